Source: an optimization exercise on an open RTL-to-GDS flow (aim: small area and few clock cycles per item). Production flows keep margins and buffers that such runs may drop. Only simulation tests tie the RTL to the original design; equivalence was not proved. Order is by start time. A run may have started before the one above it ended, and the first run may already hold edits. Not every run is shown, and edits may drop behaviour that the tests do not exercise.

**design/flow/design.v**
```verilog
package hnem_pkg;
  localparam int unsigned MaxColsDef   = 32;
  localparam int unsigned MaxRowsDef   = 1024;
  localparam int unsigned MaxColsLimit = 62;
  localparam int unsigned ColLimW      = 6;
  localparam int unsigned RowLimW      = 16;
  localparam int unsigned ChanW    = 8;
  localparam int unsigned ThrW     = 18;
  localparam int unsigned WeightW  = 16;
  localparam int unsigned WidthW   = 6;
  localparam int unsigned ColOutW  = 5;
  localparam int unsigned RowOutW  = 10;
  localparam int unsigned IdxW     = 3;
  localparam int unsigned CfgDataW = 18;
  localparam int unsigned ProdW    = ChanW + WeightW;
  localparam int unsigned SumW     = ProdW + 2;
  localparam int unsigned NbCount  = 4;
  localparam int unsigned QueueDepth = 4;
  localparam int unsigned CntW       = $clog2(QueueDepth + 1);
  localparam logic [ChanW-1:0]   ChanMax     = 8'd255;
  localparam logic [ChanW-1:0]   HueHalf     = ChanMax / 2;
  localparam logic [ThrW-1:0]    ThrReset    = 18'd10;
  localparam logic [WeightW-1:0] WeightReset = 16'd256;
  localparam logic [WidthW-1:0]  WidthReset  = 6'd32;
  typedef enum logic [IdxW-1:0] {
    REG_EDGE_THRESHOLD    = 3'd0,
    REG_HUE_WEIGHT        = 3'd1,
    REG_SATURATION_WEIGHT = 3'd2,
    REG_LIGHTNESS_WEIGHT  = 3'd3,
    REG_FRAME_WIDTH       = 3'd4
  } cfg_reg_e;
  typedef struct packed {
    logic [ChanW-1:0] light;
    logic [ChanW-1:0] sat;
    logic [ChanW-1:0] hue;
  } color_t;
  typedef struct packed {
    logic [ChanW-1:0] pix_hue;
    logic [ChanW-1:0] pix_sat;
    logic [ChanW-1:0] pix_light;
    logic             frame_end;
  } pix_t;
  typedef struct packed {
    logic               edge_flag;
    logic [ColOutW-1:0] out_col;
    logic [RowOutW-1:0] out_row;
    logic               run_last;
    logic               frame_done;
  } res_t;
  typedef struct packed {
    logic [IdxW-1:0]     cfg_index;
    logic [CfgDataW-1:0] cfg_data;
  } cfg_wr_t;
  typedef struct packed {
    logic [ThrW-1:0]    edge_threshold;
    logic [WeightW-1:0] hue_weight;
    logic [WeightW-1:0] saturation_weight;
    logic [WeightW-1:0] lightness_weight;
    logic [WidthW-1:0]  frame_width;
  } cfg_t;
  typedef struct packed {
    logic [MaxColsLimit-1:0] prev_flags;
    logic [MaxColsLimit-1:0] curr_flags;
    logic                    has_prev;
    logic                    has_curr;
    logic [ColLimW-1:0]      p_start;
    logic [ColLimW-1:0]      p_end;
    logic [ColLimW-1:0]      c_end;
    logic [RowLimW-1:0]      prow;
    logic [RowLimW-1:0]      row;
  } job_t;
endpackage
module hnem_front #(
  parameter int unsigned MAX_COLS = hnem_pkg::MaxColsDef,
  parameter int unsigned MAX_ROWS = hnem_pkg::MaxRowsDef
) (
  input  logic            clk_i,
  input  logic            rst_ni,
  input  logic            pix_valid_i,
  output logic            pix_ready_o,
  input  hnem_pkg::pix_t            pix_data_i,
  input  hnem_pkg::cfg_t            cfg_i,
  input  logic [hnem_pkg::CntW-1:0] q_count_i,
  output logic            push_o,
  output hnem_pkg::job_t            job_o
);
  localparam int unsigned ColW = $clog2(MAX_COLS);
  localparam int unsigned RowW = $clog2(MAX_ROWS);
  localparam logic [ColW-1:0] LastCol = ColW'(MAX_COLS - 1);
  localparam logic [RowW-1:0] LastRow = RowW'(MAX_ROWS - 1);
  localparam int unsigned NbLeft    = 0;
  localparam int unsigned NbUp      = 1;
  localparam int unsigned NbUpLeft  = 2;
  localparam int unsigned NbUpRight = 3;
  typedef struct packed {
    logic [ColW-1:0] col;
    logic [ColW-1:0] col_m1;
    logic [ColW-1:0] col_p1;
    logic            row_end;
    logic            frame_end;
    logic            above;
    logic            has_left;
    logic            has_right;
    logic [RowW-1:0] row;
    logic [RowW-1:0] prow;
  } ctrl_t;
  function automatic logic [hnem_pkg::ChanW-1:0] chan_dist(input logic [hnem_pkg::ChanW-1:0] a,
                                                 input logic [hnem_pkg::ChanW-1:0] b);
    chan_dist = (a > b) ? a - b : b - a;
  endfunction
  function automatic logic [hnem_pkg::ChanW-1:0] hue_dist(input logic [hnem_pkg::ChanW-1:0] a,
                                                input logic [hnem_pkg::ChanW-1:0] b);
    logic [hnem_pkg::ChanW-1:0] d;
    d = chan_dist(a, b);
    hue_dist = (d > hnem_pkg::HueHalf) ? hnem_pkg::ChanMax - d : d;
  endfunction
  logic [3*hnem_pkg::ChanW-1:0] line_mem [MAX_COLS];
  hnem_pkg::color_t          up_rd_q;
  hnem_pkg::color_t          ur_rd_q;
  hnem_pkg::color_t          left_q;
  hnem_pkg::color_t          upleft_q;
  hnem_pkg::color_t          cur_q;
  hnem_pkg::color_t          nb_left_q;
  ctrl_t           s1_q;
  ctrl_t           s2_q;
  logic [hnem_pkg::NbCount-1:0][hnem_pkg::ProdW-1:0] prod_hue_q;
  logic [hnem_pkg::NbCount-1:0][hnem_pkg::ProdW-1:0] prod_sat_q;
  logic [hnem_pkg::NbCount-1:0][hnem_pkg::ProdW-1:0] prod_light_q;
  logic [hnem_pkg::NbCount-1:0][hnem_pkg::ProdW-1:0] prod_hue_d;
  logic [hnem_pkg::NbCount-1:0][hnem_pkg::ProdW-1:0] prod_sat_d;
  logic [hnem_pkg::NbCount-1:0][hnem_pkg::ProdW-1:0] prod_light_d;
  logic            s1_v_q;
  logic            s2_v_q;
  logic [ColW-1:0] col_q;
  logic [RowW-1:0] row_q;
  logic            above_q;
  logic [MAX_COLS-1:0] prev_q;
  logic [MAX_COLS-1:0] curr_q;
  hnem_pkg::color_t          cur;
  logic            accept;
  logic [ColW-1:0] wm1;
  logic [ColW-1:0] col;
  logic [ColW-1:0] col_nx;
  logic            row_end;
  ctrl_t           s1_d;
  logic [hnem_pkg::NbCount-1:0][hnem_pkg::ChanW-1:0] nb_hue;
  logic [hnem_pkg::NbCount-1:0][hnem_pkg::ChanW-1:0] nb_sat;
  logic [hnem_pkg::NbCount-1:0][hnem_pkg::ChanW-1:0] nb_light;
  logic [hnem_pkg::NbCount-1:0][hnem_pkg::SumW-1:0] sum;
  logic [hnem_pkg::NbCount-1:0] hit;
  logic            hit_left;
  logic            hit_up;
  logic            hit_ul;
  logic            hit_ur;
  logic [MAX_COLS-1:0] prev_upd;
  logic [MAX_COLS-1:0] curr_upd;
  logic [MAX_COLS-1:0] prev_d;
  logic [MAX_COLS-1:0] curr_d;
  logic            has_prev;
  assign cur.light = pix_data_i.pix_light;
  assign cur.sat   = pix_data_i.pix_sat;
  assign cur.hue   = pix_data_i.pix_hue;
  assign accept = pix_valid_i && pix_ready_o;
  assign pix_ready_o = (q_count_i + hnem_pkg::CntW'(s1_v_q) + hnem_pkg::CntW'(s2_v_q)) < hnem_pkg::CntW'(hnem_pkg::QueueDepth);
  always_comb begin
    if (cfg_i.frame_width == '0) begin
      wm1 = '0;
    end else if (7'(cfg_i.frame_width) > 7'(MAX_COLS)) begin
      wm1 = LastCol;
    end else begin
      wm1 = ColW'(cfg_i.frame_width - hnem_pkg::WidthW'(1));
    end
    col     = (col_q > wm1) ? wm1 : col_q;
    col_nx  = (col == LastCol) ? col : col + ColW'(1);
    row_end = (col == wm1) || pix_data_i.frame_end;
    s1_d.col = col;
    s1_d.col_m1 = col - ColW'(1);
    s1_d.col_p1 = col_nx;
    s1_d.row_end = row_end;
    s1_d.frame_end = pix_data_i.frame_end;
    s1_d.above = above_q;
    s1_d.has_left = col != '0;
    s1_d.has_right = col < wm1;
    s1_d.row = row_q;
    s1_d.prow = (row_q == '0) ? LastRow : row_q - RowW'(1);
  end
  always_comb begin
    nb_hue[NbLeft]      = nb_left_q.hue;
    nb_sat[NbLeft]      = nb_left_q.sat;
    nb_light[NbLeft]    = nb_left_q.light;
    nb_hue[NbUp]        = up_rd_q.hue;
    nb_sat[NbUp]        = up_rd_q.sat;
    nb_light[NbUp]      = up_rd_q.light;
    nb_hue[NbUpLeft]    = upleft_q.hue;
    nb_sat[NbUpLeft]    = upleft_q.sat;
    nb_light[NbUpLeft]  = upleft_q.light;
    nb_hue[NbUpRight]   = ur_rd_q.hue;
    nb_sat[NbUpRight]   = ur_rd_q.sat;
    nb_light[NbUpRight] = ur_rd_q.light;
    for (int n = 0; n < hnem_pkg::NbCount; n++) begin
      prod_hue_d[n]   = hnem_pkg::ProdW'(hue_dist(cur_q.hue, nb_hue[n])) *
                        hnem_pkg::ProdW'(cfg_i.hue_weight);
      prod_sat_d[n]   = hnem_pkg::ProdW'(chan_dist(cur_q.sat, nb_sat[n])) *
                        hnem_pkg::ProdW'(cfg_i.saturation_weight);
      prod_light_d[n] = hnem_pkg::ProdW'(chan_dist(cur_q.light, nb_light[n])) *
                        hnem_pkg::ProdW'(cfg_i.lightness_weight);
    end
  end
  always_comb begin
    for (int n = 0; n < hnem_pkg::NbCount; n++) begin
      sum[n] = hnem_pkg::SumW'(prod_hue_q[n]) + hnem_pkg::SumW'(prod_sat_q[n]) +
               hnem_pkg::SumW'(prod_light_q[n]);
      hit[n] = sum[n][hnem_pkg::SumW-1 -: hnem_pkg::ThrW] > cfg_i.edge_threshold;
    end
    hit_left = hit[NbLeft] && s2_q.has_left;
    hit_up   = hit[NbUp] && s2_q.above;
    hit_ul   = hit[NbUpLeft] && s2_q.above && s2_q.has_left;
    hit_ur   = hit[NbUpRight] && s2_q.above && s2_q.has_right;
    prev_upd = prev_q;
    curr_upd = curr_q;
    if (hit_left) begin
      curr_upd[s2_q.col]    = 1'b1;
      curr_upd[s2_q.col_m1] = 1'b1;
    end
    if (hit_up) begin
      curr_upd[s2_q.col] = 1'b1;
      prev_upd[s2_q.col] = 1'b1;
    end
    if (hit_ul) begin
      curr_upd[s2_q.col]    = 1'b1;
      prev_upd[s2_q.col_m1] = 1'b1;
    end
    if (hit_ur) begin
      curr_upd[s2_q.col]    = 1'b1;
      prev_upd[s2_q.col_p1] = 1'b1;
    end
    if (s2_q.frame_end) begin
      prev_d = '0;
      curr_d = '0;
    end else if (s2_q.row_end) begin
      prev_d = curr_upd;
      curr_d = '0;
    end else begin
      prev_d = prev_upd;
      curr_d = curr_upd;
    end
    has_prev = s2_q.above && (s2_q.has_left || s2_q.row_end);
    job_o.prev_flags = hnem_pkg::MaxColsLimit'(prev_upd);
    job_o.curr_flags = hnem_pkg::MaxColsLimit'(curr_upd);
    job_o.has_prev = has_prev;
    job_o.has_curr = s2_q.frame_end;
    job_o.p_start = hnem_pkg::ColLimW'(s2_q.has_left ? s2_q.col_m1 : s2_q.col);
    job_o.p_end = hnem_pkg::ColLimW'(s2_q.row_end ? wm1 : s2_q.col_m1);
    job_o.c_end = hnem_pkg::ColLimW'(s2_q.col);
    job_o.prow = hnem_pkg::RowLimW'(s2_q.prow);
    job_o.row = hnem_pkg::RowLimW'(s2_q.row);
    push_o = s2_v_q && (has_prev || s2_q.frame_end);
  end
  always_ff @(posedge clk_i or negedge rst_ni) begin
    if (!rst_ni) begin
      s1_v_q  <= 1'b0;
      s2_v_q  <= 1'b0;
      col_q   <= '0;
      row_q   <= '0;
      above_q <= 1'b0;
      prev_q  <= '0;
      curr_q  <= '0;
    end else begin
      s1_v_q <= accept;
      s2_v_q <= s1_v_q;
      if (accept) begin
        if (pix_data_i.frame_end) begin
          col_q   <= '0;
          row_q   <= '0;
          above_q <= 1'b0;
        end else if (row_end) begin
          col_q   <= '0;
          row_q   <= (row_q == LastRow) ? '0 : row_q + RowW'(1);
          above_q <= 1'b1;
        end else begin
          col_q <= col + ColW'(1);
        end
      end
      if (s2_v_q) begin
        prev_q <= prev_d;
        curr_q <= curr_d;
      end
    end
  end
  always_ff @(posedge clk_i) begin
    if (accept) begin
      line_mem[col] <= cur;
      up_rd_q       <= line_mem[col];
      ur_rd_q       <= line_mem[col_nx];
      nb_left_q     <= left_q;
      left_q        <= cur;
      cur_q         <= cur;
      s1_q          <= s1_d;
    end
    if (s1_v_q) begin
      upleft_q <= up_rd_q;
      s2_q     <= s1_q;
      prod_hue_q   <= prod_hue_d;
      prod_sat_q   <= prod_sat_d;
      prod_light_q <= prod_light_d;
    end
  end
endmodule
module hnem_queue (
  input  logic            clk_i,
  input  logic            rst_ni,
  input  logic            push_i,
  input  hnem_pkg::job_t            job_i,
  input  logic            pop_i,
  output hnem_pkg::job_t            head_o,
  output logic [hnem_pkg::CntW-1:0] count_o
);
  localparam int unsigned PtrW = $clog2(hnem_pkg::QueueDepth);
  logic [2*hnem_pkg::MaxColsLimit+3*hnem_pkg::ColLimW+2*hnem_pkg::RowLimW+1:0] slot_q [hnem_pkg::QueueDepth];
  logic [PtrW-1:0] wr_ptr_q;
  logic [PtrW-1:0] rd_ptr_q;
  logic [hnem_pkg::CntW-1:0] count_q;
  always_ff @(posedge clk_i or negedge rst_ni) begin
    if (!rst_ni) begin
      wr_ptr_q <= '0;
      rd_ptr_q <= '0;
      count_q  <= '0;
    end else begin
      if (push_i) begin
        wr_ptr_q <= wr_ptr_q + PtrW'(1);
      end
      if (pop_i) begin
        rd_ptr_q <= rd_ptr_q + PtrW'(1);
      end
      if (push_i && !pop_i) begin
        count_q <= count_q + hnem_pkg::CntW'(1);
      end else if (!push_i && pop_i) begin
        count_q <= count_q - hnem_pkg::CntW'(1);
      end
    end
  end
  always_ff @(posedge clk_i) begin
    if (push_i) begin
      slot_q[wr_ptr_q] <= job_i;
    end
  end
  assign head_o  = slot_q[rd_ptr_q];
  assign count_o = count_q;
endmodule
module hnem_back #(
  parameter int unsigned MAX_COLS = hnem_pkg::MaxColsDef
) (
  input  logic            clk_i,
  input  logic            rst_ni,
  input  hnem_pkg::job_t            head_i,
  input  logic [hnem_pkg::CntW-1:0] q_count_i,
  output logic            pop_o,
  output logic            res_valid_o,
  input  logic            res_ready_i,
  output hnem_pkg::res_t            res_data_o
);
  localparam int unsigned ColW = $clog2(MAX_COLS);
  typedef enum logic {
    SEG_PREV,
    SEG_CURR
  } seg_e;
  logic            active_q;
  seg_e            seg_q;
  logic [ColW-1:0] k_q;
  logic            out_v_q;
  hnem_pkg::res_t            out_q;
  seg_e            seg;
  logic [ColW-1:0] k;
  logic [ColW-1:0] seg_end;
  logic [MAX_COLS-1:0] prev_flags;
  logic [MAX_COLS-1:0] curr_flags;
  logic            seg_last;
  logic            job_last;
  logic            load;
  always_comb begin
    prev_flags = head_i.prev_flags[MAX_COLS-1:0];
    curr_flags = head_i.curr_flags[MAX_COLS-1:0];
    if (active_q) begin
      seg = seg_q;
      k   = k_q;
    end else if (head_i.has_prev) begin
      seg = SEG_PREV;
      k   = ColW'(head_i.p_start);
    end else begin
      seg = SEG_CURR;
      k   = '0;
    end
    seg_end  = (seg == SEG_PREV) ? ColW'(head_i.p_end) : ColW'(head_i.c_end);
    seg_last = (k == seg_end);
    job_last = seg_last && ((seg == SEG_CURR) || !head_i.has_curr);
    load     = (q_count_i != '0) && (!out_v_q || res_ready_i);
  end
  assign pop_o = load && job_last;
  always_ff @(posedge clk_i or negedge rst_ni) begin
    if (!rst_ni) begin
      active_q <= 1'b0;
      seg_q    <= SEG_PREV;
      k_q      <= '0;
      out_v_q  <= 1'b0;
      out_q    <= '0;
    end else begin
      if (load) begin
        out_v_q          <= 1'b1;
        out_q.edge_flag  <= (seg == SEG_PREV) ? prev_flags[k] : curr_flags[k];
        out_q.out_col    <= hnem_pkg::ColOutW'(k);
        out_q.out_row    <= hnem_pkg::RowOutW'((seg == SEG_PREV) ? head_i.prow : head_i.row);
        out_q.run_last   <= job_last;
        out_q.frame_done <= job_last && head_i.has_curr;
        if (job_last) begin
          active_q <= 1'b0;
        end else if (seg_last) begin
          active_q <= 1'b1;
          seg_q    <= SEG_CURR;
          k_q      <= '0;
        end else begin
          active_q <= 1'b1;
          seg_q    <= seg;
          k_q      <= k + ColW'(1);
        end
      end else if (res_ready_i) begin
        out_v_q <= 1'b0;
      end
    end
  end
  assign res_valid_o = out_v_q;
  assign res_data_o  = out_q;
endmodule
module hsl_neighbor_edge_map #(
  parameter int unsigned MAX_COLS = hnem_pkg::MaxColsDef,
  parameter int unsigned MAX_ROWS = hnem_pkg::MaxRowsDef
) (
  input  logic          clk_i,
  input  logic          rst_ni,
  input  logic          pix_valid_i,
  output logic          pix_ready_o,
  input  logic [7:0]    pix_hue_i,
  input  logic [7:0]    pix_sat_i,
  input  logic [7:0]    pix_light_i,
  input  logic          pix_frame_end_i,
  input  logic          cfg_valid_i,
  output logic          cfg_ready_o,
  input  logic [2:0]    cfg_index_i,
  input  logic [17:0]   cfg_data_i,
  output logic          res_valid_o,
  input  logic          res_ready_i,
  output logic          res_edge_o,
  output logic [4:0]    res_col_o,
  output logic [9:0]    res_row_o,
  output logic          res_run_last_o,
  output logic          res_frame_done_o
);
  hnem_pkg::cfg_t            cfg_q;
  logic            push;
  logic            pop;
  hnem_pkg::job_t            job;
  hnem_pkg::job_t            head;
  logic [hnem_pkg::CntW-1:0] q_count;
  hnem_pkg::pix_t            pix_data;
  hnem_pkg::res_t            res_data;
  assign pix_data.pix_hue = pix_hue_i;
  assign pix_data.pix_sat = pix_sat_i;
  assign pix_data.pix_light = pix_light_i;
  assign pix_data.frame_end = pix_frame_end_i;
  assign res_edge_o       = res_data.edge_flag;
  assign res_col_o        = res_data.out_col;
  assign res_row_o        = res_data.out_row;
  assign res_run_last_o   = res_data.run_last;
  assign res_frame_done_o = res_data.frame_done;
  assign cfg_ready_o = 1'b1;
  always_ff @(posedge clk_i or negedge rst_ni) begin
    if (!rst_ni) begin
      cfg_q.edge_threshold    <= hnem_pkg::ThrReset;
      cfg_q.hue_weight        <= hnem_pkg::WeightReset;
      cfg_q.saturation_weight <= hnem_pkg::WeightReset;
      cfg_q.lightness_weight  <= hnem_pkg::WeightReset;
      cfg_q.frame_width       <= hnem_pkg::WidthReset;
    end else if (cfg_valid_i && cfg_ready_o) begin
      case (cfg_index_i)
        hnem_pkg::REG_EDGE_THRESHOLD: begin
          cfg_q.edge_threshold <= cfg_data_i[hnem_pkg::ThrW-1:0];
        end
        hnem_pkg::REG_HUE_WEIGHT: begin
          cfg_q.hue_weight <= cfg_data_i[hnem_pkg::WeightW-1:0];
        end
        hnem_pkg::REG_SATURATION_WEIGHT: begin
          cfg_q.saturation_weight <= cfg_data_i[hnem_pkg::WeightW-1:0];
        end
        hnem_pkg::REG_LIGHTNESS_WEIGHT: begin
          cfg_q.lightness_weight <= cfg_data_i[hnem_pkg::WeightW-1:0];
        end
        hnem_pkg::REG_FRAME_WIDTH: begin
          cfg_q.frame_width <= cfg_data_i[hnem_pkg::WidthW-1:0];
        end
        default: begin
        end
      endcase
    end
  end
  hnem_front #(
    .MAX_COLS (MAX_COLS),
    .MAX_ROWS (MAX_ROWS)
  ) u_front (
    .clk_i     (clk_i),
    .rst_ni    (rst_ni),
    .pix_valid_i (pix_valid_i),
    .pix_ready_o (pix_ready_o),
    .pix_data_i  (pix_data),
    .cfg_i     (cfg_q),
    .q_count_i (q_count),
    .push_o    (push),
    .job_o     (job)
  );
  hnem_queue u_queue (
    .clk_i   (clk_i),
    .rst_ni  (rst_ni),
    .push_i  (push),
    .job_i   (job),
    .pop_i   (pop),
    .head_o  (head),
    .count_o (q_count)
  );
  hnem_back #(
    .MAX_COLS (MAX_COLS)
  ) u_back (
    .clk_i     (clk_i),
    .rst_ni    (rst_ni),
    .head_i    (head),
    .q_count_i (q_count),
    .pop_o     (pop),
    .res_valid_o (res_valid_o),
    .res_ready_i (res_ready_i),
    .res_data_o  (res_data)
  );
endmodule
```
**design/flow/run.sh**
```bash
#!/bin/bash
# synth_recipe.tcl (not shown) runs the flow's synth.tcl, then flattens the netlist and writes it again
# the make line also repeats each setting of config.mk as NAME=value (left out here)
make -C /OpenROAD-flow-scripts/flow DESIGN_CONFIG=/design/flow/config.mk WORK_HOME=/design/flow/orfs CLKGATE_MAP_FILE= SYNTH_SCRIPT=/design/flow/synth_recipe.tcl finish
```
**design/flow/config.mk**
```make
export PLATFORM = sky130hd
export DESIGN_NAME = hsl_neighbor_edge_map
export DESIGN_NICKNAME = hsl_neighbor_edge_map
export VERILOG_FILES = /design/flow/design.v
export SDC_FILE = /design/flow/constraint.sdc
export NUM_CORES = 4
export LEC_CHECK = 0
export CAP_MARGIN = 20
export CORE_MARGIN = 2
export CORE_UTILIZATION = 40
export SLEW_MARGIN = 20
```
**design/flow/constraint.sdc**
```tcl
create_clock -name core_clock -period 12.0 [get_ports {clk_i}]
set_input_delay 2.4000 -clock core_clock [delete_from_list [all_inputs] [get_ports {clk_i}]]
set_output_delay 2.4000 -clock core_clock [all_outputs]
set_load 0.01 [all_outputs]
```
==> results.txt, run 1 <==
outcome=complete, no violations; DIE AREA=349000 µm²; top cell type's share of synthesized area=36.20%; Setup crit start=u_front.left_q[7]$_DFFE_PP_; commonest non-fill, non-tap cell in the layout=edfxtp_1; Setup WS pre-CTS=1.835 ns; DRC violations left=0; Post-CTS Setup Repair Bufs=0; Worst Slack Setup Final=1.755 ns; Final TNS setup=0 ns; period utilization=85.37%; Hold Crit Start=u_front.s1_q[19]$_DFFE_PP_; first-pass GRT wire length=620500 µm; Starting Density=40.18%; DR iter-0 viols=9179; total grt overflow=0; final max-slew violation count=0; # hold bufs at CTS=0; reg2reg start=u_front.left_q[7]$_DFFE_PP_; Hold Vio Cnt, Final=0; CTS tree=built; io pins=72; most frequent cells in the layout=edfxtp_1 (1660), nand2_1 (1354), inv_1 (1296), fa_1 (1037), ha_1 (1010); Layout Skew=0.1145 ns; top cells by area, synth=edfxtp_1 (36%), fa_1 (15%), ha_1 (9.2%); Die Wd=590.8 µm; DP HPWL=291400 µm; CTS root buf=clkbuf_16; Slew HR=19.65%; Worst-Margin Slew=1.202 ns; largest net degree at the start of global routing=140; H-tree levels=4; Clock Latency Late Sink=0.94 ns; nets=13810; fillcell total=31270; layout cell share with drive strength beyond 1=10.67%; Post-synth EDFFs=1660; CTS max path bufs=4; core area=342700 µm²; Resize count post-CTS=0; Max Freq=97.61 MHz; register clock-pin slew on the reported worst setup and hold paths=0.06 ns; synth warn=4; Critical Path AT=10.89 ns; WL/cell=25.13 µm; first drt pass iteration count=6; Worst Path Required=12.64 ns; Crit. End Element=register; type of origin of the critical path=register; Synth area leader=edfxtp_1; Area Growth Syn to Fin=9.811%; Seq/Total Area, Yosys=39.60%; Mapped Cells=11610; Syn Area/Cell=11.86 µm²; CP most frequent cell=fa_1; Synth Cell Area=137700 µm²; routability-driven placement congestion ratio=0.9477; minimum clock period=10.24 ns; final setup violation count=0; CTS sink cnt=1847; slowest stage delay, CP=0.92 ns; max cap viols=0; critical path type=register to register; port bufs=70; post-detailed-route count of antenna-violating nets=0; Top FF cell, synth=edfxtp_1; Total GRT Usage=23.62%; vias in the first global route=97940; CTS Buf Count=205; Synth cell types=111; critical path's slowest cell=o31ai_2; synthesis-stage register bit count=1847; post-detailed-routing wire length=413300 µm; RSZ-0062 raised after global routing=no; initial antenna violation count=30; Final Instance Area=151200 µm²; vias after detailed routing=94420; HP Class=register to register; placed instance area=144700 µm²; Max FO, Critical Path=21; Std-Cell Rows=215; Die Ht=590.8 µm; asr flop ratio synth=10.12%; vias per cell=5.742
-- cell families after synthesis --
group / Yosys count / share of synthesized area, %
other cells: 2 / 0.005453
fa+ha+maj: 2048 / 24.26
mux: 692 / 9.117
simple gates: 3194 / 11.25
compound gates: 1573 / 7.597
buf+inv: 1780 / 5.014
xor+xnor: 476 / 3.157
flops: 1847 / 39.60
-- sequential cells by signal (all words and copies together) (netlist names), 2 cells and up --
register and count:
u_queue.wr_ptr_q 2, u_back.k_q 5, u_front.upleft_q 24, u_front.line_mem 768, u_front.curr_q 32, u_front.prod_hue_q 96
u_front.nb_left_q 24, u_front.s2_q 40, u_front.left_q 24, u_back.out_q 18, u_front.s1_q 40, u_queue.slot_q 404
u_front.col_q 5, u_front.prod_light_q 96, u_queue.count_q 3, cfg_q 72, u_front.up_rd_q 24, u_front.ur_rd_q 24
u_queue.rd_ptr_q 2, u_front.prod_sat_q 96, u_front.prev_q 32, u_front.row_q 10
-- layer usage --
layer	global-route usage [%]	part of all wire (%)	vias up
met5	0	0.030	-
met4	9.126	4.4	18
met3	4.248	8.3	777
met2	38.52	47	4058
met1	31.35	41	48800
li1	-	-	40760
-- synthesized netlist by cell type, types with 24 or more instances --
cell,instances
nand3_1,139
nand2b_1,169
mux4_2,438
dfrtp_1,181
inv_1,1297
xnor2_1,343
o21bai_1,40
a21o_1,160
a211oi_1,42
nand2_1,1356
xor2_1,119
and2_1,513
a221o_1,31
nor2_1,373
nor2b_1,288
or2_2,26
o211ai_1,30
and3_1,50
a31oi_1,70
a22oi_1,64
o2111ai_1,29
buf_1,24
edfxtp_1,1660
o21a_1,76
nand4_1,57
nor3_1,109
o221ai_1,29
o31ai_1,31
o21ai_0,287
clkbuf_1,352
ha_1,1010
mux2i_1,143
o22ai_1,72
a221oi_1,29
buf_2,78
fa_1,1037
mux2_2,107
or3_1,30
a21oi_1,388
-- critical path, delay by kind of cell, from the launching register on --
family,cells,cell delay (ns)
AO/OA/AOI/OAI,12,3.80
adder cells (fa/ha/maj),6,2.94
XOR/XNOR,2,0.92
buffers and inverters,3,0.81
AND/OR/NAND/NOR,4,0.72
flip-flops,1,0.52
multiplexers,1,0.26
-- path summary, 6_finish.rpt --
kind,to,slack [ns],cells after the start
max in group asynchronous,cfg_q[33]$_DFFE_PN0P_,8.97,2
worst max register to register,u_front.prod_hue_q[70]$_DFFE_PP_,1.76,28
worst max-delay path,u_front.prod_hue_q[70]$_DFFE_PP_,1.76,28
min in group asynchronous,u_back.out_q[12]$_DFFE_PN0P_,1.54,1
worst min-delay path,u_front.s2_q[19]$_DFFE_PP_,0.42,0
worst min register to register,u_front.s2_q[19]$_DFFE_PP_,0.42,0
-- through the flow --
stage	hold WS, ns	std cells	utilization [%]
floorplan	0.4003	11680	-
global placement	0.4013	16060	42.21
detailed placement	0.4045	16060	42.22
CTS	0.4171	16440	44.13
global route	0.4184	16440	44.12
finish	0.4180	16440	44.12
-- layout make-up --
cell class	count	area, µm²	share of cell area, %
multi-input cells	8048	77010	50.92
flip-flops and latches	1847	54550	36.07
well taps	4557	5702	3.770
clock buffers	261	5524	3.653
inverters	1304	4912	3.248
repair buffers	310	2466	1.631
clock inverters	112	1046	0.6917
diodes	5	12.51	0.008274
Testbench counts, summed over its fixed seeds: cycles 8,488, items 8,192.
Power of run 1 is left out: the tool's default activity adds up to more than one toggle a clock period on the data nets, which glitch-free logic cannot reach.
==> run 2, diff against run 1 <==
==> design/flow/design.v (replaced) <==
package hnem_pkg;
  localparam int unsigned MaxColsDef = 32;
  localparam int unsigned ChanW      = 8;
  localparam int unsigned PixW       = 3 * ChanW;
  localparam int unsigned ThrW       = 18;
  localparam int unsigned WeightW    = 16;
  localparam int unsigned Weight3W   = WeightW + 2;
  localparam int unsigned WidthW     = 6;
  localparam int unsigned ColW       = 5;
  localparam int unsigned RowOutW    = 10;
  localparam int unsigned IdxW       = 3;
  localparam int unsigned CfgDataW   = 18;
  localparam int unsigned NumBanks   = 3;
  localparam logic [ThrW-1:0]    ThrReset    = 18'd10;
  localparam logic [WeightW-1:0] WeightReset = 16'd256;
  localparam logic [WidthW-1:0]  WidthReset  = 6'd32;
  localparam logic [IdxW-1:0] REG_EDGE_THRESHOLD    = 3'd0;
  localparam logic [IdxW-1:0] REG_HUE_WEIGHT        = 3'd1;
  localparam logic [IdxW-1:0] REG_SATURATION_WEIGHT = 3'd2;
  localparam logic [IdxW-1:0] REG_LIGHTNESS_WEIGHT  = 3'd3;
  localparam logic [IdxW-1:0] REG_FRAME_WIDTH       = 3'd4;
endpackage
module hnem_front (
  input  logic                             clk_i,
  input  logic                             rst_ni,
  input  logic                             pix_valid_i,
  output logic                             pix_ready_o,
  input  logic [hnem_pkg::PixW-1:0]        pix_i,
  input  logic                             frame_end_i,
  input  logic [hnem_pkg::ThrW-1:0]        thr_i,
  input  logic [hnem_pkg::WeightW-1:0]     hw_i,
  input  logic [hnem_pkg::WeightW-1:0]     sw_i,
  input  logic [hnem_pkg::WeightW-1:0]     lw_i,
  input  logic [hnem_pkg::Weight3W-1:0]    hw3_i,
  input  logic [hnem_pkg::Weight3W-1:0]    sw3_i,
  input  logic [hnem_pkg::Weight3W-1:0]    lw3_i,
  input  logic [hnem_pkg::ColW-1:0]        wm1_i,
  input  logic [hnem_pkg::ColW-1:0]        rem_i,
  input  logic                             use15_i,
  input  logic                             rot_ok_i,
  output logic                             acc_o,
  output logic [hnem_pkg::ColW-1:0]        col_o,
  output logic                             row_end_o,
  output logic                             frame_end_o,
  output logic                             hit_left_o,
  output logic                             hit_up_o,
  output logic                             hit_ul_o,
  output logic                             hit_ur_o
);
  localparam int unsigned PixW = hnem_pkg::PixW;
  localparam int unsigned ColW = hnem_pkg::ColW;
  logic            v_q;
  logic [PixW-1:0] cur_q;
  logic            fe_q;
  logic [ColW-1:0] col_q;
  logic            above_q;
  logic [PixW-1:0] left_q;
  logic [PixW-1:0] up_q;
  logic [PixW-1:0] ul_q;
  logic [PixW-1:0] seg1_q;
  logic [PixW-1:0] seg2_q [2];
  logic [PixW-1:0] seg4_q [4];
  logic [PixW-1:0] seg8_q [8];
  logic [PixW-1:0] seg15_q [15];
  logic            accept;
  logic            row_end;
  logic            has_left;
  logic            has_right;
  logic [PixW-1:0] o1, o2, o4, o8, o15;
  logic [PixW-1:0] ur;
  logic            h_left, h_up, h_ul, h_ur;
  assign row_end     = (col_q == wm1_i) || fe_q;
  assign accept      = v_q && (rot_ok_i || !row_end);
  assign pix_ready_o = !v_q || accept;
  assign has_left    = col_q != '0;
  assign has_right   = col_q != wm1_i;
  always_ff @(posedge clk_i or negedge rst_ni) begin
    if (!rst_ni) begin
      v_q <= 1'b0;
    end else if (pix_valid_i && pix_ready_o) begin
      v_q <= 1'b1;
    end else if (accept) begin
      v_q <= 1'b0;
    end
  end
  always_ff @(posedge clk_i) begin
    if (pix_valid_i && pix_ready_o) begin
      cur_q <= pix_i;
      fe_q  <= frame_end_i;
    end
  end
  assign o1  = rem_i[0] ? seg1_q : left_q;
  assign o2  = rem_i[1] ? seg2_q[1] : o1;
  assign o4  = rem_i[2] ? seg4_q[3] : o2;
  assign o8  = rem_i[3] ? seg8_q[7] : o4;
  assign o15 = use15_i ? seg15_q[14] : o8;
  assign ur  = o15;
  always_ff @(posedge clk_i) begin
    if (accept) begin
      left_q <= cur_q;
      up_q   <= ur;
      ul_q   <= up_q;
      seg1_q <= left_q;
      seg2_q[0] <= o1;
      seg2_q[1] <= seg2_q[0];
      seg4_q[0] <= o2;
      for (int i = 1; i < 4; i++) seg4_q[i] <= seg4_q[i-1];
      seg8_q[0] <= o4;
      for (int i = 1; i < 8; i++) seg8_q[i] <= seg8_q[i-1];
      seg15_q[0] <= o8;
      for (int i = 1; i < 15; i++) seg15_q[i] <= seg15_q[i-1];
    end
  end
  always_ff @(posedge clk_i or negedge rst_ni) begin
    if (!rst_ni) begin
      col_q   <= '0;
      above_q <= 1'b0;
    end else if (accept) begin
      if (fe_q) begin
        col_q   <= '0;
        above_q <= 1'b0;
      end else if (row_end) begin
        col_q   <= '0;
        above_q <= 1'b1;
      end else begin
        col_q <= col_q + ColW'(1);
      end
    end
  end
  hnem_pair u_left (
    .a_i (cur_q), .b_i (left_q),
    .hw_i (hw_i), .sw_i (sw_i), .lw_i (lw_i), .hw3_i (hw3_i), .sw3_i (sw3_i), .lw3_i (lw3_i),
    .thr_i (thr_i), .hit_o (h_left)
  );
  hnem_pair u_up (
    .a_i (cur_q), .b_i (up_q),
    .hw_i (hw_i), .sw_i (sw_i), .lw_i (lw_i), .hw3_i (hw3_i), .sw3_i (sw3_i), .lw3_i (lw3_i),
    .thr_i (thr_i), .hit_o (h_up)
  );
  hnem_pair u_ul (
    .a_i (cur_q), .b_i (ul_q),
    .hw_i (hw_i), .sw_i (sw_i), .lw_i (lw_i), .hw3_i (hw3_i), .sw3_i (sw3_i), .lw3_i (lw3_i),
    .thr_i (thr_i), .hit_o (h_ul)
  );
  hnem_pair u_ur (
    .a_i (cur_q), .b_i (ur),
    .hw_i (hw_i), .sw_i (sw_i), .lw_i (lw_i), .hw3_i (hw3_i), .sw3_i (sw3_i), .lw3_i (lw3_i),
    .thr_i (thr_i), .hit_o (h_ur)
  );
  assign acc_o       = accept;
  assign col_o       = col_q;
  assign row_end_o   = row_end;
  assign frame_end_o = fe_q;
  assign hit_left_o  = h_left && has_left;
  assign hit_up_o    = ((wm1_i == '0) ? h_left : h_up) && above_q;
  assign hit_ul_o    = h_ul && above_q && has_left;
  assign hit_ur_o    = h_ur && above_q && has_right;
endmodule
module hnem_pair (
  input  logic [23:0] a_i,
  input  logic [23:0] b_i,
  input  logic [15:0] hw_i,
  input  logic [15:0] sw_i,
  input  logic [15:0] lw_i,
  input  logic [17:0] hw3_i,
  input  logic [17:0] sw3_i,
  input  logic [17:0] lw3_i,
  input  logic [17:0] thr_i,
  output logic        hit_o
);
  logic [7:0] dh, ds, dl;
  logic [6:0] dhf;
  logic [8:0] dh_x;
  assign dh_x = {1'b0, a_i[7:0]} - {1'b0, b_i[7:0]};
  assign dh = (dh_x[7:0] ^ {8{dh_x[8]}}) + 8'(dh_x[8]);
  logic [8:0] ds_x;
  assign ds_x = {1'b0, a_i[15:8]} - {1'b0, b_i[15:8]};
  assign ds = (ds_x[7:0] ^ {8{ds_x[8]}}) + 8'(ds_x[8]);
  logic [8:0] dl_x;
  assign dl_x = {1'b0, a_i[23:16]} - {1'b0, b_i[23:16]};
  assign dl = (dl_x[7:0] ^ {8{dl_x[8]}}) + 8'(dl_x[8]);
  assign dhf = dh[7] ? ~dh[6:0] : dh[6:0];
  logic h0_s1, h0_s2, h0_s3;
  assign h0_s1 = dhf[0] & ~dhf[1];
  assign h0_s2 = ~dhf[0] & dhf[1];
  assign h0_s3 = dhf[0] & dhf[1];
  logic [17:0] h0_n;
  assign h0_n[0] = ~((h0_s1 & hw_i[0]) | (h0_s3 & hw3_i[0]));
  assign h0_n[1] = ~((h0_s1 & hw_i[1]) | (h0_s2 & hw_i[0]) | (h0_s3 & hw3_i[1]));
  assign h0_n[2] = ~((h0_s1 & hw_i[2]) | (h0_s2 & hw_i[1]) | (h0_s3 & hw3_i[2]));
  assign h0_n[3] = ~((h0_s1 & hw_i[3]) | (h0_s2 & hw_i[2]) | (h0_s3 & hw3_i[3]));
  assign h0_n[4] = ~((h0_s1 & hw_i[4]) | (h0_s2 & hw_i[3]) | (h0_s3 & hw3_i[4]));
  assign h0_n[5] = ~((h0_s1 & hw_i[5]) | (h0_s2 & hw_i[4]) | (h0_s3 & hw3_i[5]));
  assign h0_n[6] = ~((h0_s1 & hw_i[6]) | (h0_s2 & hw_i[5]) | (h0_s3 & hw3_i[6]));
  assign h0_n[7] = ~((h0_s1 & hw_i[7]) | (h0_s2 & hw_i[6]) | (h0_s3 & hw3_i[7]));
  assign h0_n[8] = ~((h0_s1 & hw_i[8]) | (h0_s2 & hw_i[7]) | (h0_s3 & hw3_i[8]));
  assign h0_n[9] = ~((h0_s1 & hw_i[9]) | (h0_s2 & hw_i[8]) | (h0_s3 & hw3_i[9]));
  assign h0_n[10] = ~((h0_s1 & hw_i[10]) | (h0_s2 & hw_i[9]) | (h0_s3 & hw3_i[10]));
  assign h0_n[11] = ~((h0_s1 & hw_i[11]) | (h0_s2 & hw_i[10]) | (h0_s3 & hw3_i[11]));
  assign h0_n[12] = ~((h0_s1 & hw_i[12]) | (h0_s2 & hw_i[11]) | (h0_s3 & hw3_i[12]));
  assign h0_n[13] = ~((h0_s1 & hw_i[13]) | (h0_s2 & hw_i[12]) | (h0_s3 & hw3_i[13]));
  assign h0_n[14] = ~((h0_s1 & hw_i[14]) | (h0_s2 & hw_i[13]) | (h0_s3 & hw3_i[14]));
  assign h0_n[15] = ~((h0_s1 & hw_i[15]) | (h0_s2 & hw_i[14]) | (h0_s3 & hw3_i[15]));
  assign h0_n[16] = ~((h0_s2 & hw_i[15]) | (h0_s3 & hw3_i[16]));
  assign h0_n[17] = ~((h0_s3 & hw3_i[17]));
  logic h1_s1, h1_s2, h1_s3;
  assign h1_s1 = dhf[2] & ~dhf[3];
  assign h1_s2 = ~dhf[2] & dhf[3];
  assign h1_s3 = dhf[2] & dhf[3];
  logic [17:0] h1_n;
  assign h1_n[0] = ~((h1_s1 & hw_i[0]) | (h1_s3 & hw3_i[0]));
  assign h1_n[1] = ~((h1_s1 & hw_i[1]) | (h1_s2 & hw_i[0]) | (h1_s3 & hw3_i[1]));
  assign h1_n[2] = ~((h1_s1 & hw_i[2]) | (h1_s2 & hw_i[1]) | (h1_s3 & hw3_i[2]));
  assign h1_n[3] = ~((h1_s1 & hw_i[3]) | (h1_s2 & hw_i[2]) | (h1_s3 & hw3_i[3]));
  assign h1_n[4] = ~((h1_s1 & hw_i[4]) | (h1_s2 & hw_i[3]) | (h1_s3 & hw3_i[4]));
  assign h1_n[5] = ~((h1_s1 & hw_i[5]) | (h1_s2 & hw_i[4]) | (h1_s3 & hw3_i[5]));
  assign h1_n[6] = ~((h1_s1 & hw_i[6]) | (h1_s2 & hw_i[5]) | (h1_s3 & hw3_i[6]));
  assign h1_n[7] = ~((h1_s1 & hw_i[7]) | (h1_s2 & hw_i[6]) | (h1_s3 & hw3_i[7]));
  assign h1_n[8] = ~((h1_s1 & hw_i[8]) | (h1_s2 & hw_i[7]) | (h1_s3 & hw3_i[8]));
  assign h1_n[9] = ~((h1_s1 & hw_i[9]) | (h1_s2 & hw_i[8]) | (h1_s3 & hw3_i[9]));
  assign h1_n[10] = ~((h1_s1 & hw_i[10]) | (h1_s2 & hw_i[9]) | (h1_s3 & hw3_i[10]));
  assign h1_n[11] = ~((h1_s1 & hw_i[11]) | (h1_s2 & hw_i[10]) | (h1_s3 & hw3_i[11]));
  assign h1_n[12] = ~((h1_s1 & hw_i[12]) | (h1_s2 & hw_i[11]) | (h1_s3 & hw3_i[12]));
  assign h1_n[13] = ~((h1_s1 & hw_i[13]) | (h1_s2 & hw_i[12]) | (h1_s3 & hw3_i[13]));
  assign h1_n[14] = ~((h1_s1 & hw_i[14]) | (h1_s2 & hw_i[13]) | (h1_s3 & hw3_i[14]));
  assign h1_n[15] = ~((h1_s1 & hw_i[15]) | (h1_s2 & hw_i[14]) | (h1_s3 & hw3_i[15]));
  assign h1_n[16] = ~((h1_s2 & hw_i[15]) | (h1_s3 & hw3_i[16]));
  assign h1_n[17] = ~((h1_s3 & hw3_i[17]));
  logic h2_s1, h2_s2, h2_s3;
  assign h2_s1 = dhf[4] & ~dhf[5];
  assign h2_s2 = ~dhf[4] & dhf[5];
  assign h2_s3 = dhf[4] & dhf[5];
  logic [17:0] h2_n;
  assign h2_n[0] = ~((h2_s1 & hw_i[0]) | (h2_s3 & hw3_i[0]));
  assign h2_n[1] = ~((h2_s1 & hw_i[1]) | (h2_s2 & hw_i[0]) | (h2_s3 & hw3_i[1]));
  assign h2_n[2] = ~((h2_s1 & hw_i[2]) | (h2_s2 & hw_i[1]) | (h2_s3 & hw3_i[2]));
  assign h2_n[3] = ~((h2_s1 & hw_i[3]) | (h2_s2 & hw_i[2]) | (h2_s3 & hw3_i[3]));
  assign h2_n[4] = ~((h2_s1 & hw_i[4]) | (h2_s2 & hw_i[3]) | (h2_s3 & hw3_i[4]));
  assign h2_n[5] = ~((h2_s1 & hw_i[5]) | (h2_s2 & hw_i[4]) | (h2_s3 & hw3_i[5]));
  assign h2_n[6] = ~((h2_s1 & hw_i[6]) | (h2_s2 & hw_i[5]) | (h2_s3 & hw3_i[6]));
  assign h2_n[7] = ~((h2_s1 & hw_i[7]) | (h2_s2 & hw_i[6]) | (h2_s3 & hw3_i[7]));
  assign h2_n[8] = ~((h2_s1 & hw_i[8]) | (h2_s2 & hw_i[7]) | (h2_s3 & hw3_i[8]));
  assign h2_n[9] = ~((h2_s1 & hw_i[9]) | (h2_s2 & hw_i[8]) | (h2_s3 & hw3_i[9]));
  assign h2_n[10] = ~((h2_s1 & hw_i[10]) | (h2_s2 & hw_i[9]) | (h2_s3 & hw3_i[10]));
  assign h2_n[11] = ~((h2_s1 & hw_i[11]) | (h2_s2 & hw_i[10]) | (h2_s3 & hw3_i[11]));
  assign h2_n[12] = ~((h2_s1 & hw_i[12]) | (h2_s2 & hw_i[11]) | (h2_s3 & hw3_i[12]));
  assign h2_n[13] = ~((h2_s1 & hw_i[13]) | (h2_s2 & hw_i[12]) | (h2_s3 & hw3_i[13]));
  assign h2_n[14] = ~((h2_s1 & hw_i[14]) | (h2_s2 & hw_i[13]) | (h2_s3 & hw3_i[14]));
  assign h2_n[15] = ~((h2_s1 & hw_i[15]) | (h2_s2 & hw_i[14]) | (h2_s3 & hw3_i[15]));
  assign h2_n[16] = ~((h2_s2 & hw_i[15]) | (h2_s3 & hw3_i[16]));
  assign h2_n[17] = ~((h2_s3 & hw3_i[17]));
  logic [15:0] h3_n;
  assign h3_n = ~(hw_i & {16{dhf[6]}});
  logic s0_s1, s0_s2, s0_s3;
  assign s0_s1 = ds[0] & ~ds[1];
  assign s0_s2 = ~ds[0] & ds[1];
  assign s0_s3 = ds[0] & ds[1];
  logic [17:0] s0_n;
  assign s0_n[0] = ~((s0_s1 & sw_i[0]) | (s0_s3 & sw3_i[0]));
  assign s0_n[1] = ~((s0_s1 & sw_i[1]) | (s0_s2 & sw_i[0]) | (s0_s3 & sw3_i[1]));
  assign s0_n[2] = ~((s0_s1 & sw_i[2]) | (s0_s2 & sw_i[1]) | (s0_s3 & sw3_i[2]));
  assign s0_n[3] = ~((s0_s1 & sw_i[3]) | (s0_s2 & sw_i[2]) | (s0_s3 & sw3_i[3]));
  assign s0_n[4] = ~((s0_s1 & sw_i[4]) | (s0_s2 & sw_i[3]) | (s0_s3 & sw3_i[4]));
  assign s0_n[5] = ~((s0_s1 & sw_i[5]) | (s0_s2 & sw_i[4]) | (s0_s3 & sw3_i[5]));
  assign s0_n[6] = ~((s0_s1 & sw_i[6]) | (s0_s2 & sw_i[5]) | (s0_s3 & sw3_i[6]));
  assign s0_n[7] = ~((s0_s1 & sw_i[7]) | (s0_s2 & sw_i[6]) | (s0_s3 & sw3_i[7]));
  assign s0_n[8] = ~((s0_s1 & sw_i[8]) | (s0_s2 & sw_i[7]) | (s0_s3 & sw3_i[8]));
  assign s0_n[9] = ~((s0_s1 & sw_i[9]) | (s0_s2 & sw_i[8]) | (s0_s3 & sw3_i[9]));
  assign s0_n[10] = ~((s0_s1 & sw_i[10]) | (s0_s2 & sw_i[9]) | (s0_s3 & sw3_i[10]));
  assign s0_n[11] = ~((s0_s1 & sw_i[11]) | (s0_s2 & sw_i[10]) | (s0_s3 & sw3_i[11]));
  assign s0_n[12] = ~((s0_s1 & sw_i[12]) | (s0_s2 & sw_i[11]) | (s0_s3 & sw3_i[12]));
  assign s0_n[13] = ~((s0_s1 & sw_i[13]) | (s0_s2 & sw_i[12]) | (s0_s3 & sw3_i[13]));
  assign s0_n[14] = ~((s0_s1 & sw_i[14]) | (s0_s2 & sw_i[13]) | (s0_s3 & sw3_i[14]));
  assign s0_n[15] = ~((s0_s1 & sw_i[15]) | (s0_s2 & sw_i[14]) | (s0_s3 & sw3_i[15]));
  assign s0_n[16] = ~((s0_s2 & sw_i[15]) | (s0_s3 & sw3_i[16]));
  assign s0_n[17] = ~((s0_s3 & sw3_i[17]));
  logic s1_s1, s1_s2, s1_s3;
  assign s1_s1 = ds[2] & ~ds[3];
  assign s1_s2 = ~ds[2] & ds[3];
  assign s1_s3 = ds[2] & ds[3];
  logic [17:0] s1_n;
  assign s1_n[0] = ~((s1_s1 & sw_i[0]) | (s1_s3 & sw3_i[0]));
  assign s1_n[1] = ~((s1_s1 & sw_i[1]) | (s1_s2 & sw_i[0]) | (s1_s3 & sw3_i[1]));
  assign s1_n[2] = ~((s1_s1 & sw_i[2]) | (s1_s2 & sw_i[1]) | (s1_s3 & sw3_i[2]));
  assign s1_n[3] = ~((s1_s1 & sw_i[3]) | (s1_s2 & sw_i[2]) | (s1_s3 & sw3_i[3]));
  assign s1_n[4] = ~((s1_s1 & sw_i[4]) | (s1_s2 & sw_i[3]) | (s1_s3 & sw3_i[4]));
  assign s1_n[5] = ~((s1_s1 & sw_i[5]) | (s1_s2 & sw_i[4]) | (s1_s3 & sw3_i[5]));
  assign s1_n[6] = ~((s1_s1 & sw_i[6]) | (s1_s2 & sw_i[5]) | (s1_s3 & sw3_i[6]));
  assign s1_n[7] = ~((s1_s1 & sw_i[7]) | (s1_s2 & sw_i[6]) | (s1_s3 & sw3_i[7]));
  assign s1_n[8] = ~((s1_s1 & sw_i[8]) | (s1_s2 & sw_i[7]) | (s1_s3 & sw3_i[8]));
  assign s1_n[9] = ~((s1_s1 & sw_i[9]) | (s1_s2 & sw_i[8]) | (s1_s3 & sw3_i[9]));
  assign s1_n[10] = ~((s1_s1 & sw_i[10]) | (s1_s2 & sw_i[9]) | (s1_s3 & sw3_i[10]));
  assign s1_n[11] = ~((s1_s1 & sw_i[11]) | (s1_s2 & sw_i[10]) | (s1_s3 & sw3_i[11]));
  assign s1_n[12] = ~((s1_s1 & sw_i[12]) | (s1_s2 & sw_i[11]) | (s1_s3 & sw3_i[12]));
  assign s1_n[13] = ~((s1_s1 & sw_i[13]) | (s1_s2 & sw_i[12]) | (s1_s3 & sw3_i[13]));
  assign s1_n[14] = ~((s1_s1 & sw_i[14]) | (s1_s2 & sw_i[13]) | (s1_s3 & sw3_i[14]));
  assign s1_n[15] = ~((s1_s1 & sw_i[15]) | (s1_s2 & sw_i[14]) | (s1_s3 & sw3_i[15]));
  assign s1_n[16] = ~((s1_s2 & sw_i[15]) | (s1_s3 & sw3_i[16]));
  assign s1_n[17] = ~((s1_s3 & sw3_i[17]));
  logic s2_s1, s2_s2, s2_s3;
  assign s2_s1 = ds[4] & ~ds[5];
  assign s2_s2 = ~ds[4] & ds[5];
  assign s2_s3 = ds[4] & ds[5];
  logic [17:0] s2_n;
  assign s2_n[0] = ~((s2_s1 & sw_i[0]) | (s2_s3 & sw3_i[0]));
  assign s2_n[1] = ~((s2_s1 & sw_i[1]) | (s2_s2 & sw_i[0]) | (s2_s3 & sw3_i[1]));
  assign s2_n[2] = ~((s2_s1 & sw_i[2]) | (s2_s2 & sw_i[1]) | (s2_s3 & sw3_i[2]));
  assign s2_n[3] = ~((s2_s1 & sw_i[3]) | (s2_s2 & sw_i[2]) | (s2_s3 & sw3_i[3]));
  assign s2_n[4] = ~((s2_s1 & sw_i[4]) | (s2_s2 & sw_i[3]) | (s2_s3 & sw3_i[4]));
  assign s2_n[5] = ~((s2_s1 & sw_i[5]) | (s2_s2 & sw_i[4]) | (s2_s3 & sw3_i[5]));
  assign s2_n[6] = ~((s2_s1 & sw_i[6]) | (s2_s2 & sw_i[5]) | (s2_s3 & sw3_i[6]));
  assign s2_n[7] = ~((s2_s1 & sw_i[7]) | (s2_s2 & sw_i[6]) | (s2_s3 & sw3_i[7]));
  assign s2_n[8] = ~((s2_s1 & sw_i[8]) | (s2_s2 & sw_i[7]) | (s2_s3 & sw3_i[8]));
  assign s2_n[9] = ~((s2_s1 & sw_i[9]) | (s2_s2 & sw_i[8]) | (s2_s3 & sw3_i[9]));
  assign s2_n[10] = ~((s2_s1 & sw_i[10]) | (s2_s2 & sw_i[9]) | (s2_s3 & sw3_i[10]));
  assign s2_n[11] = ~((s2_s1 & sw_i[11]) | (s2_s2 & sw_i[10]) | (s2_s3 & sw3_i[11]));
  assign s2_n[12] = ~((s2_s1 & sw_i[12]) | (s2_s2 & sw_i[11]) | (s2_s3 & sw3_i[12]));
  assign s2_n[13] = ~((s2_s1 & sw_i[13]) | (s2_s2 & sw_i[12]) | (s2_s3 & sw3_i[13]));
  assign s2_n[14] = ~((s2_s1 & sw_i[14]) | (s2_s2 & sw_i[13]) | (s2_s3 & sw3_i[14]));
  assign s2_n[15] = ~((s2_s1 & sw_i[15]) | (s2_s2 & sw_i[14]) | (s2_s3 & sw3_i[15]));
  assign s2_n[16] = ~((s2_s2 & sw_i[15]) | (s2_s3 & sw3_i[16]));
  assign s2_n[17] = ~((s2_s3 & sw3_i[17]));
  logic s3_s1, s3_s2, s3_s3;
  assign s3_s1 = ds[6] & ~ds[7];
  assign s3_s2 = ~ds[6] & ds[7];
  assign s3_s3 = ds[6] & ds[7];
  logic [17:0] s3_n;
  assign s3_n[0] = ~((s3_s1 & sw_i[0]) | (s3_s3 & sw3_i[0]));
  assign s3_n[1] = ~((s3_s1 & sw_i[1]) | (s3_s2 & sw_i[0]) | (s3_s3 & sw3_i[1]));
  assign s3_n[2] = ~((s3_s1 & sw_i[2]) | (s3_s2 & sw_i[1]) | (s3_s3 & sw3_i[2]));
  assign s3_n[3] = ~((s3_s1 & sw_i[3]) | (s3_s2 & sw_i[2]) | (s3_s3 & sw3_i[3]));
  assign s3_n[4] = ~((s3_s1 & sw_i[4]) | (s3_s2 & sw_i[3]) | (s3_s3 & sw3_i[4]));
  assign s3_n[5] = ~((s3_s1 & sw_i[5]) | (s3_s2 & sw_i[4]) | (s3_s3 & sw3_i[5]));
  assign s3_n[6] = ~((s3_s1 & sw_i[6]) | (s3_s2 & sw_i[5]) | (s3_s3 & sw3_i[6]));
  assign s3_n[7] = ~((s3_s1 & sw_i[7]) | (s3_s2 & sw_i[6]) | (s3_s3 & sw3_i[7]));
  assign s3_n[8] = ~((s3_s1 & sw_i[8]) | (s3_s2 & sw_i[7]) | (s3_s3 & sw3_i[8]));
  assign s3_n[9] = ~((s3_s1 & sw_i[9]) | (s3_s2 & sw_i[8]) | (s3_s3 & sw3_i[9]));
  assign s3_n[10] = ~((s3_s1 & sw_i[10]) | (s3_s2 & sw_i[9]) | (s3_s3 & sw3_i[10]));
  assign s3_n[11] = ~((s3_s1 & sw_i[11]) | (s3_s2 & sw_i[10]) | (s3_s3 & sw3_i[11]));
  assign s3_n[12] = ~((s3_s1 & sw_i[12]) | (s3_s2 & sw_i[11]) | (s3_s3 & sw3_i[12]));
  assign s3_n[13] = ~((s3_s1 & sw_i[13]) | (s3_s2 & sw_i[12]) | (s3_s3 & sw3_i[13]));
  assign s3_n[14] = ~((s3_s1 & sw_i[14]) | (s3_s2 & sw_i[13]) | (s3_s3 & sw3_i[14]));
  assign s3_n[15] = ~((s3_s1 & sw_i[15]) | (s3_s2 & sw_i[14]) | (s3_s3 & sw3_i[15]));
  assign s3_n[16] = ~((s3_s2 & sw_i[15]) | (s3_s3 & sw3_i[16]));
  assign s3_n[17] = ~((s3_s3 & sw3_i[17]));
  logic l0_s1, l0_s2, l0_s3;
  assign l0_s1 = dl[0] & ~dl[1];
  assign l0_s2 = ~dl[0] & dl[1];
  assign l0_s3 = dl[0] & dl[1];
  logic [17:0] l0_n;
  assign l0_n[0] = ~((l0_s1 & lw_i[0]) | (l0_s3 & lw3_i[0]));
  assign l0_n[1] = ~((l0_s1 & lw_i[1]) | (l0_s2 & lw_i[0]) | (l0_s3 & lw3_i[1]));
  assign l0_n[2] = ~((l0_s1 & lw_i[2]) | (l0_s2 & lw_i[1]) | (l0_s3 & lw3_i[2]));
  assign l0_n[3] = ~((l0_s1 & lw_i[3]) | (l0_s2 & lw_i[2]) | (l0_s3 & lw3_i[3]));
  assign l0_n[4] = ~((l0_s1 & lw_i[4]) | (l0_s2 & lw_i[3]) | (l0_s3 & lw3_i[4]));
  assign l0_n[5] = ~((l0_s1 & lw_i[5]) | (l0_s2 & lw_i[4]) | (l0_s3 & lw3_i[5]));
  assign l0_n[6] = ~((l0_s1 & lw_i[6]) | (l0_s2 & lw_i[5]) | (l0_s3 & lw3_i[6]));
  assign l0_n[7] = ~((l0_s1 & lw_i[7]) | (l0_s2 & lw_i[6]) | (l0_s3 & lw3_i[7]));
  assign l0_n[8] = ~((l0_s1 & lw_i[8]) | (l0_s2 & lw_i[7]) | (l0_s3 & lw3_i[8]));
  assign l0_n[9] = ~((l0_s1 & lw_i[9]) | (l0_s2 & lw_i[8]) | (l0_s3 & lw3_i[9]));
  assign l0_n[10] = ~((l0_s1 & lw_i[10]) | (l0_s2 & lw_i[9]) | (l0_s3 & lw3_i[10]));
  assign l0_n[11] = ~((l0_s1 & lw_i[11]) | (l0_s2 & lw_i[10]) | (l0_s3 & lw3_i[11]));
  assign l0_n[12] = ~((l0_s1 & lw_i[12]) | (l0_s2 & lw_i[11]) | (l0_s3 & lw3_i[12]));
  assign l0_n[13] = ~((l0_s1 & lw_i[13]) | (l0_s2 & lw_i[12]) | (l0_s3 & lw3_i[13]));
  assign l0_n[14] = ~((l0_s1 & lw_i[14]) | (l0_s2 & lw_i[13]) | (l0_s3 & lw3_i[14]));
  assign l0_n[15] = ~((l0_s1 & lw_i[15]) | (l0_s2 & lw_i[14]) | (l0_s3 & lw3_i[15]));
  assign l0_n[16] = ~((l0_s2 & lw_i[15]) | (l0_s3 & lw3_i[16]));
  assign l0_n[17] = ~((l0_s3 & lw3_i[17]));
  logic l1_s1, l1_s2, l1_s3;
  assign l1_s1 = dl[2] & ~dl[3];
  assign l1_s2 = ~dl[2] & dl[3];
  assign l1_s3 = dl[2] & dl[3];
  logic [17:0] l1_n;
  assign l1_n[0] = ~((l1_s1 & lw_i[0]) | (l1_s3 & lw3_i[0]));
  assign l1_n[1] = ~((l1_s1 & lw_i[1]) | (l1_s2 & lw_i[0]) | (l1_s3 & lw3_i[1]));
  assign l1_n[2] = ~((l1_s1 & lw_i[2]) | (l1_s2 & lw_i[1]) | (l1_s3 & lw3_i[2]));
  assign l1_n[3] = ~((l1_s1 & lw_i[3]) | (l1_s2 & lw_i[2]) | (l1_s3 & lw3_i[3]));
  assign l1_n[4] = ~((l1_s1 & lw_i[4]) | (l1_s2 & lw_i[3]) | (l1_s3 & lw3_i[4]));
  assign l1_n[5] = ~((l1_s1 & lw_i[5]) | (l1_s2 & lw_i[4]) | (l1_s3 & lw3_i[5]));
  assign l1_n[6] = ~((l1_s1 & lw_i[6]) | (l1_s2 & lw_i[5]) | (l1_s3 & lw3_i[6]));
  assign l1_n[7] = ~((l1_s1 & lw_i[7]) | (l1_s2 & lw_i[6]) | (l1_s3 & lw3_i[7]));
  assign l1_n[8] = ~((l1_s1 & lw_i[8]) | (l1_s2 & lw_i[7]) | (l1_s3 & lw3_i[8]));
  assign l1_n[9] = ~((l1_s1 & lw_i[9]) | (l1_s2 & lw_i[8]) | (l1_s3 & lw3_i[9]));
  assign l1_n[10] = ~((l1_s1 & lw_i[10]) | (l1_s2 & lw_i[9]) | (l1_s3 & lw3_i[10]));
  assign l1_n[11] = ~((l1_s1 & lw_i[11]) | (l1_s2 & lw_i[10]) | (l1_s3 & lw3_i[11]));
  assign l1_n[12] = ~((l1_s1 & lw_i[12]) | (l1_s2 & lw_i[11]) | (l1_s3 & lw3_i[12]));
  assign l1_n[13] = ~((l1_s1 & lw_i[13]) | (l1_s2 & lw_i[12]) | (l1_s3 & lw3_i[13]));
  assign l1_n[14] = ~((l1_s1 & lw_i[14]) | (l1_s2 & lw_i[13]) | (l1_s3 & lw3_i[14]));
  assign l1_n[15] = ~((l1_s1 & lw_i[15]) | (l1_s2 & lw_i[14]) | (l1_s3 & lw3_i[15]));
  assign l1_n[16] = ~((l1_s2 & lw_i[15]) | (l1_s3 & lw3_i[16]));
  assign l1_n[17] = ~((l1_s3 & lw3_i[17]));
  logic l2_s1, l2_s2, l2_s3;
  assign l2_s1 = dl[4] & ~dl[5];
  assign l2_s2 = ~dl[4] & dl[5];
  assign l2_s3 = dl[4] & dl[5];
  logic [17:0] l2_n;
  assign l2_n[0] = ~((l2_s1 & lw_i[0]) | (l2_s3 & lw3_i[0]));
  assign l2_n[1] = ~((l2_s1 & lw_i[1]) | (l2_s2 & lw_i[0]) | (l2_s3 & lw3_i[1]));
  assign l2_n[2] = ~((l2_s1 & lw_i[2]) | (l2_s2 & lw_i[1]) | (l2_s3 & lw3_i[2]));
  assign l2_n[3] = ~((l2_s1 & lw_i[3]) | (l2_s2 & lw_i[2]) | (l2_s3 & lw3_i[3]));
  assign l2_n[4] = ~((l2_s1 & lw_i[4]) | (l2_s2 & lw_i[3]) | (l2_s3 & lw3_i[4]));
  assign l2_n[5] = ~((l2_s1 & lw_i[5]) | (l2_s2 & lw_i[4]) | (l2_s3 & lw3_i[5]));
  assign l2_n[6] = ~((l2_s1 & lw_i[6]) | (l2_s2 & lw_i[5]) | (l2_s3 & lw3_i[6]));
  assign l2_n[7] = ~((l2_s1 & lw_i[7]) | (l2_s2 & lw_i[6]) | (l2_s3 & lw3_i[7]));
  assign l2_n[8] = ~((l2_s1 & lw_i[8]) | (l2_s2 & lw_i[7]) | (l2_s3 & lw3_i[8]));
  assign l2_n[9] = ~((l2_s1 & lw_i[9]) | (l2_s2 & lw_i[8]) | (l2_s3 & lw3_i[9]));
  assign l2_n[10] = ~((l2_s1 & lw_i[10]) | (l2_s2 & lw_i[9]) | (l2_s3 & lw3_i[10]));
  assign l2_n[11] = ~((l2_s1 & lw_i[11]) | (l2_s2 & lw_i[10]) | (l2_s3 & lw3_i[11]));
  assign l2_n[12] = ~((l2_s1 & lw_i[12]) | (l2_s2 & lw_i[11]) | (l2_s3 & lw3_i[12]));
  assign l2_n[13] = ~((l2_s1 & lw_i[13]) | (l2_s2 & lw_i[12]) | (l2_s3 & lw3_i[13]));
  assign l2_n[14] = ~((l2_s1 & lw_i[14]) | (l2_s2 & lw_i[13]) | (l2_s3 & lw3_i[14]));
  assign l2_n[15] = ~((l2_s1 & lw_i[15]) | (l2_s2 & lw_i[14]) | (l2_s3 & lw3_i[15]));
  assign l2_n[16] = ~((l2_s2 & lw_i[15]) | (l2_s3 & lw3_i[16]));
  assign l2_n[17] = ~((l2_s3 & lw3_i[17]));
  logic l3_s1, l3_s2, l3_s3;
  assign l3_s1 = dl[6] & ~dl[7];
  assign l3_s2 = ~dl[6] & dl[7];
  assign l3_s3 = dl[6] & dl[7];
  logic [17:0] l3_n;
  assign l3_n[0] = ~((l3_s1 & lw_i[0]) | (l3_s3 & lw3_i[0]));
  assign l3_n[1] = ~((l3_s1 & lw_i[1]) | (l3_s2 & lw_i[0]) | (l3_s3 & lw3_i[1]));
  assign l3_n[2] = ~((l3_s1 & lw_i[2]) | (l3_s2 & lw_i[1]) | (l3_s3 & lw3_i[2]));
  assign l3_n[3] = ~((l3_s1 & lw_i[3]) | (l3_s2 & lw_i[2]) | (l3_s3 & lw3_i[3]));
  assign l3_n[4] = ~((l3_s1 & lw_i[4]) | (l3_s2 & lw_i[3]) | (l3_s3 & lw3_i[4]));
  assign l3_n[5] = ~((l3_s1 & lw_i[5]) | (l3_s2 & lw_i[4]) | (l3_s3 & lw3_i[5]));
  assign l3_n[6] = ~((l3_s1 & lw_i[6]) | (l3_s2 & lw_i[5]) | (l3_s3 & lw3_i[6]));
  assign l3_n[7] = ~((l3_s1 & lw_i[7]) | (l3_s2 & lw_i[6]) | (l3_s3 & lw3_i[7]));
  assign l3_n[8] = ~((l3_s1 & lw_i[8]) | (l3_s2 & lw_i[7]) | (l3_s3 & lw3_i[8]));
  assign l3_n[9] = ~((l3_s1 & lw_i[9]) | (l3_s2 & lw_i[8]) | (l3_s3 & lw3_i[9]));
  assign l3_n[10] = ~((l3_s1 & lw_i[10]) | (l3_s2 & lw_i[9]) | (l3_s3 & lw3_i[10]));
  assign l3_n[11] = ~((l3_s1 & lw_i[11]) | (l3_s2 & lw_i[10]) | (l3_s3 & lw3_i[11]));
  assign l3_n[12] = ~((l3_s1 & lw_i[12]) | (l3_s2 & lw_i[11]) | (l3_s3 & lw3_i[12]));
  assign l3_n[13] = ~((l3_s1 & lw_i[13]) | (l3_s2 & lw_i[12]) | (l3_s3 & lw3_i[13]));
  assign l3_n[14] = ~((l3_s1 & lw_i[14]) | (l3_s2 & lw_i[13]) | (l3_s3 & lw3_i[14]));
  assign l3_n[15] = ~((l3_s1 & lw_i[15]) | (l3_s2 & lw_i[14]) | (l3_s3 & lw3_i[15]));
  assign l3_n[16] = ~((l3_s2 & lw_i[15]) | (l3_s3 & lw3_i[16]));
  assign l3_n[17] = ~((l3_s3 & lw3_i[17]));
  logic t1, t2;
  assign t1 = h0_n[6] ^ h1_n[4] ^ h2_n[2];
  assign t2 = (h0_n[6] & h1_n[4]) | (h0_n[6] & h2_n[2]) | (h1_n[4] & h2_n[2]);
  logic t3, t4;
  assign t3 = ~(h3_n[0] ^ s0_n[6]);
  assign t4 = h3_n[0] | s0_n[6];
  logic t5, t6;
  assign t5 = h0_n[7] ^ h1_n[5] ^ h2_n[3];
  assign t6 = (h0_n[7] & h1_n[5]) | (h0_n[7] & h2_n[3]) | (h1_n[5] & h2_n[3]);
  logic t7, t8;
  assign t7 = h3_n[1] ^ s0_n[7] ^ s1_n[5];
  assign t8 = (h3_n[1] & s0_n[7]) | (h3_n[1] & s1_n[5]) | (s0_n[7] & s1_n[5]);
  logic t9, t10;
  assign t9 = ~(s2_n[3] ^ s3_n[1]);
  assign t10 = s2_n[3] | s3_n[1];
  logic t11, t12;
  assign t11 = h0_n[8] ^ h1_n[6] ^ h2_n[4];
  assign t12 = (h0_n[8] & h1_n[6]) | (h0_n[8] & h2_n[4]) | (h1_n[6] & h2_n[4]);
  logic t13, t14;
  assign t13 = h3_n[2] ^ s0_n[8] ^ s1_n[6];
  assign t14 = (h3_n[2] & s0_n[8]) | (h3_n[2] & s1_n[6]) | (s0_n[8] & s1_n[6]);
  logic t15, t16;
  assign t15 = s2_n[4] ^ s3_n[2] ^ l0_n[8];
  assign t16 = (s2_n[4] & s3_n[2]) | (s2_n[4] & l0_n[8]) | (s3_n[2] & l0_n[8]);
  logic t17, t18;
  assign t17 = ~(l1_n[6] ^ l2_n[4]);
  assign t18 = l1_n[6] | l2_n[4];
  logic t19, t20;
  assign t19 = h0_n[9] ^ h1_n[7] ^ h2_n[5];
  assign t20 = (h0_n[9] & h1_n[7]) | (h0_n[9] & h2_n[5]) | (h1_n[7] & h2_n[5]);
  logic t21, t22;
  assign t21 = h3_n[3] ^ s0_n[9] ^ s1_n[7];
  assign t22 = (h3_n[3] & s0_n[9]) | (h3_n[3] & s1_n[7]) | (s0_n[9] & s1_n[7]);
  logic t23, t24;
  assign t23 = s2_n[5] ^ s3_n[3] ^ l0_n[9];
  assign t24 = (s2_n[5] & s3_n[3]) | (s2_n[5] & l0_n[9]) | (s3_n[3] & l0_n[9]);
  logic t25, t26;
  assign t25 = l1_n[7] ^ l2_n[5] ^ l3_n[3];
  assign t26 = (l1_n[7] & l2_n[5]) | (l1_n[7] & l3_n[3]) | (l2_n[5] & l3_n[3]);
  logic t27, t28;
  assign t27 = h0_n[10] ^ h1_n[8] ^ h2_n[6];
  assign t28 = (h0_n[10] & h1_n[8]) | (h0_n[10] & h2_n[6]) | (h1_n[8] & h2_n[6]);
  logic t29, t30;
  assign t29 = h3_n[4] ^ s0_n[10] ^ s1_n[8];
  assign t30 = (h3_n[4] & s0_n[10]) | (h3_n[4] & s1_n[8]) | (s0_n[10] & s1_n[8]);
  logic t31, t32;
  assign t31 = s2_n[6] ^ s3_n[4] ^ l0_n[10];
  assign t32 = (s2_n[6] & s3_n[4]) | (s2_n[6] & l0_n[10]) | (s3_n[4] & l0_n[10]);
  logic t33, t34;
  assign t33 = l1_n[8] ^ l2_n[6] ^ l3_n[4];
  assign t34 = (l1_n[8] & l2_n[6]) | (l1_n[8] & l3_n[4]) | (l2_n[6] & l3_n[4]);
  logic t35, t36;
  assign t35 = h0_n[11] ^ h1_n[9] ^ h2_n[7];
  assign t36 = (h0_n[11] & h1_n[9]) | (h0_n[11] & h2_n[7]) | (h1_n[9] & h2_n[7]);
  logic t37, t38;
  assign t37 = h3_n[5] ^ s0_n[11] ^ s1_n[9];
  assign t38 = (h3_n[5] & s0_n[11]) | (h3_n[5] & s1_n[9]) | (s0_n[11] & s1_n[9]);
  logic t39, t40;
  assign t39 = s2_n[7] ^ s3_n[5] ^ l0_n[11];
  assign t40 = (s2_n[7] & s3_n[5]) | (s2_n[7] & l0_n[11]) | (s3_n[5] & l0_n[11]);
  logic t41, t42;
  assign t41 = l1_n[9] ^ l2_n[7] ^ l3_n[5];
  assign t42 = (l1_n[9] & l2_n[7]) | (l1_n[9] & l3_n[5]) | (l2_n[7] & l3_n[5]);
  logic t43, t44;
  assign t43 = h0_n[12] ^ h1_n[10] ^ h2_n[8];
  assign t44 = (h0_n[12] & h1_n[10]) | (h0_n[12] & h2_n[8]) | (h1_n[10] & h2_n[8]);
  logic t45, t46;
  assign t45 = h3_n[6] ^ s0_n[12] ^ s1_n[10];
  assign t46 = (h3_n[6] & s0_n[12]) | (h3_n[6] & s1_n[10]) | (s0_n[12] & s1_n[10]);
  logic t47, t48;
  assign t47 = s2_n[8] ^ s3_n[6] ^ l0_n[12];
  assign t48 = (s2_n[8] & s3_n[6]) | (s2_n[8] & l0_n[12]) | (s3_n[6] & l0_n[12]);
  logic t49, t50;
  assign t49 = l1_n[10] ^ l2_n[8] ^ l3_n[6];
  assign t50 = (l1_n[10] & l2_n[8]) | (l1_n[10] & l3_n[6]) | (l2_n[8] & l3_n[6]);
  logic t51, t52;
  assign t51 = h0_n[13] ^ h1_n[11] ^ h2_n[9];
  assign t52 = (h0_n[13] & h1_n[11]) | (h0_n[13] & h2_n[9]) | (h1_n[11] & h2_n[9]);
  logic t53, t54;
  assign t53 = h3_n[7] ^ s0_n[13] ^ s1_n[11];
  assign t54 = (h3_n[7] & s0_n[13]) | (h3_n[7] & s1_n[11]) | (s0_n[13] & s1_n[11]);
  logic t55, t56;
  assign t55 = s2_n[9] ^ s3_n[7] ^ l0_n[13];
  assign t56 = (s2_n[9] & s3_n[7]) | (s2_n[9] & l0_n[13]) | (s3_n[7] & l0_n[13]);
  logic t57, t58;
  assign t57 = l1_n[11] ^ l2_n[9] ^ l3_n[7];
  assign t58 = (l1_n[11] & l2_n[9]) | (l1_n[11] & l3_n[7]) | (l2_n[9] & l3_n[7]);
  logic t59, t60;
  assign t59 = h0_n[14] ^ h1_n[12] ^ h2_n[10];
  assign t60 = (h0_n[14] & h1_n[12]) | (h0_n[14] & h2_n[10]) | (h1_n[12] & h2_n[10]);
  logic t61, t62;
  assign t61 = h3_n[8] ^ s0_n[14] ^ s1_n[12];
  assign t62 = (h3_n[8] & s0_n[14]) | (h3_n[8] & s1_n[12]) | (s0_n[14] & s1_n[12]);
  logic t63, t64;
  assign t63 = s2_n[10] ^ s3_n[8] ^ l0_n[14];
  assign t64 = (s2_n[10] & s3_n[8]) | (s2_n[10] & l0_n[14]) | (s3_n[8] & l0_n[14]);
  logic t65, t66;
  assign t65 = l1_n[12] ^ l2_n[10] ^ l3_n[8];
  assign t66 = (l1_n[12] & l2_n[10]) | (l1_n[12] & l3_n[8]) | (l2_n[10] & l3_n[8]);
  logic t67, t68;
  assign t67 = h0_n[15] ^ h1_n[13] ^ h2_n[11];
  assign t68 = (h0_n[15] & h1_n[13]) | (h0_n[15] & h2_n[11]) | (h1_n[13] & h2_n[11]);
  logic t69, t70;
  assign t69 = h3_n[9] ^ s0_n[15] ^ s1_n[13];
  assign t70 = (h3_n[9] & s0_n[15]) | (h3_n[9] & s1_n[13]) | (s0_n[15] & s1_n[13]);
  logic t71, t72;
  assign t71 = s2_n[11] ^ s3_n[9] ^ l0_n[15];
  assign t72 = (s2_n[11] & s3_n[9]) | (s2_n[11] & l0_n[15]) | (s3_n[9] & l0_n[15]);
  logic t73, t74;
  assign t73 = l1_n[13] ^ l2_n[11] ^ l3_n[9];
  assign t74 = (l1_n[13] & l2_n[11]) | (l1_n[13] & l3_n[9]) | (l2_n[11] & l3_n[9]);
  logic t75, t76;
  assign t75 = h0_n[16] ^ h1_n[14] ^ h2_n[12];
  assign t76 = (h0_n[16] & h1_n[14]) | (h0_n[16] & h2_n[12]) | (h1_n[14] & h2_n[12]);
  logic t77, t78;
  assign t77 = h3_n[10] ^ s0_n[16] ^ s1_n[14];
  assign t78 = (h3_n[10] & s0_n[16]) | (h3_n[10] & s1_n[14]) | (s0_n[16] & s1_n[14]);
  logic t79, t80;
  assign t79 = s2_n[12] ^ s3_n[10] ^ l0_n[16];
  assign t80 = (s2_n[12] & s3_n[10]) | (s2_n[12] & l0_n[16]) | (s3_n[10] & l0_n[16]);
  logic t81, t82;
  assign t81 = l1_n[14] ^ l2_n[12] ^ l3_n[10];
  assign t82 = (l1_n[14] & l2_n[12]) | (l1_n[14] & l3_n[10]) | (l2_n[12] & l3_n[10]);
  logic t83, t84;
  assign t83 = h0_n[17] ^ h1_n[15] ^ h2_n[13];
  assign t84 = (h0_n[17] & h1_n[15]) | (h0_n[17] & h2_n[13]) | (h1_n[15] & h2_n[13]);
  logic t85, t86;
  assign t85 = h3_n[11] ^ s0_n[17] ^ s1_n[15];
  assign t86 = (h3_n[11] & s0_n[17]) | (h3_n[11] & s1_n[15]) | (s0_n[17] & s1_n[15]);
  logic t87, t88;
  assign t87 = s2_n[13] ^ s3_n[11] ^ l0_n[17];
  assign t88 = (s2_n[13] & s3_n[11]) | (s2_n[13] & l0_n[17]) | (s3_n[11] & l0_n[17]);
  logic t89, t90;
  assign t89 = l1_n[15] ^ l2_n[13] ^ l3_n[11];
  assign t90 = (l1_n[15] & l2_n[13]) | (l1_n[15] & l3_n[11]) | (l2_n[13] & l3_n[11]);
  logic t91, t92;
  assign t91 = h1_n[16] ^ h2_n[14] ^ h3_n[12];
  assign t92 = (h1_n[16] & h2_n[14]) | (h1_n[16] & h3_n[12]) | (h2_n[14] & h3_n[12]);
  logic t93, t94;
  assign t93 = s1_n[16] ^ s2_n[14] ^ s3_n[12];
  assign t94 = (s1_n[16] & s2_n[14]) | (s1_n[16] & s3_n[12]) | (s2_n[14] & s3_n[12]);
  logic t95, t96;
  assign t95 = ~(l1_n[16] ^ l2_n[14]);
  assign t96 = l1_n[16] | l2_n[14];
  logic t97, t98;
  assign t97 = h1_n[17] ^ h2_n[15] ^ h3_n[13];
  assign t98 = (h1_n[17] & h2_n[15]) | (h1_n[17] & h3_n[13]) | (h2_n[15] & h3_n[13]);
  logic t99, t100;
  assign t99 = s1_n[17] ^ s2_n[15] ^ s3_n[13];
  assign t100 = (s1_n[17] & s2_n[15]) | (s1_n[17] & s3_n[13]) | (s2_n[15] & s3_n[13]);
  logic t101, t102;
  assign t101 = h0_n[4] ^ h1_n[2] ^ h2_n[0];
  assign t102 = (h0_n[4] & h1_n[2]) | (h0_n[4] & h2_n[0]) | (h1_n[2] & h2_n[0]);
  logic t103, t104;
  assign t103 = ~(s0_n[4] ^ s1_n[2]);
  assign t104 = s0_n[4] | s1_n[2];
  logic t105, t106;
  assign t105 = h0_n[5] ^ h1_n[3] ^ h2_n[1];
  assign t106 = (h0_n[5] & h1_n[3]) | (h0_n[5] & h2_n[1]) | (h1_n[3] & h2_n[1]);
  logic t107, t108;
  assign t107 = s0_n[5] ^ s1_n[3] ^ s2_n[1];
  assign t108 = (s0_n[5] & s1_n[3]) | (s0_n[5] & s2_n[1]) | (s1_n[3] & s2_n[1]);
  logic t109, t110;
  assign t109 = ~(l0_n[5] ^ l1_n[3]);
  assign t110 = l0_n[5] | l1_n[3];
  logic t111, t112;
  assign t111 = s1_n[4] ^ s2_n[2] ^ s3_n[0];
  assign t112 = (s1_n[4] & s2_n[2]) | (s1_n[4] & s3_n[0]) | (s2_n[2] & s3_n[0]);
  logic t113, t114;
  assign t113 = l0_n[6] ^ l1_n[4] ^ l2_n[2];
  assign t114 = (l0_n[6] & l1_n[4]) | (l0_n[6] & l2_n[2]) | (l1_n[4] & l2_n[2]);
  logic t115, t116;
  assign t115 = l3_n[0] ^ t1 ^ t3;
  assign t116 = (l3_n[0] & t1) | (l3_n[0] & t3) | (t1 & t3);
  logic t117, t118;
  assign t117 = l0_n[7] ^ l1_n[5] ^ l2_n[3];
  assign t118 = (l0_n[7] & l1_n[5]) | (l0_n[7] & l2_n[3]) | (l1_n[5] & l2_n[3]);
  logic t119, t120;
  assign t119 = l3_n[1] ^ t2 ^ t4;
  assign t120 = (l3_n[1] & t2) | (l3_n[1] & t4) | (t2 & t4);
  logic t121, t122;
  assign t121 = t5 ^ t7 ^ t9;
  assign t122 = (t5 & t7) | (t5 & t9) | (t7 & t9);
  logic t123, t124;
  assign t123 = l3_n[2] ^ thr_i[0] ^ t6;
  assign t124 = (l3_n[2] & thr_i[0]) | (l3_n[2] & t6) | (thr_i[0] & t6);
  logic t125, t126;
  assign t125 = t8 ^ t10 ^ t11;
  assign t126 = (t8 & t10) | (t8 & t11) | (t10 & t11);
  logic t127, t128;
  assign t127 = t13 ^ t15 ^ t17;
  assign t128 = (t13 & t15) | (t13 & t17) | (t15 & t17);
  logic t129, t130;
  assign t129 = thr_i[1] ^ t12 ^ t14;
  assign t130 = (thr_i[1] & t12) | (thr_i[1] & t14) | (t12 & t14);
  logic t131, t132;
  assign t131 = t16 ^ t18 ^ t19;
  assign t132 = (t16 & t18) | (t16 & t19) | (t18 & t19);
  logic t133, t134;
  assign t133 = t21 ^ t23 ^ t25;
  assign t134 = (t21 & t23) | (t21 & t25) | (t23 & t25);
  logic t135, t136;
  assign t135 = thr_i[2] ^ t20 ^ t22;
  assign t136 = (thr_i[2] & t20) | (thr_i[2] & t22) | (t20 & t22);
  logic t137, t138;
  assign t137 = t24 ^ t26 ^ t27;
  assign t138 = (t24 & t26) | (t24 & t27) | (t26 & t27);
  logic t139, t140;
  assign t139 = t29 ^ t31 ^ t33;
  assign t140 = (t29 & t31) | (t29 & t33) | (t31 & t33);
  logic t141, t142;
  assign t141 = thr_i[3] ^ t28 ^ t30;
  assign t142 = (thr_i[3] & t28) | (thr_i[3] & t30) | (t28 & t30);
  logic t143, t144;
  assign t143 = t32 ^ t34 ^ t35;
  assign t144 = (t32 & t34) | (t32 & t35) | (t34 & t35);
  logic t145, t146;
  assign t145 = t37 ^ t39 ^ t41;
  assign t146 = (t37 & t39) | (t37 & t41) | (t39 & t41);
  logic t147, t148;
  assign t147 = thr_i[4] ^ t36 ^ t38;
  assign t148 = (thr_i[4] & t36) | (thr_i[4] & t38) | (t36 & t38);
  logic t149, t150;
  assign t149 = t40 ^ t42 ^ t43;
  assign t150 = (t40 & t42) | (t40 & t43) | (t42 & t43);
  logic t151, t152;
  assign t151 = t45 ^ t47 ^ t49;
  assign t152 = (t45 & t47) | (t45 & t49) | (t47 & t49);
  logic t153, t154;
  assign t153 = thr_i[5] ^ t44 ^ t46;
  assign t154 = (thr_i[5] & t44) | (thr_i[5] & t46) | (t44 & t46);
  logic t155, t156;
  assign t155 = t48 ^ t50 ^ t51;
  assign t156 = (t48 & t50) | (t48 & t51) | (t50 & t51);
  logic t157, t158;
  assign t157 = t53 ^ t55 ^ t57;
  assign t158 = (t53 & t55) | (t53 & t57) | (t55 & t57);
  logic t159, t160;
  assign t159 = thr_i[6] ^ t52 ^ t54;
  assign t160 = (thr_i[6] & t52) | (thr_i[6] & t54) | (t52 & t54);
  logic t161, t162;
  assign t161 = t56 ^ t58 ^ t59;
  assign t162 = (t56 & t58) | (t56 & t59) | (t58 & t59);
  logic t163, t164;
  assign t163 = t61 ^ t63 ^ t65;
  assign t164 = (t61 & t63) | (t61 & t65) | (t63 & t65);
  logic t165, t166;
  assign t165 = thr_i[7] ^ t60 ^ t62;
  assign t166 = (thr_i[7] & t60) | (thr_i[7] & t62) | (t60 & t62);
  logic t167, t168;
  assign t167 = t64 ^ t66 ^ t67;
  assign t168 = (t64 & t66) | (t64 & t67) | (t66 & t67);
  logic t169, t170;
  assign t169 = t69 ^ t71 ^ t73;
  assign t170 = (t69 & t71) | (t69 & t73) | (t71 & t73);
  logic t171, t172;
  assign t171 = thr_i[8] ^ t68 ^ t70;
  assign t172 = (thr_i[8] & t68) | (thr_i[8] & t70) | (t68 & t70);
  logic t173, t174;
  assign t173 = t72 ^ t74 ^ t75;
  assign t174 = (t72 & t74) | (t72 & t75) | (t74 & t75);
  logic t175, t176;
  assign t175 = t77 ^ t79 ^ t81;
  assign t176 = (t77 & t79) | (t77 & t81) | (t79 & t81);
  logic t177, t178;
  assign t177 = thr_i[9] ^ t76 ^ t78;
  assign t178 = (thr_i[9] & t76) | (thr_i[9] & t78) | (t76 & t78);
  logic t179, t180;
  assign t179 = t80 ^ t82 ^ t83;
  assign t180 = (t80 & t82) | (t80 & t83) | (t82 & t83);
  logic t181, t182;
  assign t181 = t85 ^ t87 ^ t89;
  assign t182 = (t85 & t87) | (t85 & t89) | (t87 & t89);
  logic t183, t184;
  assign t183 = l3_n[12] ^ thr_i[10] ^ t84;
  assign t184 = (l3_n[12] & thr_i[10]) | (l3_n[12] & t84) | (thr_i[10] & t84);
  logic t185, t186;
  assign t185 = t86 ^ t88 ^ t90;
  assign t186 = (t86 & t88) | (t86 & t90) | (t88 & t90);
  logic t187, t188;
  assign t187 = t91 ^ t93 ^ t95;
  assign t188 = (t91 & t93) | (t91 & t95) | (t93 & t95);
  logic t189, t190;
  assign t189 = l1_n[17] ^ l2_n[15] ^ l3_n[13];
  assign t190 = (l1_n[17] & l2_n[15]) | (l1_n[17] & l3_n[13]) | (l2_n[15] & l3_n[13]);
  logic t191, t192;
  assign t191 = thr_i[11] ^ t92 ^ t94;
  assign t192 = (thr_i[11] & t92) | (thr_i[11] & t94) | (t92 & t94);
  logic t193, t194;
  assign t193 = t96 ^ t97 ^ t99;
  assign t194 = (t96 & t97) | (t96 & t99) | (t97 & t99);
  logic t195, t196;
  assign t195 = h2_n[16] ^ h3_n[14] ^ s2_n[16];
  assign t196 = (h2_n[16] & h3_n[14]) | (h2_n[16] & s2_n[16]) | (h3_n[14] & s2_n[16]);
  logic t197, t198;
  assign t197 = s3_n[14] ^ l2_n[16] ^ l3_n[14];
  assign t198 = (s3_n[14] & l2_n[16]) | (s3_n[14] & l3_n[14]) | (l2_n[16] & l3_n[14]);
  logic t199, t200;
  assign t199 = thr_i[12] ^ t98 ^ t100;
  assign t200 = (thr_i[12] & t98) | (thr_i[12] & t100) | (t98 & t100);
  logic t201, t202;
  assign t201 = h2_n[17] ^ h3_n[15] ^ s2_n[17];
  assign t202 = (h2_n[17] & h3_n[15]) | (h2_n[17] & s2_n[17]) | (h3_n[15] & s2_n[17]);
  logic t203, t204;
  assign t203 = s3_n[15] ^ l2_n[17] ^ l3_n[15];
  assign t204 = (s3_n[15] & l2_n[17]) | (s3_n[15] & l3_n[15]) | (l2_n[17] & l3_n[15]);
  logic t205, t206;
  assign t205 = h0_n[2] ^ h1_n[0] ^ s0_n[2];
  assign t206 = (h0_n[2] & h1_n[0]) | (h0_n[2] & s0_n[2]) | (h1_n[0] & s0_n[2]);
  logic t207, t208;
  assign t207 = h0_n[3] ^ h1_n[1] ^ s0_n[3];
  assign t208 = (h0_n[3] & h1_n[1]) | (h0_n[3] & s0_n[3]) | (h1_n[1] & s0_n[3]);
  logic t209, t210;
  assign t209 = ~(s1_n[1] ^ l0_n[3]);
  assign t210 = s1_n[1] | l0_n[3];
  logic t211, t212;
  assign t211 = s2_n[0] ^ l0_n[4] ^ l1_n[2];
  assign t212 = (s2_n[0] & l0_n[4]) | (s2_n[0] & l1_n[2]) | (l0_n[4] & l1_n[2]);
  logic t213, t214;
  assign t213 = l2_n[0] ^ t101 ^ t103;
  assign t214 = (l2_n[0] & t101) | (l2_n[0] & t103) | (t101 & t103);
  logic t215, t216;
  assign t215 = l2_n[1] ^ t102 ^ t104;
  assign t216 = (l2_n[1] & t102) | (l2_n[1] & t104) | (t102 & t104);
  logic t217, t218;
  assign t217 = t105 ^ t107 ^ t109;
  assign t218 = (t105 & t107) | (t105 & t109) | (t107 & t109);
  logic t219, t220;
  assign t219 = t106 ^ t108 ^ t110;
  assign t220 = (t106 & t108) | (t106 & t110) | (t108 & t110);
  logic t221, t222;
  assign t221 = t111 ^ t113 ^ t115;
  assign t222 = (t111 & t113) | (t111 & t115) | (t113 & t115);
  logic t223, t224;
  assign t223 = t112 ^ t114 ^ t116;
  assign t224 = (t112 & t114) | (t112 & t116) | (t114 & t116);
  logic t225, t226;
  assign t225 = t117 ^ t119 ^ t121;
  assign t226 = (t117 & t119) | (t117 & t121) | (t119 & t121);
  logic t227, t228;
  assign t227 = t118 ^ t120 ^ t122;
  assign t228 = (t118 & t120) | (t118 & t122) | (t120 & t122);
  logic t229, t230;
  assign t229 = t123 ^ t125 ^ t127;
  assign t230 = (t123 & t125) | (t123 & t127) | (t125 & t127);
  logic t231, t232;
  assign t231 = t124 ^ t126 ^ t128;
  assign t232 = (t124 & t126) | (t124 & t128) | (t126 & t128);
  logic t233, t234;
  assign t233 = t129 ^ t131 ^ t133;
  assign t234 = (t129 & t131) | (t129 & t133) | (t131 & t133);
  logic t235, t236;
  assign t235 = t130 ^ t132 ^ t134;
  assign t236 = (t130 & t132) | (t130 & t134) | (t132 & t134);
  logic t237, t238;
  assign t237 = t135 ^ t137 ^ t139;
  assign t238 = (t135 & t137) | (t135 & t139) | (t137 & t139);
  logic t239, t240;
  assign t239 = t136 ^ t138 ^ t140;
  assign t240 = (t136 & t138) | (t136 & t140) | (t138 & t140);
  logic t241, t242;
  assign t241 = t141 ^ t143 ^ t145;
  assign t242 = (t141 & t143) | (t141 & t145) | (t143 & t145);
  logic t243, t244;
  assign t243 = t142 ^ t144 ^ t146;
  assign t244 = (t142 & t144) | (t142 & t146) | (t144 & t146);
  logic t245, t246;
  assign t245 = t147 ^ t149 ^ t151;
  assign t246 = (t147 & t149) | (t147 & t151) | (t149 & t151);
  logic t247, t248;
  assign t247 = t148 ^ t150 ^ t152;
  assign t248 = (t148 & t150) | (t148 & t152) | (t150 & t152);
  logic t249, t250;
  assign t249 = t153 ^ t155 ^ t157;
  assign t250 = (t153 & t155) | (t153 & t157) | (t155 & t157);
  logic t251, t252;
  assign t251 = t154 ^ t156 ^ t158;
  assign t252 = (t154 & t156) | (t154 & t158) | (t156 & t158);
  logic t253, t254;
  assign t253 = t159 ^ t161 ^ t163;
  assign t254 = (t159 & t161) | (t159 & t163) | (t161 & t163);
  logic t255, t256;
  assign t255 = t160 ^ t162 ^ t164;
  assign t256 = (t160 & t162) | (t160 & t164) | (t162 & t164);
  logic t257, t258;
  assign t257 = t165 ^ t167 ^ t169;
  assign t258 = (t165 & t167) | (t165 & t169) | (t167 & t169);
  logic t259, t260;
  assign t259 = t166 ^ t168 ^ t170;
  assign t260 = (t166 & t168) | (t166 & t170) | (t168 & t170);
  logic t261, t262;
  assign t261 = t171 ^ t173 ^ t175;
  assign t262 = (t171 & t173) | (t171 & t175) | (t173 & t175);
  logic t263, t264;
  assign t263 = t172 ^ t174 ^ t176;
  assign t264 = (t172 & t174) | (t172 & t176) | (t174 & t176);
  logic t265, t266;
  assign t265 = t177 ^ t179 ^ t181;
  assign t266 = (t177 & t179) | (t177 & t181) | (t179 & t181);
  logic t267, t268;
  assign t267 = t178 ^ t180 ^ t182;
  assign t268 = (t178 & t180) | (t178 & t182) | (t180 & t182);
  logic t269, t270;
  assign t269 = t183 ^ t185 ^ t187;
  assign t270 = (t183 & t185) | (t183 & t187) | (t185 & t187);
  logic t271, t272;
  assign t271 = t184 ^ t186 ^ t188;
  assign t272 = (t184 & t186) | (t184 & t188) | (t186 & t188);
  logic t273, t274;
  assign t273 = t189 ^ t191 ^ t193;
  assign t274 = (t189 & t191) | (t189 & t193) | (t191 & t193);
  logic t275, t276;
  assign t275 = t190 ^ t192 ^ t194;
  assign t276 = (t190 & t192) | (t190 & t194) | (t192 & t194);
  logic t277, t278;
  assign t277 = t195 ^ t197 ^ t199;
  assign t278 = (t195 & t197) | (t195 & t199) | (t197 & t199);
  logic t279, t280;
  assign t279 = thr_i[13] ^ t196 ^ t198;
  assign t280 = (thr_i[13] & t196) | (thr_i[13] & t198) | (t196 & t198);
  logic t281, t282;
  assign t281 = t200 ^ t201 ^ t203;
  assign t282 = (t200 & t201) | (t200 & t203) | (t201 & t203);
  logic t283, t284;
  assign t283 = s3_n[16] ^ l3_n[16] ^ thr_i[14];
  assign t284 = (s3_n[16] & l3_n[16]) | (s3_n[16] & thr_i[14]) | (l3_n[16] & thr_i[14]);
  logic t285, t286;
  assign t285 = ~(t202 ^ t204);
  assign t286 = t202 | t204;
  logic t287, t288;
  assign t287 = ~(s3_n[17] ^ l3_n[17]);
  assign t288 = s3_n[17] | l3_n[17];
  logic t289, t290;
  assign t289 = ~(s1_n[0] ^ l0_n[2]);
  assign t290 = s1_n[0] | l0_n[2];
  logic t291, t292;
  assign t291 = l1_n[1] ^ t206 ^ t207;
  assign t292 = (l1_n[1] & t206) | (l1_n[1] & t207) | (t206 & t207);
  logic t293, t294;
  assign t293 = t208 ^ t210 ^ t211;
  assign t294 = (t208 & t210) | (t208 & t211) | (t210 & t211);
  logic t295, t296;
  assign t295 = t212 ^ t214 ^ t215;
  assign t296 = (t212 & t214) | (t212 & t215) | (t214 & t215);
  logic t297, t298;
  assign t297 = t216 ^ t218 ^ t219;
  assign t298 = (t216 & t218) | (t216 & t219) | (t218 & t219);
  logic t299, t300;
  assign t299 = t220 ^ t222 ^ t223;
  assign t300 = (t220 & t222) | (t220 & t223) | (t222 & t223);
  logic t301, t302;
  assign t301 = t224 ^ t226 ^ t227;
  assign t302 = (t224 & t226) | (t224 & t227) | (t226 & t227);
  logic t303, t304;
  assign t303 = t228 ^ t230 ^ t231;
  assign t304 = (t228 & t230) | (t228 & t231) | (t230 & t231);
  logic t305, t306;
  assign t305 = t232 ^ t234 ^ t235;
  assign t306 = (t232 & t234) | (t232 & t235) | (t234 & t235);
  logic t307, t308;
  assign t307 = t236 ^ t238 ^ t239;
  assign t308 = (t236 & t238) | (t236 & t239) | (t238 & t239);
  logic t309, t310;
  assign t309 = t240 ^ t242 ^ t243;
  assign t310 = (t240 & t242) | (t240 & t243) | (t242 & t243);
  logic t311, t312;
  assign t311 = t244 ^ t246 ^ t247;
  assign t312 = (t244 & t246) | (t244 & t247) | (t246 & t247);
  logic t313, t314;
  assign t313 = t248 ^ t250 ^ t251;
  assign t314 = (t248 & t250) | (t248 & t251) | (t250 & t251);
  logic t315, t316;
  assign t315 = t252 ^ t254 ^ t255;
  assign t316 = (t252 & t254) | (t252 & t255) | (t254 & t255);
  logic t317, t318;
  assign t317 = t256 ^ t258 ^ t259;
  assign t318 = (t256 & t258) | (t256 & t259) | (t258 & t259);
  logic t319, t320;
  assign t319 = t260 ^ t262 ^ t263;
  assign t320 = (t260 & t262) | (t260 & t263) | (t262 & t263);
  logic t321, t322;
  assign t321 = t264 ^ t266 ^ t267;
  assign t322 = (t264 & t266) | (t264 & t267) | (t266 & t267);
  logic t323, t324;
  assign t323 = t268 ^ t270 ^ t271;
  assign t324 = (t268 & t270) | (t268 & t271) | (t270 & t271);
  logic t325, t326;
  assign t325 = t272 ^ t274 ^ t275;
  assign t326 = (t272 & t274) | (t272 & t275) | (t274 & t275);
  logic t327, t328;
  assign t327 = t276 ^ t278 ^ t279;
  assign t328 = (t276 & t278) | (t276 & t279) | (t278 & t279);
  logic t329, t330;
  assign t329 = t280 ^ t282 ^ t283;
  assign t330 = (t280 & t282) | (t280 & t283) | (t282 & t283);
  logic t331, t332;
  assign t331 = thr_i[15] ^ t284 ^ t286;
  assign t332 = (thr_i[15] & t284) | (thr_i[15] & t286) | (t284 & t286);
  logic t333, t334;
  assign t333 = ~(h0_n[0] ^ s0_n[0]);
  assign t334 = h0_n[0] | s0_n[0];
  logic t335, t336;
  assign t335 = h0_n[1] ^ s0_n[1] ^ l0_n[1];
  assign t336 = (h0_n[1] & s0_n[1]) | (h0_n[1] & l0_n[1]) | (s0_n[1] & l0_n[1]);
  logic t337, t338;
  assign t337 = l1_n[0] ^ t205 ^ t289;
  assign t338 = (l1_n[0] & t205) | (l1_n[0] & t289) | (t205 & t289);
  logic t339, t340;
  assign t339 = t209 ^ t290 ^ t291;
  assign t340 = (t209 & t290) | (t209 & t291) | (t290 & t291);
  logic t341, t342;
  assign t341 = t213 ^ t292 ^ t293;
  assign t342 = (t213 & t292) | (t213 & t293) | (t292 & t293);
  logic t343, t344;
  assign t343 = t217 ^ t294 ^ t295;
  assign t344 = (t217 & t294) | (t217 & t295) | (t294 & t295);
  logic t345, t346;
  assign t345 = t221 ^ t296 ^ t297;
  assign t346 = (t221 & t296) | (t221 & t297) | (t296 & t297);
  logic t347, t348;
  assign t347 = t225 ^ t298 ^ t299;
  assign t348 = (t225 & t298) | (t225 & t299) | (t298 & t299);
  logic t349, t350;
  assign t349 = t229 ^ t300 ^ t301;
  assign t350 = (t229 & t300) | (t229 & t301) | (t300 & t301);
  logic t351, t352;
  assign t351 = t233 ^ t302 ^ t303;
  assign t352 = (t233 & t302) | (t233 & t303) | (t302 & t303);
  logic t353, t354;
  assign t353 = t237 ^ t304 ^ t305;
  assign t354 = (t237 & t304) | (t237 & t305) | (t304 & t305);
  logic t355, t356;
  assign t355 = t241 ^ t306 ^ t307;
  assign t356 = (t241 & t306) | (t241 & t307) | (t306 & t307);
  logic t357, t358;
  assign t357 = t245 ^ t308 ^ t309;
  assign t358 = (t245 & t308) | (t245 & t309) | (t308 & t309);
  logic t359, t360;
  assign t359 = t249 ^ t310 ^ t311;
  assign t360 = (t249 & t310) | (t249 & t311) | (t310 & t311);
  logic t361, t362;
  assign t361 = t253 ^ t312 ^ t313;
  assign t362 = (t253 & t312) | (t253 & t313) | (t312 & t313);
  logic t363, t364;
  assign t363 = t257 ^ t314 ^ t315;
  assign t364 = (t257 & t314) | (t257 & t315) | (t314 & t315);
  logic t365, t366;
  assign t365 = t261 ^ t316 ^ t317;
  assign t366 = (t261 & t316) | (t261 & t317) | (t316 & t317);
  logic t367, t368;
  assign t367 = t265 ^ t318 ^ t319;
  assign t368 = (t265 & t318) | (t265 & t319) | (t318 & t319);
  logic t369, t370;
  assign t369 = t269 ^ t320 ^ t321;
  assign t370 = (t269 & t320) | (t269 & t321) | (t320 & t321);
  logic t371, t372;
  assign t371 = t273 ^ t322 ^ t323;
  assign t372 = (t273 & t322) | (t273 & t323) | (t322 & t323);
  logic t373, t374;
  assign t373 = t277 ^ t324 ^ t325;
  assign t374 = (t277 & t324) | (t277 & t325) | (t324 & t325);
  logic t375, t376;
  assign t375 = t281 ^ t326 ^ t327;
  assign t376 = (t281 & t326) | (t281 & t327) | (t326 & t327);
  logic t377, t378;
  assign t377 = t285 ^ t328 ^ t329;
  assign t378 = (t285 & t328) | (t285 & t329) | (t328 & t329);
  logic t379, t380;
  assign t379 = t287 ^ t330 ^ t331;
  assign t380 = (t287 & t330) | (t287 & t331) | (t330 & t331);
  logic t381, t382;
  assign t381 = thr_i[16] ^ t288 ^ t332;
  assign t382 = (thr_i[16] & t288) | (thr_i[16] & t332) | (t288 & t332);
  logic [26:0] xr, yr, tr;
  assign xr[0] = ~l0_n[0];
  assign yr[0] = ~t333;
  assign xr[1] = ~t334;
  assign yr[1] = ~t335;
  assign xr[2] = ~t336;
  assign yr[2] = ~t337;
  assign xr[3] = ~t338;
  assign yr[3] = ~t339;
  assign xr[4] = ~t340;
  assign yr[4] = ~t341;
  assign xr[5] = ~t342;
  assign yr[5] = ~t343;
  assign xr[6] = ~t344;
  assign yr[6] = ~t345;
  assign xr[7] = ~t346;
  assign yr[7] = ~t347;
  assign xr[8] = ~t348;
  assign yr[8] = ~t349;
  assign xr[9] = ~t350;
  assign yr[9] = ~t351;
  assign xr[10] = ~t352;
  assign yr[10] = ~t353;
  assign xr[11] = ~t354;
  assign yr[11] = ~t355;
  assign xr[12] = ~t356;
  assign yr[12] = ~t357;
  assign xr[13] = ~t358;
  assign yr[13] = ~t359;
  assign xr[14] = ~t360;
  assign yr[14] = ~t361;
  assign xr[15] = ~t362;
  assign yr[15] = ~t363;
  assign xr[16] = ~t364;
  assign yr[16] = ~t365;
  assign xr[17] = ~t366;
  assign yr[17] = ~t367;
  assign xr[18] = ~t368;
  assign yr[18] = ~t369;
  assign xr[19] = ~t370;
  assign yr[19] = ~t371;
  assign xr[20] = ~t372;
  assign yr[20] = ~t373;
  assign xr[21] = ~t374;
  assign yr[21] = ~t375;
  assign xr[22] = ~t376;
  assign yr[22] = ~t377;
  assign xr[23] = ~t378;
  assign yr[23] = ~t379;
  assign xr[24] = ~t380;
  assign yr[24] = ~t381;
  assign xr[25] = ~thr_i[17];
  assign yr[25] = ~t382;
  assign xr[26] = 1'b0;
  assign yr[26] = 1'b0;
  assign tr = xr + yr;
  assign hit_o = tr[26];
endmodule
module hnem_back (
  input  logic                       clk_i,
  input  logic                       rst_ni,
  input  logic [hnem_pkg::ColW-1:0]  wm1_i,
  input  logic                       acc_i,
  input  logic [hnem_pkg::ColW-1:0]  col_i,
  input  logic                       row_end_i,
  input  logic                       frame_end_i,
  input  logic                       hit_left_i,
  input  logic                       hit_up_i,
  input  logic                       hit_ul_i,
  input  logic                       hit_ur_i,
  output logic                       rot_ok_o,
  output logic                       res_valid_o,
  input  logic                       res_ready_i,
  output logic                       res_edge_o,
  output logic [hnem_pkg::ColW-1:0]  res_col_o,
  output logic [hnem_pkg::RowOutW-1:0] res_row_o,
  output logic                       res_run_last_o,
  output logic                       res_frame_done_o
);
  localparam int unsigned ColW    = hnem_pkg::ColW;
  localparam int unsigned NumCols = hnem_pkg::MaxColsDef;
  logic [NumCols-1:0] bank_q [3];
  logic [2:0]         last_q;
  logic [ColW-1:0]    endc_q [3];
  logic [1:0]         cb_q;
  logic [1:0]         ob_q;
  logic [ColW-1:0]    ocol_q;
  logic [hnem_pkg::RowOutW-1:0] orow_q;
  function automatic logic [1:0] inc3(input logic [1:0] b);
    inc3 = (b == 2'd2) ? 2'd0 : b + 2'd1;
  endfunction
  logic [1:0]         cb_n;
  logic [1:0]         pb;
  logic [1:0]         ob_n;
  logic               any_hit;
  logic [NumCols-1:0] cdec;
  logic [NumCols-1:0] set_curr;
  logic [NumCols-1:0] set_prev;
  logic               valid;
  logic               fire;
  logic               at_end;
  assign cb_n    = inc3(cb_q);
  assign pb      = inc3(cb_n);
  assign ob_n    = inc3(ob_q);
  assign any_hit = hit_left_i || hit_up_i || hit_ul_i || hit_ur_i;
  assign rot_ok_o = ob_q != cb_n;
  always_comb begin
    cdec = '0;
    cdec[col_i] = 1'b1;
    set_curr = (cdec >> 1) & {NumCols{hit_left_i}};
    set_prev = (cdec & {NumCols{hit_up_i}}) | ((cdec >> 1) & {NumCols{hit_ul_i}}) |
               ((cdec << 1) & {NumCols{hit_ur_i}});
  end
  always_ff @(posedge clk_i) begin
    if (acc_i) begin
      for (int b = 0; b < 3; b++) begin
        if (cb_q == 2'(b)) begin
          bank_q[b] <= ((bank_q[b] | set_curr) & ~cdec) | (cdec & {NumCols{any_hit}});
        end else if (pb == 2'(b)) begin
          bank_q[b] <= bank_q[b] | set_prev;
        end
      end
      if (frame_end_i) begin
        endc_q[cb_q] <= col_i;
      end
    end
  end
  always_ff @(posedge clk_i or negedge rst_ni) begin
    if (!rst_ni) begin
      last_q <= '0;
      cb_q   <= '0;
    end else if (acc_i && row_end_i) begin
      cb_q         <= cb_n;
      last_q[cb_q] <= frame_end_i;
      last_q[cb_n] <= 1'b0;
    end
  end
  always_comb begin
    if (ob_q == cb_q) begin
      valid = 1'b0;
    end else if (ob_q == pb) begin
      valid = last_q[ob_q] || ({1'b0, ocol_q} + 6'd1 < {1'b0, col_i});
    end else begin
      valid = 1'b1;
    end
    at_end = last_q[ob_q] && (ocol_q == endc_q[ob_q]);
    if (last_q[ob_q]) begin
      res_run_last_o = at_end;
    end else if (last_q[ob_n]) begin
      res_run_last_o = {1'b0, ocol_q} + 6'd1 < {1'b0, endc_q[ob_n]};
    end else begin
      res_run_last_o = {1'b0, ocol_q} + 6'd1 != {1'b0, wm1_i};
    end
  end
  assign fire             = valid && res_ready_i;
  assign res_valid_o      = valid;
  assign res_edge_o       = bank_q[ob_q][ocol_q];
  assign res_col_o        = ocol_q;
  assign res_row_o        = orow_q;
  assign res_frame_done_o = at_end;
  always_ff @(posedge clk_i or negedge rst_ni) begin
    if (!rst_ni) begin
      ob_q   <= '0;
      ocol_q <= '0;
      orow_q <= '0;
    end else if (fire) begin
      if (at_end) begin
        ob_q   <= ob_n;
        ocol_q <= '0;
        orow_q <= '0;
      end else if (ocol_q == wm1_i) begin
        ob_q   <= ob_n;
        ocol_q <= '0;
        orow_q <= orow_q + 1'b1;
      end else begin
        ocol_q <= ocol_q + 1'b1;
      end
    end
  end
endmodule
module hsl_neighbor_edge_map (
  input  logic          clk_i,
  input  logic          rst_ni,
  input  logic          pix_valid_i,
  output logic          pix_ready_o,
  input  logic [7:0]    pix_hue_i,
  input  logic [7:0]    pix_sat_i,
  input  logic [7:0]    pix_light_i,
  input  logic          pix_frame_end_i,
  input  logic          cfg_valid_i,
  output logic          cfg_ready_o,
  input  logic [2:0]    cfg_index_i,
  input  logic [17:0]   cfg_data_i,
  output logic          res_valid_o,
  input  logic          res_ready_i,
  output logic          res_edge_o,
  output logic [4:0]    res_col_o,
  output logic [9:0]    res_row_o,
  output logic          res_run_last_o,
  output logic          res_frame_done_o
);
  localparam int unsigned ColW = hnem_pkg::ColW;
  logic [hnem_pkg::ThrW-1:0]     edge_threshold_q;
  logic [hnem_pkg::WeightW-1:0]  hue_weight_q;
  logic [hnem_pkg::WeightW-1:0]  saturation_weight_q;
  logic [hnem_pkg::WeightW-1:0]  lightness_weight_q;
  logic [ColW-1:0]               wm1_q;
  logic [ColW-1:0]               rem_q;
  logic                          use15_q;
  logic [ColW-1:0]               wm1_d;
  logic [hnem_pkg::Weight3W-1:0] hw3, sw3, lw3;
  logic                          rot_ok;
  logic                          acc;
  logic [ColW-1:0]               col;
  logic                          row_end;
  logic                          frame_end;
  logic                          hit_left, hit_up, hit_ul, hit_ur;
  assign cfg_ready_o = 1'b1;
  always_ff @(posedge clk_i or negedge rst_ni) begin
    if (!rst_ni) begin
      edge_threshold_q    <= hnem_pkg::ThrReset;
      hue_weight_q        <= hnem_pkg::WeightReset;
      saturation_weight_q <= hnem_pkg::WeightReset;
      lightness_weight_q  <= hnem_pkg::WeightReset;
      wm1_q               <= ColW'(hnem_pkg::WidthReset - 6'd1);
    end else if (cfg_valid_i && cfg_ready_o) begin
      case (cfg_index_i)
        hnem_pkg::REG_EDGE_THRESHOLD: begin
          edge_threshold_q <= cfg_data_i[hnem_pkg::ThrW-1:0];
        end
        hnem_pkg::REG_HUE_WEIGHT: begin
          hue_weight_q <= cfg_data_i[hnem_pkg::WeightW-1:0];
        end
        hnem_pkg::REG_SATURATION_WEIGHT: begin
          saturation_weight_q <= cfg_data_i[hnem_pkg::WeightW-1:0];
        end
        hnem_pkg::REG_LIGHTNESS_WEIGHT: begin
          lightness_weight_q <= cfg_data_i[hnem_pkg::WeightW-1:0];
        end
        hnem_pkg::REG_FRAME_WIDTH: begin
          wm1_q <= wm1_d;
        end
        default: begin
        end
      endcase
    end
  end
  always_comb begin
    if (cfg_data_i[hnem_pkg::WidthW-1:0] == '0) begin
      wm1_d = '0;
    end else if (cfg_data_i[hnem_pkg::WidthW-1:0] > 6'd32) begin
      wm1_d = 5'd31;
    end else begin
      wm1_d = ColW'(cfg_data_i[hnem_pkg::WidthW-1:0] - 6'd1);
    end
  end
  always_ff @(posedge clk_i) begin
    use15_q <= wm1_q >= ColW'(16);
    rem_q   <= (wm1_q >= ColW'(16)) ? wm1_q - ColW'(16) : wm1_q - ColW'(1);
  end
  always_comb begin
    hw3 = {2'b00, hue_weight_q} + {1'b0, hue_weight_q, 1'b0};
    sw3 = {2'b00, saturation_weight_q} + {1'b0, saturation_weight_q, 1'b0};
    lw3 = {2'b00, lightness_weight_q} + {1'b0, lightness_weight_q, 1'b0};
  end
  hnem_front u_front (
    .clk_i       (clk_i),
    .rst_ni      (rst_ni),
    .pix_valid_i (pix_valid_i),
    .pix_ready_o (pix_ready_o),
    .pix_i       ({pix_light_i, pix_sat_i, pix_hue_i}),
    .frame_end_i (pix_frame_end_i),
    .thr_i       (edge_threshold_q),
    .hw_i        (hue_weight_q),
    .sw_i        (saturation_weight_q),
    .lw_i        (lightness_weight_q),
    .hw3_i       (hw3),
    .sw3_i       (sw3),
    .lw3_i       (lw3),
    .wm1_i       (wm1_q),
    .rem_i       (rem_q),
    .use15_i     (use15_q),
    .rot_ok_i    (rot_ok),
    .acc_o       (acc),
    .col_o       (col),
    .row_end_o   (row_end),
    .frame_end_o (frame_end),
    .hit_left_o  (hit_left),
    .hit_up_o    (hit_up),
    .hit_ul_o    (hit_ul),
    .hit_ur_o    (hit_ur)
  );
  hnem_back u_back (
    .clk_i            (clk_i),
    .rst_ni           (rst_ni),
    .wm1_i            (wm1_q),
    .acc_i            (acc),
    .col_i            (col),
    .row_end_i        (row_end),
    .frame_end_i      (frame_end),
    .hit_left_i       (hit_left),
    .hit_up_i         (hit_up),
    .hit_ul_i         (hit_ul),
    .hit_ur_i         (hit_ur),
    .rot_ok_o         (rot_ok),
    .res_valid_o      (res_valid_o),
    .res_ready_i      (res_ready_i),
    .res_edge_o       (res_edge_o),
    .res_col_o        (res_col_o),
    .res_row_o        (res_row_o),
    .res_run_last_o   (res_run_last_o),
    .res_frame_done_o (res_frame_done_o)
  );
endmodule
==> run 2 against run 1 <==
- critical path depth increased by 10
- cell count decreased by 35%
- routed wire length shrank 28%
- core utilization is 0.34 points higher
- sequential cell count is 814 lower
- clock skew shrank 0.023 ns
- via count shrank 34%
- critical endpoint is now u_back.bank_q[0][21]$_DFFE_PP_
==> results.txt, run 2 <==
WL/cell=28.05 µm; top-count cell post-synth=inv_1; hold_ws=0.3965 ns; CP bufs+invs=7; first drt pass iteration count=15; Post-CTS Setup Repair Bufs=0; Total GRT Usage=27.84%; vias after detailed routing=62700; asr flop ratio synth=9.681%; CTS Buf Count=111; max reg flops=360; DP HPWL=210400 µm; Synth cell types=105; Worst Path Required=12.50 ns; biggest regs=u_front.seg15_q (360), u_front.seg8_q (192), u_front.seg4_q (96); synthesis-stage register bit count=1033; most frequent cells in the layout=inv_1 (1094), edfxtp_1 (928), fa_1 (735), mux2i_1 (603), nand2_1 (476); Resize count post-CTS=0; Crit path max-delay family=adder cells; Post-synth EDFFs=928; register clock-pin slew on the reported worst setup and hold paths=0.06 ns; largest net degree at the start of global routing=180; CTS root buf=clkbuf_16; CTS max path bufs=3; critical path's slowest cell=xor2_1; commonest non-fill, non-tap cell in the layout=inv_1; outcome=complete, no violations; period utilization=96.06%; # hold bufs at CTS=0; port bufs=70; Mapped Cells=7819; post-detailed-route count of antenna-violating nets=0; Hold Vio Cnt, Final=0; Crit path depth=38; slowest stage delay, CP=0.66 ns; H-tree levels=3; Top FF cell, synth=edfxtp_1; largest register by flop count=u_front.seg15_q; nets=8857; first-pass GRT wire length=431600 µm; CTS sink cnt=1033; vias in the first global route=62190; layout cell share with drive strength beyond 1=9.939%; routability-driven placement congestion ratio=1.024; Worst-Margin Slew=1.230 ns; Area Growth Syn to Fin=10.34%; Die Ht=461 µm; reg2reg path depth=38; total grt overflow=0; max cap viols=0; CTS tree=built; top cells by area, synth=edfxtp_1 (33%), fa_1 (18%), mux2i_1 (7.3%); vias per cell=5.897; Max FO, Critical Path=35; RSZ-0062 raised after global routing=no; fillcell total=19460; Worst Hold Depth=0; Die Wd=461 µm; Std-Cell Rows=167; core area=207300 µm²; initial antenna violation count=28; Syn Area/Cell=10.68 µm²; Final TNS setup=0 ns; DRC violations left=0; Clock Latency Late Sink=0.83 ns; Seq/Total Area, Yosys=36.49%; DIE AREA=212500 µm²; final core occ=44.47%; CP most frequent cell=fa_1; top cell type's share of synthesized area=33.36%; io pins=72; Synth area leader=edfxtp_1; Max Freq=86.75 MHz; synth warn=8; Crit. End Element=register; final setup violation count=0; HP Class=register to register; Post-synth top cells=inv_1 (1096), edfxtp_1 (928), fa_1 (735); DR iter-0 viols=8685; Critical Path AT=12.03 ns; critical path type=register to register; final max-slew violation count=0; Starting Density=40.30%; Layout Skew=0.09176 ns; post-detailed-routing wire length=298200 µm; Slew HR=17.43%; Synth Cell Area=83540 µm²; minimum clock period=11.53 ns; type of origin of the critical path=register
## run 2: area by class of cell
cell class	count	area, µm²	area share (%)
Clock buffer	125	2850	3.092
Sequential cell	1033	30490	33.07
Antenna cell	6	15.01	0.01629
Inverter	1101	4139	4.490
Multi-Input combinational cell	5136	47190	51.20
Timing Repair Buffer	359	2972	3.224
Tap cell	2788	3488	3.784
Clock inverter	84	1033	1.121
## run 2: layer usage
layer / global-route usage (%) / vias to the layer above / wire [µm]
met3: 7.093 / 885 / 30570
li1: - / 27030 / -
met2: 40.82 / 3508 / 125600
met1: 36.36 / 31270 / 118500
met5: 0 / - / 85
met4: 18.34 / 12 / 23520
## run 2: worst paths after layout
path | slack, ns | endpoint | startpoint
worst min register to register | 0.40 | u_front.seg15_q[5][12]$_DFFE_PP_ | u_front.seg15_q[4][12]$_DFFE_PP_
worst max register to register | 0.47 | u_back.bank_q[0][21]$_DFFE_PP_ | rem_q[0]$_DFF_P_
max in group asynchronous | 8.97 | saturation_weight_q[2]$_DFFE_PN0P_ | rst_ni
min in group asynchronous | 1.62 | hue_weight_q[9]$_DFFE_PN0P_ | rst_ni
worst max-delay path | 0.47 | u_back.bank_q[0][21]$_DFFE_PP_ | rem_q[0]$_DFF_P_
worst min-delay path | 0.40 | u_front.seg15_q[5][12]$_DFFE_PP_ | u_front.seg15_q[4][12]$_DFFE_PP_
## run 2: worst reg2reg max path: cells and delay by family, from the launching register on
family / cells / cell delay (ns)
adder cells (fa/ha/maj): 9 / 3.50
AO/OA/AOI/OAI: 11 / 2.98
multiplexers: 7 / 1.78
XOR/XNOR: 3 / 1.10
buffers and inverters: 7 / 1.03
flip-flops: 1 / 0.49
AND/OR/NAND/NOR: 1 / 0.36
## run 2: metrics by stage
step	setup slack [ns]	std cells	cell area, µm²
global placement	0.4928	10420	88230
detailed placement	0.4834	10420	88260
global route	0.07225	10630	92160
CTS	0.3781	10630	92150
finish	0.4726	10630	92170
floorplan	-2.239	7819	83580
## run 2: logic make-up (layout without fill, tap and decap cells)
| logic type | Yosys count | count (layout) | share of synthesized area, % |
|---|---|---|---|
| muxes | 778 | 778 | 9.723 |
| and+or+nand+nor | 1393 | 1393 | 7.650 |
| AOI/OAI and AO/OA | 1634 | 1634 | 13.10 |
| DFF | 1033 | 1033 | 36.49 |
| buffers and inverters | 1650 | 1669 | 7.520 |
| adders and majority gates | 1067 | 1067 | 22.58 |
| xor gates and xnor gates | 263 | 263 | 2.933 |
| other | 1 | 7 | 0.004489 |
Testbench counts for the RTL of run 2, summed over its fixed seeds: cycles 8,472, items 8,192.
Power of run 2 is left out for the same reason.
==> run 3: too many edits to list; what changed since run 2 <==
design/flow/design.v: 1324 -> 2132 lines; modules unchanged: 0
  hnem_front: edited, 136 -> 140 lines
  hnem_pair: edited, 910 -> 75 lines
  hnem_csa: new, 1627 lines, shown in part
  hnem_back: edited, 122 -> 128 lines
  hsl_neighbor_edge_map: edited, 134 -> 140 lines
==> module hnem_front, changes in run 3 <==
@@ -14,7 +14,9 @@
   input  logic [hnem_pkg::Weight3W-1:0]    lw3_i,
   input  logic [hnem_pkg::ColW-1:0]        wm1_i,
   input  logic [hnem_pkg::ColW-1:0]        rem_i,
-  input  logic                             use15_i,
+  input  logic                             use14_i,
+  input  logic                             w1_i,
+  input  logic                             w2_i,
   input  logic                             rot_ok_i,
   output logic                             acc_o,
   output logic [hnem_pkg::ColW-1:0]        col_o,
@@ -35,17 +37,18 @@
   logic [PixW-1:0] left_q;
   logic [PixW-1:0] up_q;
   logic [PixW-1:0] ul_q;
+  logic [PixW-1:0] ur_q;
   logic [PixW-1:0] seg1_q;
   logic [PixW-1:0] seg2_q [2];
   logic [PixW-1:0] seg4_q [4];
   logic [PixW-1:0] seg8_q [8];
-  logic [PixW-1:0] seg15_q [15];
+  logic [PixW-1:0] seg14_q [14];
   logic            accept;
   logic            row_end;
   logic            has_left;
   logic            has_right;
-  logic [PixW-1:0] o1, o2, o4, o8, o15;
-  logic [PixW-1:0] ur;
+  logic [PixW-1:0] o1, o2, o4, o8, o14;
+  logic [PixW-1:0] ur_next;
   logic            h_left, h_up, h_ul, h_ur;
   assign row_end     = (col_q == wm1_i) || fe_q;
   assign accept      = v_q && (rot_ok_i || !row_end);
@@ -67,16 +70,17 @@
       fe_q  <= frame_end_i;
     end
   end
-  assign o1  = rem_i[0] ? seg1_q : left_q;
-  assign o2  = rem_i[1] ? seg2_q[1] : o1;
-  assign o4  = rem_i[2] ? seg4_q[3] : o2;
-  assign o8  = rem_i[3] ? seg8_q[7] : o4;
-  assign o15 = use15_i ? seg15_q[14] : o8;
-  assign ur  = o15;
+  assign o1      = rem_i[0] ? seg1_q : left_q;
+  assign o2      = rem_i[1] ? seg2_q[1] : o1;
+  assign o4      = rem_i[2] ? seg4_q[3] : o2;
+  assign o8      = rem_i[3] ? seg8_q[7] : o4;
+  assign o14     = use14_i ? seg14_q[13] : o8;
+  assign ur_next = w2_i ? cur_q : o14;
   always_ff @(posedge clk_i) begin
     if (accept) begin
       left_q <= cur_q;
-      up_q   <= ur;
+      ur_q   <= ur_next;
+      up_q   <= ur_q;
       ul_q   <= up_q;
       seg1_q <= left_q;
       seg2_q[0] <= o1;
@@ -85,8 +89,8 @@
       for (int i = 1; i < 4; i++) seg4_q[i] <= seg4_q[i-1];
       seg8_q[0] <= o4;
       for (int i = 1; i < 8; i++) seg8_q[i] <= seg8_q[i-1];
-      seg15_q[0] <= o8;
-      for (int i = 1; i < 15; i++) seg15_q[i] <= seg15_q[i-1];
+      seg14_q[0] <= o8;
+      for (int i = 1; i < 14; i++) seg14_q[i] <= seg14_q[i-1];
     end
   end
   always_ff @(posedge clk_i or negedge rst_ni) begin
@@ -121,7 +125,7 @@
     .thr_i (thr_i), .hit_o (h_ul)
   );
   hnem_pair u_ur (
-    .a_i (cur_q), .b_i (ur),
+    .a_i (cur_q), .b_i (ur_q),
     .hw_i (hw_i), .sw_i (sw_i), .lw_i (lw_i), .hw3_i (hw3_i), .sw3_i (sw3_i), .lw3_i (lw3_i),
     .thr_i (thr_i), .hit_o (h_ur)
   );
@@ -130,7 +134,7 @@
   assign row_end_o   = row_end;
   assign frame_end_o = fe_q;
   assign hit_left_o  = h_left && has_left;
-  assign hit_up_o    = ((wm1_i == '0) ? h_left : h_up) && above_q;
+  assign hit_up_o    = (w1_i ? h_left : h_up) && above_q;
   assign hit_ul_o    = h_ul && above_q && has_left;
   assign hit_ur_o    = h_ur && above_q && has_right;
 endmodule
==> module hnem_pair as of run 3 <==
module hnem_pair (
  input  logic [23:0] a_i,
  input  logic [23:0] b_i,
  input  logic [15:0] hw_i,
  input  logic [15:0] sw_i,
  input  logic [15:0] lw_i,
  input  logic [17:0] hw3_i,
  input  logic [17:0] sw3_i,
  input  logic [17:0] lw3_i,
  input  logic [17:0] thr_i,
  output logic        hit_o
);
  logic [51:0] fb_n;
  logic [26:0] xr, yr, tr;
  hnem_csa u_csa (
    .a_i (a_i), .b_i (b_i), .hw_i (hw_i), .sw_i (sw_i), .lw_i (lw_i),
    .hw3_i (hw3_i), .sw3_i (sw3_i), .lw3_i (lw3_i), .thr_i (thr_i), .fb_n_o (fb_n)
  );
  assign xr[0] = ~fb_n[0];
  assign yr[0] = ~fb_n[1];
  assign xr[1] = ~fb_n[2];
  assign yr[1] = ~fb_n[3];
  assign xr[2] = ~fb_n[4];
  assign yr[2] = ~fb_n[5];
  assign xr[3] = ~fb_n[6];
  assign yr[3] = ~fb_n[7];
  assign xr[4] = ~fb_n[8];
  assign yr[4] = ~fb_n[9];
  assign xr[5] = ~fb_n[10];
  assign yr[5] = ~fb_n[11];
  assign xr[6] = ~fb_n[12];
  assign yr[6] = ~fb_n[13];
  assign xr[7] = ~fb_n[14];
  assign yr[7] = ~fb_n[15];
  assign xr[8] = ~fb_n[16];
  assign yr[8] = ~fb_n[17];
  assign xr[9] = ~fb_n[18];
  assign yr[9] = ~fb_n[19];
  assign xr[10] = ~fb_n[20];
  assign yr[10] = ~fb_n[21];
  assign xr[11] = ~fb_n[22];
  assign yr[11] = ~fb_n[23];
  assign xr[12] = ~fb_n[24];
  assign yr[12] = ~fb_n[25];
  assign xr[13] = ~fb_n[26];
  assign yr[13] = ~fb_n[27];
  assign xr[14] = ~fb_n[28];
  assign yr[14] = ~fb_n[29];
  assign xr[15] = ~fb_n[30];
  assign yr[15] = ~fb_n[31];
  assign xr[16] = ~fb_n[32];
  assign yr[16] = ~fb_n[33];
  assign xr[17] = ~fb_n[34];
  assign yr[17] = ~fb_n[35];
  assign xr[18] = ~fb_n[36];
  assign yr[18] = ~fb_n[37];
  assign xr[19] = ~fb_n[38];
  assign yr[19] = ~fb_n[39];
  assign xr[20] = ~fb_n[40];
  assign yr[20] = ~fb_n[41];
  assign xr[21] = ~fb_n[42];
  assign yr[21] = ~fb_n[43];
  assign xr[22] = ~fb_n[44];
  assign yr[22] = ~fb_n[45];
  assign xr[23] = ~fb_n[46];
  assign yr[23] = ~fb_n[47];
  assign xr[24] = ~fb_n[48];
  assign yr[24] = ~fb_n[49];
  assign xr[25] = ~fb_n[50];
  assign yr[25] = ~fb_n[51];
  assign xr[26] = 1'b0;
  assign yr[26] = 1'b0;
  assign tr = xr + yr;
  assign hit_o = tr[26];
endmodule
==> module hnem_csa as of run 3, first 118 of 1627 lines <==
module hnem_csa (
  input  logic [23:0] a_i,
  input  logic [23:0] b_i,
  input  logic [15:0] hw_i,
  input  logic [15:0] sw_i,
  input  logic [15:0] lw_i,
  input  logic [17:0] hw3_i,
  input  logic [17:0] sw3_i,
  input  logic [17:0] lw3_i,
  input  logic [17:0] thr_i,
  output logic [51:0] fb_n_o
);
  logic h_d0;
  logic h_d1;
  logic h_d2;
  logic h_d3;
  logic h_d4;
  logic h_d5;
  logic h_d6;
  logic h_d7;
  logic h_c1;
  logic h_c2;
  logic h_c3;
  logic h_c4;
  logic h_c5;
  logic h_c6;
  logic h_c7;
  logic h_c8;
  logic h_nb1;
  logic h_nb2;
  logic h_nb3;
  logic h_nb4;
  logic h_nb5;
  logic h_nb6;
  logic h_nb7;
  logic h_o2;
  logic h_o3;
  logic h_o4;
  logic h_o5;
  logic h_o6;
  logic h_o7;
  logic h_r1;
  logic h_r2;
  logic h_r3;
  logic h_r4;
  logic h_r5;
  logic h_r6;
  logic h_r7;
  logic h_m1;
  logic h_m2;
  logic h_m3;
  logic h_m4;
  logic h_m5;
  logic h_m6;
  logic h_m7;
  logic dhf0;
  logic dhf1;
  logic dhf2;
  logic dhf3;
  logic dhf4;
  logic dhf5;
  logic dhf6;
  logic s_d0;
  logic s_d1;
  logic s_d2;
  logic s_d3;
  logic s_d4;
  logic s_d5;
  logic s_d6;
  logic s_d7;
  logic s_c1;
  logic s_c2;
  logic s_c3;
  logic s_c4;
  logic s_c5;
  logic s_c6;
  logic s_c7;
  logic s_c8;
  logic s_nb1;
  logic s_nb2;
  logic s_nb3;
  logic s_nb4;
  logic s_nb5;
  logic s_nb6;
  logic s_nb7;
  logic s_o2;
  logic s_o3;
  logic s_o4;
  logic s_o5;
  logic s_o6;
  logic s_o7;
  logic s_r1;
  logic s_r2;
  logic s_r3;
  logic s_r4;
  logic s_r5;
  logic s_r6;
  logic s_r7;
  logic s_m1;
  logic s_m2;
  logic s_m3;
  logic s_m4;
  logic s_m5;
  logic s_m6;
  logic s_m7;
  logic ds0;
  logic ds1;
  logic ds2;
  logic ds3;
  logic ds4;
  logic ds5;
  logic ds6;
  logic ds7;
  logic l_d0;
  logic l_d1;
  logic l_d2;
  logic l_d3;
  logic l_d4;
==> module hnem_back, changes in run 3 <==
@@ -36,8 +36,11 @@
   logic [1:0]         ob_n;
   logic               any_hit;
   logic [NumCols-1:0] cdec;
-  logic [NumCols-1:0] set_curr;
+  logic [NumCols-1:0] wr_curr;
   logic [NumCols-1:0] set_prev;
+  logic [NumCols-1:0] bank_d;
+  logic [2:0]         is_curr;
+  logic [2:0]         is_prev;
   logic               valid;
   logic               fire;
   logic               at_end;
@@ -49,22 +52,25 @@
   always_comb begin
     cdec = '0;
     cdec[col_i] = 1'b1;
-    set_curr = (cdec >> 1) & {NumCols{hit_left_i}};
+    wr_curr  = cdec | ((cdec >> 1) & {NumCols{hit_left_i}});
     set_prev = (cdec & {NumCols{hit_up_i}}) | ((cdec >> 1) & {NumCols{hit_ul_i}}) |
                ((cdec << 1) & {NumCols{hit_ur_i}});
+    bank_d   = ~cdec | {NumCols{any_hit}};
+    for (int b = 0; b < 3; b++) begin
+      is_curr[b] = acc_i && (cb_q == 2'(b));
+      is_prev[b] = acc_i && (pb == 2'(b));
+    end
   end
   always_ff @(posedge clk_i) begin
-    if (acc_i) begin
-      for (int b = 0; b < 3; b++) begin
-        if (cb_q == 2'(b)) begin
-          bank_q[b] <= ((bank_q[b] | set_curr) & ~cdec) | (cdec & {NumCols{any_hit}});
-        end else if (pb == 2'(b)) begin
-          bank_q[b] <= bank_q[b] | set_prev;
+    for (int b = 0; b < 3; b++) begin
+      for (int k = 0; k < NumCols; k++) begin
+        if ((is_curr[b] && wr_curr[k]) || (is_prev[b] && set_prev[k])) begin
+          bank_q[b][k] <= bank_d[k];
         end
       end
-      if (frame_end_i) begin
-        endc_q[cb_q] <= col_i;
-      end
+    end
+    if (acc_i && frame_end_i) begin
+      endc_q[cb_q] <= col_i;
     end
   end
   always_ff @(posedge clk_i or negedge rst_ni) begin
==> module hsl_neighbor_edge_map, changes in run 3 <==
@@ -26,7 +26,9 @@
   logic [hnem_pkg::WeightW-1:0]  lightness_weight_q;
   logic [ColW-1:0]               wm1_q;
   logic [ColW-1:0]               rem_q;
-  logic                          use15_q;
+  logic                          use14_q;
+  logic                          w1_q;
+  logic                          w2_q;
   logic [ColW-1:0]               wm1_d;
   logic [hnem_pkg::Weight3W-1:0] hw3, sw3, lw3;
   logic                          rot_ok;
@@ -75,8 +77,10 @@
     end
   end
   always_ff @(posedge clk_i) begin
-    use15_q <= wm1_q >= ColW'(16);
-    rem_q   <= (wm1_q >= ColW'(16)) ? wm1_q - ColW'(16) : wm1_q - ColW'(1);
+    use14_q <= wm1_q >= ColW'(16);
+    rem_q   <= (wm1_q >= ColW'(16)) ? wm1_q - ColW'(16) : wm1_q - ColW'(2);
+    w1_q    <= wm1_q == ColW'(0);
+    w2_q    <= wm1_q == ColW'(1);
   end
   always_comb begin
     hw3 = {2'b00, hue_weight_q} + {1'b0, hue_weight_q, 1'b0};
@@ -99,7 +103,9 @@
     .lw3_i       (lw3),
     .wm1_i       (wm1_q),
     .rem_i       (rem_q),
-    .use15_i     (use15_q),
+    .use14_i     (use14_q),
+    .w1_i        (w1_q),
+    .w2_i        (w2_q),
     .rot_ok_i    (rot_ok),
     .acc_o       (acc),
     .col_o       (col),
removed: design/flow/run.sh
==> design/flow/flow/run.sh (new file) <==
#!/bin/bash
# Layout flow: the standard flow, except that the carry-save core of each neighbour-pair
# compare (module hnem_csa) is laid down as the cell netlist that flow/gen_csa.py writes
# (and-or-invert partial products and full adders) instead of being left to Yosys and ABC.
#
#  1. gen_csa.py writes hnem_csa as sky130 cells; Yosys proves it equal to the design's own
#     hnem_csa (SAT on a miter).
#  3. The standard synthesis runs again with hnem_csa as a black box, so every other part of
#     the design, registers included, is synthesized the way the standard flow does it.
#  4. Yosys puts the cell netlist in place of each black box and flattens it into the top.
#  5. regs.py gives each register the instance name it has in the reference (Yosys leaves a
#     few registers with numbered names) and checks that the registers, names and cell types,
#     are exactly the reference's.
set -euo pipefail

W=$PWD
RES=$W/orfs/results/$FLOW_PLATFORM/hsl_neighbor_edge_map/base
LIB=$FLOW_HOME/platforms/$FLOW_PLATFORM/lib/sky130_fd_sc_hd__tt_025C_1v80.lib

python3 flow/gen_csa.py cells > hnem_csa_cells.v 2> gen_csa.log

cat > csa_equiv.ys <<EOF
read_liberty -ignore_miss_func $LIB
read_verilog hnem_csa_cells.v
rename hnem_csa gate
read_verilog -sv $FLOW_DESIGN
rename hnem_csa gold
miter -equiv -flatten -make_outputs gold gate miter
hierarchy -top miter
sat -verify -prove trigger 0 miter
EOF

cat > csa_insert.ys <<EOF
read_liberty -lib $LIB
read_verilog hnem_csa_cells.v
read_verilog 1_2_yosys_blackbox.v
hierarchy -check -top $FLOW_TOP
flatten
opt_clean -purge
check -assert
stat -liberty $LIB
write_verilog -noattr -nohex -nodec 1_2_yosys_cells.v
EOF

bash standard.sh "$RES/1_2_yosys.v" > synth_ref.log 2>&1
cp "$RES/1_2_yosys.v" 1_2_yosys_ref.v
mv orfs orfs_ref

ok=0
if yosys -l csa_equiv.log -s csa_equiv.ys > csa_equiv.out 2>&1; then
  if bash standard.sh SYNTH_BLACKBOXES=hnem_csa "$RES/1_2_yosys.v" > synth.log 2>&1; then
    cp "$RES/1_2_yosys.v" 1_2_yosys_blackbox.v
    if yosys -l csa_insert.log -s csa_insert.ys > csa_insert.out 2>&1 &&
       python3 flow/regs.py 1_2_yosys_ref.v 1_2_yosys_cells.v 1_2_yosys_final.v > regs.log 2>&1; then
      ok=1
    fi
  fi
fi

if [[ $ok == 1 ]]; then
  cp 1_2_yosys_final.v "$RES/1_2_yosys.v"
else
  echo "cell netlist not used: laying out the standard synthesis" > fallback.log
  rm -rf orfs
  cp -a orfs_ref orfs
fi
touch "$RES/1_2_yosys.v"
bash standard.sh "${1:-finish}" > layout.log 2>&1
==> design/flow/flow/gen_csa.py (new file) <==
#!/usr/bin/env python3
"""Generates the neighbour-pair edge test.

  python3 gen_csa.py rtl   > hnem_queue.sv     (modules hnem_pair and hnem_csa, plain SystemVerilog)
  python3 gen_csa.py cells > hnem_csa_cells.v  (module hnem_csa as sky130_fd_sc_hd cells)

hnem_csa takes the two pixels, forms the channel distances (ripple subtraction, conditional
negation, hue fold), the radix-4 partial products of dh*hw + ds*sw + dl*lw (each base-4 digit
of a distance selects 0, w, 2w or 3w) and the threshold row {~thr, 8'b0}, and compresses them
with a Dadda tree of full adders to two rows. Every partial-product bit is produced inverted
(one and-or-invert gate); the tree runs on inverted bits (a full adder of inverted inputs gives
inverted outputs) and hands out the final two rows inverted, as the flat vector fb_n_o.
hnem_pair calls hnem_csa and adds the two rows: the edge hit is bit 26.
Both outputs describe the same gates, so the cell netlist can stand in for the RTL module."""
import sys

MODE = sys.argv[1] if len(sys.argv) > 1 else "rtl"
NB = 27

cols = [[] for _ in range(NB + 2)]
# nodes: list of (kind, output names, input names)
gates = []
decl = []
nid = [0]
def new(p="t"):
    nid[0] += 1
    return f"{p}{nid[0]}"

# Channel distances |a - b|: a ripple subtraction a + ~b + 1 (carry out: a >= b), then a
# conditional negation (each bit flips when a < b and a lower bit is set). The hue distance
# is folded: bits 6..0 flip when bit 7 is set (255 - d for d > 127).
for (c, lo) in (("h", 0), ("s", 8), ("l", 16)):
    a = [f"a_i[{lo+i}]" for i in range(8)]
    b = [f"b_i[{lo+i}]" for i in range(8)]
    d = [f"{c}_d{i}" for i in range(8)]
    cy = [None] + [f"{c}_c{i}" for i in range(1, 9)]
    decl += d + cy[1:]
    gates.append(("xor2", [d[0]], [a[0], b[0]]))
    gates.append(("or2b", [cy[1]], [a[0], b[0]]))
    for i in range(1, 8):
        nb = f"{c}_nb{i}"
        decl.append(nb)
        gates.append(("inv", [nb], [b[i]]))
        gates.append(("fa", [d[i], cy[i + 1]], [a[i], nb, cy[i]]))
    o = [None, d[0]]
    for i in range(2, 8):
        o.append(f"{c}_o{i}")
        decl.append(o[i])
        gates.append(("or2", [o[i]], [o[i - 1], d[i - 1]]))
    r = [d[0]] + [f"{c}_r{i}" for i in range(1, 8)]
    decl += r[1:]
    for i in range(1, 8):
        m = f"{c}_m{i}"
        decl.append(m)
        gates.append(("and2b", [m], [cy[8], o[i]]))
        gates.append(("xor2", [r[i]], [d[i], m]))
    if c == "h":
        for i in range(7):
            decl.append(f"dhf{i}")
            gates.append(("xor2", [f"dhf{i}"], [r[i], r[7]]))
    else:
        for i in range(8):
            decl.append(f"d{c}{i}")
            gates.append(("buf", [f"d{c}{i}"], [r[i]]))

chans = [("h", "dhf", 7, "hw_i", "hw3_i"), ("s", "ds", 8, "sw_i", "sw3_i"), ("l", "dl", 8, "lw_i", "lw3_i")]
for (c, d, nbits, wv, w3v) in chans:
    ndig = (nbits + 1) // 2
    for j in range(ndig):
        sh = 2 * j
        if 2 * j + 1 < nbits:
            s1, s2, s3 = f"{c}{j}_s1", f"{c}{j}_s2", f"{c}{j}_s3"
            d0, d1 = f"{d}{2*j}", f"{d}{2*j+1}"
            decl += [s1, s2, s3]
            gates.append(("and2b", [s1], [d1, d0]))   # ~d1 & d0
            gates.append(("and2b", [s2], [d0, d1]))   # ~d0 & d1
            gates.append(("and2", [s3], [d0, d1]))
            for k in range(18):
                o = f"{c}{j}_n{k}"
                decl.append(o)
                terms = []
                if k < 16: terms.append((s1, f"{wv}[{k}]"))
                if 1 <= k <= 16: terms.append((s2, f"{wv}[{k-1}]"))
                terms.append((s3, f"{w3v}[{k}]"))
                gates.append(("aoi", [o], terms))
                cols[sh + k].append(o)
        else:
            for k in range(16):
                o = f"{c}{j}_n{k}"
                decl.append(o)
                gates.append(("nand2", [o], [f"{d}{2*j}", f"{wv}[{k}]"]))
                cols[sh + k].append(o)
for k in range(18):
    cols[8 + k].append(f"thr_i[{k}]")   # inverted {~thr, 8'b0}

heights = [2]
while heights[-1] * 3 // 2 < max(len(c) for c in cols):
    heights.append(heights[-1] * 3 // 2)
for target in reversed(heights):
    newcols = [[] for _ in range(len(cols) + 1)]
    carry_in = [[] for _ in range(len(cols) + 1)]
    for i in range(len(cols)):
        bits = list(cols[i])
        out = carry_in[i]
        while len(bits) + len(out) > target:
            excess = len(bits) + len(out) - target
            if excess >= 2 and len(bits) >= 3:
                x, y, z = bits.pop(0), bits.pop(0), bits.pop(0)
                s, co = new(), new()
                decl += [s, co]
                gates.append(("fa", [s, co], [x, y, z]))
                out.append(s); carry_in[i + 1].append(co)
            elif len(bits) >= 2:
                x, y = bits.pop(0), bits.pop(0)
                s, co = new(), new()
                decl += [s, co]
                gates.append(("hai", [s, co], [x, y]))   # inverted-domain half adder
                out.append(s); carry_in[i + 1].append(co)
            else:
                break
        newcols[i] = bits + out
    newcols[len(cols)] = carry_in[len(cols)]
    cols = newcols
for i in range(NB, len(cols)):
    assert not cols[i], (i, cols[i])

fb = []      # (column, signal)
xmap, ymap = {}, {}
for i in range(NB):
    c = cols[i]
    assert len(c) <= 2
    if len(c) > 0:
        xmap[i] = len(fb); fb.append(c[0])
    if len(c) > 1:
        ymap[i] = len(fb); fb.append(c[1])
NF = len(fb)

PORTS = """(
  input  logic [23:0] a_i,
  input  logic [23:0] b_i,
  input  logic [15:0] hw_i,
  input  logic [15:0] sw_i,
  input  logic [15:0] lw_i,
  input  logic [17:0] hw3_i,
  input  logic [17:0] sw3_i,
  input  logic [17:0] lw3_i,
  input  logic [17:0] thr_i,
  output logic [%d:0] fb_n_o
);""" % (NF - 1)

L = []
w = L.append
if MODE == "rtl":
    w("// Generated by gen/gen_csa.py (see gen/README.md); the file keeps its historical name.")
    w("//")
    w("// hnem_pair: one neighbour-pair edge test. The pair differs when")
    w("// (dh*hw + ds*sw + dl*lw) >> 8 > thr, dh being the hue distance folded at 127; that is bit")
    w("// 26 of dh*hw + ds*sw + dl*lw + {~thr, 8'b0}. hnem_csa reduces the weighted sum and the")
    w("// threshold row to two rows (see gen/gen_csa.py); hnem_pair adds them.")
    w("module hnem_pair (")
    w("  input  logic [23:0] a_i,")
    w("  input  logic [23:0] b_i,")
    w("  input  logic [15:0] hw_i,")
    w("  input  logic [15:0] sw_i,")
    w("  input  logic [15:0] lw_i,")
    w("  input  logic [17:0] hw3_i,")
    w("  input  logic [17:0] sw3_i,")
    w("  input  logic [17:0] lw3_i,")
    w("  input  logic [17:0] thr_i,")
    w("  output logic        hit_o")
    w(");")
    w(f"  logic [{NF-1}:0] fb_n;")
    w(f"  logic [{NB-1}:0] xr, yr, tr;")
    w("  hnem_csa u_csa (")
    w("    .a_i (a_i), .b_i (b_i), .hw_i (hw_i), .sw_i (sw_i), .lw_i (lw_i),")
    w("    .hw3_i (hw3_i), .sw3_i (sw3_i), .lw3_i (lw3_i), .thr_i (thr_i), .fb_n_o (fb_n)")
    w("  );")
    for i in range(NB):
        w(f"  assign xr[{i}] = " + (f"~fb_n[{xmap[i]}];" if i in xmap else "1'b0;"))
        w(f"  assign yr[{i}] = " + (f"~fb_n[{ymap[i]}];" if i in ymap else "1'b0;"))
    w("  assign tr = xr + yr;")
    w(f"  assign hit_o = tr[{NB-1}];")
    w("endmodule")
    w("")
    w("module hnem_csa " + PORTS)
    for n in decl:
        w(f"  logic {n};")
    for (k, o, i) in gates:
        if k == "and2b":
            w(f"  assign {o[0]} = ~{i[0]} & {i[1]};")
        elif k == "and2":
            w(f"  assign {o[0]} = {i[0]} & {i[1]};")
        elif k == "nand2":
            w(f"  assign {o[0]} = ~({i[0]} & {i[1]});")
        elif k == "xor2":
            w(f"  assign {o[0]} = {i[0]} ^ {i[1]};")
        elif k == "or2":
            w(f"  assign {o[0]} = {i[0]} | {i[1]};")
        elif k == "or2b":
            w(f"  assign {o[0]} = {i[0]} | ~{i[1]};")
        elif k == "inv":
            w(f"  assign {o[0]} = ~{i[0]};")
        elif k == "buf":
            w(f"  assign {o[0]} = {i[0]};")
        elif k == "aoi":
            w(f"  assign {o[0]} = ~(" + " | ".join(f"({a} & {b})" for a, b in i) + ");")
        elif k == "fa":
            x, y, z = i
            w(f"  assign {o[0]} = {x} ^ {y} ^ {z};")
            w(f"  assign {o[1]} = ({x} & {y}) | ({x} & {z}) | ({y} & {z});")
        elif k == "hai":
            x, y = i
            w(f"  assign {o[0]} = ~({x} ^ {y});")
            w(f"  assign {o[1]} = {x} | {y};")
    for j, s in enumerate(fb):
        w(f"  assign fb_n_o[{j}] = {s};")
    w("endmodule")
else:
    P = "sky130_fd_sc_hd__"
    w("// Generated by gen_csa.py: hnem_csa as sky130_fd_sc_hd cells (same function as the RTL).")
    w("module hnem_csa (a_i, b_i, hw_i, sw_i, lw_i, hw3_i, sw3_i, lw3_i, thr_i, fb_n_o);")
    for nm, wd in (("a_i", 24), ("b_i", 24), ("hw_i", 16), ("sw_i", 16), ("lw_i", 16),
                   ("hw3_i", 18), ("sw3_i", 18), ("lw3_i", 18), ("thr_i", 18)):
        w(f"  input [{wd-1}:0] {nm};")
    w(f"  output [{NF-1}:0] fb_n_o;")
    for n in decl:
        w(f"  wire {n};")
    for gi, (k, o, i) in enumerate(gates):
        nm = f"g{gi}"
        if k == "and2b":
            w(f"  {P}and2b_1 {nm} (.A_N({i[0]}), .B({i[1]}), .X({o[0]}));")
        elif k == "and2":
            w(f"  {P}and2_1 {nm} (.A({i[0]}), .B({i[1]}), .X({o[0]}));")
        elif k == "nand2":
            w(f"  {P}nand2_1 {nm} (.A({i[0]}), .B({i[1]}), .Y({o[0]}));")
        elif k == "xor2":
            w(f"  {P}xor2_1 {nm} (.A({i[0]}), .B({i[1]}), .X({o[0]}));")
        elif k == "or2":
            w(f"  {P}or2_1 {nm} (.A({i[0]}), .B({i[1]}), .X({o[0]}));")
        elif k == "or2b":
            w(f"  {P}or2b_1 {nm} (.A({i[0]}), .B_N({i[1]}), .X({o[0]}));")
        elif k == "inv":
            w(f"  {P}inv_1 {nm} (.A({i[0]}), .Y({o[0]}));")
        elif k == "buf":
            w(f"  assign {o[0]} = {i[0]};")
        elif k == "aoi":
            if len(i) == 3:
                (a1, a2), (b1, b2), (c1, c2) = i
                w(f"  {P}a222oi_1 {nm} (.A1({a1}), .A2({a2}), .B1({b1}), .B2({b2}), .C1({c1}), .C2({c2}), .Y({o[0]}));")
            elif len(i) == 2:
                (a1, a2), (b1, b2) = i
                w(f"  {P}a22oi_1 {nm} (.A1({a1}), .A2({a2}), .B1({b1}), .B2({b2}), .Y({o[0]}));")
            else:
                (a1, a2), = i
                w(f"  {P}nand2_1 {nm} (.A({a1}), .B({a2}), .Y({o[0]}));")
        elif k == "fa":
            x, y, z = i
            w(f"  {P}fa_1 {nm} (.A({x}), .B({y}), .CIN({z}), .SUM({o[0]}), .COUT({o[1]}));")
        elif k == "hai":
            x, y = i
            w(f"  {P}xnor2_1 {nm}x (.A({x}), .B({y}), .Y({o[0]}));")
            w(f"  {P}or2_1 {nm}o (.A({x}), .B({y}), .X({o[1]}));")
    for j, s in enumerate(fb):
        w(f"  assign fb_n_o[{j}] = {s};")
    w("endmodule")
print("\n".join(L))
==> design/flow/flow/regs.py (new file) <==
#!/usr/bin/env python3
"""regs.py REF CAND OUT: give each register of netlist CAND the instance name that the
register driving the same Q net has in the reference netlist REF (the standard synthesis),
then check that CAND holds exactly REF's registers (names and cell types). Writes OUT and
exits 0 when they match, 1 otherwise."""
import re, sys

CELL = re.compile(r'^\s*(sky130_fd_sc_hd__\w+)\s+(\S+)\s*\((.*?)\);', re.S | re.M)
SEQ = re.compile(r'sky130_fd_sc_hd__(df|edf|sdf|dl)\w*')

def regs(text):
    out = {}
    for m in CELL.finditer(text):
        typ, name, body = m.groups()
        if not SEQ.match(typ):
            continue
        q = re.search(r'\.Q\(([^()]*)\)', body)
        out[name] = (typ, q.group(1).strip() if q else None, m.start(2), m.end(2))
    return out

ref_t = open(sys.argv[1]).read()
cand_t = open(sys.argv[2]).read()
ref = regs(ref_t)
cand = regs(cand_t)
ref_by_q = {}
for n, (t, q, _, _) in ref.items():
    ref_by_q.setdefault(q, []).append(n)

edits = []
for n, (t, q, s, e) in cand.items():
    if n in ref:
        continue
    names = ref_by_q.get(q, [])
    if len(names) == 1 and names[0] not in cand and not re.search(
            r'(?<![\w$\\])' + re.escape(names[0]) + r'(?![\w$])', cand_t):
        edits.append((s, e, names[0]))
for s, e, nm in sorted(edits, reverse=True):
    cand_t = cand_t[:s] + nm + " " + cand_t[e:]
print("renamed %d register(s)" % len(edits))
new = regs(cand_t)
ok = ({n: t for n, (t, *_) in new.items()} == {n: t for n, (t, *_) in ref.items()})
print("registers: %d in the layout netlist, %d in the reference, match: %s" % (len(new), len(ref), ok))
open(sys.argv[3], "w").write(cand_t)
sys.exit(0 if ok else 1)
==> design/flow/standard.sh (new file) <==
#!/bin/bash
# synth_recipe.tcl (not shown) runs the flow's synth.tcl, then flattens the netlist and writes it again
# the make line also repeats each setting of config.mk as NAME=value (left out here)
make -C /OpenROAD-flow-scripts/flow DESIGN_CONFIG=/design/flow/config.mk WORK_HOME=/design/flow/orfs CLKGATE_MAP_FILE= SYNTH_SCRIPT=/design/flow/synth_recipe.tcl "${@:-finish}"
--- a/design/flow/config.mk
+++ b/design/flow/config.mk
@@ -6,6 +6,9 @@
 export NUM_CORES = 4
 export LEC_CHECK = 0
 export CAP_MARGIN = 20
+export CELL_PAD_IN_SITES_DETAIL_PLACEMENT = 1
+export CELL_PAD_IN_SITES_GLOBAL_PLACEMENT = 2
 export CORE_MARGIN = 2
-export CORE_UTILIZATION = 40
+export CORE_UTILIZATION = 30
+export PLACE_DENSITY = 0.45
 export SLEW_MARGIN = 20
==> run 3 against run 2 <==
- critical path depth fell by 9
- critical path type unchanged
- critical endpoint is now u_back.bank_q[1][20]$_DFFE_PP_
- register-to-register slack improved by 0.11 ns
- die area rose by 14%
- largest cell class unchanged
- global-route usage fell by 1.6 points
- clock-buffer cell count rose by 26
==> results.txt, run 3 <==
port bufs=70; CTS root buf=clkbuf_16; Worst-Margin Slew=1.250 ns; first drt pass iteration count=17; type of origin of the critical path=register; outcome=complete, no violations; slowest stage delay, CP=0.66 ns; FF-to-FF setup slack=0.58 ns; Resize count post-CTS=0; commonest non-fill, non-tap cell in the layout=edfxtp_1; io pins=72; total grt overflow=0; post-detailed-routing wire length=323600 µm; initial antenna violation count=28; critical path's slowest cell=a2111oi_0; Syn Area/Cell=13.72 µm²; vias in the first global route=55720; largest register by flop count=u_front.seg14_q; Clock Latency Late Sink=0.83 ns; nets=6615; Layout Skew=0.09556 ns; core area=237200 µm²; Mapped Cells=5203; layout cell share with drive strength beyond 1=12.89%; Std-Cell Rows=179; vias per cell=6.012; H-tree levels=3; CP most frequent cell=fa_1; # hold bufs at CTS=0; routability-driven placement congestion ratio=0.9236; DR iter-0 viols=9764; Die Ht=491.7 µm; Worst Path Required=12.46 ns; Total GRT Usage=26.25%; synth warn=8; RSZ-0062 raised after global routing=no; CTS Buf Count=119; post-detailed-route count of antenna-violating nets=0; Area Growth Syn to Fin=15.44%; register clock-pin slew on the reported worst setup and hold paths=0.06 ns; CTS max path bufs=3; critical path type=register to register; Final Instance Area=82380 µm²; Die Wd=491.7 µm; max cap viols=0; biggest regs=u_front.seg14_q (336), u_front.seg8_q (192); final setup violation count=0; HP Class=register to register; DP HPWL=225400 µm; Max Freq=87.56 MHz; Starting Density=30.09%; final max-slew violation count=0; period utilization=95.18%; DRC violations left=0; Synth Cell Area=71360 µm²; Critical Path AT=11.88 ns; Post-CTS Setup Repair Bufs=0; CTS tree=built; Slew HR=16.64%; Crit. End Element=register; Hold Vio Cnt, Final=0; DIE AREA=241800 µm²; placed instance area=78450 µm²; vias after detailed routing=53220; minimum clock period=11.42 ns; most frequent cells in the layout=edfxtp_1 (928), fa_1 (807), a222oi_1 (660), nand2_1 (342), inv_1 (332); first-pass GRT wire length=450500 µm; Final TNS setup=0 ns; max reg flops=336; largest net degree at the start of global routing=177; CTS sink cnt=1035; Max FO, Critical Path=23; WL/cell=36.56 µm
-- run 3: cell types whose count changed in the layout (fill, tap and decap cells not counted), sizes merged, moves of 68 or more --
cell	delta
nor2	-353
and2b	+172
or2	+99
xnor2	-71
inv	-770
a222oi	+570
o21ai	-250
nand2	-134
mux2i	-569
ha	-152
o2bb2ai	-138
o221ai	+68
a21oi	-323
fa	+72
-- run 3: final timing paths --
path                            cells after the start                              from                          endpoint
worst max-delay path                               29        u_front.cur_q[0]$_DFFE_PP_    u_back.bank_q[1][20]$_DFFE_PP_
worst min-delay path                                0  u_front.seg14_q[8][17]$_DFFE_PP_  u_front.seg14_q[9][17]$_DFFE_PP_
worst max register to register                     29        u_front.cur_q[0]$_DFFE_PP_    u_back.bank_q[1][20]$_DFFE_PP_
worst min register to register                      0  u_front.seg14_q[8][17]$_DFFE_PP_  u_front.seg14_q[9][17]$_DFFE_PP_
max in group asynchronous                           2                            rst_ni      hue_weight_q[10]$_DFFE_PN0P_
min in group asynchronous                           1                            rst_ni      u_back.orow_q[6]$_DFFE_PN0P_
-- run 3: metal layers --
metal  part of all wire, %  up-vias  wire (µm)  track usage (%)
met2                    43     2909     137900            38.15
met1                    44    28400     141600            37.11
li1                      -    21390          -                -
met5                 0.080        -        259           0.3770
met3                    10      499      32260            7.465
met4                   3.6       16      11680            9.279
-- run 3: layout make-up --
cell class | count | area, µm²
clock buffer | 151 | 3138
fill | 24650 | 154800
antenna | 7 | 17.52
multi-input combinational | 3716 | 39600
clock inverter | 68 | 689.4
timing repair buffer | 375 | 3181
inverter | 333 | 1257
tap | 3167 | 3963
sequential | 1035 | 30530
-- run 3: critical path: cells and delay by family, from the launching register on --
kind | cells | cell delay (ns)
and+or+nand+nor | 5 | 1.70
buffers and inverters | 3 | 0.48
adders and majority gates | 13 | 5.66
AOI/OAI and AO/OA | 6 | 2.26
DFF | 1 | 0.56
xor gates and xnor gates | 2 | 0.38
-- run 3: metrics by stage --
| step | hold slack (ns) | cells | util (%) | worst slack (ns) |
|---|---|---|---|---|
| floorplan | 0.4003 | 5203 | - | 1.977 |
| global placement | 0.4003 | 8623 | 33.06 | 0.6573 |
| detailed placement | 0.4051 | 8624 | 33.08 | 0.6284 |
| CTS | 0.3503 | 8843 | 34.69 | 0.5909 |
| global route | 0.3627 | 8846 | 34.73 | 0.1032 |
| finish | 0.3637 | 8852 | 34.73 | 0.5790 |
Testbench counts for the RTL of run 3, summed over its fixed seeds: cycles 8,472, items 8,192.
Power of run 3 is left out for the same reason.
==> run 4, diff against run 3 <==
--- a/design/flow/design.v
+++ b/design/flow/design.v
@@ -39,7 +39,9 @@
   input  logic                             use14_i,
   input  logic                             w1_i,
   input  logic                             w2_i,
+  input  logic                             wr_ok_i,
   input  logic                             rot_ok_i,
+  input  logic                             fe_ok_i,
   output logic                             acc_o,
   output logic [hnem_pkg::ColW-1:0]        col_o,
   output logic                             row_end_o,
@@ -73,7 +75,7 @@
   logic [PixW-1:0] ur_next;
   logic            h_left, h_up, h_ul, h_ur;
   assign row_end     = (col_q == wm1_i) || fe_q;
-  assign accept      = v_q && (rot_ok_i || !row_end);
+  assign accept      = v_q && wr_ok_i && (rot_ok_i || !row_end) && (fe_ok_i || !fe_q);
   assign pix_ready_o = !v_q || accept;
   assign has_left    = col_q != '0;
   assign has_right   = col_q != wm1_i;
@@ -1874,7 +1876,9 @@
   input  logic                       hit_up_i,
   input  logic                       hit_ul_i,
   input  logic                       hit_ur_i,
+  output logic                       wr_ok_o,
   output logic                       rot_ok_o,
+  output logic                       fe_ok_o,
   output logic                       res_valid_o,
   input  logic                       res_ready_i,
   output logic                       res_edge_o,
@@ -1885,34 +1889,34 @@
 );
   localparam int unsigned ColW    = hnem_pkg::ColW;
   localparam int unsigned NumCols = hnem_pkg::MaxColsDef;
-  logic [NumCols-1:0] bank_q [3];
-  logic [2:0]         last_q;
-  logic [ColW-1:0]    endc_q [3];
-  logic [1:0]         cb_q;
-  logic [1:0]         ob_q;
+  logic [NumCols-1:0] bank_q [2];
+  logic               fe_pend_q;
+  logic               lb_q;
+  logic [ColW-1:0]    endc_q;
+  logic               cb_q;
+  logic               ob_q;
+  logic [1:0]         lag_q;
   logic [ColW-1:0]    ocol_q;
   logic [hnem_pkg::RowOutW-1:0] orow_q;
-  function automatic logic [1:0] inc3(input logic [1:0] b);
-    inc3 = (b == 2'd2) ? 2'd0 : b + 2'd1;
-  endfunction
-  logic [1:0]         cb_n;
-  logic [1:0]         pb;
-  logic [1:0]         ob_n;
   logic               any_hit;
   logic [NumCols-1:0] cdec;
   logic [NumCols-1:0] wr_curr;
   logic [NumCols-1:0] set_prev;
   logic [NumCols-1:0] bank_d;
-  logic [2:0]         is_curr;
-  logic [2:0]         is_prev;
+  logic [1:0]         is_curr;
+  logic [1:0]         is_prev;
   logic               valid;
   logic               fire;
   logic               at_end;
-  assign cb_n    = inc3(cb_q);
-  assign pb      = inc3(cb_n);
-  assign ob_n    = inc3(ob_q);
-  assign any_hit = hit_left_i || hit_up_i || hit_ul_i || hit_ur_i;
-  assign rot_ok_o = ob_q != cb_n;
+  logic               next_row;
+  logic               is_last;
+  logic               nxt_last;
+  logic               rot;
+  assign any_hit  = hit_left_i || hit_up_i || hit_ul_i || hit_ur_i;
+  assign wr_ok_o  = (lag_q != 2'd2) || (col_i < ocol_q);
+  assign rot_ok_o = lag_q != 2'd2;
+  assign fe_ok_o  = !fe_pend_q;
+  assign rot      = acc_i && row_end_i;
   always_comb begin
     cdec = '0;
     cdec[col_i] = 1'b1;
@@ -1920,46 +1924,61 @@
     set_prev = (cdec & {NumCols{hit_up_i}}) | ((cdec >> 1) & {NumCols{hit_ul_i}}) |
                ((cdec << 1) & {NumCols{hit_ur_i}});
     bank_d   = ~cdec | {NumCols{any_hit}};
-    for (int b = 0; b < 3; b++) begin
-      is_curr[b] = acc_i && (cb_q == 2'(b));
-      is_prev[b] = acc_i && (pb == 2'(b));
+    for (int b = 0; b < 2; b++) begin
+      is_curr[b] = acc_i && (cb_q == 1'(b));
+      is_prev[b] = acc_i && (cb_q != 1'(b));
     end
   end
   always_ff @(posedge clk_i) begin
-    for (int b = 0; b < 3; b++) begin
+    for (int b = 0; b < 2; b++) begin
       for (int k = 0; k < NumCols; k++) begin
         if ((is_curr[b] && wr_curr[k]) || (is_prev[b] && set_prev[k])) begin
           bank_q[b][k] <= bank_d[k];
         end
       end
     end
-    if (acc_i && frame_end_i) begin
-      endc_q[cb_q] <= col_i;
-    end
   end
   always_ff @(posedge clk_i or negedge rst_ni) begin
     if (!rst_ni) begin
-      last_q <= '0;
-      cb_q   <= '0;
-    end else if (acc_i && row_end_i) begin
-      cb_q         <= cb_n;
-      last_q[cb_q] <= frame_end_i;
-      last_q[cb_n] <= 1'b0;
+      cb_q      <= 1'b0;
+      lag_q     <= 2'd0;
+      fe_pend_q <= 1'b0;
+      lb_q      <= 1'b0;
+      endc_q    <= '0;
+    end else begin
+      if (rot) begin
+        cb_q <= !cb_q;
+      end
+      if (rot && !(fire && next_row)) begin
+        lag_q <= lag_q + 2'd1;
+      end else if (!rot && fire && next_row) begin
+        lag_q <= lag_q - 2'd1;
+      end
+      if (acc_i && frame_end_i) begin
+        fe_pend_q <= 1'b1;
+        lb_q      <= cb_q;
+        endc_q    <= col_i;
+      end else if (fire && at_end) begin
+        fe_pend_q <= 1'b0;
+      end
     end
   end
   always_comb begin
-    if (ob_q == cb_q) begin
+    is_last  = fe_pend_q && (ob_q == lb_q);
+    nxt_last = fe_pend_q && (ob_q != lb_q);
+    if (lag_q == 2'd0) begin
       valid = 1'b0;
-    end else if (ob_q == pb) begin
-      valid = last_q[ob_q] || ({1'b0, ocol_q} + 6'd1 < {1'b0, col_i});
+    end else if (lag_q == 2'd1) begin
+      valid = is_last || ({1'b0, ocol_q} + 6'd1 < {1'b0, col_i});
     end else begin
       valid = 1'b1;
     end
-    at_end = last_q[ob_q] && (ocol_q == endc_q[ob_q]);
-    if (last_q[ob_q]) begin
+    at_end   = is_last && (ocol_q == endc_q);
+    next_row = at_end || (ocol_q == wm1_i);
+    if (is_last) begin
       res_run_last_o = at_end;
-    end else if (last_q[ob_n]) begin
-      res_run_last_o = {1'b0, ocol_q} + 6'd1 < {1'b0, endc_q[ob_n]};
+    end else if (nxt_last) begin
+      res_run_last_o = {1'b0, ocol_q} + 6'd1 < {1'b0, endc_q};
     end else begin
       res_run_last_o = {1'b0, ocol_q} + 6'd1 != {1'b0, wm1_i};
     end
@@ -1972,16 +1991,16 @@
   assign res_frame_done_o = at_end;
   always_ff @(posedge clk_i or negedge rst_ni) begin
     if (!rst_ni) begin
-      ob_q   <= '0;
+      ob_q   <= 1'b0;
       ocol_q <= '0;
       orow_q <= '0;
     end else if (fire) begin
       if (at_end) begin
-        ob_q   <= ob_n;
+        ob_q   <= !ob_q;
         ocol_q <= '0;
         orow_q <= '0;
       end else if (ocol_q == wm1_i) begin
-        ob_q   <= ob_n;
+        ob_q   <= !ob_q;
         ocol_q <= '0;
         orow_q <= orow_q + 1'b1;
       end else begin
@@ -2023,7 +2042,9 @@
   logic                          w2_q;
   logic [ColW-1:0]               wm1_d;
   logic [hnem_pkg::Weight3W-1:0] hw3, sw3, lw3;
+  logic                          wr_ok;
   logic                          rot_ok;
+  logic                          fe_ok;
   logic                          acc;
   logic [ColW-1:0]               col;
   logic                          row_end;
@@ -2098,7 +2119,9 @@
     .use14_i     (use14_q),
     .w1_i        (w1_q),
     .w2_i        (w2_q),
+    .wr_ok_i     (wr_ok),
     .rot_ok_i    (rot_ok),
+    .fe_ok_i     (fe_ok),
     .acc_o       (acc),
     .col_o       (col),
     .row_end_o   (row_end),
@@ -2120,7 +2143,9 @@
     .hit_up_i         (hit_up),
     .hit_ul_i         (hit_ul),
     .hit_ur_i         (hit_ur),
+    .wr_ok_o          (wr_ok),
     .rot_ok_o         (rot_ok),
+    .fe_ok_o          (fe_ok),
     .res_valid_o      (res_valid_o),
     .res_ready_i      (res_ready_i),
     .res_edge_o       (res_edge_o),
==> run 4 against run 3 <==
- clock skew is 0.018 ns lower
- critical endpoint is now u_back.bank_q[1][14]$_DFFE_PP_
- global-route usage is 0.86 points lower
- first-iteration DRC count is 3.1% lower
- die area is 3.6% lower
- routed wire length is 7.6% lower
- register-to-register slack worse by 0.15 ns
- critical path depth is 2 higher
- still clean on timing, DRC and antenna
- cell count is 5.3% lower
- clock-buffer cell count is 16 lower
- setup slack worse by 0.15 ns
- sequential share of layout area is 0.13 points lower
==> results.txt, run 4 <==
Worst-Margin Slew=1.215 ns; Setup crit start=u_front.cur_q[0]$_DFFE_PP_; nets=6299; CTS max path bufs=3; Slew HR=18.84%; Clock Latency Late Sink=0.83 ns; Std-Cell Rows=175; vias per cell=5.950; FF-to-FF setup slack=0.43 ns; port bufs=70; initial antenna violation count=14; fillcell total=23690; Critical Path AT=12.06 ns; final setup violation count=0; post-detailed-routing wire length=298900 µm; post-detailed-route count of antenna-violating nets=0; register clock-pin slew on the reported worst setup and hold paths=0.06 ns; RSZ-0062 raised after global routing=no; Syn Area/Cell=14.05 µm²; Max FO, Critical Path=12; reg2reg path depth=31; commonest non-fill, non-tap cell in the layout=edfxtp_1; slowest stage delay, CP=0.59 ns; DR iter-0 viols=9466; vias after detailed routing=49870; DRC violations left=0; Worst Path Required=12.48 ns; crit path capture=u_back.bank_q[1][14]$_DFFE_PP_; minimum clock period=11.57 ns; period utilization=96.45%; io pins=72; max cap viols=0; largest net degree at the start of global routing=188; Die Wd=482.9 µm; critical path's slowest cell=fa_1; routability-driven placement congestion ratio=0.8832; Total GRT Usage=25.38%; Max Freq=86.40 MHz; Layout Skew=0.07767 ns; H-tree levels=3; layout cell share with drive strength beyond 1=13.06%; reg2reg start=u_front.cur_q[0]$_DFFE_PP_; first drt pass iteration count=17; Worst Slack Setup Final=0.4266 ns; Setup WS pre-CTS=0.4989 ns; worst reg2reg endpoint=u_back.bank_q[1][14]$_DFFE_PP_; DP HPWL=208300 µm; core area=227700 µm²; CTS root buf=clkbuf_16; final max-slew violation count=0; largest register by flop count=u_front.seg14_q; Post-CTS Setup Repair Bufs=0; vias in the first global route=53050; CP most frequent cell=fa_1; Die Ht=482.9 µm; CTS Buf Count=113; DIE AREA=233200 µm²; CTS sink cnt=992; Synth Cell Area=68800 µm²; type of origin of the critical path=register; Hold Vio Cnt, Final=0; outcome=complete, no violations; Area Growth Syn to Fin=15.03%; biggest regs=u_front.seg14_q (336), u_front.seg8_q (192), u_front.seg4_q (96); critical path type=register to register; Crit. End Element=register; Starting Density=30.21%; max reg flops=336; first-pass GRT wire length=417300 µm; synth warn=8; most frequent cells in the layout=edfxtp_1 (881), fa_1 (807), a222oi_1 (666), inv_1 (333), buf_4 (266); HP Class=register to register; CTS tree=built; Mapped Cells=4896; WL/cell=35.67 µm; total grt overflow=0
## run 4: cell types whose count changed in the layout (fill, tap and decap cells not counted), moves of 30 or more
cell	before	now
a211oi_1	13	95
a21oi_1	91	61
edfxtp_1	928	881
nand2_1	342	239
nand3_1	110	45
nor2_1	89	122
o221ai_1	74	1
## run 4: repair_timing
action                                 in CTS  in global routing
gates resized for setup                     0                  2
setup endpoints to repair                   0                 14
endpoints found under the hold margin       0                  0
hold buffers                                0                  0
## run 4: worst max-delay path: cells and delay by family (launching register included)
kind                       cells  cell delay [ns]
xor gates and xnor gates       2             0.43
buffers and inverters          4             0.78
and+or+nand+nor                9             2.75
AOI/OAI and AO/OA              3             1.06
adders and majority gates     13             5.67
DFF                            1             0.55
## run 4: area by class of cell
type / count / area (µm²) / area share, %
Tap cell: 3009 / 3765 / 4.757
Antenna cell: 11 / 27.53 / 0.03478
Multi-Input combinational cell: 3476 / 38220 / 48.30
Clock inverter: 77 / 884.6 / 1.118
Timing Repair Buffer: 343 / 2818 / 3.561
Clock buffer: 135 / 2910 / 3.678
Sequential cell: 992 / 29230 / 36.94
Inverter: 338 / 1274 / 1.610
## run 4: through the flow
| step | std cells | hold slack, ns | cell area, µm² | setup TNS (ns) | utilization [%] |
|---|---|---|---|---|---|
| global placement | 8157 | 0.4002 | 75300 | 0 | 33.07 |
| finish | 8381 | 0.3795 | 79140 | 0 | 34.75 |
| global route | 8371 | 0.3870 | 79110 | 0 | 34.74 |
| detailed placement | 8157 | 0.4052 | 75300 | 0 | 33.07 |
| CTS | 8369 | 0.3652 | 79090 | 0 | 34.73 |
| floorplan | 4896 | 0.4003 | 68830 | -1617.33 | - |
## run 4: layer usage
layer	vias to the layer above	routed length (µm)	GRT usage (%)
li1	20180	-	-
met4	4	15970	12.14
met5	-	153	0.4289
met2	2459	134500	39.22
met3	558	23110	5.364
met1	26670	125200	33.89
## run 4: worst min path at each step
stage	start	endpoint	slack (ns)	cells after the start
after floorplan	u_front.seg14_q[9][0]$_DFFE_PP_	u_front.seg14_q[10][0]$_DFFE_PP_	0.40	0
after global placement	u_front.seg14_q[8][4]$_DFFE_PP_	u_front.seg14_q[9][4]$_DFFE_PP_	0.40	0
after detailed placement	u_front.seg14_q[11][22]$_DFFE_PP_	u_front.seg14_q[12][22]$_DFFE_PP_	0.41	0
after CTS	u_front.seg8_q[0][17]$_DFFE_PP_	u_front.seg8_q[1][17]$_DFFE_PP_	0.37	0
after global routing	u_front.seg8_q[0][17]$_DFFE_PP_	u_front.seg8_q[1][17]$_DFFE_PP_	0.39	0
final	u_front.seg8_q[0][17]$_DFFE_PP_	u_front.seg8_q[1][17]$_DFFE_PP_	0.38	0
Testbench counts for the RTL of run 4, summed over its fixed seeds: cycles 8,472, items 8,192.
Power of run 4 is left out for the same reason.
==> run 5, diff against run 4 <==
--- a/design/flow/design.v
+++ b/design/flow/design.v
@@ -36,9 +36,8 @@
   input  logic [hnem_pkg::Weight3W-1:0]    lw3_i,
   input  logic [hnem_pkg::ColW-1:0]        wm1_i,
   input  logic [hnem_pkg::ColW-1:0]        rem_i,
-  input  logic                             use14_i,
+  input  logic                             use15_i,
   input  logic                             w1_i,
-  input  logic                             w2_i,
   input  logic                             wr_ok_i,
   input  logic                             rot_ok_i,
   input  logic                             fe_ok_i,
@@ -62,17 +61,15 @@
   logic [PixW-1:0] up_q;
   logic [PixW-1:0] ul_q;
   logic [PixW-1:0] ur_q;
-  logic [PixW-1:0] seg1_q;
   logic [PixW-1:0] seg2_q [2];
   logic [PixW-1:0] seg4_q [4];
   logic [PixW-1:0] seg8_q [8];
-  logic [PixW-1:0] seg14_q [14];
+  logic [PixW-1:0] seg15_q [15];
   logic            accept;
   logic            row_end;
   logic            has_left;
   logic            has_right;
-  logic [PixW-1:0] o1, o2, o4, o8, o14;
-  logic [PixW-1:0] ur_next;
+  logic [PixW-1:0] o1, o2, o4, o8, o15;
   logic            h_left, h_up, h_ul, h_ur;
   assign row_end     = (col_q == wm1_i) || fe_q;
   assign accept      = v_q && wr_ok_i && (rot_ok_i || !row_end) && (fe_ok_i || !fe_q);
@@ -94,27 +91,25 @@
       fe_q  <= frame_end_i;
     end
   end
-  assign o1      = rem_i[0] ? seg1_q : left_q;
-  assign o2      = rem_i[1] ? seg2_q[1] : o1;
-  assign o4      = rem_i[2] ? seg4_q[3] : o2;
-  assign o8      = rem_i[3] ? seg8_q[7] : o4;
-  assign o14     = use14_i ? seg14_q[13] : o8;
-  assign ur_next = w2_i ? cur_q : o14;
+  assign o1  = rem_i[0] ? left_q : cur_q;
+  assign o2  = rem_i[1] ? seg2_q[1] : o1;
+  assign o4  = rem_i[2] ? seg4_q[3] : o2;
+  assign o8  = rem_i[3] ? seg8_q[7] : o4;
+  assign o15 = use15_i ? seg15_q[14] : o8;
   always_ff @(posedge clk_i) begin
     if (accept) begin
       left_q <= cur_q;
-      ur_q   <= ur_next;
+      ur_q   <= o15;
       up_q   <= ur_q;
       ul_q   <= up_q;
-      seg1_q <= left_q;
       seg2_q[0] <= o1;
       seg2_q[1] <= seg2_q[0];
       seg4_q[0] <= o2;
       for (int i = 1; i < 4; i++) seg4_q[i] <= seg4_q[i-1];
       seg8_q[0] <= o4;
       for (int i = 1; i < 8; i++) seg8_q[i] <= seg8_q[i-1];
-      seg14_q[0] <= o8;
-      for (int i = 1; i < 14; i++) seg14_q[i] <= seg14_q[i-1];
+      seg15_q[0] <= o8;
+      for (int i = 1; i < 15; i++) seg15_q[i] <= seg15_q[i-1];
     end
   end
   always_ff @(posedge clk_i or negedge rst_ni) begin
@@ -174,68 +169,10 @@
   input  logic [17:0] thr_i,
   output logic        hit_o
 );
-  logic [51:0] fb_n;
-  logic [26:0] xr, yr, tr;
   hnem_csa u_csa (
     .a_i (a_i), .b_i (b_i), .hw_i (hw_i), .sw_i (sw_i), .lw_i (lw_i),
-    .hw3_i (hw3_i), .sw3_i (sw3_i), .lw3_i (lw3_i), .thr_i (thr_i), .fb_n_o (fb_n)
+    .hw3_i (hw3_i), .sw3_i (sw3_i), .lw3_i (lw3_i), .thr_i (thr_i), .hit_o (hit_o)
   );
-  assign xr[0] = ~fb_n[0];
-  assign yr[0] = ~fb_n[1];
-  assign xr[1] = ~fb_n[2];
-  assign yr[1] = ~fb_n[3];
-  assign xr[2] = ~fb_n[4];
-  assign yr[2] = ~fb_n[5];
-  assign xr[3] = ~fb_n[6];
-  assign yr[3] = ~fb_n[7];
-  assign xr[4] = ~fb_n[8];
-  assign yr[4] = ~fb_n[9];
-  assign xr[5] = ~fb_n[10];
-  assign yr[5] = ~fb_n[11];
-  assign xr[6] = ~fb_n[12];
-  assign yr[6] = ~fb_n[13];
-  assign xr[7] = ~fb_n[14];
-  assign yr[7] = ~fb_n[15];
-  assign xr[8] = ~fb_n[16];
-  assign yr[8] = ~fb_n[17];
-  assign xr[9] = ~fb_n[18];
-  assign yr[9] = ~fb_n[19];
-  assign xr[10] = ~fb_n[20];
-  assign yr[10] = ~fb_n[21];
-  assign xr[11] = ~fb_n[22];
-  assign yr[11] = ~fb_n[23];
-  assign xr[12] = ~fb_n[24];
-  assign yr[12] = ~fb_n[25];
-  assign xr[13] = ~fb_n[26];
-  assign yr[13] = ~fb_n[27];
-  assign xr[14] = ~fb_n[28];
-  assign yr[14] = ~fb_n[29];
-  assign xr[15] = ~fb_n[30];
-  assign yr[15] = ~fb_n[31];
-  assign xr[16] = ~fb_n[32];
-  assign yr[16] = ~fb_n[33];
-  assign xr[17] = ~fb_n[34];
-  assign yr[17] = ~fb_n[35];
-  assign xr[18] = ~fb_n[36];
-  assign yr[18] = ~fb_n[37];
-  assign xr[19] = ~fb_n[38];
-  assign yr[19] = ~fb_n[39];
-  assign xr[20] = ~fb_n[40];
-  assign yr[20] = ~fb_n[41];
-  assign xr[21] = ~fb_n[42];
-  assign yr[21] = ~fb_n[43];
-  assign xr[22] = ~fb_n[44];
-  assign yr[22] = ~fb_n[45];
-  assign xr[23] = ~fb_n[46];
-  assign yr[23] = ~fb_n[47];
-  assign xr[24] = ~fb_n[48];
-  assign yr[24] = ~fb_n[49];
-  assign xr[25] = ~fb_n[50];
-  assign yr[25] = ~fb_n[51];
-  assign xr[26] = 1'b0;
-  assign yr[26] = 1'b0;
-  assign tr = xr + yr;
-  assign hit_o = tr[26];
 endmodule
 module hnem_csa (
   input  logic [23:0] a_i,
@@ -247,7 +184,7 @@
   input  logic [17:0] sw3_i,
   input  logic [17:0] lw3_i,
   input  logic [17:0] thr_i,
-  output logic [51:0] fb_n_o
+  output logic        hit_o
 );
   logic h_d0;
   logic h_d1;
@@ -1030,6 +967,107 @@
   logic t380;
   logic t381;
   logic t382;
+  logic cg0;
+  logic cg1;
+  logic ct1;
+  logic cg2;
+  logic ct2;
+  logic cg3;
+  logic ct3;
+  logic cg4;
+  logic ct4;
+  logic cg5;
+  logic ct5;
+  logic cg6;
+  logic ct6;
+  logic cg7;
+  logic ct7;
+  logic cg8;
+  logic ct8;
+  logic cg9;
+  logic ct9;
+  logic cg10;
+  logic ct10;
+  logic cg11;
+  logic ct11;
+  logic cg12;
+  logic ct12;
+  logic cg13;
+  logic ct13;
+  logic cg14;
+  logic ct14;
+  logic cg15;
+  logic ct15;
+  logic cg16;
+  logic ct16;
+  logic cg17;
+  logic ct17;
+  logic cg18;
+  logic ct18;
+  logic cg19;
+  logic ct19;
+  logic cg20;
+  logic ct20;
+  logic cg21;
+  logic ct21;
+  logic cg22;
+  logic ct22;
+  logic cg23;
+  logic ct23;
+  logic cg24;
+  logic ct24;
+  logic cg25;
+  logic ct25;
+  logic cg0_0;
+  logic cg0_2;
+  logic ct0_2;
+  logic cg0_4;
+  logic ct0_4;
+  logic cg0_6;
+  logic ct0_6;
+  logic cg0_8;
+  logic ct0_8;
+  logic cg0_10;
+  logic ct0_10;
+  logic cg0_12;
+  logic ct0_12;
+  logic cg0_14;
+  logic ct0_14;
+  logic cg0_16;
+  logic ct0_16;
+  logic cg0_18;
+  logic ct0_18;
+  logic cg0_20;
+  logic ct0_20;
+  logic cg0_22;
+  logic ct0_22;
+  logic cg0_24;
+  logic ct0_24;
+  logic cg1_0;
+  logic cg1_2;
+  logic ct1_2;
+  logic cg1_4;
+  logic ct1_4;
+  logic cg1_6;
+  logic ct1_6;
+  logic cg1_8;
+  logic ct1_8;
+  logic cg1_10;
+  logic ct1_10;
+  logic cgi1;
+  logic cti1;
+  logic cg2_0;
+  logic cg2_2;
+  logic ct2_2;
+  logic cg2_4;
+  logic ct2_4;
+  logic cgi2;
+  logic cti2;
+  logic cg3_0;
+  logic cg3_2;
+  logic ct3_2;
+  logic cg4_0;
+  logic hit_p;
   assign h_d0 = a_i[0] ^ b_i[0];
   assign h_c1 = a_i[0] | ~b_i[0];
   assign h_nb1 = ~b_i[1];
@@ -1811,58 +1849,108 @@
   assign t380 = (t287 & t330) | (t287 & t331) | (t330 & t331);
   assign t381 = thr_i[16] ^ t288 ^ t332;
   assign t382 = (thr_i[16] & t288) | (thr_i[16] & t332) | (t288 & t332);
-  assign fb_n_o[0] = l0_n0;
-  assign fb_n_o[1] = t333;
-  assign fb_n_o[2] = t334;
-  assign fb_n_o[3] = t335;
-  assign fb_n_o[4] = t336;
-  assign fb_n_o[5] = t337;
-  assign fb_n_o[6] = t338;
-  assign fb_n_o[7] = t339;
-  assign fb_n_o[8] = t340;
-  assign fb_n_o[9] = t341;
-  assign fb_n_o[10] = t342;
-  assign fb_n_o[11] = t343;
-  assign fb_n_o[12] = t344;
-  assign fb_n_o[13] = t345;
-  assign fb_n_o[14] = t346;
-  assign fb_n_o[15] = t347;
-  assign fb_n_o[16] = t348;
-  assign fb_n_o[17] = t349;
-  assign fb_n_o[18] = t350;
-  assign fb_n_o[19] = t351;
-  assign fb_n_o[20] = t352;
-  assign fb_n_o[21] = t353;
-  assign fb_n_o[22] = t354;
-  assign fb_n_o[23] = t355;
-  assign fb_n_o[24] = t356;
-  assign fb_n_o[25] = t357;
-  assign fb_n_o[26] = t358;
-  assign fb_n_o[27] = t359;
-  assign fb_n_o[28] = t360;
-  assign fb_n_o[29] = t361;
-  assign fb_n_o[30] = t362;
-  assign fb_n_o[31] = t363;
-  assign fb_n_o[32] = t364;
-  assign fb_n_o[33] = t365;
-  assign fb_n_o[34] = t366;
-  assign fb_n_o[35] = t367;
-  assign fb_n_o[36] = t368;
-  assign fb_n_o[37] = t369;
-  assign fb_n_o[38] = t370;
-  assign fb_n_o[39] = t371;
-  assign fb_n_o[40] = t372;
-  assign fb_n_o[41] = t373;
-  assign fb_n_o[42] = t374;
-  assign fb_n_o[43] = t375;
-  assign fb_n_o[44] = t376;
-  assign fb_n_o[45] = t377;
-  assign fb_n_o[46] = t378;
-  assign fb_n_o[47] = t379;
-  assign fb_n_o[48] = t380;
-  assign fb_n_o[49] = t381;
-  assign fb_n_o[50] = thr_i[17];
-  assign fb_n_o[51] = t382;
+  assign cg0 = ~(l0_n0 | t333);
+  assign cg1 = ~(t334 | t335);
+  assign ct1 = ~(t334 & t335);
+  assign cg2 = ~(t336 | t337);
+  assign ct2 = ~(t336 & t337);
+  assign cg3 = ~(t338 | t339);
+  assign ct3 = ~(t338 & t339);
+  assign cg4 = ~(t340 | t341);
+  assign ct4 = ~(t340 & t341);
+  assign cg5 = ~(t342 | t343);
+  assign ct5 = ~(t342 & t343);
+  assign cg6 = ~(t344 | t345);
+  assign ct6 = ~(t344 & t345);
+  assign cg7 = ~(t346 | t347);
+  assign ct7 = ~(t346 & t347);
+  assign cg8 = ~(t348 | t349);
+  assign ct8 = ~(t348 & t349);
+  assign cg9 = ~(t350 | t351);
+  assign ct9 = ~(t350 & t351);
+  assign cg10 = ~(t352 | t353);
+  assign ct10 = ~(t352 & t353);
+  assign cg11 = ~(t354 | t355);
+  assign ct11 = ~(t354 & t355);
+  assign cg12 = ~(t356 | t357);
+  assign ct12 = ~(t356 & t357);
+  assign cg13 = ~(t358 | t359);
+  assign ct13 = ~(t358 & t359);
+  assign cg14 = ~(t360 | t361);
+  assign ct14 = ~(t360 & t361);
+  assign cg15 = ~(t362 | t363);
+  assign ct15 = ~(t362 & t363);
+  assign cg16 = ~(t364 | t365);
+  assign ct16 = ~(t364 & t365);
+  assign cg17 = ~(t366 | t367);
+  assign ct17 = ~(t366 & t367);
+  assign cg18 = ~(t368 | t369);
+  assign ct18 = ~(t368 & t369);
+  assign cg19 = ~(t370 | t371);
+  assign ct19 = ~(t370 & t371);
+  assign cg20 = ~(t372 | t373);
+  assign ct20 = ~(t372 & t373);
+  assign cg21 = ~(t374 | t375);
+  assign ct21 = ~(t374 & t375);
+  assign cg22 = ~(t376 | t377);
+  assign ct22 = ~(t376 & t377);
+  assign cg23 = ~(t378 | t379);
+  assign ct23 = ~(t378 & t379);
+  assign cg24 = ~(t380 | t381);
+  assign ct24 = ~(t380 & t381);
+  assign cg25 = ~(thr_i[17] | t382);
+  assign ct25 = ~(thr_i[17] & t382);
+  assign cg0_0 = ~((ct1 & cg0) | cg1);
+  assign cg0_2 = ~((ct3 & cg2) | cg3);
+  assign ct0_2 = ~(ct3 & ct2);
+  assign cg0_4 = ~((ct5 & cg4) | cg5);
+  assign ct0_4 = ~(ct5 & ct4);
+  assign cg0_6 = ~((ct7 & cg6) | cg7);
+  assign ct0_6 = ~(ct7 & ct6);
+  assign cg0_8 = ~((ct9 & cg8) | cg9);
+  assign ct0_8 = ~(ct9 & ct8);
+  assign cg0_10 = ~((ct11 & cg10) | cg11);
+  assign ct0_10 = ~(ct11 & ct10);
+  assign cg0_12 = ~((ct13 & cg12) | cg13);
+  assign ct0_12 = ~(ct13 & ct12);
+  assign cg0_14 = ~((ct15 & cg14) | cg15);
+  assign ct0_14 = ~(ct15 & ct14);
+  assign cg0_16 = ~((ct17 & cg16) | cg17);
+  assign ct0_16 = ~(ct17 & ct16);
+  assign cg0_18 = ~((ct19 & cg18) | cg19);
+  assign ct0_18 = ~(ct19 & ct18);
+  assign cg0_20 = ~((ct21 & cg20) | cg21);
+  assign ct0_20 = ~(ct21 & ct20);
+  assign cg0_22 = ~((ct23 & cg22) | cg23);
+  assign ct0_22 = ~(ct23 & ct22);
+  assign cg0_24 = ~((ct25 & cg24) | cg25);
+  assign ct0_24 = ~(ct25 & ct24);
+  assign cg1_0 = ~((ct0_2 | cg0_0) & cg0_2);
+  assign cg1_2 = ~((ct0_6 | cg0_4) & cg0_6);
+  assign ct1_2 = ~(ct0_6 | ct0_4);
+  assign cg1_4 = ~((ct0_10 | cg0_8) & cg0_10);
+  assign ct1_4 = ~(ct0_10 | ct0_8);
+  assign cg1_6 = ~((ct0_14 | cg0_12) & cg0_14);
+  assign ct1_6 = ~(ct0_14 | ct0_12);
+  assign cg1_8 = ~((ct0_18 | cg0_16) & cg0_18);
+  assign ct1_8 = ~(ct0_18 | ct0_16);
+  assign cg1_10 = ~((ct0_22 | cg0_20) & cg0_22);
+  assign ct1_10 = ~(ct0_22 | ct0_20);
+  assign cgi1 = ~cg0_24;
+  assign cti1 = ~ct0_24;
+  assign cg2_0 = ~((ct1_2 & cg1_0) | cg1_2);
+  assign cg2_2 = ~((ct1_6 & cg1_4) | cg1_6);
+  assign ct2_2 = ~(ct1_6 & ct1_4);
+  assign cg2_4 = ~((ct1_10 & cg1_8) | cg1_10);
+  assign ct2_4 = ~(ct1_10 & ct1_8);
+  assign cgi2 = ~cgi1;
+  assign cti2 = ~cti1;
+  assign cg3_0 = ~((ct2_2 | cg2_0) & cg2_2);
+  assign cg3_2 = ~((cti2 | cg2_4) & cgi2);
+  assign ct3_2 = ~(cti2 | ct2_4);
+  assign cg4_0 = ~((ct3_2 & cg3_0) | cg3_2);
+  assign hit_p = ~cg4_0;
+  assign hit_o = hit_p;
 endmodule
 module hnem_back (
   input  logic                       clk_i,
@@ -2037,9 +2125,8 @@
   logic [hnem_pkg::WeightW-1:0]  lightness_weight_q;
   logic [ColW-1:0]               wm1_q;
   logic [ColW-1:0]               rem_q;
-  logic                          use14_q;
+  logic                          use15_q;
   logic                          w1_q;
-  logic                          w2_q;
   logic [ColW-1:0]               wm1_d;
   logic [hnem_pkg::Weight3W-1:0] hw3, sw3, lw3;
   logic                          wr_ok;
@@ -2090,10 +2177,9 @@
     end
   end
   always_ff @(posedge clk_i) begin
-    use14_q <= wm1_q >= ColW'(16);
-    rem_q   <= (wm1_q >= ColW'(16)) ? wm1_q - ColW'(16) : wm1_q - ColW'(2);
+    use15_q <= wm1_q >= ColW'(16);
+    rem_q   <= (wm1_q >= ColW'(16)) ? wm1_q - ColW'(16) : wm1_q - ColW'(1);
     w1_q    <= wm1_q == ColW'(0);
-    w2_q    <= wm1_q == ColW'(1);
   end
   always_comb begin
     hw3 = {2'b00, hue_weight_q} + {1'b0, hue_weight_q, 1'b0};
@@ -2116,9 +2202,8 @@
     .lw3_i       (lw3),
     .wm1_i       (wm1_q),
     .rem_i       (rem_q),
-    .use14_i     (use14_q),
+    .use15_i     (use15_q),
     .w1_i        (w1_q),
-    .w2_i        (w2_q),
     .wr_ok_i     (wr_ok),
     .rot_ok_i    (rot_ok),
     .fe_ok_i     (fe_ok),
--- a/design/flow/flow/run.sh
+++ b/design/flow/flow/run.sh
@@ -3,8 +3,8 @@
 # compare (module hnem_csa) is laid down as the cell netlist that flow/gen_csa.py writes
 # (and-or-invert partial products and full adders) instead of being left to Yosys and ABC.
 #
-#  1. gen_csa.py writes hnem_csa as sky130 cells; Yosys proves it equal to the design's own
-#     hnem_csa (SAT on a miter).
+#  1. gen_csa.py writes hnem_csa as sky130 cells; ABC proves it equal to the design's own
+#     hnem_csa (the miter of the two, written by Yosys as an AIG).
 #  3. The standard synthesis runs again with hnem_csa as a black box, so every other part of
 #     the design, registers included, is synthesized the way the standard flow does it.
 #  4. Yosys puts the cell netlist in place of each black box and flattens it into the top.
@@ -19,16 +19,28 @@
 
 python3 flow/gen_csa.py cells > hnem_csa_cells.v 2> gen_csa.log
 
-cat > csa_equiv.ys <<EOF
+# Equivalence of the cell netlist with the design's hnem_csa: Yosys writes their miter as an
+# AIG, and ABC proves its output never 1 (iprove: UNSATISFIABLE).
+cat > csa_miter.ys <<EOF
 read_liberty -ignore_miss_func $LIB
 read_verilog hnem_csa_cells.v
 rename hnem_csa gate
 read_verilog -sv $FLOW_DESIGN
 rename hnem_csa gold
-miter -equiv -flatten -make_outputs gold gate miter
+miter -equiv -flatten gold gate miter
 hierarchy -top miter
-sat -verify -prove trigger 0 miter
+flatten
+techmap
+opt_clean
+aigmap
+write_aiger -zinit csa_miter.aig
 EOF
+ABC=$(command -v yosys-abc || echo "$(dirname "$(command -v yosys)")/yosys-abc")
+csa_equal() {
+  yosys -l csa_miter.log -s csa_miter.ys > /dev/null 2>&1 &&
+  "$ABC" -c "read csa_miter.aig; strash; iprove" > csa_iprove.log 2>&1 &&
+  grep -q "^UNSATISFIABLE" csa_iprove.log
+}
 
 cat > csa_insert.ys <<EOF
 read_liberty -lib $LIB
@@ -47,7 +59,7 @@
 mv orfs orfs_ref
 
 ok=0
-if yosys -l csa_equiv.log -s csa_equiv.ys > csa_equiv.out 2>&1; then
+if csa_equal; then
   if bash standard.sh SYNTH_BLACKBOXES=hnem_csa "$RES/1_2_yosys.v" > synth.log 2>&1; then
     cp "$RES/1_2_yosys.v" 1_2_yosys_blackbox.v
     if yosys -l csa_insert.log -s csa_insert.ys > csa_insert.out 2>&1 &&
==> design/flow/flow/csa_equiv.out (new file) <==
/bin/bash: line 73: $'\ns=s.replace(old,new)\ns=s.replace(if': command not found
==> design/flow/flow/csa_gate.ys (new file) <==
read_liberty -ignore_miss_func 
read_verilog hnem_csa_cells.v
hierarchy -top hnem_csa
flatten
techmap
opt_clean
aigmap
write_aiger -zinit csa_gate.aig
--- a/design/flow/flow/gen_csa.py
+++ b/design/flow/flow/gen_csa.py
@@ -9,8 +9,9 @@
 of a distance selects 0, w, 2w or 3w) and the threshold row {~thr, 8'b0}, and compresses them
 with a Dadda tree of full adders to two rows. Every partial-product bit is produced inverted
 (one and-or-invert gate); the tree runs on inverted bits (a full adder of inverted inputs gives
-inverted outputs) and hands out the final two rows inverted, as the flat vector fb_n_o.
-hnem_pair calls hnem_csa and adds the two rows: the edge hit is bit 26.
+inverted outputs) and ends in two rows (inverted).
+The edge hit is bit 26 of the sum of the two rows: the carry into column 26, from a tree of
+carry-lookahead gates. hnem_pair is hnem_csa under its old name.
 Both outputs describe the same gates, so the cell netlist can stand in for the RTL module."""
 import sys
 
@@ -124,16 +125,56 @@
 for i in range(NB, len(cols)):
     assert not cols[i], (i, cols[i])
 
-fb = []      # (column, signal)
-xmap, ymap = {}, {}
-for i in range(NB):
-    c = cols[i]
-    assert len(c) <= 2
-    if len(c) > 0:
-        xmap[i] = len(fb); fb.append(c[0])
-    if len(c) > 1:
-        ymap[i] = len(fb); fb.append(c[1])
-NF = len(fb)
+# Final carry: the hit is the carry into column 26 of the sum of the two final rows (both
+# given inverted). Per column a generate (nor of the inverted bits) and a propagate (nand);
+# then a tree of group combines, alternating and-or-invert and or-and-invert levels.
+for i in range(NB - 1):
+    assert len(cols[i]) == 2, (i, cols[i])
+assert not cols[NB - 1]
+level = []
+for i in range(NB - 1):
+    xn, yn = cols[i]
+    g, t = f"cg{i}", (f"ct{i}" if i > 0 else None)
+    decl.append(g)
+    gates.append(("nor2", [g], [xn, yn]))
+    if t:
+        decl.append(t)
+        gates.append(("nand2", [t], [xn, yn]))
+    level.append((g, t))
+pos = True
+lv = 0
+while len(level) > 1:
+    nxt = []
+    for j in range(0, len(level) - 1, 2):
+        (glo, tlo), (ghi, thi) = level[j], level[j + 1]
+        g = f"cg{lv}_{j}"
+        decl.append(g)
+        gates.append(("a21oi" if pos else "o21ai", [g], [thi, glo, ghi]))
+        t = None
+        if tlo is not None:
+            t = f"ct{lv}_{j}"
+            decl.append(t)
+            gates.append(("nand2" if pos else "nor2", [t], [thi, tlo]))
+        nxt.append((g, t))
+    if len(level) % 2:
+        g, t = level[-1]
+        gi = f"cgi{lv}"
+        decl.append(gi)
+        gates.append(("inv", [gi], [g]))
+        ti = None
+        if t is not None:
+            ti = f"cti{lv}"
+            decl.append(ti)
+            gates.append(("inv", [ti], [t]))
+        nxt.append((gi, ti))
+    level = nxt
+    pos = not pos
+    lv += 1
+hit_sig = level[0][0]
+if not pos:
+    decl.append("hit_p")
+    gates.append(("inv", ["hit_p"], [hit_sig]))
+    hit_sig = "hit_p"
 
 PORTS = """(
   input  logic [23:0] a_i,
@@ -145,8 +186,8 @@
   input  logic [17:0] sw3_i,
   input  logic [17:0] lw3_i,
   input  logic [17:0] thr_i,
-  output logic [%d:0] fb_n_o
-);""" % (NF - 1)
+  output logic        hit_o
+);"""
 
 L = []
 w = L.append
@@ -155,8 +196,7 @@
     w("//")
     w("// hnem_pair: one neighbour-pair edge test. The pair differs when")
     w("// (dh*hw + ds*sw + dl*lw) >> 8 > thr, dh being the hue distance folded at 127; that is bit")
-    w("// 26 of dh*hw + ds*sw + dl*lw + {~thr, 8'b0}. hnem_csa reduces the weighted sum and the")
-    w("// threshold row to two rows (see gen/gen_csa.py); hnem_pair adds them.")
+    w("// 26 of dh*hw + ds*sw + dl*lw + {~thr, 8'b0}, which hnem_csa computes (see gen/gen_csa.py).")
     w("module hnem_pair (")
     w("  input  logic [23:0] a_i,")
     w("  input  logic [23:0] b_i,")
@@ -169,17 +209,10 @@
     w("  input  logic [17:0] thr_i,")
     w("  output logic        hit_o")
     w(");")
-    w(f"  logic [{NF-1}:0] fb_n;")
-    w(f"  logic [{NB-1}:0] xr, yr, tr;")
     w("  hnem_csa u_csa (")
     w("    .a_i (a_i), .b_i (b_i), .hw_i (hw_i), .sw_i (sw_i), .lw_i (lw_i),")
-    w("    .hw3_i (hw3_i), .sw3_i (sw3_i), .lw3_i (lw3_i), .thr_i (thr_i), .fb_n_o (fb_n)")
+    w("    .hw3_i (hw3_i), .sw3_i (sw3_i), .lw3_i (lw3_i), .thr_i (thr_i), .hit_o (hit_o)")
     w("  );")
-    for i in range(NB):
-        w(f"  assign xr[{i}] = " + (f"~fb_n[{xmap[i]}];" if i in xmap else "1'b0;"))
-        w(f"  assign yr[{i}] = " + (f"~fb_n[{ymap[i]}];" if i in ymap else "1'b0;"))
-    w("  assign tr = xr + yr;")
-    w(f"  assign hit_o = tr[{NB-1}];")
     w("endmodule")
     w("")
     w("module hnem_csa " + PORTS)
@@ -194,6 +227,12 @@
             w(f"  assign {o[0]} = ~({i[0]} & {i[1]});")
         elif k == "xor2":
             w(f"  assign {o[0]} = {i[0]} ^ {i[1]};")
+        elif k == "nor2":
+            w(f"  assign {o[0]} = ~({i[0]} | {i[1]});")
+        elif k == "a21oi":
+            w(f"  assign {o[0]} = ~(({i[0]} & {i[1]}) | {i[2]});")
+        elif k == "o21ai":
+            w(f"  assign {o[0]} = ~(({i[0]} | {i[1]}) & {i[2]});")
         elif k == "or2":
             w(f"  assign {o[0]} = {i[0]} | {i[1]};")
         elif k == "or2b":
@@ -212,17 +251,16 @@
             x, y = i
             w(f"  assign {o[0]} = ~({x} ^ {y});")
             w(f"  assign {o[1]} = {x} | {y};")
-    for j, s in enumerate(fb):
-        w(f"  assign fb_n_o[{j}] = {s};")
+    w(f"  assign hit_o = {hit_sig};")
     w("endmodule")
 else:
     P = "sky130_fd_sc_hd__"
     w("// Generated by gen_csa.py: hnem_csa as sky130_fd_sc_hd cells (same function as the RTL).")
-    w("module hnem_csa (a_i, b_i, hw_i, sw_i, lw_i, hw3_i, sw3_i, lw3_i, thr_i, fb_n_o);")
+    w("module hnem_csa (a_i, b_i, hw_i, sw_i, lw_i, hw3_i, sw3_i, lw3_i, thr_i, hit_o);")
     for nm, wd in (("a_i", 24), ("b_i", 24), ("hw_i", 16), ("sw_i", 16), ("lw_i", 16),
                    ("hw3_i", 18), ("sw3_i", 18), ("lw3_i", 18), ("thr_i", 18)):
         w(f"  input [{wd-1}:0] {nm};")
-    w(f"  output [{NF-1}:0] fb_n_o;")
+    w("  output hit_o;")
     for n in decl:
         w(f"  wire {n};")
     for gi, (k, o, i) in enumerate(gates):
@@ -235,6 +273,12 @@
             w(f"  {P}nand2_1 {nm} (.A({i[0]}), .B({i[1]}), .Y({o[0]}));")
         elif k == "xor2":
             w(f"  {P}xor2_1 {nm} (.A({i[0]}), .B({i[1]}), .X({o[0]}));")
+        elif k == "nor2":
+            w(f"  {P}nor2_1 {nm} (.A({i[0]}), .B({i[1]}), .Y({o[0]}));")
+        elif k == "a21oi":
+            w(f"  {P}a21oi_1 {nm} (.A1({i[0]}), .A2({i[1]}), .B1({i[2]}), .Y({o[0]}));")
+        elif k == "o21ai":
+            w(f"  {P}o21ai_1 {nm} (.A1({i[0]}), .A2({i[1]}), .B1({i[2]}), .Y({o[0]}));")
         elif k == "or2":
             w(f"  {P}or2_1 {nm} (.A({i[0]}), .B({i[1]}), .X({o[0]}));")
         elif k == "or2b":
@@ -260,7 +304,6 @@
             x, y = i
             w(f"  {P}xnor2_1 {nm}x (.A({x}), .B({y}), .Y({o[0]}));")
             w(f"  {P}or2_1 {nm}o (.A({x}), .B({y}), .X({o[1]}));")
-    for j, s in enumerate(fb):
-        w(f"  assign fb_n_o[{j}] = {s};")
+    w(f"  assign hit_o = {hit_sig};")
     w("endmodule")
 print("\n".join(L))
==> run 5 against run 4 <==
- area after synthesis is 1.9% lower
- routed wire length is 5.5% lower
- maximum frequency is 5.4% higher
- synthesized cell count is 1.1% lower
- die area is 1.9% lower
- critical path depth is 2 higher
- first-iteration DRC count is 14% lower
- cell count is 1.2% lower
- register-to-register slack better by 0.60 ns
- critical path type unchanged
- largest cell class unchanged
- final area is 1.9% lower
- still clean on timing, DRC and antenna
- sequential cell count is 1 lower
- critical endpoint is now u_back.bank_q[1][30]$_DFFE_PP_
- worst hold slack worse by 0.051 ns
==> results.txt, run 5 <==
outcome=complete, no violations; Synth Cell Area=67490 µm²; commonest non-fill, non-tap cell in the layout=edfxtp_1; final setup violation count=0; CTS sink cnt=991; Slew HR=21.61%; Resize count post-CTS=0; fillcell total=23470; slowest stage delay, CP=0.54 ns; post-detailed-route count of antenna-violating nets=0; FF-to-FF setup slack=1.02 ns; Clock Latency Late Sink=0.81 ns; critical path's slowest cell=fa_1; CP most frequent cell=fa_1; core area=224200 µm²; first-pass GRT wire length=401400 µm; io pins=72; Area Growth Syn to Fin=15.03%; RSZ-0062 raised after global routing=no; Max Freq=91.09 MHz; routability-driven placement congestion ratio=0.8807; # hold bufs at CTS=0; CTS Buf Count=112; DIE AREA=228800 µm²; Total GRT Usage=24.38%; DR iter-0 viols=8112; largest register by flop count=u_front.seg15_q; CTS max path bufs=3; Layout Skew=0.1078 ns; register clock-pin slew on the reported worst setup and hold paths=0.06 ns; Std-Cell Rows=174; Hold Vio Cnt, Final=0; WL/cell=34.12 µm; most frequent cells in the layout=edfxtp_1 (881), fa_1 (807), a222oi_1 (660), nand2_1 (365), nor2_1 (261); DRC violations left=0; initial antenna violation count=14; Syn Area/Cell=13.94 µm²; Worst Path Required=12.42 ns; DP HPWL=201500 µm; layout cell share with drive strength beyond 1=13.18%; vias in the first global route=51930; Critical Path AT=11.39 ns; vias per cell=5.878; Final TNS setup=0 ns; Die Ht=478.3 µm; final max-slew violation count=0; nets=6131; total grt overflow=0; port bufs=70; biggest regs=u_front.seg15_q (360), u_front.seg8_q (192), u_front.seg4_q (96); CTS tree=built; post-detailed-routing wire length=282600 µm; HP Class=register to register; type of origin of the critical path=register; max cap viols=0; area occupied by registers=29200 µm²; max reg flops=360; multi-input combinational cell area=37760 µm²; Die Wd=478.3 µm; minimum clock period=10.98 ns; vias after detailed routing=48690; Worst-Margin Slew=1.176 ns; Crit. End Element=register; Starting Density=30.10%; Mapped Cells=4842; largest net degree at the start of global routing=188; critical path type=register to register; synth warn=8; Post-CTS Setup Repair Bufs=0; period utilization=91.49%; H-tree levels=3; Max FO, Critical Path=16; CTS root buf=clkbuf_16; first drt pass iteration count=14
## run 5: cell count changes in the layout (fill, tap and decap cells not counted), moves of 16 or more
cell / before / now
mux2i_1: 27 / 1
mux2_2: 158 / 181
a21o_1: 22 / 6
ha_1: 176 / 76
o21ai_1: 2 / 34
a221oi_1: 32 / 5
a21oi_1: 61 / 122
nand3_1: 45 / 19
a211oi_1: 95 / 77
nand2_1: 239 / 365
nor2_1: 122 / 261
inv_1: 333 / 145
o21ai_0: 90 / 55
## run 5: worst paths after layout
| kind | start | to | depth (start not counted) |
|---|---|---|---|
| min in group asynchronous | rst_ni | saturation_weight_q[7]$_DFFE_PN0P_ | 1 |
| max in group asynchronous | rst_ni | u_back.ob_q$_DFFE_PN0P_ | 2 |
| max reg2reg | u_front.cur_q[0]$_DFFE_PP_ | u_back.bank_q[1][30]$_DFFE_PP_ | 33 |
| min reg2reg | u_front.seg8_q[6][6]$_DFFE_PP_ | u_front.seg8_q[7][6]$_DFFE_PP_ | 0 |
| max | u_front.cur_q[0]$_DFFE_PP_ | u_back.bank_q[1][30]$_DFFE_PP_ | 33 |
| min | u_front.seg8_q[6][6]$_DFFE_PP_ | u_front.seg8_q[7][6]$_DFFE_PP_ | 0 |
## run 5: per-layer routing
layer	up-vias	wire (µm)	global-route usage (%)
met4	2	10240	8.856
met2	2265	125200	36.91
li1	19990	-	-
met3	452	21520	5.094
met1	25990	125700	34.35
met5	-	13	0
## run 5: worst max-delay path: cells and delay by family (launching register included)
kind | cells | cell delay, ns
XOR/XNOR | 2 | 0.37
AO/OA/AOI/OAI | 7 | 2.47
flip-flops | 1 | 0.39
AND/OR/NAND/NOR | 8 | 1.37
buffers and inverters | 4 | 0.83
adder cells (fa/ha/maj) | 12 | 5.25
## run 5: layout make-up
type | instances | area share [%]
sequential | 991 | 37.61
clock inverter | 64 | 0.8719
inverter | 151 | 0.7510
multi-input combinational | 3608 | 48.63
antenna | 10 | 0.03223
clock buffer | 138 | 3.736
timing repair buffer | 330 | 3.541
tap | 2992 | 4.822
## run 5: stage by stage
| step | hold slack, ns | std cells | setup WS (ns) | area [µm²] | util [%] |
|---|---|---|---|---|---|
| 6_report | 0.3289 | 8284 | 1.022 | 77640 | 34.62 |
| 4_1_cts | 0.3187 | 8271 | 0.8868 | 77550 | 34.58 |
| 3_5_place_dp | 0.4051 | 8069 | 0.8765 | 73970 | 32.99 |
| 2_1_floorplan | 0.4003 | 4842 | -1.883 | 67570 | - |
| 5_1_grt | 0.3246 | 8276 | 0.4637 | 77620 | 34.61 |
| 3_3_place_gp | 0.4000 | 8069 | 0.9741 | 73970 | 32.99 |
Testbench counts for the RTL of run 5, summed over its fixed seeds: cycles 8,472, items 8,192.
Power of run 5 is left out for the same reason.
==> run 6, diff against run 5 <==
--- a/design/flow/config.mk
+++ b/design/flow/config.mk
@@ -5,10 +5,10 @@
 export SDC_FILE = /design/flow/constraint.sdc
 export NUM_CORES = 4
 export LEC_CHECK = 0
-export CAP_MARGIN = 20
+export CAP_MARGIN = 5
 export CELL_PAD_IN_SITES_DETAIL_PLACEMENT = 1
 export CELL_PAD_IN_SITES_GLOBAL_PLACEMENT = 2
 export CORE_MARGIN = 2
 export CORE_UTILIZATION = 30
 export PLACE_DENSITY = 0.45
-export SLEW_MARGIN = 20
+export SLEW_MARGIN = 5
==> run 6 against run 5 <==
- synthesized cell count unchanged
- critical path depth is the same
- critical path type unchanged
- routed wire length fell by 0.12%
- area after synthesis is the same
- final area rose by 0.35%
- non-clock buffer count shrank 3
- via count is 0.11% lower
- cell count about the same
==> results.txt, run 6 <==
CTS root buf=clkbuf_16; Hold Crit Start=u_front.seg8_q[4][4]$_DFFE_PP_; placed cells=8069; Layout Cells excl Fill=8288; max reg flops=360; register clock-pin slew on the reported worst setup and hold paths=0.06 ns; Worst Path Required=12.47 ns; layout cell share with drive strength beyond 1=13.62%; final max-slew violation count=0; post-detailed-routing wire length=282300 µm; critical path type=register to register; first drt pass iteration count=14; largest register by flop count=u_front.seg15_q; Critical Path AT=11.57 ns; vias per cell=5.869; Layout Skew=0.06420 ns; period utilization=92.48%; io pins=72; CTS Buf Count=112; FF-to-FF setup slack=0.90 ns; routability-driven placement congestion ratio=0.8807; core area=224200 µm²; CP bufs+invs=6; Die Ht=478.3 µm; slowest stage delay, CP=0.52 ns; DIE AREA=228800 µm²; Crit. End Element=register; placed instance area=73970 µm²; Resize count post-CTS=0; initial antenna violation count=10; Hold Vio Cnt, Final=0; # hold bufs at CTS=0; Slew HR=19.14%; minimum clock period=11.10 ns; Area Growth Syn to Fin=15.44%; HP Class=register to register; CTS sink cnt=991; Syn Area/Cell=13.94 µm²; RSZ-0062 raised after global routing=no; Max FO, Critical Path=14; vias in the first global route=52130; Mapped Cells=4842; most frequent cells in the layout=edfxtp_1 (881), fa_1 (807), a222oi_1 (660), nand2_1 (365), nor2_1 (261); DRC violations left=0; Worst Hold Depth=0; Final Instance Area=77910 µm²; Crit path max-delay family=adder cells; largest net degree at the start of global routing=188; max cap viols=0; Worst-Margin Slew=1.210 ns; DP HPWL=201600 µm; CTS tree=built; Std-Cell Rows=174; first-pass GRT wire length=402500 µm; post-detailed-route count of antenna-violating nets=0; Clock Latency Late Sink=0.80 ns; DR iter-0 viols=7687; reg2reg start=u_front.cur_q[0]$_DFFE_PP_; WL/cell=34.06 µm; worst reg2reg endpoint=u_back.bank_q[1][21]$_DFFE_PP_; commonest non-fill, non-tap cell in the layout=edfxtp_1; critical path's slowest cell=fa_1; outcome=complete, no violations; hold_ws=0.3705 ns; final setup violation count=0; Synth Cell Area=67490 µm²; total grt overflow=0; vias after detailed routing=48640; Total GRT Usage=24.42%; Max Freq=90.11 MHz; reg2reg path depth=33; fillcell total=23390; biggest regs=u_front.seg15_q (360), u_front.seg8_q (192), u_front.seg4_q (96); Starting Density=30.10%; port bufs=70; Final TNS setup=0 ns; synth warn=8; nets=6128; CTS max path bufs=3; worst hold path endpoint=u_front.seg8_q[5][4]$_DFFE_PP_; type of origin of the critical path=register; H-tree levels=3; Die Wd=478.3 µm; CP most frequent cell=fa_1; Post-CTS Setup Repair Bufs=0
## run 6: worst max-delay path by stage
stage	slack, ns	depth (start not counted)	endpoint	from
final	0.90	33	u_back.bank_q[1][21]$_DFFE_PP_	u_front.cur_q[0]$_DFFE_PP_
after global routing	0.30	33	u_back.bank_q[1][21]$_DFFE_PP_	u_front.cur_q[0]$_DFFE_PP_
after CTS	0.79	33	u_back.bank_q[0][23]$_DFFE_PP_	u_front.cur_q[0]$_DFFE_PP_
after detailed placement	0.87	33	u_back.bank_q[0][23]$_DFFE_PP_	u_front.cur_q[0]$_DFFE_PP_
after global placement	0.97	33	u_back.bank_q[0][20]$_DFFE_PP_	u_front.cur_q[0]$_DFFE_PP_
after floorplan	-1.88	10	u_front.left_q[0]$_DFFE_PP_	u_back.ocol_q[2]$_DFFE_PN0P_
## run 6: layer usage
metal	vias up	wire length, µm	GRT usage [%]
met3	446	21470	4.702
li1	19980	-	-
met2	2237	124300	36.85
met5	-	0	0
met1	25980	125700	34.58
met4	0	10830	9.394
## run 6: layout make-up
cell class                      instances  area (µm²)  share of cell area [%]
Multi-Input combinational cell       3608       37750                   48.46
Clock inverter                         79        1012                   1.299
Sequential cell                       991       29200                   37.48
Inverter                              151       583.1                  0.7484
Timing Repair Buffer                  327        2690                   3.453
Clock buffer                          132        2908                   3.732
Antenna cell                            8       20.02                 0.02570
Tap cell                             2992        3744                   4.805
## run 6: metrics by stage
step,setup slack (ns),util [%]
floorplan,-1.883,-
global placement,0.9741,32.99
detailed placement,0.8671,32.99
CTS,0.7874,34.74
global route,0.3039,34.74
finish,0.9030,34.74
## run 6: worst reg2reg max path: cells and delay by family, from the launching register on
kind,cells,cell delay [ns]
xor gates and xnor gates,2,0.38
DFF,1,0.39
adders and majority gates,12,5.27
AOI/OAI and AO/OA,6,1.91
buffers and inverters,6,1.22
and+or+nand+nor,7,1.62
Power of run 6 is left out for the same reason.
==> run 7, diff against run 6 <==
--- a/design/flow/config.mk
+++ b/design/flow/config.mk
@@ -5,10 +5,12 @@
 export SDC_FILE = /design/flow/constraint.sdc
 export NUM_CORES = 4
 export LEC_CHECK = 0
-export CAP_MARGIN = 5
+export CAP_MARGIN = 20
 export CELL_PAD_IN_SITES_DETAIL_PLACEMENT = 1
 export CELL_PAD_IN_SITES_GLOBAL_PLACEMENT = 2
 export CORE_MARGIN = 2
 export CORE_UTILIZATION = 30
+export CTS_CLUSTER_DIAMETER = 150
+export CTS_CLUSTER_SIZE = 20
 export PLACE_DENSITY = 0.45
-export SLEW_MARGIN = 5
+export SLEW_MARGIN = 20
==> run 7 against run 6 <==
- routed wire length shrank 0.56%
- still clean
- core utilization down 0.99 points
- critical path type unchanged
- worst hold slack improved by 0.039 ns
==> results.txt, run 7 <==
outcome=complete, no violations; commonest non-fill, non-tap cell in the layout=edfxtp_1; Worst Path Required=12.49 ns; worst reg2reg endpoint=u_back.bank_q[0][23]$_DFFE_PP_; initial antenna violation count=14; final max-slew violation count=0; final setup violation count=0; largest register by flop count=u_front.seg15_q; Synth Cell Area=67490 µm²; HP Class=register to register; CTS root buf=clkbuf_16; register clock-pin slew on the reported worst setup and hold paths=0.10 ns; first drt pass iteration count=15; minimum clock period=11.01 ns; Clock Latency Late Sink=0.76 ns; max reg flops=360; worst hold path endpoint=u_front.seg4_q[3][16]$_DFFE_PP_; routability-driven placement congestion ratio=0.8807; CTS Buf Count=57; Hold Crit Start=u_front.seg4_q[2][16]$_DFFE_PP_; DR iter-0 viols=8132; Post-CTS Setup Repair Bufs=0; Max FO, Critical Path=14; CP bufs+invs=6; CTS max path bufs=3; reg2reg start=u_front.cur_q[0]$_DFFE_PP_; DP HPWL=201500 µm; Std-Cell Rows=174; layout cell share with drive strength beyond 1=11.94%; Critical Path AT=11.50 ns; hold_ws=0.4091 ns; placed instance area=73970 µm²; synth warn=8; Crit. End Element=register; port bufs=70; CP most frequent cell=fa_1; # hold bufs at CTS=0; Layout Skew=0.04739 ns; max cap viols=0; io pins=72; type of origin of the critical path=register; met2 Usage GRT=36.79%; slowest stage delay, CP=0.53 ns; period utilization=91.72%; met1 GRT Util=34.27%; vias after detailed routing=48420; Die Ht=478.3 µm; DIE AREA=228800 µm²; DRC violations left=0; Total GRT Usage=24.16%; Slew HR=20.27%; Hold Vio Cnt, Final=0; Global Route met3 Usage=4.699%; H-tree levels=2; Crit path max-delay family=adder cells; first-pass GRT wire length=398500 µm; biggest regs=u_front.seg15_q (360), u_front.seg8_q (192), u_front.seg4_q (96); WL/cell=34.43 µm; post-detailed-routing wire length=280700 µm; Die Wd=478.3 µm; total grt overflow=0; core area=224200 µm²; post-detailed-route count of antenna-violating nets=0; most frequent cells in the layout=edfxtp_1 (881), fa_1 (807), a222oi_1 (660), nand2_1 (365), nor2_1 (261); FF-to-FF setup slack=0.99 ns; largest net degree at the start of global routing=188; nets=6076; critical path type=register to register; Worst-Margin Slew=1.196 ns; CTS sink cnt=991; Final Instance Area=75700 µm²; Max Freq=90.85 MHz; final core occ=33.76%; vias per cell=5.938; CTS tree=built; Worst Hold Depth=0; Syn Area/Cell=13.94 µm²; RSZ-0062 raised after global routing=no; critical path's slowest cell=fa_1; reg2reg path depth=33; Mapped Cells=4842; fillcell total=23500; Starting Density=30.10%; vias in the first global route=51300; Resize count post-CTS=0; Area Growth Syn to Fin=12.16%; busiest layer in global routing=met2
## run 7: worst max-delay path by stage
stage	end	start	slack (ns)	depth (start not counted)
4_1_cts	u_back.bank_q[1][19]$_DFFE_PP_	u_front.cur_q[1]$_DFFE_PP_	0.87	30
6_report	u_back.bank_q[0][23]$_DFFE_PP_	u_front.cur_q[0]$_DFFE_PP_	0.99	33
3_5_place_dp	u_back.bank_q[0][23]$_DFFE_PP_	u_front.cur_q[1]$_DFFE_PP_	0.88	30
3_3_place_gp	u_back.bank_q[0][20]$_DFFE_PP_	u_front.cur_q[0]$_DFFE_PP_	0.97	33
2_1_floorplan	u_front.left_q[0]$_DFFE_PP_	u_back.ocol_q[2]$_DFFE_PN0P_	-1.88	10
5_1_grt	u_back.bank_q[1][19]$_DFFE_PP_	u_front.cur_q[0]$_DFFE_PP_	0.42	35
## run 7: final cells by class
| class | instances | area, µm² | share of cell area [%] |
|---|---|---|---|
| multi-input cells | 3608 | 37760 | 49.88 |
| clock buffers | 60 | 1438 | 1.899 |
| repair buffers | 330 | 2749 | 3.631 |
| well taps | 2992 | 3744 | 4.945 |
| clock inverters | 10 | 198.9 | 0.2628 |
| flip-flops and latches | 991 | 29200 | 38.58 |
| inverters | 151 | 583.1 | 0.7702 |
| diodes | 11 | 27.53 | 0.03636 |
## run 7: stage by stage
| step | setup WS [ns] | TNS [ns] | std cells |
|---|---|---|---|
| floorplan | -1.883 | -1492.60 | 4842 |
| global placement | 0.9741 | 0 | 8069 |
| detailed placement | 0.8765 | 0 | 8069 |
| CTS | 0.8725 | 0 | 8139 |
| global route | 0.4237 | 0 | 8143 |
| finish | 0.9934 | 0 | 8153 |
## run 7: routing by layer
metal	wire length [µm]	vias to the layer above
met4	9707	4
met2	125000	2210
li1	-	19790
met3	21420	435
met5	22	-
met1	124500	25980
Power of run 7 is left out for the same reason.
==> run 8, diff against run 7 <==
--- a/design/flow/config.mk
+++ b/design/flow/config.mk
@@ -12,5 +12,6 @@
 export CORE_UTILIZATION = 30
 export CTS_CLUSTER_DIAMETER = 150
 export CTS_CLUSTER_SIZE = 20
+export GPL_TIMING_DRIVEN = 0
 export PLACE_DENSITY = 0.45
 export SLEW_MARGIN = 20
==> run 8 against run 7 <==
- maximum frequency shrank 5.2%
- via count decreased by 1.1%
- critical path type unchanged
- synthesized cell count stayed put
- non-clock buffer count fell by 22
- critical path depth down 2
- sequential cell count unchanged
- area after synthesis unchanged
==> results.txt, run 8 <==
most frequent cells in the layout=edfxtp_1 (881), fa_1 (807), a222oi_1 (660), nand2_1 (365), nor2_1 (259); Worst-Margin Slew=1.198 ns; CP bufs+invs=2; area occupied by registers=29290 µm²; post-detailed-route count of antenna-violating nets=0; synth warn=8; critical path type=register to register; Crit path max-delay family=adder cells; core area=224200 µm²; vias per cell=5.884; H-tree levels=2; DP HPWL=209000 µm; vias after detailed routing=47900; biggest regs=u_front.seg15_q (360), u_front.seg8_q (192), u_front.seg4_q (96); first drt pass iteration count=14; Max FO, Critical Path=16; initial antenna violation count=10; crit path capture=u_back.bank_q[0][3]$_DFFE_PP_; period utilization=96.75%; largest net degree at the start of global routing=84; Slew HR=20.07%; CTS Buf Count=58; CTS sink cnt=991; CTS root buf=clkbuf_16; max reg flops=360; io pins=72; layout cell share with drive strength beyond 1=12.45%; final max-slew violation count=0; WL/cell=34.34 µm; worst reg2reg endpoint=u_back.bank_q[0][3]$_DFFE_PP_; DR iter-0 viols=7779; DRC violations left=0; fillcell total=23310; register clock-pin slew on the reported worst setup and hold paths=0.09 ns; total grt overflow=0; Setup crit start=u_front.cur_q[8]$_DFFE_PP_; port bufs=68; placed instance area=74950 µm²; minimum clock period=11.61 ns; first-pass GRT wire length=400600 µm; outcome=complete, no violations; slowest stage delay, CP=0.76 ns; Die Ht=478.3 µm; critical path's slowest cell=xor2_1; max cap viols=0; CTS max path bufs=3; Layout Skew=0.06170 ns; CTS tree=built; commonest non-fill, non-tap cell in the layout=edfxtp_1; Worst Slack Setup Final=0.3901 ns; reg2reg start=u_front.cur_q[8]$_DFFE_PP_; post-detailed-routing wire length=279500 µm; Mapped Cells=4842; final setup violation count=0; Std-Cell Rows=174; Crit path depth=31; Die Wd=478.3 µm; vias in the first global route=51720; HP Class=register to register; Hold Vio Cnt, Final=0; multi-input combinational cell area=38100 µm²; Syn Area/Cell=13.94 µm²; routability-driven placement congestion ratio=0.8433; Final TNS setup=0 ns; Final Instance Area=77060 µm²; DIE AREA=228800 µm²; Total GRT Usage=24.18%; Critical Path AT=12.02 ns; CP most frequent cell=fa_1; # hold bufs at CTS=0; hold_ws=0.3954 ns; Setup WS pre-CTS=-1.269 ns; Starting Density=30.10%; reg2reg path depth=31; nets=6055; Max Freq=86.13 MHz; Worst Path Required=12.41 ns; largest register by flop count=u_front.seg15_q; Area Growth Syn to Fin=14.18%; FF-to-FF setup slack=0.39 ns; Clock Latency Late Sink=0.76 ns; type of origin of the critical path=register; Synth Cell Area=67490 µm²; Crit. End Element=register
run 8: layout make-up:
type / count / share of cell area [%]
clock buffer: 74 / 1.961
clock inverter: 9 / 0.2565
inverter: 151 / 0.7566
multi-input combinational: 3608 / 49.43
tap: 2992 / 4.858
timing repair buffer: 218 / 4.130
buffer: 90 / 0.5748
antenna: 7 / 0.02273
sequential: 991 / 38.01
run 8: per-layer routing:
metal / GRT usage (%) / wire length, µm
met1: 34.60 / 126500
met2: 36.54 / 122100
met3: 3.771 / 18390
met4: 9.691 / 12540
met5: 0 / 13
run 8: repair_timing:
item / CTS / global route
setup buffers: 0 / 10
cloned: 0 / 0
resized for setup: 37 / 26
pin swaps: 0 / 2
setup endpoints to repair: 128 / 128
endpoints found under the hold margin: 0 / 0
run 8: how the worst min path moves through the flow:
stage                                       from                                 to  slack (ns)  cells past startpoint
6_report        u_front.seg15_q[0][23]$_DFFE_PP_   u_front.seg15_q[1][23]$_DFFE_PP_        0.40                      0
5_1_grt        u_front.seg15_q[10][17]$_DFFE_PP_  u_front.seg15_q[11][17]$_DFFE_PP_        0.40                      0
4_1_cts          u_front.seg8_q[6][23]$_DFFE_PP_    u_front.seg8_q[7][23]$_DFFE_PP_        0.40                      0
3_5_place_dp   u_front.seg15_q[12][17]$_DFFE_PP_  u_front.seg15_q[13][17]$_DFFE_PP_        0.41                      0
3_3_place_gp      u_front.seg8_q[2][0]$_DFFE_PP_     u_front.seg8_q[3][0]$_DFFE_PP_        0.40                      0
2_1_floorplan    u_front.seg15_q[9][0]$_DFFE_PP_   u_front.seg15_q[10][0]$_DFFE_PP_        0.40                      0
run 8: worst reg2reg max path: cells and delay by family, from the launching register on:
family	cells	cell delay [ns]
and+or+nand+nor	9	2.01
DFF	1	0.60
AOI/OAI and AO/OA	6	1.86
buffers and inverters	2	0.49
muxes	1	0.18
adders and majority gates	12	5.35
xor gates and xnor gates	1	0.76
run 8: metrics by stage:
| stage | util, % | std cells |
|---|---|---|
| final | 34.37 | 8140 |
| after global routing | 34.36 | 8134 |
| after CTS | 34.25 | 8123 |
| after detailed placement | 33.42 | 8041 |
| after global placement | 32.11 | 7902 |
| after floorplan | - | 4842 |
Power of run 8 is left out for the same reason.
==> run 9, diff against run 8 <==
--- a/design/flow/config.mk
+++ b/design/flow/config.mk
@@ -11,7 +11,6 @@
 export CORE_MARGIN = 2
 export CORE_UTILIZATION = 30
 export CTS_CLUSTER_DIAMETER = 150
-export CTS_CLUSTER_SIZE = 20
-export GPL_TIMING_DRIVEN = 0
+export CTS_CLUSTER_SIZE = 24
 export PLACE_DENSITY = 0.45
 export SLEW_MARGIN = 20
==> run 9 against run 8 <==
- final area shrank 2.0%
- clock skew rose by 0.018 ns
- critical path type unchanged
- sequential share of layout area increased by 0.67 points
==> results.txt, run 9 <==
HP Class=register to register; Crit path depth=33; largest register by flop count=u_front.seg15_q; max cap viols=0; Syn Area/Cell=13.94 µm²; initial antenna violation count=13; Clock Latency Late Sink=0.76 ns; largest net degree at the start of global routing=188; Die Ht=478.3 µm; Critical Path AT=11.45 ns; critical path type=register to register; vias in the first global route=51230; first-pass GRT wire length=398200 µm; post-detailed-route count of antenna-violating nets=0; Final Instance Area=75490 µm²; post-detailed-routing wire length=280900 µm; CTS tree=built; register clock-pin slew on the reported worst setup and hold paths=0.11 ns; Resize count post-CTS=0; port bufs=70; DIE AREA=228800 µm²; core area=224200 µm²; io pins=72; first drt pass iteration count=17; slowest stage delay, CP=0.53 ns; Std-Cell Rows=174; Worst Slack Setup Final=1.041 ns; most frequent cells in the layout=edfxtp_1 (881), fa_1 (807), a222oi_1 (660), nand2_1 (365), nor2_1 (261); Die Wd=478.3 µm; layout cell share with drive strength beyond 1=11.82%; DP HPWL=201500 µm; biggest regs=u_front.seg15_q (360), u_front.seg8_q (192), u_front.seg4_q (96); H-tree levels=2; minimum clock period=10.96 ns; Worst Path Required=12.50 ns; Setup WS pre-CTS=0.8765 ns; outcome=complete, no violations; Crit. End Element=register; critical path's slowest cell=fa_1; Slew HR=21.33%; hold_ws=0.4086 ns; Max FO, Critical Path=14; final setup violation count=0; DRC violations left=0; WL/cell=34.49 µm; Area Growth Syn to Fin=11.86%; RSZ-0062 raised after global routing=no; CTS Buf Count=50; Mapped Cells=4842; Crit path max-delay family=adder cells; Hold Vio Cnt, Final=0; # hold bufs at CTS=0; CTS sink cnt=991; Worst Hold Depth=0; total grt overflow=0; CP most frequent cell=fa_1; Synth Cell Area=67490 µm²; Worst-Margin Slew=1.176 ns; routability-driven placement congestion ratio=0.8807; CTS max path bufs=3; Post-CTS Setup Repair Bufs=0; Layout Skew=0.07975 ns; max reg flops=360; Max Freq=91.25 MHz; placed instance area=73970 µm²; commonest non-fill, non-tap cell in the layout=edfxtp_1; reg2reg path depth=33; multi-input combinational cell area=37760 µm²; Starting Density=30.10%; area occupied by registers=29200 µm²; fillcell total=23520; vias after detailed routing=48360; DR iter-0 viols=8019; Total GRT Usage=24.15%; CP bufs+invs=6; nets=6069; type of origin of the critical path=register; CTS root buf=clkbuf_16; period utilization=91.32%; synth warn=8; final max-slew violation count=0; vias per cell=5.937
[run 9: cell types whose count changed in the layout (fill, tap and decap cells not counted), moves of 23 or more]
cell and change:
dfrtp_1 +40, xnor2_2 -23, dfrtp_2 -25, buf_6 -56, xor2_1 +24, buf_12 -60
buf_4 +243, clkbuf_1 -62
[run 9: area by class of cell]
cell class	count	area share, %
Antenna cell	11	0.03646
Clock buffer	51	1.662
Clock inverter	11	0.2353
Inverter	151	0.7723
Multi-Input combinational cell	3608	50.01
Sequential cell	991	38.68
Tap cell	2992	4.959
Timing Repair Buffer	330	3.641
[run 9: worst paths after layout]
| check | startpoint | slack, ns | to |
|---|---|---|---|
| worst max register to register | u_front.cur_q[0]$_DFFE_PP_ | 1.04 | u_back.bank_q[0][23]$_DFFE_PP_ |
| min in group asynchronous | rst_ni | 1.76 | saturation_weight_q[11]$_DFFE_PN0P_ |
| worst max-delay path | u_front.cur_q[0]$_DFFE_PP_ | 1.04 | u_back.bank_q[0][23]$_DFFE_PP_ |
| worst min register to register | u_front.seg15_q[13][19]$_DFFE_PP_ | 0.41 | u_front.seg15_q[14][19]$_DFFE_PP_ |
| max in group asynchronous | rst_ni | 8.79 | edge_threshold_q[10]$_DFFE_PN0P_ |
| worst min-delay path | u_front.seg15_q[13][19]$_DFFE_PP_ | 0.41 | u_front.seg15_q[14][19]$_DFFE_PP_ |
[run 9: through the flow]
| step | utilization [%] | TNS (ns) | std cells |
|---|---|---|---|
| after detailed placement | 32.99 | 0 | 8069 |
| after global placement | 32.99 | 0 | 8069 |
| after global routing | 33.66 | 0 | 8135 |
| final | 33.67 | 0 | 8145 |
| after floorplan | - | -1492.60 | 4842 |
| after CTS | 33.63 | 0 | 8131 |
[run 9: layer usage]
layer	track usage (%)	routed length (µm)
met2	36.81	125200
met1	34.25	125800
met4	8.387	9722
met5	0	22
met3	4.590	20220
Power of run 9 is left out for the same reason.
==> run 10, diff against run 9 <==
--- a/design/flow/config.mk
+++ b/design/flow/config.mk
@@ -9,8 +9,8 @@
 export CELL_PAD_IN_SITES_DETAIL_PLACEMENT = 1
 export CELL_PAD_IN_SITES_GLOBAL_PLACEMENT = 2
 export CORE_MARGIN = 2
-export CORE_UTILIZATION = 30
+export CORE_UTILIZATION = 35
 export CTS_CLUSTER_DIAMETER = 150
-export CTS_CLUSTER_SIZE = 24
-export PLACE_DENSITY = 0.45
+export CTS_CLUSTER_SIZE = 20
+export PLACE_DENSITY = 0.55
 export SLEW_MARGIN = 20
==> run 10 against run 9 <==
- maximum frequency decreased by 4.5%
- cell count decreased by 6.4%
- critical path type unchanged
- global-route usage rose by 2.4 points
- final area is 1.2% lower
- sequential cell count unchanged
- critical path depth decreased by 2
- die area decreased by 14%
- via count is 0.20% lower
- area after synthesis is the same
- core utilization grew 5.2 points
- worst hold slack worse by 0.0077 ns
- sequential share of layout area rose by 0.46 points
==> results.txt, run 10 <==
most frequent cells in the layout=edfxtp_1 (881), fa_1 (807), a222oi_1 (660), nand2_1 (365), nor2_1 (262); first-pass GRT wire length=380000 µm; type of origin of the critical path=register; largest register by flop count=u_front.seg15_q; DIE AREA=196400 µm²; critical path's slowest cell=and2b_1; vias per cell=6.331; commonest non-fill, non-tap cell in the layout=edfxtp_1; Mapped Cells=4842; DR iter-0 viols=8518; initial antenna violation count=15; Die Ht=443.1 µm; max cap viols=0; Worst Path Required=12.44 ns; area occupied by registers=29200 µm²; CTS tree=built; Max Freq=87.14 MHz; CTS Buf Count=56; Worst Hold Depth=0; largest net degree at the start of global routing=184; final core occ=38.87%; port bufs=70; first drt pass iteration count=15; # hold bufs at CTS=0; Crit. End Element=register; Worst-Margin Slew=1.272 ns; routability-driven placement congestion ratio=0.9339; Resize count post-CTS=0; Area Growth Syn to Fin=10.55%; CP most frequent cell=fa_1; period utilization=95.63%; biggest regs=u_front.seg15_q (360), u_front.seg8_q (192), u_front.seg4_q (96); CTS sink cnt=991; post-detailed-routing wire length=264000 µm; final setup violation count=0; Slew HR=15.22%; Syn Area/Cell=13.94 µm²; multi-input combinational cell area=37840 µm²; CTS max path bufs=3; Layout Skew=0.04604 ns; final max-slew violation count=0; io pins=72; fillcell total=19580; slowest stage delay, CP=0.78 ns; Die Wd=443.1 µm; total grt overflow=0; WL/cell=34.63 µm; Synth Cell Area=67490 µm²; outcome=complete, no violations; RSZ-0062 raised after global routing=no; Critical Path AT=11.91 ns; Hold Vio Cnt, Final=0; Starting Density=35.16%; max reg flops=360; DP HPWL=183100 µm; Total GRT Usage=26.52%; reg2reg path depth=31; vias in the first global route=51740; placed cells=7550; Max FO, Critical Path=26; CTS root buf=clkbuf_16; vias after detailed routing=48260; Layout Cells excl Fill=7623; Post-CTS Setup Repair Bufs=0; Clock Latency Late Sink=0.73 ns; minimum clock period=11.48 ns; layout cell share with drive strength beyond 1=10.90%; core area=192000 µm²; synth warn=8; H-tree levels=2; post-detailed-route count of antenna-violating nets=0; register clock-pin slew on the reported worst setup and hold paths=0.09 ns; nets=6019; DRC violations left=0; Std-Cell Rows=161; HP Class=register to register; critical path type=register to register
run 10: final timing paths:
kind / endpoint / from / slack, ns
max in group asynchronous: u_back.cb_q$_DFFE_PN0P_ / rst_ni / 8.87
min in group asynchronous: saturation_weight_q[7]$_DFFE_PN0P_ / rst_ni / 1.73
min: u_front.seg4_q[3][21]$_DFFE_PP_ / u_front.seg4_q[2][21]$_DFFE_PP_ / 0.40
max reg2reg: u_back.bank_q[0][23]$_DFFE_PP_ / u_front.cur_q[0]$_DFFE_PP_ / 0.52
max: u_back.bank_q[0][23]$_DFFE_PP_ / u_front.cur_q[0]$_DFFE_PP_ / 0.52
min reg2reg: u_front.seg4_q[3][21]$_DFFE_PP_ / u_front.seg4_q[2][21]$_DFFE_PP_ / 0.40
run 10: final cells by class:
cell class / instances / share of cell area, %
multi-input combinational: 3608 / 50.72
tap: 2526 / 4.236
timing repair buffer: 274 / 3.049
sequential: 991 / 39.14
antenna: 5 / 0.01677
inverter: 151 / 0.7848
clock inverter: 6 / 0.1509
clock buffer: 62 / 1.908
run 10: critical path, delay by kind of cell, from the launching register on:
| kind | cells | cell delay (ns) |
|---|---|---|
| xor+xnor | 2 | 0.80 |
| flops | 1 | 0.59 |
| buf+inv | 3 | 0.71 |
| fa+ha+maj | 12 | 5.31 |
| simple gates | 7 | 2.17 |
| compound gates | 7 | 1.57 |
run 10: stage by stage:
| step | instance area (µm²) | hold WS [ns] | TNS [ns] | setup slack (ns) |
|---|---|---|---|---|
| after floorplan | 67570 | 0.4003 | -1492.60 | -1.883 |
| after global placement | 73040 | 0.4003 | 0 | 0.7132 |
| after detailed placement | 73050 | 0.4051 | 0 | 0.5769 |
| after CTS | 74590 | 0.3931 | 0 | 0.5692 |
| after global routing | 74610 | 0.4125 | 0 | 0.1002 |
| final | 74620 | 0.4008 | 0 | 0.5247 |
run 10: metal layers:
metal	track usage (%)	share of wire, %
met1	36.80	43
met2	39.12	43
met3	6.974	9.7
met4	11.39	4.7
met5	0.2198	0.036
Power of run 10 is left out for the same reason.

afterwards: timing with drivers on the ports:
The results above use ideal ports. As a check the final layouts listed here were re-extracted and re-timed, cells and wires unchanged.
Step 1: set_driving_cell puts a clkbuf_16 on clk_i and a buf_2 on each other input, an assumption about the parent block.
Step 2 also shifts input and output timing later by t, the mid clock arrival at the registers, as if the neighbouring blocks saw the same clock.
a / b / c = no drivers / after step 1 / after step 2; a / b = the first two.
run | t, ns | setup WS [ns] | hold slack, ns | pins driven straight from the clock port
run 1 | 0.987 | 1.755 / 1.755 / 1.755 | 0.418 / 0.418 / 0.418 | 1
run 2 | 0.877 | 0.473 / 0.473 / 0.473 | 0.397 / 0.397 / 0.397 | 1
run 3 | 0.871 | 0.579 / 0.579 / 0.579 | 0.364 / 0.364 / 0.364 | 1
run 4 | 0.865 | 0.427 / 0.427 / 0.427 | 0.379 / 0.379 / 0.379 | 1
run 5 | 0.841 | 1.022 / 1.022 / 1.022 | 0.329 / 0.329 / 0.329 | 1
run 6 | 0.849 | 0.903 / 0.903 / 0.903 | 0.370 / 0.370 / 0.370 | 1
run 7 | 0.819 | 0.993 / 0.993 / 0.993 | 0.409 / 0.409 / 0.409 | 1
run 8 | 0.807 | 0.390 / 0.390 / 0.390 | 0.395 / 0.395 / 0.395 | 1
run 9 | 0.803 | 1.041 / 1.041 / 1.041 | 0.409 / 0.409 / 0.409 | 1
run 10 | 0.779 | 0.525 / 0.525 / 0.525 | 0.401 / 0.401 / 0.401 | 1
After both steps every run listed still meets setup and hold.
